Source: an optimization exercise on an open RTL-to-GDS flow (aim: small area, a short achievable clock period and few clock cycles per item). Production flows keep margins and buffers that such runs may drop. At most, simulation tests tie the RTL to the original design; equivalence was not proved. The runs stand in the order in which they began. Some may have run side by side, so a run need not build on the results above it, and the first need not be the original design. Not every run is shown, and edits may drop behaviour that the tests do not exercise. No functional check of the RTL was part of runs 1 to 3. Power is estimated from default activity; no workload was simulated.

[design/flow/design.v]
module dpram_fifo #(
  parameter int VECTOR_LENGTH = 512,
  parameter int WORD_WIDTH    = 8,
  parameter int ADDR_WIDTH    = $clog2(VECTOR_LENGTH),
  parameter int LEVEL_WIDTH   = $clog2(VECTOR_LENGTH + 3)
) (
  input  logic                   clk_i,
  input  logic                   rst_i,
  input  logic                   clear_i,
  input  logic [WORD_WIDTH-1:0]  in_data_i,
  input  logic                   in_valid_i,
  output logic                   in_ready_o,
  output logic [WORD_WIDTH-1:0]  out_data_o,
  output logic                   out_valid_o,
  input  logic                   out_ready_i,
  output logic [LEVEL_WIDTH-1:0] level_o
);
  localparam int NQ = 3;
  logic                   flush_s;
  logic                   accept_s;
  logic                   pop_s;
  logic                   issue_s;
  logic [LEVEL_WIDTH-1:0] level_r;
  logic [LEVEL_WIDTH-1:0] level_s;
  logic                   full_r;
  logic [WORD_WIDTH-1:0]  in_data_r;
  logic                   in_we_r;
  logic [WORD_WIDTH-1:0]  mem_r [VECTOR_LENGTH];
  logic [ADDR_WIDTH:0]    wptr_r;
  logic [ADDR_WIDTH:0]    rptr_r;
  logic [1:0]             stage_cnt_r;
  logic [WORD_WIDTH-1:0]  part_r [8];
  logic [2:0]             hi_r;
  logic                   v1_r;
  logic [WORD_WIDTH-1:0]  land_s;
  logic [WORD_WIDTH-1:0]  q_r [NQ];
  logic [1:0]             qn_r;
  logic [1:0]             qn_pop_s;
  logic [WORD_WIDTH-1:0]  q_s [NQ];
  assign flush_s    = rst_i || clear_i;
  assign in_ready_o = !full_r && !flush_s;
  assign accept_s   = in_valid_i && in_ready_o;
  assign pop_s      = (qn_r != 2'd0) && out_ready_i && !flush_s;
  always_comb begin
    case ({accept_s, pop_s})
      2'b10:   level_s = level_r + LEVEL_WIDTH'(1);
      2'b01:   level_s = level_r - LEVEL_WIDTH'(1);
      default: level_s = level_r;
    endcase
  end
  always_ff @(posedge clk_i) begin
    if (flush_s) begin
      level_r <= '0;
      full_r  <= 1'b0;
    end else begin
      level_r <= level_s;
      full_r  <= level_s[LEVEL_WIDTH-1];
    end
  end
  always_ff @(posedge clk_i) begin
    in_data_r <= in_data_i;
    in_we_r   <= accept_s;
  end
  always_ff @(posedge clk_i) begin
    if (in_we_r) begin
      mem_r[wptr_r[ADDR_WIDTH-1:0]] <= in_data_r;
    end
  end
  assign issue_s = (wptr_r != rptr_r) && (stage_cnt_r != 2'(NQ));
  always_ff @(posedge clk_i) begin
    if (flush_s) begin
      wptr_r      <= '0;
      rptr_r      <= '0;
      stage_cnt_r <= '0;
    end else begin
      wptr_r      <= wptr_r + (ADDR_WIDTH+1)'(in_we_r);
      rptr_r      <= rptr_r + (ADDR_WIDTH+1)'(issue_s);
      stage_cnt_r <= stage_cnt_r + 2'(issue_s) - 2'(pop_s);
    end
  end
  always_ff @(posedge clk_i) begin
    for (int j = 0; j < 8; j++) begin
      part_r[j] <= mem_r[{3'(j), rptr_r[5:0]}];
    end
    hi_r <= rptr_r[8:6];
    v1_r <= issue_s && !flush_s;
  end
  assign land_s   = part_r[hi_r];
  assign qn_pop_s = qn_r - 2'(pop_s);
  always_comb begin
    for (int i = 0; i < NQ; i++) begin
      if (2'(i) < qn_pop_s) begin
        q_s[i] = pop_s ? q_r[(i + 1) % NQ] : q_r[i];
      end else begin
        q_s[i] = land_s;
      end
    end
  end
  always_ff @(posedge clk_i) begin
    for (int i = 0; i < NQ; i++) begin
      q_r[i] <= q_s[i];
    end
    if (flush_s) begin
      qn_r <= '0;
    end else begin
      qn_r <= qn_pop_s + 2'(v1_r);
    end
  end
  assign out_valid_o = (qn_r != 2'd0);
  assign out_data_o  = q_r[0];
  assign level_o     = level_r;
endmodule
[design/flow/run.sh]
#!/bin/bash
# synth_recipe.tcl (not shown) runs the flow's synth.tcl, then flattens the netlist and writes it again
# the make line also repeats each setting of config.mk as NAME=value (left out here)
make -C /OpenROAD-flow-scripts/flow DESIGN_CONFIG=/design/flow/config.mk WORK_HOME=/design/flow/orfs CLKGATE_MAP_FILE= SYNTH_SCRIPT=/design/flow/synth_recipe.tcl finish
[design/flow/config.mk]
export PLATFORM = sky130hd
export DESIGN_NAME = dpram_fifo
export DESIGN_NICKNAME = dpram_fifo
export VERILOG_FILES = /design/flow/design.v
export SDC_FILE = /design/flow/constraint.sdc
export NUM_CORES = 4
export LEC_CHECK = 0
export CAP_MARGIN = 20
export CORE_MARGIN = 2
export CORE_UTILIZATION = 30
export SETUP_SLACK_MARGIN = 0.4
export SLEW_MARGIN = 20
[design/flow/constraint.sdc]
create_clock -name core_clock -period 4.5 [get_ports {clk_i}]
set_input_delay 0.9000 -clock core_clock [delete_from_list [all_inputs] [get_ports {clk_i}]]
set_output_delay 0.9000 -clock core_clock [all_outputs]
set_load 0.01 [all_outputs]
==> summary.md, run 1 <==
| Metric | Value |
|---|---|
| Wire per inst | `25.8 µm` |
| ANT nets after route | `0` |
| Die Y | `741 µm` |
| Slew HR | `15.2%` |
| Setup crit end kind | `register` |
| Total gr overflow | `0` |
| Pins Over Slew Limit | `0` |
| DRC viols | `0` |
| Post-DP HPWL | `233 mm` |
| Gr usage total | `13.8%` |
| HP Start | `in_data_i[4]` |
| Slack of the worst reg-to-reg path | `960 ps` |
| Mean area per synthesized cell | `22.8 µm²` |
| Fmax | `0.282 GHz` |
| Async set-reset flop share out of synthesis | `0%` |
| Area Overhead vs Synth | `15.2%` |
| #FFs+latches synth | `4231` |
| Initial DRC count | `8691` |
| WHS Path Cells | `1` |
| Latest clock arrival within the worst-skew pair | `970 ps` |
| Initial Utilization | `30.1%` |
| Main synth FF type | `edfxtp_1` |
| Setup Fix Bufs, Post-CTS | `0` |
| Layout fillers | `49300` |
| Hold_buf cts | `0` |
| Max FO, Critical Path | `31` |
| Crit path DAT | `4320 ps` |
| Via Count | `75600` |
| Warnings from Yosys | `4` |
| Leak pwr | `55.0 nW` |
| Placement Rows | `270` |
| Seq/Total Area, Yosys | `77.3%` |
| Hold Crit Class | `input pin to register` |
| Max IR drop VDD | `0.000344 V` |
| Clock transition at the registers of the reported paths | `80 ps` |
| Slew @ Worst Pin | `1240 ps` |
| Fin cells | `15100` |
| RSZ-0062 raised after global routing | `false` |
| CTS resizes | `0` |
| Maxcap violations | `0` |
| H-tree depth | `5` |
| Tmin final | `3540 ps` |
| Largest net degree at the start of global routing | `188` |
| CTS Root Cell | `clkbuf_16` |
| Worst-case clock buffer depth | `4` |
| Initial antenna violation count | `19` |
| Fin nets | `7573` |
| WHS Endpoint | `in_data_r[4]` |
| Final Wtd Congestion | `0.779` |
| Core ar. | `541000 µm²` |
| Worst clock skew | `74.0 ps` |
| Synth cell types | `56` |
| DRT Pass-1 Iters | `5` |
| Vias in the first global route | `77900` |
| Final Hold Vio Count | `0` |
| Num ports | `33` |
| Number of flops mapped to enable cells by yosys | `4120` |
| Post-Syn Area | `163000 µm²` |
| Vias per cell | `5.00` |
| Status | `no timing/DRC/antenna violations` |
| Reg2reg start | `rptr_r[0]` |
| Post-synthesis cell count | `7163` |
| First-pass GRT wire length | `566 mm` |
| WP data required | `5270 ps` |
| Reg-to-reg endpoint | `part_r[5][5]` |
| Critical path type | `register to register` |
| Num CTS Buffers | `414` |
| Die W | `741 µm` |
| Cell Pwr Density | `419 nW/µm²` |
| Setup TNS Final | `0 ps` |
| PortBufs | `32` |
| Worst Setup Start Kind | `register` |
| Total Wirelength | `390 mm` |
| Reg2Reg Depth | `7` |
| Clk sinks | `4231` |
| Share of post-route cells with drive strength above 1 | `29.0%` |
| Period utilization | `78.7%` |
| TritonCTS clock tree | `built` |
| Most common cell after layout, fill and taps aside | `edfxtp_1` |
| Most frequent cells in the layout | `4120 x edfxtp_1, 1273 x mux4_2, 551 x nor2_1, 422 x clkbuf_16, 297 x buf_4` |
| Placed Cells incl. Taps | `14300` |
| Setup Viol. Count Final | `0` |
| Die Area | `549000 µm²` |
[metrics by stage]
stage,power (mW),hold slack (ps),worst slack (ps),util [%],cell area (µm²)
detailed placement,45.4,411,442,32.2,174000
global placement,45.3,398,415,32.2,174000
floorplan,44.8,379,553,-,163000
CTS,79.3,282,975,34.7,188000
global route,80.9,343,743,34.7,188000
finish,78.7,385,959,34.7,188000
[metal layers]
metal | wire length [µm] | share of wire (%) | track usage [%]
met1 | 163000 | 42 | 19.3
met2 | 190000 | 49 | 22.8
met3 | 26400 | 6.8 | 1.93
met4 | 10100 | 2.6 | 3.59
met5 | 34 | 0.0087 | 0
[registers in the layout, summed over array words and instances (netlist names)]
signal,count
hi_r,3
v1_r,1
wptr_r,10
q_r,24
level_r,9
in_we_r,1
part_r,64
full_r,1
in_data_r,8
rptr_r,10
stage_cnt_r,2
mem_r,4096
qn_r,2
[how the worst max path moves through the flow]
stage                   start           end  slack [ps]  depth (start not counted)
floorplan             clear_i    level_r[4]         550                         15
global placement      clear_i    level_r[4]         420                         13
detailed placement    clear_i    level_r[6]         440                         13
CTS                 rptr_r[0]  part_r[5][0]         970                          7
global route        rptr_r[0]  part_r[5][0]         740                          7
finish              rptr_r[0]  part_r[5][5]         960                          7
[cell usage after synthesis (all sizes together) (2+ instances only)]
master / instances / area [µm²]
a211o: 2 / 17.5
a211oi: 79 / 593
a21boi: 4 / 30.0
a21oi: 76 / 380
a22oi: 2 / 15.0
a2bb2oi: 2 / 17.5
a31oi: 20 / 125
a32oi: 3 / 26.3
and2: 32 / 200
and3: 3 / 18.8
and3b: 4 / 35.0
buf: 221 / 1160
clkbuf: 221 / 830
dfxtp: 111 / 2220
edfxtp: 4120 / 124000
ha: 12 / 150
inv: 15 / 56.3
mux2: 9 / 101
mux2i: 71 / 711
mux4: 1273 / 28700
nand2: 122 / 458
nand2b: 4 / 25.0
nand3: 18 / 90.1
nand3b: 4 / 30.0
nand4: 4 / 25.0
nor2: 553 / 2080
nor2b: 59 / 369
nor3: 7 / 35.0
nor3b: 4 / 30.0
nor4: 4 / 25.0
o211ai: 4 / 30.0
o21ai: 33 / 165
o22ai: 3 / 18.8
o31a: 2 / 17.5
o31ai: 4 / 30.0
o41ai: 3 / 26.3
or2: 2 / 12.5
or3: 9 / 56.3
or3b: 2 / 17.5
xnor2: 12 / 105
xor2: 20 / 175
[final cells by class]
class | count | area, µm² | area share [%]
Antenna cell | 7 | 17.5 | 0.00933
Clock buffer | 542 | 11200 | 5.98
Clock inverter | 213 | 2080 | 1.11
Inverter | 16 | 67.6 | 0.0360
Multi-Input combinational cell | 2474 | 35100 | 18.7
Sequential cell | 4231 | 126000 | 67.1
Tap cell | 7208 | 9020 | 4.80
Timing Repair Buffer | 411 | 4190 | 2.23
[logic make-up after synthesis]
kind of cell | after synthesis | synth area share, %
AOI/OAI and AO/OA | 243 | 0.947
adders and majority gates | 12 | 0.0921
muxes | 1353 | 18.1
buffers and inverters | 458 | 1.26
DFF | 4231 | 77.3
and+or+nand+nor | 834 | 2.16
xor gates and xnor gates | 32 | 0.172
[worst max-delay path, stage by stage (launching register included)]
cell and delay (ps):
dfxtp_4 750, buf_12 270, buf_12 290, mux4_2 550
mux4_2 480, and2_1 170, a211oi_1 700, a21oi_1 110
[where the power goes]
| part | internal, mW | switching [mW] | total (mW) |
|---|---|---|---|
| clock network | 19.4 | 14.8 | 34.2 |
| logic | 0.368 | 0.844 | 1.21 |
| registers | 43.2 | 0.104 | 43.3 |
==> inputs of run 2 (changes only) <==
--- a/design/flow/design.v
+++ b/design/flow/design.v
@@ -25,8 +25,8 @@
   logic                   full_r;
-  logic [WORD_WIDTH-1:0]  in_data_r;
-  logic                   in_we_r;
   logic [WORD_WIDTH-1:0]  mem_r [VECTOR_LENGTH];
-  logic [ADDR_WIDTH:0]    wptr_r;
-  logic [ADDR_WIDTH:0]    rptr_r;
-  logic [1:0]             stage_cnt_r;
+  logic [ADDR_WIDTH-1:0]  raddr_r;       
+  logic                   ram_empty_r;
+  logic [1:0]             stage_cnt_r;   
+  logic [63:0]            rsel_s;
+  logic [WORD_WIDTH-1:0]  part_s [8];
   logic [WORD_WIDTH-1:0]  part_r [8];
@@ -60,20 +60,30 @@
   always_ff @(posedge clk_i) begin
-    in_data_r <= in_data_i;
-    in_we_r   <= accept_s;
-  end
-  always_ff @(posedge clk_i) begin
-    if (in_we_r) begin
-      mem_r[wptr_r[ADDR_WIDTH-1:0]] <= in_data_r;
+    if (accept_s) begin
+      mem_r[0] <= in_data_i;
+      for (int i = 1; i < VECTOR_LENGTH; i++) begin
+        mem_r[i] <= mem_r[i-1];
+      end
     end
   end
-  assign issue_s = (wptr_r != rptr_r) && (stage_cnt_r != 2'(NQ));
+  assign issue_s = !ram_empty_r && (stage_cnt_r != 2'(NQ));
   always_ff @(posedge clk_i) begin
     if (flush_s) begin
-      wptr_r      <= '0;
-      rptr_r      <= '0;
+      raddr_r     <= '1;
+      ram_empty_r <= 1'b1;
       stage_cnt_r <= '0;
     end else begin
-      wptr_r      <= wptr_r + (ADDR_WIDTH+1)'(in_we_r);
-      rptr_r      <= rptr_r + (ADDR_WIDTH+1)'(issue_s);
+      raddr_r     <= raddr_r + ADDR_WIDTH'(accept_s) - ADDR_WIDTH'(issue_s);
+      ram_empty_r <= accept_s ? 1'b0 : (ram_empty_r || (issue_s && raddr_r == '0));
       stage_cnt_r <= stage_cnt_r + 2'(issue_s) - 2'(pop_s);
+    end
+  end
+  always_comb begin
+    for (int k = 0; k < 64; k++) begin
+      rsel_s[k] = (raddr_r[5:0] == 6'(k));
+    end
+    for (int j = 0; j < 8; j++) begin
+      part_s[j] = '0;
+      for (int k = 0; k < 64; k++) begin
+        part_s[j] = part_s[j] | (mem_r[j*64+k] & {WORD_WIDTH{rsel_s[k]}});
+      end
     end
@@ -82,5 +92,5 @@
     for (int j = 0; j < 8; j++) begin
-      part_r[j] <= mem_r[{3'(j), rptr_r[5:0]}];
+      part_r[j] <= part_s[j];
     end
-    hi_r <= rptr_r[8:6];
+    hi_r <= raddr_r[8:6];
     v1_r <= issue_s && !flush_s;
--- a/design/flow/config.mk
+++ b/design/flow/config.mk
@@ -9,3 +9,3 @@
 export CORE_MARGIN = 2
-export CORE_UTILIZATION = 30
+export CORE_UTILIZATION = 55
 export SETUP_SLACK_MARGIN = 0.4
==> summary.md, run 2 <==
| Metric | Value |
|---|---|
| Status | `no timing/DRC/antenna violations` |
| Hold_buf cts | `0 (unchanged)` |
| Initial Utilization | `55.2% (+25 points)` |
| CTS Root Cell | `clkbuf_16` |
| Net Sw Power | `19.0 mW (+21%)` |
| Fmax | `0.255 GHz (-9.7%)` |
| #FFs+latches synth | `4212 (-0.45%)` |
| Reg-to-reg endpoint | `part_r[6][4]` |
| Max reg flops | `4096 (unchanged)` |
| Clk pwr share | `42.1% (-1.3 points)` |
| Sw frac | `22.5% (+2.5 points)` |
| Leak pwr | `57.4 nW (+4.4%)` |
| Initial DRC count | `20600 (+140%)` |
| Setup Fix Bufs, Post-CTS | `0 (unchanged)` |
| Via Count | `95200 (+26%)` |
| Worst Setup Start Kind | `register` |
| Buf+Inv Stages, Crit Path | `1 (-1)` |
| CTS resizes | `0 (unchanged)` |
| Most common cell after layout, fill and taps aside | `edfxtp_1` |
| Synth cell types | `66 (+18%)` |
| Largest net degree at the start of global routing | `188 (unchanged)` |
| Max FO, Critical Path | `33 (+6.5%)` |
| Mean area per synthesized cell | `19.0 µm² (-17%)` |
| Slew @ Worst Pin | `1310 ps (+68.3 ps)` |
| CP peak stage delay | `1150 ps (+400 ps)` |
| DRT Pass-1 Iters | `9 (+4)` |
| Commonest cells in the netlist | `4120 x edfxtp_1, 676 x a22oi_1, 475 x a221oi_1` |
| Placement Rows | `193 (-29%)` |
| Most frequent cells in the layout | `4120 x edfxtp_1, 676 x a22oi_1, 475 x a221oi_1, 426 x clkbuf_16, 348 x a22o_1` |
| Die Y | `531 µm (-28%)` |
| Setup Viol. Count Final | `0 (unchanged)` |
| Placed Instance Area | `160000 µm² (-8.0%)` |
| Final Hold Vio Count | `0 (unchanged)` |
| WHS Path Cells | `0 (-1)` |
| Pins Over Slew Limit | `0 (unchanged)` |
| Post-DP HPWL | `343 mm (+47%)` |
| First-pass GRT wire length | `750 mm (+33%)` |
| Final Instance Area | `174000 µm² (-7.2%)` |
| Core ar. | `276000 µm² (-49%)` |
| Share of the synthesized area in the top cell type | `81.0% (+5.1 points)` |
| Area Overhead vs Synth | `14.1%` |
| Async set-reset flop share out of synthesis | `0% (unchanged)` |
| RSZ-0062 raised after global routing | `false` |
| ANT nets after route | `0 (unchanged)` |
| Met3 WL | `89.7 mm (+240%)` |
| Reg2reg start | `raddr_r[3]` |
| Clock transition at the registers of the reported paths | `70 ps (about the same)` |
| H-tree depth | `5 (unchanged)` |
| Slew HR | `12.7% (-2.4 points)` |
| Final Wtd Congestion | `0.932 (+20%)` |
| Latest clock arrival within the worst-skew pair | `1000 ps (+30 ps)` |
| Period utilization | `87.1% (+8.5 points)` |
| CP top delay family | `simple AND/OR/NAND/NOR gates` |
| TritonCTS clock tree | `built` |
| Slowest library cell on the worst path | `and4b_4` |
| Reg2Reg Depth | `8 (+1)` |
| Slack of the worst reg-to-reg path | `580 ps (-380 ps)` |
| Vias per cell | `7.58 (+51%)` |
| Setup crit end kind | `register` |
| Post-Syn Area | `153000 µm² (-6.3%)` |
| Wl on met1 | `197 mm (+21%)` |
| PortBufs | `32 (unchanged)` |
| Post-synthesis cell count | `8055 (+12%)` |
| DRC viols | `0 (unchanged)` |
| Gr usage total | `39.5% (+26 points)` |
| Logic pwr share | `4.3% (+2.8 points)` |
| Clk sinks | `4212 (-0.45%)` |
| Hold Crit Class | `register to register` |
| Leading area contributor after synthesis | `edfxtp_1` |
| HP Start | `raddr_r[6]` |
| Setup TNS Final | `0 ps (unchanged)` |
| Total gr overflow | `0 (unchanged)` |
| Seq/Total Area, Yosys | `82.2% (+4.9 points)` |
| Critical path type | `register to register` |
| Share of post-route cells with drive strength above 1 | `13.4% (-16 points)` |
| Fin nets | `8491 (+12%)` |
| Sequential fraction of design power | `53.6% (-1.4 points)` |
| Most frequent cell after synthesis | `edfxtp_1` |
| WP data required | `5380 ps (+110 ps)` |
| Vias in the first global route | `87000 (+12%)` |
| Synth area leaders | `edfxtp_1 81%, a22oi_1 3.3%, a221oi_1 2.7%` |
| Number of flops mapped to enable cells by yosys | `4120 (unchanged)` |
| Cell Pwr Density | `485 nW/µm² (+16%)` |
| Tmin final | `3920 ps (+380 ps)` |
| Worst clock skew | `50.2 ps (-23.8 ps)` |
| Die W | `531 µm (-28%)` |
| Worst-case clock buffer depth | `4 (unchanged)` |
| Met2 Routed Length | `240 mm (+26%)` |
| Maxcap violations | `0 (unchanged)` |
| Total Wirelength | `565 mm (+45%)` |
| WHS Endpoint | `hi_r[0]` |
| Num CTS Buffers | `419 (+1.2%)` |
| Crit path DAT | `4800 ps (+480 ps)` |
| Die Area | `282000 µm² (-49%)` |
| Wire per inst | `45.0 µm (+74%)` |
| Uppermost layer routed | `met5` |
| Int Pwr | `65.6 mW (+4.2%)` |
| Warnings from Yosys | `6 (+2)` |
| Max IR drop VDD | `0.000344 V (about the same)` |
| Initial antenna violation count | `60 (+41)` |
| Num ports | `33 (unchanged)` |
| Main synth FF type | `edfxtp_1` |
| Critical path, cell by cell | `ha_2 -> and4b_4 -> buf_4 -> a22o_1 -> a221oi_1 -> nand3_1 -> nor3_1 -> nand4_1` |
-- run 2: changes by cell type in the layout (fill, tap and decap cells not counted), moves of 50 or more --
cell,previous run,this run
a221oi_1,1,475
o21ai_0,33,106
nand3_1,14,133
diode_2,7,57
a211oi_1,79,21
a22o_1,1,348
nand2_1,110,202
mux4_2,1273,8
a22oi_1,2,676
nor2_1,551,133
a222oi_1,0,62
nand4_1,4,216
mux2i_1,69,303
o22ai_1,3,87
-- run 2: worst max path at each step --
stage               start           end  slack (ps)  cells after the start
6_report       raddr_r[3]  part_r[6][4]         580                      8
5_1_grt        raddr_r[3]  part_r[6][4]         700                      8
4_1_cts        raddr_r[4]  part_r[5][7]         840                      9
3_5_place_dp      clear_i    level_r[9]         170                     12
3_3_place_gp      clear_i    level_r[9]         160                     12
2_1_floorplan     clear_i    raddr_r[0]      -60660                      7
-- run 2: power groups by stage --
stage          Clock, mW  Sequential [mW]  Combinational (mW)
3_5_place_dp           0             46.0                3.49
2_1_floorplan          0             48.7                1.79
4_1_cts             35.6             45.2                3.51
3_3_place_gp           0             46.0                3.45
6_report            35.6             45.3                3.66
5_1_grt             37.1             45.3                3.69
-- run 2: logic make-up after synthesis --
family	Yosys count	synth area share, %
muxes	344	2.35
and+or+nand+nor	924	3.28
DFF	4212	82.2
adders and majority gates	31	0.264
xor gates and xnor gates	19	0.109
AOI/OAI and AO/OA	2010	10.4
buffers and inverters	515	1.44
-- run 2: area by class of cell --
class                      count  area [µm²]
timing repair buffer         458        4620
clock buffer                 558       11400
antenna                       57         143
tap                         3705        4640
clock inverter               211        2300
inverter                      28         109
fill                       19300      102000
multi-input combinational   3328       25500
sequential                  4212      126000
-- run 2: worst reg2reg max path, stage by stage, from the launching register on --
cell      delay (ps)
dfxtp_1          390
ha_2             830
and4b_4         1160
buf_4            750
a22o_1           230
a221oi_1          50
nand3_1          110
nor3_1            60
nand4_1          250
-- run 2: per-layer routing --
metal | global-route usage [%] | vias up
met1 | 55.0 | 48700
li1 | - | 35000
met4 | 21.5 | 32
met3 | 11.9 | 1960
met5 | 0.325 | -
met2 | 56.2 | 9426
-- run 2: metrics by stage --
step | std cells | worst slack, ps | hold slack [ps] | power, mW | util, %
after floorplan | 8055 | -60660 | 355 | 50.5 | -
after global placement | 11700 | 164 | 355 | 49.5 | 58.0
after detailed placement | 11700 | 166 | 355 | 49.5 | 58.0
after CTS | 12500 | 844 | 364 | 84.4 | 63.0
after global routing | 12500 | 699 | 379 | 86.1 | 63.0
final | 12600 | 579 | 365 | 84.6 | 63.0
==> inputs of run 3 (changes only) <==
--- a/design/flow/config.mk
+++ b/design/flow/config.mk
@@ -10,2 +10,4 @@
 export CORE_UTILIZATION = 55
+export CTS_BUF_LIST = sky130_fd_sc_hd__clkbuf_8
+export CTS_CLUSTER_SIZE = 30
 export SETUP_SLACK_MARGIN = 0.4
==> summary.md, run 3 <==
| Metric | Value |
|---|---|
| Status | `no timing/DRC/antenna violations` |
| Power, Total | `80.1 mW (-5.3%)` |
| Worst-case clock buffer depth | `4 (unchanged)` |
| Post-synthesis cell count | `8055 (unchanged)` |
| Logic pwr share | `4.5% (+0.2 points)` |
| Crit path DAT | `5140 ps (+340 ps)` |
| Setup crit end kind | `register` |
| Total Wirelength | `570 mm (+0.82%)` |
| Reg2Reg Depth | `8 (unchanged)` |
| Sw frac | `24.4% (+2.0 points)` |
| Placement Rows | `193 (unchanged)` |
| WP data required | `5650 ps (+270 ps)` |
| Warnings from Yosys | `6 (unchanged)` |
| Initial Utilization | `55.2% (unchanged)` |
| Initial DRC count | `20300 (-1.4%)` |
| Hold_buf cts | `0 (unchanged)` |
| Via Count | `96500 (+1.4%)` |
| DRC viols | `0 (unchanged)` |
| Die W | `531 µm (unchanged)` |
| Leak pwr | `58.0 nW (+0.90%)` |
| Sequential fraction of design power | `56.6% (+3.0 points)` |
| Most frequent cells in the layout | `4120 x edfxtp_1, 707 x clkbuf_8, 676 x a22oi_1, 475 x a221oi_1, 348 x a22o_1` |
| Clk sinks | `4212 (unchanged)` |
| Hold slack | `209 ps (-156 ps)` |
| Maxcap violations | `0 (unchanged)` |
| Die Area | `282000 µm² (unchanged)` |
| CTS Root Cell | `clkbuf_8` |
| Vias per cell | `7.42 (-2.1%)` |
| DRT Pass-1 Iters | `8 (-1)` |
| Setup Fix Bufs, Post-CTS | `0 (unchanged)` |
| Max FO, Critical Path | `33 (unchanged)` |
| #FFs+latches synth | `4212 (unchanged)` |
| Final Hold Vio Count | `0 (unchanged)` |
| Total gr overflow | `0 (unchanged)` |
| Share of the synthesized area in the top cell type | `81.0% (unchanged)` |
| Core ar. | `276000 µm² (unchanged)` |
| Fmax | `0.251 GHz (-1.7%)` |
| Tmin final | `3990 ps (+67.5 ps)` |
| WHS Path Cells | `1 (+1)` |
| Die Y | `531 µm (unchanged)` |
| Post-DP HPWL | `343 mm (unchanged)` |
| Most common cell after layout, fill and taps aside | `edfxtp_1` |
| Reg2reg start | `raddr_r[2]` |
| Slew HR | `4.78% (-8.0 points)` |
| Period utilization | `88.6% (+1.5 points)` |
| Pins Over Slew Limit | `0 (unchanged)` |
| Worst Setup Start Kind | `register` |
| Post-Syn Area | `153000 µm² (unchanged)` |
| CTS resizes | `0 (unchanged)` |
| Setup Viol. Count Final | `0 (unchanged)` |
| HP Start | `in_data_i[5]` |
| First-pass GRT wire length | `756 mm (+0.84%)` |
| Num ports | `33 (unchanged)` |
| Share of post-route cells with drive strength above 1 | `15.2% (+1.7 points)` |
| Synth cell types | `66 (unchanged)` |
| Seq/Total Area, Yosys | `82.2% (unchanged)` |
| Final Wtd Congestion | `0.932 (unchanged)` |
| TritonCTS clock tree | `built` |
| Cell Pwr Density | `463 nW/µm² (-4.5%)` |
| Worst clock skew | `78.3 ps (+28.0 ps)` |
| Vias in the first global route | `89500 (+2.8%)` |
| Latest clock arrival within the worst-skew pair | `1280 ps (+280 ps)` |
| Max IR drop VDD | `0.000290 V (-16%)` |
| Async set-reset flop share out of synthesis | `0% (unchanged)` |
| ANT nets after route | `0 (unchanged)` |
| Slew @ Worst Pin | `1420 ps (+119 ps)` |
| Area Overhead vs Synth | `13.2%` |
| Initial antenna violation count | `61 (+1.7%)` |
| PortBufs | `32 (unchanged)` |
| RSZ-0062 raised after global routing | `false` |
| Reg-to-reg endpoint | `part_r[6][4]` |
| Most frequent cell after synthesis | `edfxtp_1` |
| Largest net degree at the start of global routing | `188 (unchanged)` |
| Num CTS Buffers | `665 (+59%)` |
| Gr usage total | `39.8% (+0.30 points)` |
| Clock transition at the registers of the reported paths | `70 ps (about the same)` |
| Synth area leaders | `edfxtp_1 81%, a22oi_1 3.3%, a221oi_1 2.7%` |
| Net Sw Power | `19.6 mW (+3.0%)` |
| Wire per inst | `43.8 µm (-2.6%)` |
| Max reg flops | `4096 (unchanged)` |
| WHS Endpoint | `mem_r[0][5]` |
| Critical path type | `register to register` |
| Number of flops mapped to enable cells by yosys | `4120 (unchanged)` |
| H-tree depth | `6 (+1)` |
| Fin nets | `8737 (+2.9%)` |
| Int Pwr | `60.6 mW (-7.7%)` |
| Mean area per synthesized cell | `19.0 µm² (unchanged)` |
| Setup TNS Final | `0 ps (unchanged)` |
| Main synth FF type | `edfxtp_1` |
| Slack of the worst reg-to-reg path | `510 ps (-70 ps)` |
| Hold Crit Class | `input pin to register` |
| Clk pwr share | `38.9% (-3.2 points)` |
| Commonest cells in the netlist | `4120 x edfxtp_1, 676 x a22oi_1, 475 x a221oi_1` |
| Leading area contributor after synthesis | `edfxtp_1` |
[run 3: cell types whose count changed in the layout (fill, tap and decap cells not counted), moves of 6 or more]
cell,previous run,this run
inv_12,0,6
inv_1,27,273
bufinv_16,41,10
clkinv_2,74,59
clkinv_1,58,135
inv_8,0,11
clkbuf_16,426,0
clkbuf_8,29,707
diode_2,57,64
inv_6,5,13
clkbuf_1,103,0
[run 3: logic make-up (layout without fill, tap and decap cells)]
group           count (synthesis)  in the layout  share of synthesized area [%]
flops                        4212           4212                           82.2
compound gates               2010           2010                           10.4
simple gates                  924            924                           3.28
buf+inv                       515           1694                           1.44
mux                           344            344                           2.35
fa+ha+maj                      31             31                          0.264
xor+xnor                       19             19                          0.109
other cells                     0             64                              0
[run 3: worst max-delay path, stage by stage, from the launching register on]
cell	delay, ps
dfxtp_1	380
ha_2	820
and4b_4	1120
buf_4	610
a22o_1	220
a221oi_1	50
nand3_1	110
nor3_1	70
nand4_1	250
[run 3: power groups by stage]
stage | sequential [mW] | combinational [mW] | clock, mW
2_1_floorplan | 48.7 | 1.79 | 0
3_3_place_gp | 46.0 | 3.45 | 0
3_5_place_dp | 46.0 | 3.49 | 0
4_1_cts | 45.3 | 3.50 | 31.2
5_1_grt | 45.4 | 3.67 | 32.9
6_report | 45.3 | 3.64 | 31.2
[run 3: cell type report]
| type | instances | area [µm²] |
|---|---|---|
| flip-flops and latches | 4212 | 126000 |
| multi-input cells | 3328 | 25500 |
| clock inverters | 501 | 2620 |
| repair buffers | 458 | 4620 |
| fillers | 19700 | 104000 |
| clock buffers | 707 | 9730 |
| diodes | 64 | 160 |
| well taps | 3705 | 4640 |
| inverters | 28 | 109 |
[run 3: worst max-delay path by stage]
stage | from | endpoint | cells after the start
final | raddr_r[2] | part_r[6][4] | 8
after global routing | raddr_r[3] | part_r[6][4] | 8
after CTS | raddr_r[3] | part_r[6][4] | 8
after detailed placement | clear_i | level_r[9] | 12
after global placement | clear_i | level_r[9] | 12
after floorplan | clear_i | raddr_r[0] | 7
[run 3: through the flow]
stage,setup WS [ps],util [%],instances,area [µm²]
6_report,511,62.5,13000,173000
5_1_grt,684,62.5,12900,173000
4_1_cts,827,62.5,12900,173000
3_5_place_dp,166,58.0,11700,160000
3_3_place_gp,164,58.0,11700,160000
2_1_floorplan,-60660,-,8055,153000
[run 3: metal layers]
layer | track usage [%] | vias to the layer above | routed length [µm] | part of all wire, %
li1 | - | 35600 | - | -
met1 | 54.7 | 49000 | 197000 | 35
met2 | 56.1 | 9903 | 242000 | 42
met3 | 13.3 | 1930 | 94000 | 17
met4 | 22.3 | 32 | 36600 | 6.4
met5 | 0.137 | - | 211 | 0.037
==> inputs of run 4 (changes only) <==
==> design/flow/design.v (replaced) <==
module dpram_fifo #(
  parameter int VECTOR_LENGTH = 512,
  parameter int WORD_WIDTH    = 8,
  parameter int ADDR_WIDTH    = $clog2(VECTOR_LENGTH),
  parameter int LEVEL_WIDTH   = $clog2(VECTOR_LENGTH + 3)
) (
  input  logic                   clk_i,
  input  logic                   rst_i,
  input  logic                   clear_i,
  input  logic [WORD_WIDTH-1:0]  in_data_i,
  input  logic                   in_valid_i,
  output logic                   in_ready_o,
  output logic [WORD_WIDTH-1:0]  out_data_o,
  output logic                   out_valid_o,
  input  logic                   out_ready_i,
  output logic [LEVEL_WIDTH-1:0] level_o
);
  localparam int NQ     = 3;    
  localparam int GSIZE  = 32;   
  localparam int NGRP   = VECTOR_LENGTH / GSIZE;
  localparam int LOBITS = $clog2(GSIZE);
  localparam int HIBITS = ADDR_WIDTH - LOBITS;
  logic                   flush_s;
  logic                   accept_s;
  logic                   pop_s;
  logic                   issue_s;
  logic [LEVEL_WIDTH-1:0] level_r;
  logic [LEVEL_WIDTH-1:0] level_inc_s;
  logic [LEVEL_WIDTH-1:0] level_dec_s;
  logic [LEVEL_WIDTH-1:0] level_s;
  logic                   full_r;
  logic                   not_full_r;    
  logic [WORD_WIDTH-1:0]  mem_r [VECTOR_LENGTH];
  logic [ADDR_WIDTH-1:0]  raddr_r;       
  logic [GSIZE-1:0]       rsel_r;        
  logic                   ram_empty_r;
  logic [1:0]             stage_cnt_r;   
  logic [WORD_WIDTH-1:0]  part_n_s [NGRP];   
  logic [WORD_WIDTH-1:0]  part_n_r [NGRP];
  logic [HIBITS-1:0]      hi_r;
  logic                   v1_r;
  logic [WORD_WIDTH-1:0]  land_s;
  logic [WORD_WIDTH-1:0]  q_r [NQ];
  logic [1:0]             qn_r;
  logic                   qv_r;          
  logic [1:0]             qn_pop_s;
  logic [1:0]             qn_s;
  logic [WORD_WIDTH-1:0]  q_s [NQ];
  assign flush_s    = rst_i || clear_i;
  dpram_fifo_and3nn u_in_ready (
    .a_i (not_full_r),
    .b_n_i (rst_i),
    .c_n_i (clear_i),
    .y_o (in_ready_o)
  );
  dpram_fifo_and4nnn u_accept (
    .a_i (in_valid_i),
    .b_n_i (full_r),
    .c_n_i (rst_i),
    .d_n_i (clear_i),
    .y_o (accept_s)
  );
  assign pop_s      = qv_r && out_ready_i && !flush_s;
  dpram_fifo_incdec #(.W(LEVEL_WIDTH)) u_level_incdec (
    .a_i   (level_r),
    .inc_o (level_inc_s),
    .dec_o (level_dec_s)
  );
  always_comb begin
    case ({accept_s, pop_s})
      2'b10:   level_s = level_inc_s;
      2'b01:   level_s = level_dec_s;
      default: level_s = level_r;
    endcase
  end
  always_ff @(posedge clk_i) begin
    if (flush_s) begin
      level_r    <= '0;
      full_r     <= 1'b0;
      not_full_r <= 1'b1;
    end else begin
      level_r    <= level_s;
      full_r     <= level_s[LEVEL_WIDTH-1];
      not_full_r <= !level_s[LEVEL_WIDTH-1];
    end
  end
  always_ff @(posedge clk_i) begin
    if (accept_s) begin
      mem_r[0] <= in_data_i;
      for (int i = 1; i < VECTOR_LENGTH; i++) begin
        mem_r[i] <= mem_r[i-1];
      end
    end
  end
  assign issue_s = !ram_empty_r && (stage_cnt_r != 2'(NQ));
  always_ff @(posedge clk_i) begin
    if (flush_s) begin
      raddr_r     <= '1;
      rsel_r      <= GSIZE'(1) << (GSIZE - 1);
      ram_empty_r <= 1'b1;
      stage_cnt_r <= '0;
    end else begin
      raddr_r     <= raddr_r + ADDR_WIDTH'(accept_s) - ADDR_WIDTH'(issue_s);
      if (accept_s && !issue_s) begin
        rsel_r <= {rsel_r[GSIZE-2:0], rsel_r[GSIZE-1]};
      end else if (!accept_s && issue_s) begin
        rsel_r <= {rsel_r[0], rsel_r[GSIZE-1:1]};
      end
      ram_empty_r <= accept_s ? 1'b0 : (ram_empty_r || (issue_s && raddr_r == '0));
      stage_cnt_r <= stage_cnt_r + 2'(issue_s) - 2'(pop_s);
    end
  end
  for (genvar g = 0; g < NGRP; g++) begin : g_grp
    for (genvar b = 0; b < WORD_WIDTH; b++) begin : g_bit
      logic [10:0] l1_s;
      logic [2:0]  l2_s;
      for (genvar t = 0; t < 10; t++) begin : g_l1
        dpram_fifo_aoi222 u_aoi (
          .a1_i (rsel_r[3*t]),   .a2_i (mem_r[g*GSIZE+3*t][b]),
          .b1_i (rsel_r[3*t+1]), .b2_i (mem_r[g*GSIZE+3*t+1][b]),
          .c1_i (rsel_r[3*t+2]), .c2_i (mem_r[g*GSIZE+3*t+2][b]),
          .y_o  (l1_s[t])
        );
      end
      dpram_fifo_aoi22 u_aoi_last (
        .a1_i (rsel_r[30]), .a2_i (mem_r[g*GSIZE+30][b]),
        .b1_i (rsel_r[31]), .b2_i (mem_r[g*GSIZE+31][b]),
        .y_o  (l1_s[10])
      );
      dpram_fifo_nand4 u_l2_a (.a_i(l1_s[0]), .b_i(l1_s[1]), .c_i(l1_s[2]), .d_i(l1_s[3]),
                               .y_o(l2_s[0]));
      dpram_fifo_nand4 u_l2_b (.a_i(l1_s[4]), .b_i(l1_s[5]), .c_i(l1_s[6]), .d_i(l1_s[7]),
                               .y_o(l2_s[1]));
      dpram_fifo_nand3 u_l2_c (.a_i(l1_s[8]), .b_i(l1_s[9]), .c_i(l1_s[10]), .y_o(l2_s[2]));
      dpram_fifo_nor3 u_l3 (.a_i(l2_s[0]), .b_i(l2_s[1]), .c_i(l2_s[2]), .y_o(part_n_s[g][b]));
    end
  end
  always_ff @(posedge clk_i) begin
    for (int g = 0; g < NGRP; g++) begin
      part_n_r[g] <= part_n_s[g];
    end
    hi_r <= raddr_r[ADDR_WIDTH-1:LOBITS];
    v1_r <= issue_s && !flush_s;
  end
  assign land_s   = ~part_n_r[hi_r];
  assign qn_pop_s = qn_r - 2'(pop_s);
  assign qn_s     = qn_pop_s + 2'(v1_r);
  for (genvar i = 0; i < NQ; i++) begin : g_q
    logic [1:0] sel_s;
    assign sel_s[1] = !(2'(i) < qn_pop_s);
    assign sel_s[0] = pop_s;
    dpram_fifo_qmux #(.W(WORD_WIDTH)) u_qmux (
      .sel_i  (sel_s),
      .hold_i (q_r[i]),
      .next_i (q_r[(i + 1) % NQ]),
      .land_i (land_s),
      .y_o    (q_s[i])
    );
  end
  always_ff @(posedge clk_i) begin
    for (int i = 0; i < NQ; i++) begin
      q_r[i] <= q_s[i];
    end
    if (flush_s) begin
      qn_r <= '0;
      qv_r <= 1'b0;
    end else begin
      qn_r <= qn_s;
      qv_r <= (qn_s != 2'd0);
    end
  end
  assign out_valid_o = qv_r;
  assign out_data_o  = q_r[0];
  assign level_o     = level_r;
endmodule
module dpram_fifo_incdec #(
  parameter int W = 10
) (
  input  logic [W-1:0] a_i,
  output logic [W-1:0] inc_o,
  output logic [W-1:0] dec_o
);
  assign inc_o = a_i + W'(1);
  assign dec_o = a_i - W'(1);
endmodule
module dpram_fifo_aoi222 (
  input  logic a1_i, a2_i, b1_i, b2_i, c1_i, c2_i,
  output logic y_o
);
  assign y_o = !((a1_i && a2_i) || (b1_i && b2_i) || (c1_i && c2_i));
endmodule
module dpram_fifo_aoi22 (
  input  logic a1_i, a2_i, b1_i, b2_i,
  output logic y_o
);
  assign y_o = !((a1_i && a2_i) || (b1_i && b2_i));
endmodule
module dpram_fifo_nand3 (
  input  logic a_i, b_i, c_i,
  output logic y_o
);
  assign y_o = !(a_i && b_i && c_i);
endmodule
module dpram_fifo_nand4 (
  input  logic a_i, b_i, c_i, d_i,
  output logic y_o
);
  assign y_o = !(a_i && b_i && c_i && d_i);
endmodule
module dpram_fifo_nor3 (
  input  logic a_i, b_i, c_i,
  output logic y_o
);
  assign y_o = !(a_i || b_i || c_i);
endmodule
module dpram_fifo_qmux #(
  parameter int W = 8
) (
  input  logic [1:0]   sel_i,
  input  logic [W-1:0] hold_i,
  input  logic [W-1:0] next_i,
  input  logic [W-1:0] land_i,
  output logic [W-1:0] y_o
);
  assign y_o = sel_i[1] ? land_i : (sel_i[0] ? next_i : hold_i);
endmodule
module dpram_fifo_and3nn (
  input  logic a_i, b_n_i, c_n_i,
  output logic y_o
);
  assign y_o = a_i && !b_n_i && !c_n_i;
endmodule
module dpram_fifo_and4nnn (
  input  logic a_i, b_n_i, c_n_i, d_n_i,
  output logic y_o
);
  assign y_o = a_i && !b_n_i && !c_n_i && !d_n_i;
endmodule
--- a/design/flow/config.mk
+++ b/design/flow/config.mk
@@ -9,6 +9,8 @@
 export CORE_MARGIN = 2
-export CORE_UTILIZATION = 55
-export CTS_BUF_LIST = sky130_fd_sc_hd__clkbuf_8
+export CORE_UTILIZATION = 40
+export CTS_CLUSTER_DIAMETER = 100
 export CTS_CLUSTER_SIZE = 30
-export SETUP_SLACK_MARGIN = 0.4
+export SETUP_SLACK_MARGIN = 2.4
 export SLEW_MARGIN = 20
+export SYNTH_HIERARCHICAL = 1
+export SYNTH_MINIMUM_KEEP_SIZE = 0
==> summary.md, run 4 <==
| Metric | Value |
|---|---|
| Adder-cell share of the synthesized area | `0.173% (-0.091 points)` |
| Setup crit end kind | `output pin` |
| Post-synthesis cell count | `6849 (-15%)` |
| Vias in the first global route | `79400 (-11%)` |
| Clock transition at the registers of the reported paths | `110 ps (+40 ps)` |
| Maxcap violations | `0 (unchanged)` |
| Main combinational cell family by area after synthesis | `compound AO/OA/AOI/OAI gates` |
| Gr usage total | `22.0% (-18 points)` |
| Fin nets | `7907 (-9.5%)` |
| Total Wirelength | `456 mm (-20%)` |
| Die Y | `615 µm (+16%)` |
| Max FO, Critical Path | `5 (-85%)` |
| Reg2reg start | `stage_cnt_r[0]` |
| Async set-reset flop share out of synthesis | `0% (unchanged)` |
| Worst Setup Start Kind | `input pin` |
| Area Overhead vs Synth | `18.2%` |
| Mean area per synthesized cell | `21.8 µm² (+15%)` |
| First-pass GRT wire length | `608 mm (-20%)` |
| WHS Path Cells | `0 (-1)` |
| Critical path type | `input pin to output pin` |
| Final Instance Area | `176000 µm² (+2.0%)` |
| Commonest cells in the netlist | `4096 x edfxtp_1, 1280 x a222oi_1, 257 x nand4_1` |
| Post-Syn Area | `149000 µm² (-2.3%)` |
| WHS Endpoint | `mem_r[349][5]` |
| Power, Total | `68.2 mW (-15%)` |
| Fmax | `0.411 GHz (+64%)` |
| Final Wtd Congestion | `0.824 (-12%)` |
| Tmin final | `2430 ps (-1550 ps)` |
| Multiplexer share of the synthesized area | `0.569% (-1.8 points)` |
| Max IR drop VDD | `0.000356 V (+23%)` |
| Hold slack | `430 ps (+221 ps)` |
| Setup Viol. Count Final | `0 (unchanged)` |
| Core ar. | `372000 µm² (+35%)` |
| HP Start | `mem_r[348][5]` |
| Die Area | `378000 µm² (+34%)` |
| Slew @ Worst Pin | `835 ps (-590 ps)` |
| Seq/Total Area, Yosys | `85.3% (+3.1 points)` |
| Hold Crit Class | `register to register` |
| CTS Root Cell | `clkbuf_16` |
| Fin cells | `13000 (-0.22%)` |
| Pins Over Slew Limit | `0 (unchanged)` |
| Via Count | `86300 (-11%)` |
| Number of flops mapped to enable cells by yosys | `4096 (-0.58%)` |
| Xor-xnor portion of the synthesized cell area | `0.123% (+0.014 points)` |
| Reg2Reg Depth | `11 (+3)` |
| TritonCTS clock tree | `built` |
| Warnings from Yosys | `15 (+9)` |
| Latest clock arrival within the worst-skew pair | `960 ps (-320 ps)` |
| Reg-to-reg endpoint | `raddr_r[8]` |
| Placed Instance Area | `158000 µm² (-1.3%)` |
| Synth area leaders | `edfxtp_1 82%, a222oi_1 8.6%, dfxtp_1 2.9%` |
| Worst clock skew | `59.5 ps (-18.7 ps)` |
| Num CTS Buffers | `168 (-75%)` |
| Most frequent cell after synthesis | `edfxtp_1` |
| Initial Utilization | `40.1% (-15 points)` |
| H-tree depth | `4 (-2)` |
| Status | `no timing/DRC/antenna violations` |
| Slew HR | `44.3% (+40 points)` |
| PortBufs | `32 (unchanged)` |
| Placement Rows | `224 (+16%)` |
| Share of post-route cells with drive strength above 1 | `19.1% (+3.9 points)` |
| Final Hold Vio Count | `0 (unchanged)` |
| WP data required | `3600 ps (-2050 ps)` |
| ANT nets after route | `0 (unchanged)` |
| RSZ-0062 raised after global routing | `true` |
| Leak pwr | `55.3 nW (-4.6%)` |
| Initial antenna violation count | `23 (-62%)` |
| Total gr overflow | `0 (unchanged)` |
| Wire per inst | `35.1 µm (-20%)` |
| Slack of the worst reg-to-reg path | `2140 ps (+1630 ps)` |
| Final WS setup | `2070 ps (+1550 ps)` |
| DRT Pass-1 Iters | `13 (+5)` |
| Clk sinks | `4311 (+2.4%)` |
| Most frequent cells in the layout | `4096 x edfxtp_1, 1280 x a222oi_1, 341 x clkbuf_16, 263 x buf_4, 257 x nand4_1` |
| Setup TNS Final | `0 ps (unchanged)` |
| Initial DRC count | `18900 (-7.0%)` |
| Period utilization | `54.1% (-35 points)` |
| Die W | `615 µm (+16%)` |
| #FFs+latches synth | `4311 (+2.4%)` |
| Placed Cells incl. Taps | `12000 (+2.5%)` |
| Largest net degree at the start of global routing | `134 (-29%)` |
| Post-DP HPWL | `215 mm (-37%)` |
| Num ports | `33 (unchanged)` |
| Vias per cell | `6.65 (-10%)` |
| Final design utilization | `47.4% (-15 points)` |
| Share of the synthesized area in the top cell type | `82.4% (+1.4 points)` |
| Main synth FF type | `edfxtp_1` |
| Crit path DAT | `1530 ps (-3610 ps)` |
| Dpl ws | `768 ps (+602 ps)` |
| Leading area contributor after synthesis | `edfxtp_1` |
| Max reg flops | `4096 (unchanged)` |
| Simple-gate share of the synthesized area | `3.13% (-0.15 points)` |
| Post-synthesis compound-gate area fraction | `10.4% (+0.035 points)` |
| Worst-case clock buffer depth | `4 (unchanged)` |
| Cell Pwr Density | `387 nW/µm² (-17%)` |
| Synth cell types | `72 (+9.1%)` |
| Hold_buf cts | `0 (unchanged)` |
| Most common cell after layout, fill and taps aside | `edfxtp_1` |
| Layout fillers | `30100 (+53%)` |
| DRC viols | `0 (unchanged)` |
==> run 4: routing by layer <==
metal	wire, µm	track usage, %	vias up	share of wire [%]
li1	-	-	33600	-
met1	171000	32.0	45200	38
met2	203000	33.7	6717	44
met3	64400	4.39	789	14
met4	17000	6.30	18	3.7
met5	303	0.366	-	0.066
==> run 4: logic make-up after synthesis <==
logic type / after synthesis
buf+inv: 78
flops: 4311
xor+xnor: 21
mux: 83
simple gates: 754
compound gates: 1582
fa+ha+maj: 20
==> run 4: layout make-up <==
type / instances / area [µm²] / share of cell area [%]
clock buffers: 274 / 4640 / 2.63
well taps: 4972 / 6220 / 3.53
inverters: 27 / 105 / 0.0596
flip-flops and latches: 4311 / 128000 / 72.3
diodes: 4 / 10.0 / 0.00568
multi-input cells: 2460 / 22200 / 12.6
clock inverters: 21 / 278 / 0.158
repair buffers: 906 / 15400 / 8.71
==> run 4: Yosys stat by module (local to each module, per instance), excerpt <==
module | cell area [µm²] | copies in the design | cells | flops+latches
dpram_fifo | 130000 | 1 | 4799 | 4311
dpram_fifo_and3nn | 12.5 | 1 | 1 | 0
dpram_fifo_and4nnn | 15.0 | 1 | 1 | 0
dpram_fifo_aoi22 | 12.5 | 128 | 1 | 0
dpram_fifo_aoi222 | 10.0 | 1280 | 1 | 0
dpram_fifo_nand3 | 5.00 | 128 | 1 | 0
dpram_fifo_nand4 | 6.26 | 256 | 1 | 0
dpram_fifo_nor3 | 10.0 | 128 | 1 | 0
==> run 4: power breakdown <==
group          leakage, nW  total, mW  switching, mW  internal (mW)
sequential            39.4       45.6          0.748           44.8
clock                 2.35       19.4           12.0           7.39
combinational         13.5       3.24           1.80           1.45
==> run 4: worst max path at each step <==
stage               startpoint            end
floorplan           in_valid_i     rsel_r[30]
global placement       hi_r[3]      q_r[2][3]
detailed placement     clear_i  mem_r[270][0]
CTS                 not_full_r     in_ready_o
global route        not_full_r     in_ready_o
finish                   rst_i     in_ready_o
==> run 4: what timing repair did <==
item	4_1_cts	5_1_grt
endpoints found under the hold margin	0	0
setup buffers	171	162
cloned	62	251
resized for setup	384	340
pin swaps	21	54
setup endpoints to repair	3743	3541
==> run 4: critical path: stages <==
cell	delay (ps)
dlygate4sd2_1	300
nor3b_2	190
buf_2	150
Testbench counts for the RTL of run 4, summed over its fixed seeds: cycles 83,225, items 48,000.
==> inputs of run 5 (changes only) <==
--- a/design/flow/design.v
+++ b/design/flow/design.v
@@ -18,2 +18,3 @@
   localparam int NQ     = 3;    
+  localparam int DEPTH  = VECTOR_LENGTH - NQ;
   localparam int GSIZE  = 32;   
@@ -32,5 +33,9 @@
   logic                   not_full_r;    
-  logic [WORD_WIDTH-1:0]  mem_r [VECTOR_LENGTH];
+  logic [WORD_WIDTH-1:0]  in_data_r;     
+  logic                   in_we_r;
+  logic [WORD_WIDTH-1:0]  mem_r [DEPTH];
   logic [ADDR_WIDTH-1:0]  raddr_r;       
-  logic [GSIZE-1:0]       rsel_r;        
+  logic [7:0]             sel_a_r;       
+  logic [3:0]             sel_b_r;       
+  logic [GSIZE-1:0]       rsel_s;        
   logic                   ram_empty_r;
@@ -87,5 +92,9 @@
   always_ff @(posedge clk_i) begin
-    if (accept_s) begin
-      mem_r[0] <= in_data_i;
-      for (int i = 1; i < VECTOR_LENGTH; i++) begin
+    in_data_r <= in_data_i;
+    in_we_r   <= accept_s;
+  end
+  always_ff @(posedge clk_i) begin
+    if (in_we_r) begin
+      mem_r[0] <= in_data_r;
+      for (int i = 1; i < DEPTH; i++) begin
         mem_r[i] <= mem_r[i-1];
@@ -98,3 +107,4 @@
       raddr_r     <= '1;
-      rsel_r      <= GSIZE'(1) << (GSIZE - 1);
+      sel_a_r     <= 8'h80;
+      sel_b_r     <= 4'h8;
       ram_empty_r <= 1'b1;
@@ -102,10 +112,21 @@
     end else begin
-      raddr_r     <= raddr_r + ADDR_WIDTH'(accept_s) - ADDR_WIDTH'(issue_s);
-      if (accept_s && !issue_s) begin
-        rsel_r <= {rsel_r[GSIZE-2:0], rsel_r[GSIZE-1]};
-      end else if (!accept_s && issue_s) begin
-        rsel_r <= {rsel_r[0], rsel_r[GSIZE-1:1]};
-      end
-      ram_empty_r <= accept_s ? 1'b0 : (ram_empty_r || (issue_s && raddr_r == '0));
+      raddr_r     <= raddr_r + ADDR_WIDTH'(in_we_r) - ADDR_WIDTH'(issue_s);
+      if (in_we_r && !issue_s) begin
+        sel_a_r <= {sel_a_r[6:0], sel_a_r[7]};
+        if (sel_a_r[7]) begin
+          sel_b_r <= {sel_b_r[2:0], sel_b_r[3]};
+        end
+      end else if (!in_we_r && issue_s) begin
+        sel_a_r <= {sel_a_r[0], sel_a_r[7:1]};
+        if (sel_a_r[0]) begin
+          sel_b_r <= {sel_b_r[0], sel_b_r[3:1]};
+        end
+      end
+      ram_empty_r <= in_we_r ? 1'b0 : (ram_empty_r || (issue_s && raddr_r == '0));
       stage_cnt_r <= stage_cnt_r + 2'(issue_s) - 2'(pop_s);
+    end
+  end
+  always_comb begin
+    for (int k = 0; k < GSIZE; k++) begin
+      rsel_s[k] = sel_a_r[k % 8] && sel_b_r[k / 8];
     end
@@ -116,15 +137,32 @@
       logic [2:0]  l2_s;
+      logic [31:0] d_s;
+      for (genvar k = 0; k < 32; k++) begin : g_d
+        if (g*GSIZE+k < DEPTH) begin : g_word
+          assign d_s[k] = mem_r[g*GSIZE+k][b];
+        end else begin : g_none
+          assign d_s[k] = 1'b0;
+        end
+      end
       for (genvar t = 0; t < 10; t++) begin : g_l1
-        dpram_fifo_aoi222 u_aoi (
-          .a1_i (rsel_r[3*t]),   .a2_i (mem_r[g*GSIZE+3*t][b]),
-          .b1_i (rsel_r[3*t+1]), .b2_i (mem_r[g*GSIZE+3*t+1][b]),
-          .c1_i (rsel_r[3*t+2]), .c2_i (mem_r[g*GSIZE+3*t+2][b]),
-          .y_o  (l1_s[t])
+        if (g*GSIZE+3*t+2 < DEPTH) begin : g_full
+          dpram_fifo_aoi222 u_aoi (
+            .a1_i (rsel_s[3*t]),   .a2_i (d_s[3*t]),
+            .b1_i (rsel_s[3*t+1]), .b2_i (d_s[3*t+1]),
+            .c1_i (rsel_s[3*t+2]), .c2_i (d_s[3*t+2]),
+            .y_o  (l1_s[t])
+          );
+        end else begin : g_part
+          assign l1_s[t] = !((rsel_s[3*t] && d_s[3*t]) || (rsel_s[3*t+1] && d_s[3*t+1]) ||
+                             (rsel_s[3*t+2] && d_s[3*t+2]));
+        end
+      end
+      if (g*GSIZE+31 < DEPTH) begin : g_l1_full
+        dpram_fifo_aoi22 u_aoi_last (
+          .a1_i (rsel_s[30]), .a2_i (d_s[30]),
+          .b1_i (rsel_s[31]), .b2_i (d_s[31]),
+          .y_o  (l1_s[10])
         );
-      end
-      dpram_fifo_aoi22 u_aoi_last (
-        .a1_i (rsel_r[30]), .a2_i (mem_r[g*GSIZE+30][b]),
-        .b1_i (rsel_r[31]), .b2_i (mem_r[g*GSIZE+31][b]),
-        .y_o  (l1_s[10])
-      );
+      end else begin : g_l1_part
+        assign l1_s[10] = !((rsel_s[30] && d_s[30]) || (rsel_s[31] && d_s[31]));
+      end
       dpram_fifo_nand4 u_l2_a (.a_i(l1_s[0]), .b_i(l1_s[1]), .c_i(l1_s[2]), .d_i(l1_s[3]),
@@ -191,14 +229,2 @@
 endmodule
-module dpram_fifo_aoi22 (
-  input  logic a1_i, a2_i, b1_i, b2_i,
-  output logic y_o
-);
-  assign y_o = !((a1_i && a2_i) || (b1_i && b2_i));
-endmodule
-module dpram_fifo_nand3 (
-  input  logic a_i, b_i, c_i,
-  output logic y_o
-);
-  assign y_o = !(a_i && b_i && c_i);
-endmodule
 module dpram_fifo_nand4 (
@@ -208,8 +234,2 @@
   assign y_o = !(a_i && b_i && c_i && d_i);
-endmodule
-module dpram_fifo_nor3 (
-  input  logic a_i, b_i, c_i,
-  output logic y_o
-);
-  assign y_o = !(a_i || b_i || c_i);
 endmodule
@@ -238 +258,19 @@
 endmodule
+module dpram_fifo_aoi22 (
+  input  logic a1_i, a2_i, b1_i, b2_i,
+  output logic y_o
+);
+  assign y_o = !((a1_i && a2_i) || (b1_i && b2_i));
+endmodule
+module dpram_fifo_nand3 (
+  input  logic a_i, b_i, c_i,
+  output logic y_o
+);
+  assign y_o = !(a_i && b_i && c_i);
+endmodule
+module dpram_fifo_nor3 (
+  input  logic a_i, b_i, c_i,
+  output logic y_o
+);
+  assign y_o = !(a_i || b_i || c_i);
+endmodule
--- a/design/flow/config.mk
+++ b/design/flow/config.mk
@@ -9,6 +9,6 @@
 export CORE_MARGIN = 2
-export CORE_UTILIZATION = 40
-export CTS_CLUSTER_DIAMETER = 100
-export CTS_CLUSTER_SIZE = 30
-export SETUP_SLACK_MARGIN = 2.4
+export CORE_UTILIZATION = 50
+export CTS_CLUSTER_DIAMETER = 80
+export CTS_CLUSTER_SIZE = 24
+export SETUP_SLACK_MARGIN = 2.2
 export SLEW_MARGIN = 20
==> summary.md, run 5 <==
| Metric | Value |
|---|---|
| Status | `no timing/DRC/antenna violations` |
| RSZ-0062 raised after global routing | `true` |
| Multi-input gate area | `21700 µm² (-2.3%)` |
| Most frequent cell after synthesis | `edfxtp_1` |
| Crit path DAT | `1530 ps (about the same)` |
| Final design utilization | `55.7% (+8.3 points)` |
| Gr usage total | `26.7% (+4.7 points)` |
| WHS Path Cells | `0 (unchanged)` |
| Critical Path Stages | `2 (-1)` |
| Dpl ws | `871 ps (+103 ps)` |
| Number of flops mapped to enable cells by yosys | `4072 (-0.59%)` |
| H-tree depth | `4 (unchanged)` |
| Placed Cells incl. Taps | `10900 (-9.6%)` |
| Vias per cell | `7.10 (+6.7%)` |
| Num CTS Buffers | `204 (+21%)` |
| Layout fillers | `21900 (-27%)` |
| Final Hold Vio Count | `0 (unchanged)` |
| Slew @ Worst Pin | `1130 ps (+298 ps)` |
| DRC viols | `0 (unchanged)` |
| Setup Viol. Count Final | `0 (unchanged)` |
| Critical path type | `register to output pin` |
| Synth area leaders | `edfxtp_1 83%, a222oi_1 8.6%, dfxtp_1 2.8%` |
| Max IR drop VDD | `0.000349 V (-1.9%)` |
| Met2 GRT Util | `40.4% (+6.6 points)` |
| Reg2Reg Depth | `6 (-5)` |
| Most frequent cells in the layout | `4072 x edfxtp_1, 1272 x a222oi_1, 258 x nand4_1, 220 x buf_4, 209 x clkbuf_16` |
| Busiest grt layer | `met2` |
| Main synth FF type | `edfxtp_1` |
| Clock transition at the registers of the reported paths | `100 ps (about the same)` |
| Final Instance Area | `164000 µm² (-7.1%)` |
| Wire per inst | `36.1 µm (+2.7%)` |
| Seq/Total Area, Yosys | `85.5% (+0.17 points)` |
| Final WS setup | `2070 ps (+1.11 ps)` |
| Critical path, cell by cell | `nor3b_2 -> buf_2` |
| Worst-case clock buffer depth | `4 (unchanged)` |
| Worst clock skew | `64.9 ps (+5.33 ps)` |
| Initial antenna violation count | `11 (-52%)` |
| Commonest cells in the netlist | `4072 x edfxtp_1, 1272 x a222oi_1, 258 x nand4_1` |
| TritonCTS clock tree | `built` |
| CP peak stage delay | `310 ps (about the same)` |
| Cell Pwr Density | `418 nW/µm² (+8.1%)` |
| M3 GR Usage | `5.35% (+0.96 points)` |
| Final Wtd Congestion | `0.813 (-1.2%)` |
| Max FO, Critical Path | `1 (-4)` |
| Hold_buf cts | `0 (unchanged)` |
| Warnings from Yosys | `15 (unchanged)` |
| Max reg flops | `4072 (-0.59%)` |
| Fmax | `0.411 GHz (about the same)` |
| Fin cells | `11400 (-12%)` |
| Tmin final | `2430 ps (-1.11 ps)` |
| Share of the synthesized area in the top cell type | `82.7% (+0.29 points)` |
| Maxcap violations | `0 (unchanged)` |
| Placed Instance Area | `156000 µm² (-1.7%)` |
| Power, Total | `68.5 mW (+0.42%)` |
| CTS Root Cell | `clkbuf_16` |
| ANT nets after route | `0 (unchanged)` |
| Vias in the first global route | `76600 (-3.6%)` |
| WP data required | `3600 ps (about the same)` |
| Share of post-route cells with drive strength above 1 | `13.6% (-5.5 points)` |
| Register area | `126000 µm² (-0.81%)` |
| Hold Crit Class | `register to register` |
| PortBufs | `32 (unchanged)` |
| Slowest library cell on the worst path | `dfxtp_1` |
| Setup crit end kind | `output pin` |
| Most common cell after layout, fill and taps aside | `edfxtp_1` |
| Core ar. | `294000 µm² (-21%)` |
| Die Y | `548 µm (-11%)` |
| Initial Utilization | `50.3% (+10 points)` |
| Hold slack | `388 ps (-42.4 ps)` |
| Synth cell types | `71 (-1.4%)` |
| Leak pwr | `50.7 nW (-8.3%)` |
| Async set-reset flop share out of synthesis | `0% (unchanged)` |
| Setup TNS Final | `0 ps (unchanged)` |
| Period utilization | `54.1% (about the same)` |
| Pins Over Slew Limit | `0 (unchanged)` |
| Worst Setup Start Kind | `register` |
| Post-Syn Area | `148000 µm² (-0.93%)` |
| Buf+Inv Stages, Crit Path | `1 (-1)` |
| Mean area per synthesized cell | `21.9 µm² (+0.56%)` |
| DRT Pass-1 Iters | `10 (-3)` |
| Post-synthesis cell count | `6747 (-1.5%)` |
| Met1 Use GR | `39.9% (+7.9 points)` |
| First-pass GRT wire length | `580 mm (-4.7%)` |
| Initial DRC count | `17800 (-5.7%)` |
| CP top delay family | `flip-flops` |
| Area Overhead vs Synth | `10.8%` |
| Fin nets | `7365 (-6.9%)` |
| Die Area | `300000 µm² (-21%)` |
| Die W | `548 µm (-11%)` |
| Via Count | `81100 (-6.1%)` |
| Latest clock arrival within the worst-skew pair | `950 ps (about the same)` |
| Placement Rows | `199 (-11%)` |
| Largest net degree at the start of global routing | `168 (+25%)` |
| Total gr overflow | `0 (unchanged)` |
| Total Wirelength | `412 mm (-9.6%)` |
| Slew HR | `24.5% (-20 points)` |
| Leading area contributor after synthesis | `edfxtp_1` |
| Num ports | `33 (unchanged)` |
| Post-DP HPWL | `207 mm (-3.8%)` |
| Clk sinks | `4276 (-0.81%)` |
| #FFs+latches synth | `4276 (-0.81%)` |
-- run 5: cell types whose count changed after synthesis, moves of 11 or more --
| cell | change |
|---|---|
| nor2_1 | -45 |
| and2_1 | +31 |
| a21oi_1 | -26 |
| edfxtp_1 | -24 |
| mux2i_1 | -23 |
| dfxtp_1 | -11 |
-- run 5: kinds of logic (layout without fill, tap and decap cells) --
family / count (synthesis) / in the layout / share of synthesized area [%]
AO/OA/AOI/OAI: 1556 / 1556 / 10.4
flip-flops: 4276 / 4276 / 85.5
AND/OR/NAND/NOR: 741 / 770 / 3.17
multiplexers: 59 / 59 / 0.416
adder cells (fa/ha/maj): 20 / 20 / 0.174
buffers and inverters: 73 / 788 / 0.267
other: 1 / 15 / 0.00254
XOR/XNOR: 21 / 21 / 0.124
-- run 5: repair_timing --
item,4_1_cts,5_1_grt
pin swaps,38,17
setup endpoints to repair,2597,73
gates cloned,30,0
setup buffers,130,15
resized for setup,230,23
-- run 5: Yosys stat by module, one instance, submodules excluded, a selection --
module	cells	flops+latches	area (µm²)
dpram_fifo	4713	4276	129000
dpram_fifo_and3nn	1	0	12.5
dpram_fifo_and4nnn	1	0	15.0
dpram_fifo_aoi22	1	0	12.5
dpram_fifo_aoi222	1	0	10.0
dpram_fifo_nand3	1	0	5.00
dpram_fifo_nand4	1	0	6.26
dpram_fifo_nor3	1	0	10.0
-- run 5: where the power goes --
group	internal [mW]	switching [mW]	total, mW
logic	0.664	1.37	2.03
clock network	8.96	12.3	21.2
registers	44.5	0.731	45.2
total	54.1	14.4	68.5
-- run 5: area by class of cell --
cell class | instances | share of cell area [%]
antenna | 7 | 0.0107
tap | 3919 | 2.99
clock inverter | 20 | 0.152
clock buffer | 352 | 3.53
inverter | 28 | 0.0664
timing repair buffer | 388 | 2.80
multi-input combinational | 2434 | 13.3
sequential | 4276 | 77.2
-- run 5: final timing paths --
path | from | endpoint | slack, ps
hold reg to reg | raddr_r[6] | hi_r[1] | 390
setup / recovery | not_full_r | in_ready_o | 2070
hold / removal | raddr_r[6] | hi_r[1] | 390
setup reg to reg | sel_a_r[3] | part_n_r[3][3] | 2170
-- run 5: worst reg2reg max path, delay by kind of cell, from the launching register on --
kind,cells,cell delay [ps]
AO/OA/AOI/OAI,1,500
AND/OR/NAND/NOR,3,860
flip-flops,1,490
buffers and inverters,2,370
-- run 5: layer usage --
layer | vias to the layer above | wire [µm]
li1 | 32300 | -
met1 | 42700 | 160000
met2 | 5583 | 186000
met3 | 530 | 53100
met4 | 2 | 12700
met5 | - | 13
Testbench counts for the RTL of run 5, summed over its fixed seeds: cycles 83,234, items 48,000.
==> inputs of run 6 (changes only) <==
--- a/design/flow/design.v
+++ b/design/flow/design.v
@@ -42,4 +42,4 @@
   logic [1:0]             stage_cnt_r;   
-  logic [WORD_WIDTH-1:0]  part_n_s [NGRP];   
-  logic [WORD_WIDTH-1:0]  part_n_r [NGRP];
+  logic [WORD_WIDTH-1:0]  part_s [NGRP];   
+  logic [WORD_WIDTH-1:0]  part_r [NGRP];
   logic [HIBITS-1:0]      hi_r;
@@ -172,3 +172,3 @@
       dpram_fifo_nand3 u_l2_c (.a_i(l1_s[8]), .b_i(l1_s[9]), .c_i(l1_s[10]), .y_o(l2_s[2]));
-      dpram_fifo_nor3 u_l3 (.a_i(l2_s[0]), .b_i(l2_s[1]), .c_i(l2_s[2]), .y_o(part_n_s[g][b]));
+      dpram_fifo_or3 u_l3 (.a_i(l2_s[0]), .b_i(l2_s[1]), .c_i(l2_s[2]), .y_o(part_s[g][b]));
     end
@@ -177,3 +177,3 @@
     for (int g = 0; g < NGRP; g++) begin
-      part_n_r[g] <= part_n_s[g];
+      part_r[g] <= part_s[g];
     end
@@ -182,3 +182,3 @@
   end
-  assign land_s   = ~part_n_r[hi_r];
+  assign land_s   = part_r[hi_r];
   assign qn_pop_s = qn_r - 2'(pop_s);
@@ -270,3 +270,3 @@
 endmodule
-module dpram_fifo_nor3 (
+module dpram_fifo_or3 (
   input  logic a_i, b_i, c_i,
@@ -274,3 +274,3 @@
 );
-  assign y_o = !(a_i || b_i || c_i);
-endmodule
+  assign y_o = a_i || b_i || c_i;
+endmodule
--- a/design/flow/config.mk
+++ b/design/flow/config.mk
@@ -16 +16,2 @@
 export SYNTH_MINIMUM_KEEP_SIZE = 0
+export TNS_END_PERCENT = 0
==> summary.md, run 6 <==
| Metric | Value |
|---|---|
| Period utilization | `56.6% (+2.5 points)` |
| CP peak stage delay | `790 ps (+480 ps)` |
| Synth cell types | `71 (unchanged)` |
| Num ports | `33 (unchanged)` |
| Net Sw Power | `14.3 mW (-0.19%)` |
| Post-DP HPWL | `200 mm (-3.4%)` |
| PortBufs | `32 (unchanged)` |
| Post-Syn Area | `147000 µm² (-0.30%)` |
| DRC viols | `0 (unchanged)` |
| Share of post-route cells with drive strength above 1 | `10.4% (-3.2 points)` |
| Status | `no timing/DRC/antenna violations` |
| Hold Crit Class | `input pin to register` |
| Leak pwr | `50.1 nW (-1.3%)` |
| Seq/Total Area, Yosys | `85.7% (+0.26 points)` |
| Tmin final | `2550 ps (+114 ps)` |
| Largest net degree at the start of global routing | `215 (+28%)` |
| Critical path, cell by cell | `nand2_1 -> nor2_1 -> a221oi_1 -> a21boi_0 -> o22a_1 -> nand2_1 -> o21ai_1` |
| ANT nets after route | `0 (unchanged)` |
| TritonCTS clock tree | `built` |
| Slowest library cell on the worst path | `dfxtp_4` |
| Worst clock skew | `49.2 ps (-15.7 ps)` |
| Clk pwr share | `31.2% (+0.2 points)` |
| Placement Rows | `199 (unchanged)` |
| Post-synthesis cell count | `6748 (+0.015%)` |
| Commonest cells in the netlist | `4072 x edfxtp_1, 1272 x a222oi_1, 257 x nand4_1` |
| Share of the synthesized area in the top cell type | `83.0% (+0.25 points)` |
| Clk sinks | `4276 (unchanged)` |
| RSZ-0062 raised after global routing | `true` |
| Slew HR | `12.6% (-12 points)` |
| Critical path type | `register to register` |
| Die Y | `547 µm (-0.15%)` |
| Int Pwr | `54.1 mW (about the same)` |
| Initial antenna violation count | `26 (+15)` |
| Num CTS Buffers | `205 (+0.49%)` |
| WP data required | `5340 ps (+1740 ps)` |
| #FFs+latches synth | `4276 (unchanged)` |
| Met1 Use GR | `38.4% (-1.5 points)` |
| Initial DRC count | `18500 (+4.2%)` |
| Sequential fraction of design power | `66.1% (about the same)` |
| Cell Pwr Density | `421 nW/µm² (+0.75%)` |
| Most frequent cells in the layout | `4072 x edfxtp_1, 1272 x a222oi_1, 257 x nand4_1, 215 x clkbuf_16, 173 x dfxtp_1` |
| Maxcap violations | `0 (unchanged)` |
| Clock transition at the registers of the reported paths | `100 ps (about the same)` |
| Wire per inst | `36.5 µm (+1.1%)` |
| CTS Root Cell | `clkbuf_16` |
| Async set-reset flop share out of synthesis | `0% (unchanged)` |
| First-pass GRT wire length | `552 mm (-4.9%)` |
| DRT Pass-1 Iters | `13 (+3)` |
| Max IR drop VDD | `0.000477 V (+36%)` |
| Crit path DAT | `3390 ps (+1860 ps)` |
| Setup crit end kind | `register` |
| Vias in the first global route | `75100 (-1.9%)` |
| Gr usage total | `25.1% (-1.6 points)` |
| H-tree depth | `4 (unchanged)` |
| Core ar. | `294000 µm² (-0.17%)` |
| Leading area contributor after synthesis | `edfxtp_1` |
| Latest clock arrival within the worst-skew pair | `940 ps (about the same)` |
| Busiest grt layer | `met1` |
| Worst-case clock buffer depth | `4 (unchanged)` |
| Max reg flops | `4072 (unchanged)` |
| Worst Setup Start Kind | `register` |
| Pins Over Slew Limit | `0 (unchanged)` |
| M3 GR Usage | `4.76% (-0.59 points)` |
| Final Wtd Congestion | `0.834 (+2.5%)` |
| Warnings from Yosys | `15 (unchanged)` |
| Max FO, Critical Path | `26 (+25)` |
| Main synth FF type | `edfxtp_1` |
| Total gr overflow | `0 (unchanged)` |
| Initial Utilization | `50.2% (-0.065 points)` |
| Setup TNS Final | `0 ps (unchanged)` |
| Die W | `547 µm (-0.15%)` |
| Slew @ Worst Pin | `1310 ps (+178 ps)` |
| Die Area | `299000 µm² (-0.30%)` |
| Total Wirelength | `414 mm (+0.44%)` |
| Met2 GRT Util | `37.6% (-2.7 points)` |
| Fin nets | `7271 (-1.3%)` |
| Mean area per synthesized cell | `21.8 µm² (-0.31%)` |
| Logic pwr share | `2.7% (-0.3 points)` |
| Number of flops mapped to enable cells by yosys | `4072 (unchanged)` |
| Final Hold Vio Count | `0 (unchanged)` |
| Fmax | `0.393 GHz (-4.5%)` |
| Most common cell after layout, fill and taps aside | `edfxtp_1` |
| Via Count | `81100 (+0.056%)` |
| Sw frac | `21.0% (about the same)` |
| Setup Viol. Count Final | `0 (unchanged)` |
| Area Overhead vs Synth | `10.2%` |
| Most used cell, CP | `nand2_1` |
| Most frequent cell after synthesis | `edfxtp_1` |
| Vias per cell | `7.15 (+0.72%)` |
| Final design utilization | `55.3% (-0.38 points)` |
| Synth area leaders | `edfxtp_1 83%, a222oi_1 8.6%, dfxtp_1 2.8%` |
run 6: layout make-up:
| cell class | instances | area, µm² |
|---|---|---|
| diodes | 30 | 75.1 |
| clock buffers | 343 | 5730 |
| clock inverters | 26 | 344 |
| fillers | 22000 | 131000 |
| inverters | 28 | 105 |
| multi-input cells | 2433 | 21000 |
| flip-flops and latches | 4276 | 126000 |
| well taps | 3919 | 4900 |
| repair buffers | 294 | 3780 |
run 6: worst max-delay path: cells and delay by family, from the launching register on:
kind | cells | cell delay (ps)
simple gates | 3 | 510
flops | 1 | 790
compound gates | 4 | 1120
run 6: cells by family after synthesis:
| kind of cell | synth area share [%] |
|---|---|
| DFF | 85.7 |
| AOI/OAI and AO/OA | 10.4 |
| and+or+nand+nor | 2.85 |
| buffers and inverters | 0.284 |
| muxes | 0.454 |
| xor gates and xnor gates | 0.125 |
| adders and majority gates | 0.175 |
| other | 0.00254 |
run 6: per-stage QoR:
step	hold WS [ps]	cells	worst slack [ps]	total power, mW	cell area, µm²
after floorplan	355	6755	-27020	48.3	147000
after global placement	355	10800	712	47.7	155000
after detailed placement	358	10800	681	47.8	155000
after CTS	356	11200	1750	68.7	161000
after global routing	282	11300	2010	70.3	162000
final	284	11300	1950	68.4	162000
run 6: metal layers:
metal	vias to the layer above	wire [µm]	share of wire, %
met1	42500	159000	38
li1	32200	-	-
met3	593	57000	14
met5	-	113	0.027
met4	18	11000	2.7
met2	5895	187000	45
run 6: repair_timing:
| action | in CTS | in global routing |
|---|---|---|
| pin swaps | 0 | 39 |
| hold buffers | 0 | 0 |
| cloned | 0 | 35 |
| gates resized for setup | 46 | 107 |
| endpoints found under the setup margin | 2818 | 2564 |
| setup buffers | 4 | 85 |
run 6: power groups by stage:
| stage | clock network (mW) | registers, mW | logic [mW] |
|---|---|---|---|
| after floorplan | 0 | 47.6 | 0.681 |
| after global placement | 0 | 46.1 | 1.62 |
| after detailed placement | 0 | 46.2 | 1.66 |
| after CTS | 21.8 | 45.3 | 1.67 |
| after global routing | 23.0 | 45.3 | 1.94 |
| final | 21.3 | 45.2 | 1.85 |
run 6: Yosys stat by module, one instance, submodules excluded, a selection:
module,copies in the design,flops+latches
dpram_fifo,1,4276
dpram_fifo_and3nn,1,0
dpram_fifo_and4nnn,1,0
dpram_fifo_aoi22,120,0
dpram_fifo_aoi222,1272,0
dpram_fifo_nand3,128,0
dpram_fifo_nand4,256,0
dpram_fifo_or3,128,0
run 6: final timing paths:
path | start | endpoint | slack [ps] | depth (start not counted)
worst min-delay path | clear_i | in_we_r | 280 | 2
worst min register to register | raddr_r[5] | hi_r[0] | 370 | 0
worst max-delay path | hi_r[1] | q_r[1][1] | 1950 | 7
worst max register to register | hi_r[1] | q_r[1][1] | 1950 | 7
Testbench counts for the RTL of run 6, summed over its fixed seeds: cycles 83,234, items 48,000.
==> inputs of run 7 (changes only) <==
--- a/design/flow/config.mk
+++ b/design/flow/config.mk
@@ -9,3 +9,3 @@
 export CORE_MARGIN = 2
-export CORE_UTILIZATION = 50
+export CORE_UTILIZATION = 62
 export CTS_CLUSTER_DIAMETER = 80
==> summary.md, run 7 <==
| Metric | Value |
|---|---|
| Hold_buf cts | `0 (unchanged)` |
| Worst-case clock buffer depth | `3 (-1)` |
| Vias in the first global route | `74900 (-0.34%)` |
| Met1 Use GR | `48.4% (+10 points)` |
| Most frequent cells in the layout | `4072 x edfxtp_1, 1272 x a222oi_1, 257 x nand4_1, 205 x clkbuf_16, 187 x dfxtp_1` |
| Total gr overflow | `0 (unchanged)` |
| Setup TNS Final | `0 ps (unchanged)` |
| Worst Setup Start Kind | `register` |
| Initial DRC count | `18600 (+0.16%)` |
| Vias per cell | `7.60 (+6.3%)` |
| Num ports | `33 (unchanged)` |
| Die Y | `492 µm (-10%)` |
| Most common cell after layout, fill and taps aside | `edfxtp_1` |
| Core ar. | `236000 µm² (-20%)` |
| TritonCTS clock tree | `built` |
| Busiest grt layer | `met1` |
| Die W | `492 µm (-10%)` |
| Pins Over Slew Limit | `0 (unchanged)` |
| Die Area | `242000 µm² (-19%)` |
| Maxcap violations | `0 (unchanged)` |
| Met2 GRT Util | `45.1% (+7.5 points)` |
| CP startpoint | `sel_b_r[3]` |
| Post-Syn Area | `147000 µm² (unchanged)` |
| Dpl ws | `920 ps (+239 ps)` |
| Max reg flops | `4072 (unchanged)` |
| Main synth FF type | `edfxtp_1` |
| HP Start | `raddr_r[6]` |
| Wire per inst | `36.1 µm (-0.92%)` |
| Final design utilization | `67.7% (+12 points)` |
| Initial antenna violation count | `6 (-77%)` |
| Async set-reset flop share out of synthesis | `0% (unchanged)` |
| Warnings from Yosys | `15 (unchanged)` |
| Max IR drop VDD | `0.000411 V (-14%)` |
| Leading area contributor after synthesis | `edfxtp_1` |
| Final Hold Vio Count | `0 (unchanged)` |
| Worst clock skew | `23.0 ps (-26.2 ps)` |
| Status | `no timing/DRC/antenna violations` |
| Gr usage total | `30.6% (+5.5 points)` |
| Setup crit end kind | `register` |
| Hold slack | `381 ps (+97.3 ps)` |
| Setup Viol. Count Final | `0 (unchanged)` |
| Reg2reg start | `sel_b_r[3]` |
| Total Wirelength | `378 mm (-8.7%)` |
| Hold Crit Class | `register to register` |
| Slew HR | `26.3% (+14 points)` |
| Post-synthesis cell count | `6748 (unchanged)` |
| Max FO, Critical Path | `39 (+50%)` |
| DRC viols | `0 (unchanged)` |
| Latest clock arrival within the worst-skew pair | `880 ps (-60 ps)` |
| ANT nets after route | `0 (unchanged)` |
| Area Overhead vs Synth | `8.41%` |
| #FFs+latches synth | `4276 (unchanged)` |
| Clk sinks | `4276 (unchanged)` |
| Final WS setup | `1750 ps (-198 ps)` |
| Leak pwr | `49.3 nW (-1.5%)` |
| Final Wtd Congestion | `0.833 (-0.13%)` |
| Most frequent cell after synthesis | `edfxtp_1` |
| Mean area per synthesized cell | `21.8 µm² (unchanged)` |
| DRT Pass-1 Iters | `13 (unchanged)` |
| Power, Total | `67.5 mW (-1.4%)` |
| Share of the synthesized area in the top cell type | `83.0% (unchanged)` |
| PortBufs | `32 (unchanged)` |
| Number of flops mapped to enable cells by yosys | `4072 (unchanged)` |
| Synth cell types | `71 (unchanged)` |
| Cell Pwr Density | `422 nW/µm² (+0.26%)` |
| Placement Rows | `178 (-11%)` |
| Commonest cells in the netlist | `4072 x edfxtp_1, 1272 x a222oi_1, 257 x nand4_1` |
| Tmin final | `2750 ps (+198 ps)` |
| Largest net degree at the start of global routing | `217 (+0.93%)` |
| Share of post-route cells with drive strength above 1 | `8.42% (-1.9 points)` |
| RSZ-0062 raised after global routing | `true` |
| Synth area leaders | `edfxtp_1 83%, a222oi_1 8.6%, dfxtp_1 2.8%` |
| Seq/Total Area, Yosys | `85.7% (unchanged)` |
| Initial Utilization | `62.5% (+12 points)` |
| CTS Root Cell | `clkbuf_16` |
| Crit path DAT | `3550 ps (+160 ps)` |
| Slew @ Worst Pin | `1100 ps (-207 ps)` |
| Via Count | `79400 (-2.1%)` |
| WP data required | `5310 ps (-30 ps)` |
| Post-DP HPWL | `204 mm (+1.9%)` |
| Num CTS Buffers | `197 (-3.9%)` |
| First-pass GRT wire length | `540 mm (-2.1%)` |
| Fin nets | `7173 (-1.3%)` |
| H-tree depth | `4 (unchanged)` |
| Period utilization | `61.0% (+4.4 points)` |
| Clock transition at the registers of the reported paths | `100 ps (about the same)` |
| M3 GR Usage | `5.53% (+0.76 points)` |
| Fmax | `0.364 GHz (-7.2%)` |
| Critical path type | `register to register` |
## run 7: layer usage
metal  routed length (µm)  up-vias
met5                   20        -
met4                 9240        2
met3                49500      509
met2               171000     5627
met1               149000    41400
li1                     -    31900
## run 7: layout make-up
| class | instances | area [µm²] |
|---|---|---|
| flip-flops and latches | 4276 | 126000 |
| fillers | 15000 | 76100 |
| multi-input cells | 2403 | 20700 |
| clock buffers | 353 | 5700 |
| well taps | 3150 | 3940 |
| repair buffers | 234 | 2810 |
| inverters | 28 | 105 |
| clock inverters | 8 | 65.1 |
| diodes | 3 | 7.51 |
## run 7: worst max-delay path, stage by stage, from the launching register on
cell and delay, ps:
dfxtp_1 560, and2_4 830, buf_4 720, a222oi_1 240
nand3_1 160, or3_1 120
## run 7: logic make-up after synthesis
logic type	synth area share (%)
AO/OA/AOI/OAI	10.4
XOR/XNOR	0.125
adder cells (fa/ha/maj)	0.175
buffers and inverters	0.284
flip-flops	85.7
multiplexers	0.454
other	0.00254
AND/OR/NAND/NOR	2.85
## run 7: where the power goes
part           total, mW  switching, mW  internal (mW)
Combinational       1.80           1.30          0.499
Sequential          45.2          0.706           44.5
Clock               20.5           11.8           8.65
## run 7: final timing paths
path | endpoint | slack (ps) | cells after the start
setup / recovery | part_r[10][7] | 1750 | 5
hold / removal | hi_r[1] | 380 | 0
setup reg to reg | part_r[10][7] | 1750 | 5
hold reg to reg | hi_r[1] | 380 | 0
## run 7: metrics by stage
stage	instances	instance area [µm²]
after floorplan	6755	147000
after global placement	10100	154000
after detailed placement	10100	154000
after CTS	10500	160000
after global routing	10500	160000
final	10500	160000
## run 7: what timing repair did
action	CTS	global route
gates cloned	0	0
setup endpoints to repair	2342	2652
pin swaps	1	0
setup buffers	8	1
gates resized for setup	49	3
## run 7: per-module statistics from Yosys (local to each module, per instance), a selection
module,copies in the design,flops+latches,cells inside,area [µm²]
dpram_fifo_aoi222,1272,0,1,10.0
dpram_fifo_nand4,256,0,1,6.26
dpram_fifo_and4nnn,1,0,1,15.0
dpram_fifo_nand3,128,0,1,5.00
dpram_fifo,1,4276,4714,129000
dpram_fifo_aoi22,120,0,1,12.5
==> inputs of run 8 (changes only) <==
==> design/flow/flow/run.sh (new file) <==
#!/bin/bash
# Layout flow: the standard ORFS flow, with two changes:
#  - ports are buffered with buf_4 instead of the default (a delay-cell
#    buffer), so hold fixing inserts its own delay cells and the
#    rst_i/clear_i -> in_ready_o path stays fast;
#  - clock tree synthesis is run without dummy loads.
# Each tool's full output goes to its own log in the run folder (ORFS also
# keeps its per-step logs under orfs/logs/).
set -euo pipefail
export BUFFER_PORTS_ARGS="-buffer_cell sky130_fd_sc_hd__buf_4"
export CTS_ARGS="-sink_clustering_enable -repair_clock_nets -dont_use_dummy_load -sink_clustering_size 24 -sink_clustering_max_diameter 80"
bash standard.sh synth > flow_synth.log 2>&1
bash standard.sh finish > flow_layout.log 2>&1
==> design/flow/standard.sh (new file) <==
#!/bin/bash
# synth_recipe.tcl (not shown) runs the flow's synth.tcl, then flattens the netlist and writes it again
# the make line also repeats each setting of config.mk as NAME=value (left out here)
make -C /OpenROAD-flow-scripts/flow DESIGN_CONFIG=/design/flow/config.mk WORK_HOME=/design/flow/orfs CLKGATE_MAP_FILE= SYNTH_SCRIPT=/design/flow/synth_recipe.tcl "${@:-finish}"
--- a/design/flow/config.mk
+++ b/design/flow/config.mk
@@ -9,3 +9,3 @@
 export CORE_MARGIN = 2
-export CORE_UTILIZATION = 62
+export CORE_UTILIZATION = 50
 export CTS_CLUSTER_DIAMETER = 80
@@ -16,2 +16 @@
 export SYNTH_MINIMUM_KEEP_SIZE = 0
-export TNS_END_PERCENT = 0
removed: design/flow/run.sh
==> summary.md, run 8 <==
| Metric | Value |
|---|---|
| Maxcap violations | `0 (unchanged)` |
| Main synth FF type | `edfxtp_1` |
| Fin nets | `7391 (+3.0%)` |
| WP data required | `5300 ps (about the same)` |
| Leak pwr | `50.5 nW (+2.4%)` |
| Async set-reset flop share out of synthesis | `0% (unchanged)` |
| ANT nets after route | `0 (unchanged)` |
| PortBufs | `32 (unchanged)` |
| Most frequent cells in the layout | `4072 x edfxtp_1, 1272 x a222oi_1, 257 x nand4_1, 231 x buf_4, 207 x clkbuf_16` |
| Reg2Reg Depth | `6 (+1)` |
| Hold Crit Class | `input pin to register` |
| Via Count | `81300 (+2.3%)` |
| Tmin final | `2410 ps (-337 ps)` |
| Synth cell types | `71 (unchanged)` |
| Final Wtd Congestion | `0.818 (-1.8%)` |
| Number of flops mapped to enable cells by yosys | `4072 (unchanged)` |
| Commonest cells in the netlist | `4072 x edfxtp_1, 1272 x a222oi_1, 257 x nand4_1` |
| Most frequent cell after synthesis | `edfxtp_1` |
| Cell Pwr Density | `413 nW/µm² (-2.3%)` |
| Final WS setup | `2090 ps (+337 ps)` |
| Vias in the first global route | `76800 (+2.5%)` |
| Placement Rows | `199 (+12%)` |
| Total Wirelength | `419 mm (+11%)` |
| #FFs+latches synth | `4276 (unchanged)` |
| WHS Endpoint | `in_data_r[3]` |
| WHS Path Cells | `1 (+1)` |
| Status | `no timing/DRC/antenna violations` |
| Wire per inst | `37.2 µm (+2.9%)` |
| Die Area | `299000 µm² (+24%)` |
| Post-synthesis cell count | `6748 (unchanged)` |
| Post-DP HPWL | `213 mm (+4.2%)` |
| First-pass GRT wire length | `584 mm (+8.2%)` |
| Core ar. | `294000 µm² (+24%)` |
| Share of the synthesized area in the top cell type | `83.0% (unchanged)` |
| Initial antenna violation count | `24 (+18)` |
| Leading area contributor after synthesis | `edfxtp_1` |
| CTS Root Cell | `clkbuf_16` |
| Largest net degree at the start of global routing | `196 (-9.7%)` |
| DRC viols | `0 (unchanged)` |
| Worst-case clock buffer depth | `4 (+1)` |
| Max reg flops | `4072 (unchanged)` |
| Slew @ Worst Pin | `1130 ps (+20.9 ps)` |
| Fmax | `0.415 GHz (+14%)` |
| Max IR drop VDD | `0.000321 V (-22%)` |
| Period utilization | `53.5% (-7.5 points)` |
| H-tree depth | `4 (unchanged)` |
| Dpl ws | `1000 ps (+84.9 ps)` |
| Max FO, Critical Path | `67 (+72%)` |
| RSZ-0062 raised after global routing | `true` |
| HP Start | `in_data_i[3]` |
| Num ports | `33 (unchanged)` |
| Mean area per synthesized cell | `21.8 µm² (unchanged)` |
| DRT Pass-1 Iters | `13 (unchanged)` |
| Slew HR | `24.9% (-1.4 points)` |
| Slack of the worst reg-to-reg path | `2090 ps (+340 ps)` |
| Final Hold Vio Count | `0 (unchanged)` |
| Worst Setup Start Kind | `register` |
| Setup Viol. Count Final | `0 (unchanged)` |
| Layout fillers | `21700 (+45%)` |
| Total gr overflow | `0 (unchanged)` |
| Initial Utilization | `50.2% (-12 points)` |
| Latest clock arrival within the worst-skew pair | `900 ps (+20 ps)` |
| Crit path DAT | `3210 ps (-340 ps)` |
| Reg-to-reg endpoint | `part_r[2][5]` |
| Final design utilization | `55.5% (-12 points)` |
| Placed Instance Area | `155000 µm² (+0.84%)` |
| Warnings from Yosys | `15 (unchanged)` |
| Initial DRC count | `19400 (+4.3%)` |
| Num CTS Buffers | `205 (+4.1%)` |
| Seq/Total Area, Yosys | `85.7% (unchanged)` |
| Area Overhead vs Synth | `10.6%` |
| Vias per cell | `7.20 (-5.2%)` |
| Setup TNS Final | `0 ps (unchanged)` |
| Final Instance Area | `163000 µm² (+2.0%)` |
| Die W | `547 µm (+11%)` |
| Power, Total | `67.3 mW (-0.30%)` |
| TritonCTS clock tree | `built` |
| Synth area leaders | `edfxtp_1 83%, a222oi_1 8.6%, dfxtp_1 2.8%` |
| Critical path type | `register to register` |
| Post-Syn Area | `147000 µm² (unchanged)` |
| Setup crit end kind | `register` |
| Die Y | `547 µm (+11%)` |
| Clock transition at the registers of the reported paths | `100 ps (about the same)` |
| Share of post-route cells with drive strength above 1 | `12.3% (+3.9 points)` |
| Reg2reg start | `sel_b_r[0]` |
| Clk sinks | `4276 (unchanged)` |
| Pins Over Slew Limit | `0 (unchanged)` |
| Worst clock skew | `96.5 ps (+73.5 ps)` |
| Gr usage total | `27.1% (-3.5 points)` |
| Most common cell after layout, fill and taps aside | `edfxtp_1` |
run 8: cell counts after synthesis:
Identical to the previous run, type by type.
run 8: metal layers:
layer  GRT usage, %  wire, µm  up-vias
met5              0        88        -
li1               -         -    32200
met3           6.14     59300      571
met1           40.5    161000    42600
met2           40.3    187000     5892
met4           7.16     12200       14
run 8: where the power goes:
part / switching, mW / internal [mW]
registers: 0.699 / 44.5
logic: 1.47 / 0.709
clock network: 11.8 / 8.14
run 8: logic make-up (layout without fill, tap and decap cells):
group | count (synthesis) | after routing | synth area share, %
compound gates | 1554 | 1554 | 10.4
xor+xnor | 21 | 21 | 0.125
fa+ha+maj | 20 | 20 | 0.175
buf+inv | 76 | 645 | 0.284
flops | 4276 | 4276 | 85.7
mux | 60 | 60 | 0.454
other cells | 1 | 16 | 0.00254
simple gates | 740 | 772 | 2.85
run 8: per-module statistics from Yosys (local to each module, per instance), a selection:
module | flops+latches | cells | times used | cell area [µm²]
dpram_fifo_aoi222 | 0 | 1 | 1272 | 10.0
dpram_fifo_aoi22 | 0 | 1 | 120 | 12.5
dpram_fifo_or3 | 0 | 1 | 128 | 6.26
dpram_fifo_nand4 | 0 | 1 | 256 | 6.26
dpram_fifo_and4nnn | 0 | 1 | 1 | 15.0
dpram_fifo_nand3 | 0 | 1 | 128 | 5.00
dpram_fifo | 4276 | 4714 | 1 | 129000
dpram_fifo_and3nn | 0 | 1 | 1 | 12.5
run 8: worst max path at each step:
stage                     from  cells after the start      endpoint  slack (ps)
finish              sel_b_r[0]                      6  part_r[2][5]        2090
global route        not_full_r                      2    in_ready_o        2070
CTS                 not_full_r                      2    in_ready_o        2070
detailed placement     hi_r[0]                      8     q_r[0][1]        1000
global placement       hi_r[2]                      7     q_r[0][5]         530
floorplan              in_we_r                      8    raddr_r[8]      -26880
run 8: metrics by stage:
step	cells	hold slack, ps
after global routing	11300	58.5
after detailed placement	10900	367
final	11300	87.1
after floorplan	6755	355
after global placement	10900	367
after CTS	11300	24.7
run 8: timing repair:
action / CTS / global route
setup buffers: 151 / 19
pin swaps: 55 / 52
resized for setup: 127 / 32
setup endpoints to repair: 2689 / 138
hold buffers: 0 / 0
cloned: 36 / 2
run 8: area by class of cell:
cell class,count,area [µm²],share of cell area [%]
tap,3919,4900,3.01
timing repair buffer,412,5140,3.16
multi-input combinational,2435,21200,13.0
sequential,4276,126000,77.6
antenna,8,20.0,0.0123
clock buffer,205,5130,3.15
inverter,28,105,0.0645
run 8: worst max-delay path, stage by stage, from the launching register on:
cell and delay, ps:
dfxtp_4 400, buf_4 150, and2_4 180, buf_12 190, a222oi_1 540, nand4_1 180, or3_1 370
==> inputs of run 9 (changes only) <==
==> design/flow/run.sh (new file) <==
#!/bin/bash
# synth_recipe.tcl (not shown) runs the flow's synth.tcl, then flattens the netlist and writes it again
# the make line also repeats each setting of config.mk as NAME=value (left out here)
make -C /OpenROAD-flow-scripts/flow DESIGN_CONFIG=/design/flow/config.mk WORK_HOME=/design/flow/orfs CLKGATE_MAP_FILE= SYNTH_SCRIPT=/design/flow/synth_recipe.tcl finish
removed: design/flow/flow/run.sh
removed: design/flow/standard.sh
==> summary.md, run 9 <==
| Metric | Value |
|---|---|
| Largest net degree at the start of global routing | `187 (-4.6%)` |
| Period utilization | `53.4% (-0.079 points)` |
| Worst clock skew | `52.6 ps (-43.9 ps)` |
| Num CTS Buffers | `205 (unchanged)` |
| Pins Over Slew Limit | `0 (unchanged)` |
| Fmax | `0.416 GHz (+0.15%)` |
| Vias per cell | `7.14 (-0.93%)` |
| Initial DRC count | `18700 (-3.6%)` |
| Synth area leaders | `edfxtp_1 83%, a222oi_1 8.6%, dfxtp_1 2.8%` |
| Wire per inst | `36.4 µm (-2.1%)` |
| Share of the synthesized area in the top cell type | `83.0% (unchanged)` |
| Core ar. | `294000 µm² (unchanged)` |
| Worst Setup Start Kind | `register` |
| Async set-reset flop share out of synthesis | `0% (unchanged)` |
| Number of flops mapped to enable cells by yosys | `4072 (unchanged)` |
| Share of post-route cells with drive strength above 1 | `12.3% (about the same)` |
| #FFs+latches synth | `4276 (unchanged)` |
| Register area | `126000 µm² (about the same)` |
| Slew HR | `26.6% (+1.6 points)` |
| H-tree depth | `4 (unchanged)` |
| ANT nets after route | `0 (unchanged)` |
| Status | `no timing/DRC/antenna violations` |
| DRC viols | `0 (unchanged)` |
| Final Hold Vio Count | `0 (unchanged)` |
| Setup TNS Final | `0 ps (unchanged)` |
| Seq/Total Area, Yosys | `85.7% (unchanged)` |
| Setup Viol. Count Final | `0 (unchanged)` |
| Most frequent cells in the layout | `4072 x edfxtp_1, 1272 x a222oi_1, 257 x nand4_1, 228 x buf_4, 212 x clkbuf_16` |
| Cell Pwr Density | `418 nW/µm² (+1.3%)` |
| Critical path type | `register to output pin` |
| Gr usage total | `26.6% (-0.44 points)` |
| Worst-case clock buffer depth | `4 (unchanged)` |
| Clk sinks | `4276 (unchanged)` |
| PortBufs | `32 (unchanged)` |
| Final WS setup | `2100 ps (+3.56 ps)` |
| Area Overhead vs Synth | `11.2%` |
| Layout fillers | `21800 (+0.38%)` |
| Post-DP HPWL | `203 mm (-4.3%)` |
| Hold Crit Class | `input pin to register` |
| Total gr overflow | `0 (unchanged)` |
| Initial antenna violation count | `14 (-42%)` |
| Max IR drop VDD | `0.000384 V (+20%)` |
| Total Wirelength | `417 mm (-0.68%)` |
| Post-Syn Area | `147000 µm² (unchanged)` |
| Dpl ws | `613 ps (-392 ps)` |
| Setup crit end kind | `output pin` |
| Tmin final | `2400 ps (-3.56 ps)` |
| Main synth FF type | `edfxtp_1` |
| Clock transition at the registers of the reported paths | `80 ps (-20 ps)` |
| Final Instance Area | `164000 µm² (+0.50%)` |
| Fin nets | `7391 (unchanged)` |
| Most frequent cell after synthesis | `edfxtp_1` |
| Crit path DAT | `1500 ps (-1710 ps)` |
| Placement Rows | `199 (unchanged)` |
| Commonest cells in the netlist | `4072 x edfxtp_1, 1272 x a222oi_1, 257 x nand4_1` |
| Leak pwr | `50.8 nW (+0.60%)` |
| WP data required | `3600 ps (-1700 ps)` |
| Post-synthesis cell count | `6748 (unchanged)` |
| Via Count | `81700 (+0.47%)` |
| Buf+Inv Stages, Crit Path | `1 (-1)` |
| Max reg flops | `4072 (unchanged)` |
| Max FO, Critical Path | `1 (-99%)` |
| Multi-input gate area | `21200 µm² (about the same)` |
| Placed Instance Area | `155000 µm² (-0.13%)` |
| Die Y | `547 µm (unchanged)` |
| Die Area | `299000 µm² (unchanged)` |
| Hold_buf cts | `0 (unchanged)` |
| Mean area per synthesized cell | `21.8 µm² (unchanged)` |
| Vias in the first global route | `76700 (-0.092%)` |
| Leading area contributor after synthesis | `edfxtp_1` |
| CP top delay family | `flip-flops` |
| Slowest library cell on the worst path | `dfxtp_1` |
| Num ports | `33 (unchanged)` |
| Die W | `547 µm (unchanged)` |
| CP peak stage delay | `320 ps (-220 ps)` |
| DRT Pass-1 Iters | `14 (+1)` |
| Synth cell types | `71 (unchanged)` |
| Initial Utilization | `50.2% (unchanged)` |
| Most common cell after layout, fill and taps aside | `edfxtp_1` |
| First-pass GRT wire length | `578 mm (-1.1%)` |
| Slack of the worst reg-to-reg path | `2140 ps (+50 ps)` |
| Slew @ Worst Pin | `1100 ps (-24.6 ps)` |
| RSZ-0062 raised after global routing | `true` |
| TritonCTS clock tree | `built` |
| Latest clock arrival within the worst-skew pair | `930 ps (+30 ps)` |
| CTS Root Cell | `clkbuf_16` |
| Final Wtd Congestion | `0.824 (+0.72%)` |
| Critical path, cell by cell | `nor3b_2 -> buf_2` |
| Warnings from Yosys | `15 (unchanged)` |
| Maxcap violations | `0 (unchanged)` |
-- run 9: final cells by class --
class                   count  area share, %
well taps                3919           2.99
repair buffers            411           3.10
flip-flops and latches   4276           77.2
diodes                      8         0.0122
inverters                  28         0.0664
multi-input cells        2436           12.9
clock buffers             338           3.49
clock inverters            27          0.183
-- run 9: cell families after synthesis --
| group | count (synthesis) | synth area share [%] |
|---|---|---|
| xor gates and xnor gates | 21 | 0.125 |
| DFF | 4276 | 85.7 |
| and+or+nand+nor | 740 | 2.85 |
| adders and majority gates | 20 | 0.175 |
| other | 1 | 0.00254 |
| muxes | 60 | 0.454 |
| buffers and inverters | 76 | 0.284 |
| AOI/OAI and AO/OA | 1554 | 10.4 |
-- run 9: path summary, 6_finish.rpt --
check,endpoint,cells past startpoint,startpoint
worst max-delay path,in_ready_o,2,not_full_r
worst min-delay path,in_we_r,2,rst_i
worst max register to register,part_r[11][5],6,sel_b_r[1]
worst min register to register,hi_r[1],0,raddr_r[6]
-- run 9: per-layer routing --
layer / up-vias / wire length (µm) / track usage [%]
met1: 42800 / 160000 / 40.0
met5: - / 21 / 0
met4: 4 / 13700 / 7.89
met2: 5837 / 187000 / 39.6
li1: 32400 / - / -
met3: 615 / 56100 / 5.29
-- run 9: per-module statistics from Yosys (local to each module, per instance), a selection --
module | cells inside | times used | flip-flops and latches | cell area, µm²
dpram_fifo_nand4 | 1 | 256 | 0 | 6.26
dpram_fifo_aoi22 | 1 | 120 | 0 | 12.5
dpram_fifo_and4nnn | 1 | 1 | 0 | 15.0
dpram_fifo_aoi222 | 1 | 1272 | 0 | 10.0
dpram_fifo_nand3 | 1 | 128 | 0 | 5.00
dpram_fifo_or3 | 1 | 128 | 0 | 6.26
dpram_fifo | 4714 | 1 | 4276 | 129000
dpram_fifo_and3nn | 1 | 1 | 0 | 12.5
-- run 9: power breakdown --
part | internal, mW | leakage (nW) | switching (mW)
clock network | 8.96 | 2.88 | 12.3
registers | 44.5 | 39.1 | 0.724
logic | 0.657 | 8.81 | 1.37
-- run 9: metrics by stage --
stage,instances,power [mW],hold WS (ps),util [%]
finish,11400,68.5,258,55.8
global route,11400,70.4,267,55.8
CTS,11400,68.9,340,55.6
detailed placement,10800,47.8,365,52.8
global placement,10800,47.8,360,52.8
floorplan,6755,48.3,355,-
-- run 9: what timing repair did --
item	4_1_cts	5_1_grt
gates cloned	34	7
pin swaps	20	49
setup buffers	153	31
setup endpoints to repair	2912	104
resized for setup	214	49
==> inputs of run 10 (changes only) <==
--- a/design/flow/design.v
+++ b/design/flow/design.v
@@ -37,5 +37,3 @@
   logic [ADDR_WIDTH-1:0]  raddr_r;       
-  logic [7:0]             sel_a_r;       
-  logic [3:0]             sel_b_r;       
-  logic [GSIZE-1:0]       rsel_s;        
+  logic [GSIZE-1:0]       rsel_r;        
   logic                   ram_empty_r;
@@ -107,4 +105,3 @@
       raddr_r     <= '1;
-      sel_a_r     <= 8'h80;
-      sel_b_r     <= 4'h8;
+      rsel_r      <= GSIZE'(1) << (GSIZE - 1);
       ram_empty_r <= 1'b1;
@@ -114,11 +111,5 @@
       if (in_we_r && !issue_s) begin
-        sel_a_r <= {sel_a_r[6:0], sel_a_r[7]};
-        if (sel_a_r[7]) begin
-          sel_b_r <= {sel_b_r[2:0], sel_b_r[3]};
-        end
+        rsel_r <= {rsel_r[GSIZE-2:0], rsel_r[GSIZE-1]};
       end else if (!in_we_r && issue_s) begin
-        sel_a_r <= {sel_a_r[0], sel_a_r[7:1]};
-        if (sel_a_r[0]) begin
-          sel_b_r <= {sel_b_r[0], sel_b_r[3:1]};
-        end
+        rsel_r <= {rsel_r[0], rsel_r[GSIZE-1:1]};
       end
@@ -126,7 +117,2 @@
       stage_cnt_r <= stage_cnt_r + 2'(issue_s) - 2'(pop_s);
-    end
-  end
-  always_comb begin
-    for (int k = 0; k < GSIZE; k++) begin
-      rsel_s[k] = sel_a_r[k % 8] && sel_b_r[k / 8];
     end
@@ -148,5 +134,5 @@
           dpram_fifo_aoi222 u_aoi (
-            .a1_i (rsel_s[3*t]),   .a2_i (d_s[3*t]),
-            .b1_i (rsel_s[3*t+1]), .b2_i (d_s[3*t+1]),
-            .c1_i (rsel_s[3*t+2]), .c2_i (d_s[3*t+2]),
+            .a1_i (rsel_r[3*t]),   .a2_i (d_s[3*t]),
+            .b1_i (rsel_r[3*t+1]), .b2_i (d_s[3*t+1]),
+            .c1_i (rsel_r[3*t+2]), .c2_i (d_s[3*t+2]),
             .y_o  (l1_s[t])
@@ -154,4 +140,4 @@
         end else begin : g_part
-          assign l1_s[t] = !((rsel_s[3*t] && d_s[3*t]) || (rsel_s[3*t+1] && d_s[3*t+1]) ||
-                             (rsel_s[3*t+2] && d_s[3*t+2]));
+          assign l1_s[t] = !((rsel_r[3*t] && d_s[3*t]) || (rsel_r[3*t+1] && d_s[3*t+1]) ||
+                             (rsel_r[3*t+2] && d_s[3*t+2]));
         end
@@ -160,4 +146,4 @@
         dpram_fifo_aoi22 u_aoi_last (
-          .a1_i (rsel_s[30]), .a2_i (d_s[30]),
-          .b1_i (rsel_s[31]), .b2_i (d_s[31]),
+          .a1_i (rsel_r[30]), .a2_i (d_s[30]),
+          .b1_i (rsel_r[31]), .b2_i (d_s[31]),
           .y_o  (l1_s[10])
@@ -165,3 +151,3 @@
       end else begin : g_l1_part
-        assign l1_s[10] = !((rsel_s[30] && d_s[30]) || (rsel_s[31] && d_s[31]));
+        assign l1_s[10] = !((rsel_r[30] && d_s[30]) || (rsel_r[31] && d_s[31]));
       end
==> design/flow/flow/run.sh (new file) <==
#!/bin/bash
# Layout flow: the standard ORFS flow, with two changes:
#  - ports are buffered with buf_4 instead of the default (a delay-cell
#    buffer), so hold fixing inserts its own delay cells and the
#    rst_i/clear_i -> in_ready_o path stays fast;
#  - clock tree synthesis is run without dummy loads.
# Each tool's full output goes to its own log in the run folder (ORFS also
# keeps its per-step logs under orfs/logs/).
set -euo pipefail
export BUFFER_PORTS_ARGS="-buffer_cell sky130_fd_sc_hd__buf_4"
export CTS_ARGS="-sink_clustering_enable -repair_clock_nets -dont_use_dummy_load -sink_clustering_size 24 -sink_clustering_max_diameter 80"
bash standard.sh synth > flow_synth.log 2>&1
bash standard.sh finish > flow_layout.log 2>&1
==> design/flow/standard.sh (new file) <==
#!/bin/bash
# synth_recipe.tcl (not shown) runs the flow's synth.tcl, then flattens the netlist and writes it again
# the make line also repeats each setting of config.mk as NAME=value (left out here)
make -C /OpenROAD-flow-scripts/flow DESIGN_CONFIG=/design/flow/config.mk WORK_HOME=/design/flow/orfs CLKGATE_MAP_FILE= SYNTH_SCRIPT=/design/flow/synth_recipe.tcl "${@:-finish}"
removed: design/flow/run.sh
==> summary.md, run 10 <==
| Metric | Value |
|---|---|
| Share of the synthesized area in the top cell type | `82.6% (-0.35 points)` |
| Slowest library cell on the worst path | `dfxtp_4` |
| Latest clock arrival within the worst-skew pair | `930 ps (about the same)` |
| ANT nets after route | `0 (unchanged)` |
| Post-DP HPWL | `197 mm (-3.3%)` |
| Buf+Inv Stages, Crit Path | `1 (unchanged)` |
| Synth cell types | `72 (+1.4%)` |
| DRT Pass-1 Iters | `11 (-3)` |
| Post-synthesis cell count | `6830 (+1.2%)` |
| Commonest cells in the netlist | `4072 x edfxtp_1, 1272 x a222oi_1, 257 x nand4_1` |
| Die Area | `300000 µm² (+0.42%)` |
| Post-Syn Area | `148000 µm² (+0.42%)` |
| Max FO, Critical Path | `3 (+2)` |
| Hold Crit Class | `input pin to register` |
| Worst-case clock buffer depth | `4 (unchanged)` |
| Critical path type | `register to output pin` |
| CP top delay family | `flip-flops` |
| Hold slack | `74.9 ps (-183 ps)` |
| Number of flops mapped to enable cells by yosys | `4072 (unchanged)` |
| TritonCTS clock tree | `built` |
| Num ports | `33 (unchanged)` |
| Setup crit end kind | `output pin` |
| #FFs+latches synth | `4296 (+0.47%)` |
| Final Wtd Congestion | `0.812 (-1.4%)` |
| Crit path DAT | `1510 ps (about the same)` |
| First-pass GRT wire length | `563 mm (-2.5%)` |
| Placement Rows | `199 (unchanged)` |
| Clk sinks | `4296 (+0.47%)` |
| CP startpoint | `q_r[0][6]` |
| Max IR drop VDD | `0.000385 V (+0.29%)` |
| Initial DRC count | `18400 (-1.5%)` |
| Initial antenna violation count | `9 (-5)` |
| Setup Viol. Count Final | `0 (unchanged)` |
| PortBufs | `32 (unchanged)` |
| Wire per inst | `36.0 µm (-1.2%)` |
| Fin cells | `11200 (-2.2%)` |
| Total Wirelength | `403 mm (-3.4%)` |
| Final design utilization | `55.0% (-0.81 points)` |
| Area Overhead vs Synth | `9.35%` |
| Vias per cell | `7.19 (+0.72%)` |
| Final Hold Vio Count | `0 (unchanged)` |
| Initial Utilization | `50.3% (+0.085 points)` |
| Slew HR | `26.9% (+0.35 points)` |
| Worst Setup Start Kind | `register` |
| Die W | `548 µm (+0.21%)` |
| Critical path, cell by cell | `buf_6` |
| RSZ-0062 raised after global routing | `true` |
| CP peak stage delay | `460 ps (+140 ps)` |
| Placed Cells incl. Taps | `10900 (+0.37%)` |
| Die Y | `548 µm (+0.21%)` |
| Slew @ Worst Pin | `1100 ps (-5.27 ps)` |
| Status | `no timing/DRC/antenna violations` |
| Warnings from Yosys | `15 (unchanged)` |
| Core ar. | `294000 µm² (+0.25%)` |
| Most frequent cells in the layout | `4072 x edfxtp_1, 1272 x a222oi_1, 257 x nand4_1, 211 x clkbuf_16, 167 x dfxtp_1` |
| DRC viols | `0 (unchanged)` |
| Final WS setup | `2090 ps (-1.44 ps)` |
| Fmax | `0.416 GHz (about the same)` |
| Fin nets | `7300 (-1.2%)` |
| Synth area leaders | `edfxtp_1 83%, a222oi_1 8.6%, dfxtp_1 3.0%` |
| Reg2Reg Depth | `4 (-2)` |
| Pins Over Slew Limit | `0 (unchanged)` |
| Most frequent cell after synthesis | `edfxtp_1` |
| WHS Path Cells | `1 (-1)` |
| Most common cell after layout, fill and taps aside | `edfxtp_1` |
| Layout fillers | `22100 (+1.3%)` |
| Max reg flops | `4072 (unchanged)` |
| Seq/Total Area, Yosys | `85.6% (-0.092 points)` |
| Maxcap violations | `0 (unchanged)` |
| HP Start | `in_data_i[5]` |
| Dpl ws | `1160 ps (+543 ps)` |
| Tmin final | `2410 ps (+1.44 ps)` |
| Critical Path Stages | `1 (-1)` |
| Leak pwr | `49.7 nW (-2.2%)` |
| Via Count | `80500 (-1.5%)` |
| Period utilization | `53.5% (about the same)` |
| Mean area per synthesized cell | `21.7 µm² (-0.78%)` |
| Async set-reset flop share out of synthesis | `0% (unchanged)` |
| WP data required | `3600 ps (about the same)` |
| Main synth FF type | `edfxtp_1` |
| Reg2reg start | `rsel_r[4]` |
| Cell Pwr Density | `417 nW/µm² (-0.29%)` |
| Num CTS Buffers | `207 (+0.98%)` |
| Vias in the first global route | `76700 (-0.080%)` |
| Leading area contributor after synthesis | `edfxtp_1` |
| H-tree depth | `4 (unchanged)` |
| Clock transition at the registers of the reported paths | `90 ps (about the same)` |
| Setup TNS Final | `0 ps (unchanged)` |
| Share of post-route cells with drive strength above 1 | `9.77% (-2.6 points)` |
| Gr usage total | `25.6% (-1.0 points)` |
| Worst clock skew | `122 ps (+69.1 ps)` |
| CTS Root Cell | `clkbuf_16` |
| Total gr overflow | `0 (unchanged)` |
| Largest net degree at the start of global routing | `175 (-6.4%)` |
[run 10: cells by family after synthesis]
| group | count (synthesis) | share of synthesized area (%) |
|---|---|---|
| other | 1 | 0.00253 |
| AND/OR/NAND/NOR | 747 | 2.78 |
| adder cells (fa/ha/maj) | 20 | 0.174 |
| flip-flops | 4296 | 85.6 |
| XOR/XNOR | 22 | 0.130 |
| multiplexers | 78 | 0.534 |
| AO/OA/AOI/OAI | 1581 | 10.4 |
| buffers and inverters | 85 | 0.308 |
[run 10: path summary, 6_finish.rpt]
check / endpoint / slack, ps
setup / recovery: out_data_o[6] / 2090
hold / removal: in_data_r[5] / 70
setup reg to reg: part_r[0][3] / 2150
hold reg to reg: hi_r[1] / 340
[run 10: power breakdown]
| group | switching, mW | internal, mW |
|---|---|---|
| clock network | 11.8 | 8.21 |
| logic | 1.33 | 0.658 |
| registers | 0.811 | 44.7 |
| total | 13.9 | 53.5 |
[run 10: per-stage QoR]
stage / power, mW / area (µm²)
global placement: 47.9 / 155000
global route: 69.3 / 162000
floorplan: 48.5 / 148000
finish: 67.5 / 162000
CTS: 67.8 / 161000
detailed placement: 48.0 / 155000
[run 10: final cells by class]
class | count | area, µm² | share of cell area (%)
Clock buffer | 207 | 5180 | 3.20
Antenna cell | 9 | 22.5 | 0.0139
Inverter | 30 | 116 | 0.0719
Sequential cell | 4296 | 127000 | 78.4
Multi-Input combinational cell | 2456 | 21000 | 13.0
Timing Repair Buffer | 276 | 3670 | 2.27
Tap cell | 3919 | 4900 | 3.03
[run 10: timing repair]
action,in CTS,in global routing
pin swaps,3,7
hold buffers,1,0
endpoints found under the hold margin,1,0
resized for setup,105,30
cloned,8,4
setup buffers,60,20
setup endpoints to repair,2863,291
[run 10: per-module statistics from Yosys (local to each module, per instance), excerpt]
| module | times used | area [µm²] | cells inside |
|---|---|---|---|
| dpram_fifo_or3 | 128 | 6.26 | 1 |
| dpram_fifo_and4nnn | 1 | 15.0 | 1 |
| dpram_fifo_nand4 | 256 | 6.26 | 1 |
| dpram_fifo_and3nn | 1 | 12.5 | 1 |
| dpram_fifo_nand3 | 128 | 5.00 | 1 |
| dpram_fifo | 1 | 130000 | 4795 |
| dpram_fifo_aoi222 | 1272 | 10.0 | 1 |
| dpram_fifo_aoi22 | 120 | 12.5 | 1 |
[run 10: metal layers]
layer,wire length (µm),vias to the layer above,GRT usage (%)
li1,-,32100,-
met1,159000,42300,38.9
met2,181000,5443,38.4
met3,50600,583,4.81
met4,11600,2,6.48
met5,13,-,0
Testbench counts for the RTL of run 10, summed over its fixed seeds: cycles 83,234, items 48,000.
==> inputs of run 11 (changes only) <==
--- a/design/flow/config.mk
+++ b/design/flow/config.mk
@@ -12,3 +12,3 @@
 export CTS_CLUSTER_SIZE = 24
-export SETUP_SLACK_MARGIN = 2.2
+export SETUP_SLACK_MARGIN = 2.35
 export SLEW_MARGIN = 20
==> summary.md, run 11 <==
| Metric | Value |
|---|---|
| Die Y | `548 µm (unchanged)` |
| #FFs+latches synth | `4296 (unchanged)` |
| CP top delay family | `flip-flops` |
| Fin cells | `11300 (+0.79%)` |
| Pins Over Slew Limit | `0 (unchanged)` |
| Placed Cells incl. Taps | `10900 (unchanged)` |
| Post-synthesis cell count | `6830 (unchanged)` |
| Initial antenna violation count | `17 (+8)` |
| Area Overhead vs Synth | `10.6%` |
| Die Area | `300000 µm² (unchanged)` |
| Via Count | `82000 (+1.9%)` |
| Slowest library cell on the worst path | `dfxtp_4` |
| First-pass GRT wire length | `588 mm (+4.4%)` |
| Final design utilization | `55.6% (+0.64 points)` |
| ANT nets after route | `0 (unchanged)` |
| Buf+Inv Stages, Crit Path | `1 (unchanged)` |
| Commonest cells in the netlist | `4072 x edfxtp_1, 1272 x a222oi_1, 257 x nand4_1` |
| Slack of the worst reg-to-reg path | `2290 ps (+140 ps)` |
| Tmin final | `2410 ps (+3.91 ps)` |
| H-tree depth | `4 (unchanged)` |
| Number of flops mapped to enable cells by yosys | `4072 (unchanged)` |
| TritonCTS clock tree | `built` |
| Worst clock skew | `119 ps (-3.20 ps)` |
| Placed Instance Area | `155000 µm² (unchanged)` |
| Synth area leaders | `edfxtp_1 83%, a222oi_1 8.6%, dfxtp_1 3.0%` |
| Largest net degree at the start of global routing | `162 (-7.4%)` |
| Num ports | `33 (unchanged)` |
| Worst-case clock buffer depth | `4 (unchanged)` |
| Met2 Routed Length | `190 mm (+4.6%)` |
| Slew @ Worst Pin | `941 ps (-155 ps)` |
| Die W | `548 µm (unchanged)` |
| Clock transition at the registers of the reported paths | `90 ps (about the same)` |
| Setup Viol. Count Final | `0 (unchanged)` |
| Leak pwr | `50.5 nW (+1.6%)` |
| Met3 WL | `60.2 mm (+19%)` |
| Most frequent cells in the layout | `4072 x edfxtp_1, 1272 x a222oi_1, 257 x nand4_1, 216 x clkbuf_16, 165 x dfxtp_1` |
| Fin nets | `7392 (+1.3%)` |
| DRC viols | `0 (unchanged)` |
| Vias per cell | `7.27 (+1.1%)` |
| Fmax | `0.415 GHz (-0.16%)` |
| CTS Root Cell | `clkbuf_16` |
| Max IR drop VDD | `0.000391 V (+1.5%)` |
| Uppermost layer routed | `met5` |
| Worst Setup Start Kind | `register` |
| Hold Crit Class | `input pin to register` |
| Final Wtd Congestion | `0.812 (unchanged)` |
| PortBufs | `32 (unchanged)` |
| Status | `no timing/DRC/antenna violations` |
| Post-Syn Area | `148000 µm² (unchanged)` |
| RSZ-0062 raised after global routing | `true` |
| Async set-reset flop share out of synthesis | `0% (unchanged)` |
| Clk sinks | `4296 (unchanged)` |
| Core ar. | `294000 µm² (unchanged)` |
| CP peak stage delay | `460 ps (about the same)` |
| Total Wirelength | `426 mm (+5.8%)` |
| Most common cell after layout, fill and taps aside | `edfxtp_1` |
| WP data required | `3600 ps (about the same)` |
| Gr usage total | `27.1% (+1.5 points)` |
| Wl on met1 | `162 mm (+2.0%)` |
| Placement Rows | `199 (unchanged)` |
| Hold slack | `70.8 ps (-4.17 ps)` |
| Max FO, Critical Path | `3 (unchanged)` |
| Max reg flops | `4072 (unchanged)` |
| Final Hold Vio Count | `0 (unchanged)` |
| Slew HR | `37.3% (+10 points)` |
| Total gr overflow | `0 (unchanged)` |
| Synth cell types | `72 (unchanged)` |
| Initial DRC count | `19500 (+6.1%)` |
| Mean area per synthesized cell | `21.7 µm² (unchanged)` |
| Vias in the first global route | `77300 (+0.83%)` |
| Latest clock arrival within the worst-skew pair | `930 ps (about the same)` |
| Period utilization | `53.6% (+0.087 points)` |
| Setup TNS Final | `0 ps (unchanged)` |
| Cell Pwr Density | `413 nW/µm² (-0.93%)` |
| Post-DP HPWL | `197 mm (unchanged)` |
| Main synth FF type | `edfxtp_1` |
| Most frequent cell after synthesis | `edfxtp_1` |
| Crit path DAT | `1510 ps (about the same)` |
| Warnings from Yosys | `15 (unchanged)` |
| Final Instance Area | `164000 µm² (+1.2%)` |
| Critical path, cell by cell | `buf_6` |
| Setup crit end kind | `output pin` |
| Leading area contributor after synthesis | `edfxtp_1` |
| Wire per inst | `37.8 µm (+4.9%)` |
| Critical path type | `register to output pin` |
| Maxcap violations | `0 (unchanged)` |
| DRT Pass-1 Iters | `13 (+2)` |
| Seq/Total Area, Yosys | `85.6% (unchanged)` |
| Share of post-route cells with drive strength above 1 | `11.2% (+1.5 points)` |
| Num CTS Buffers | `207 (unchanged)` |
| Initial Utilization | `50.3% (unchanged)` |
| Share of the synthesized area in the top cell type | `82.6% (unchanged)` |
[run 11: path summary, 6_finish.rpt]
check | from | to | depth (start not counted)
setup reg to reg | stage_cnt_r[0] | raddr_r[8] | 12
setup / recovery | q_r[0][6] | out_data_o[6] | 1
hold / removal | in_data_i[5] | in_data_r[5] | 1
hold reg to reg | mem_r[141][1] | mem_r[142][1] | 0
[run 11: cells by family (layout without fill, tap and decap cells)]
family                   Yosys count  after routing  synth area share [%]
flip-flops                      4296           4296                  85.6
other                              1             13               0.00253
AND/OR/NAND/NOR                  747            747                  2.78
buffers and inverters             85            605                 0.308
XOR/XNOR                          22             22                 0.130
multiplexers                      78             78                 0.534
adder cells (fa/ha/maj)           20             20                 0.174
AO/OA/AOI/OAI                   1581           1581                  10.4
[run 11: timing repair]
item | 4_1_cts | 5_1_grt
gates cloned | 19 | 8
gates resized for setup | 157 | 72
setup buffers | 110 | 47
pin swaps | 8 | 19
endpoints found under the setup margin | 3320 | 1333
hold endpoints to repair | 1 | 0
hold buffers | 1 | 0
[run 11: where the power goes]
group | switching [mW] | total, mW | leakage, nW | internal (mW)
Sequential | 0.802 | 45.5 | 39.3 | 44.7
Combinational | 1.39 | 2.09 | 8.63 | 0.706
Clock | 11.9 | 20.1 | 2.55 | 8.21
[run 11: metal layers]
metal / track usage, % / vias up
met5: 0 / -
met4: 7.75 / 2
met3: 5.49 / 635
met2: 40.4 / 6203
met1: 40.8 / 42800
li1: - / 32300
[run 11: final cells by class]
cell class / count / area (µm²)
antenna: 5 / 12.5
timing repair buffer: 368 / 5380
fill: 21900 / 131000
sequential: 4296 / 127000
multi-input combinational: 2456 / 21200
inverter: 30 / 124
clock buffer: 207 / 5180
tap: 3919 / 4900
[run 11: modules after synthesis, one instance, submodules excluded, excerpt]
module / cells inside / cell area (µm²)
dpram_fifo: 4795 / 130000
dpram_fifo_and4nnn: 1 / 15.0
dpram_fifo_and3nn: 1 / 12.5
dpram_fifo_aoi22: 1 / 12.5
dpram_fifo_aoi222: 1 / 10.0
dpram_fifo_nand4: 1 / 6.26
dpram_fifo_or3: 1 / 6.26
dpram_fifo_nand3: 1 / 5.00
[run 11: per-stage QoR]
stage / setup slack (ps) / total power [mW]
final: 2090 / 67.6
after global routing: 2000 / 69.4
after CTS: 2030 / 67.9
after detailed placement: 1160 / 48.0
after global placement: 899 / 47.9
after floorplan: -26750 / 48.5
==> inputs of run 12 (changes only) <==
--- a/design/flow/flow/run.sh
+++ b/design/flow/flow/run.sh
@@ -10,3 +10,3 @@
 export BUFFER_PORTS_ARGS="-buffer_cell sky130_fd_sc_hd__buf_4"
-export CTS_ARGS="-sink_clustering_enable -repair_clock_nets -dont_use_dummy_load -sink_clustering_size 24 -sink_clustering_max_diameter 80"
+export CTS_ARGS="-sink_clustering_enable -repair_clock_nets -dont_use_dummy_load -sink_clustering_size 28 -sink_clustering_max_diameter 90"
 bash standard.sh synth > flow_synth.log 2>&1
--- a/design/flow/config.mk
+++ b/design/flow/config.mk
@@ -10,5 +10,5 @@
 export CORE_UTILIZATION = 50
-export CTS_CLUSTER_DIAMETER = 80
-export CTS_CLUSTER_SIZE = 24
-export SETUP_SLACK_MARGIN = 2.35
+export CTS_CLUSTER_DIAMETER = 90
+export CTS_CLUSTER_SIZE = 28
+export SETUP_SLACK_MARGIN = 2.2
 export SLEW_MARGIN = 20
==> summary.md, run 12 <==
| Metric | Value |
|---|---|
| Num ports | `33 (unchanged)` |
| Area Overhead vs Synth | `8.76%` |
| Hold Crit Class | `input pin to register` |
| Slew @ Worst Pin | `1100 ps (+156 ps)` |
| Setup crit end kind | `output pin` |
| Worst Setup Start Kind | `register` |
| Via Count | `80400 (-2.0%)` |
| Die Y | `548 µm (unchanged)` |
| Wire per inst | `36.1 µm (-4.5%)` |
| Initial Utilization | `50.3% (unchanged)` |
| Die W | `548 µm (unchanged)` |
| First-pass GRT wire length | `563 mm (-4.3%)` |
| Post-synthesis cell count | `6830 (unchanged)` |
| Setup Viol. Count Final | `0 (unchanged)` |
| Share of post-route cells with drive strength above 1 | `9.35% (-1.9 points)` |
| Clk sinks | `4296 (unchanged)` |
| Initial DRC count | `18000 (-7.6%)` |
| Worst-case clock buffer depth | `4 (unchanged)` |
| Latest clock arrival within the worst-skew pair | `890 ps (-40 ps)` |
| Maxcap violations | `0 (unchanged)` |
| Main synth FF type | `edfxtp_1` |
| Warnings from Yosys | `15 (unchanged)` |
| Leak pwr | `49.2 nW (-2.5%)` |
| Fmax | `0.416 GHz (+0.13%)` |
| Vias in the first global route | `76100 (-1.5%)` |
| Num CTS Buffers | `178 (-14%)` |
| Total Wirelength | `402 mm (-5.6%)` |
| Period utilization | `53.5% (-0.072 points)` |
| Gr usage total | `25.6% (-1.5 points)` |
| Placed Cells incl. Taps | `10900 (unchanged)` |
| Critical path type | `register to output pin` |
| CP peak stage delay | `470 ps (about the same)` |
| Most frequent cell after synthesis | `edfxtp_1` |
| Cell Pwr Density | `411 nW/µm² (-0.51%)` |
| Worst clock skew | `90.4 ps (-28.1 ps)` |
| Slew HR | `26.9% (-10 points)` |
| WP data required | `3600 ps (about the same)` |
| PortBufs | `32 (unchanged)` |
| Setup TNS Final | `0 ps (unchanged)` |
| Share of the synthesized area in the top cell type | `82.6% (unchanged)` |
| Post-Syn Area | `148000 µm² (unchanged)` |
| Post-DP HPWL | `197 mm (unchanged)` |
| Synth cell types | `72 (unchanged)` |
| Tmin final | `2410 ps (-3.24 ps)` |
| Seq/Total Area, Yosys | `85.6% (unchanged)` |
| Largest net degree at the start of global routing | `207 (+28%)` |
| Number of flops mapped to enable cells by yosys | `4072 (unchanged)` |
| Slowest library cell on the worst path | `dfxtp_4` |
| Most frequent cells in the layout | `4072 x edfxtp_1, 1272 x a222oi_1, 257 x nand4_1, 184 x clkbuf_16, 166 x dfxtp_1` |
| CP top delay family | `flip-flops` |
| Fin cells | `11200 (-1.1%)` |
| Max IR drop VDD | `0.000314 V (-20%)` |
| DRT Pass-1 Iters | `12 (-1)` |
| H-tree depth | `4 (unchanged)` |
| Crit path DAT | `1510 ps (about the same)` |
| Commonest cells in the netlist | `4072 x edfxtp_1, 1272 x a222oi_1, 257 x nand4_1` |
| Pins Over Slew Limit | `0 (unchanged)` |
| Max reg flops | `4072 (unchanged)` |
| Max FO, Critical Path | `3 (unchanged)` |
| Leading area contributor after synthesis | `edfxtp_1` |
| DRC viols | `0 (unchanged)` |
| Status | `no timing/DRC/antenna violations` |
| Critical path, cell by cell | `buf_6` |
| Mean area per synthesized cell | `21.7 µm² (unchanged)` |
| Most common cell after layout, fill and taps aside | `edfxtp_1` |
| Vias per cell | `7.21 (-0.85%)` |
| Power, Total | `66.2 mW (-2.2%)` |
| Async set-reset flop share out of synthesis | `0% (unchanged)` |
| Buf+Inv Stages, Crit Path | `1 (unchanged)` |
| Fin nets | `7265 (-1.7%)` |
| Hold_buf cts | `0 (-1)` |
| Placement Rows | `199 (unchanged)` |
| Die Area | `300000 µm² (unchanged)` |
| #FFs+latches synth | `4296 (unchanged)` |
| ANT nets after route | `0 (unchanged)` |
| Core ar. | `294000 µm² (unchanged)` |
| Clock transition at the registers of the reported paths | `110 ps (+20 ps)` |
| Initial antenna violation count | `7 (-10)` |
| CTS Root Cell | `clkbuf_16` |
| Final Hold Vio Count | `0 (unchanged)` |
| Final Wtd Congestion | `0.812 (unchanged)` |
| RSZ-0062 raised after global routing | `true` |
| Synth area leaders | `edfxtp_1 83%, a222oi_1 8.6%, dfxtp_1 3.0%` |
| TritonCTS clock tree | `built` |
| Total gr overflow | `0 (unchanged)` |
==> run 12: cells by family (layout without fill, tap and decap cells) <==
kind of cell / Yosys count / after routing / share of synthesized area [%]
compound gates: 1581 / 1581 / 10.4
xor+xnor: 22 / 22 / 0.130
fa+ha+maj: 20 / 20 / 0.174
buf+inv: 85 / 478 / 0.308
flops: 4296 / 4296 / 85.6
mux: 78 / 78 / 0.534
other cells: 1 / 12 / 0.00253
simple gates: 747 / 747 / 2.78
==> run 12: area by class of cell <==
| class | count | area [µm²] |
|---|---|---|
| flip-flops and latches | 4296 | 127000 |
| multi-input cells | 2456 | 21000 |
| inverters | 30 | 116 |
| fillers | 22200 | 133000 |
| repair buffers | 270 | 3520 |
| well taps | 3919 | 4900 |
| diodes | 4 | 10.0 |
| clock buffers | 178 | 4450 |
==> run 12: path summary, 6_finish.rpt <==
check	slack [ps]	cells past startpoint	to	from
worst min register to register	390	0	mem_r[186][4]	mem_r[185][4]
worst min-delay path	70	1	in_data_r[7]	in_data_i[7]
worst max-delay path	2090	1	out_data_o[6]	q_r[0][6]
worst max register to register	2160	4	part_r[9][3]	rsel_r[14]
==> run 12: timing repair <==
item | in CTS | in global routing
endpoints found under the setup margin | 2857 | 1062
pin swaps | 3 | 7
setup buffers | 61 | 16
gates cloned | 4 | 6
gates resized for setup | 102 | 23
==> run 12: layer usage <==
metal | track usage [%] | up-vias | share of wire (%)
met5 | 0 | - | 0.016
met4 | 6.19 | 6 | 2.9
li1 | - | 32000 | -
met1 | 39.1 | 42300 | 40
met2 | 38.5 | 5442 | 45
met3 | 4.70 | 587 | 13
==> run 12: modules after synthesis (local to each module, per instance), a selection <==
module / flip-flops and latches / area, µm² / copies in the design
dpram_fifo: 4296 / 130000 / 1
dpram_fifo_and4nnn: 0 / 15.0 / 1
dpram_fifo_and3nn: 0 / 12.5 / 1
dpram_fifo_aoi22: 0 / 12.5 / 120
dpram_fifo_aoi222: 0 / 10.0 / 1272
dpram_fifo_nand4: 0 / 6.26 / 256
dpram_fifo_or3: 0 / 6.26 / 128
dpram_fifo_nand3: 0 / 5.00 / 128
==> run 12: report_power, final <==
part	total [mW]	switching [mW]	leakage, nW	internal (mW)
registers	45.5	0.802	39.3	44.7
logic	1.99	1.34	7.74	0.644
clock network	18.7	11.6	2.19	7.14
==> run 12: per-stage QoR <==
| step | setup slack [ps] | util [%] | cell area, µm² | hold WS [ps] |
|---|---|---|---|---|
| 2_1_floorplan | -26750 | - | 148000 | 355 |
| 3_3_place_gp | 899 | 52.6 | 155000 | 365 |
| 3_5_place_dp | 1160 | 52.6 | 155000 | 365 |
| 4_1_cts | 2040 | 54.5 | 160000 | 6.65 |
| 5_1_grt | 2010 | 54.7 | 161000 | 14.9 |
| 6_report | 2090 | 54.7 | 161000 | 67.0 |
==> inputs of run 13 (changes only) <==
--- a/design/flow/flow/run.sh
+++ b/design/flow/flow/run.sh
@@ -10,3 +10,3 @@
 export BUFFER_PORTS_ARGS="-buffer_cell sky130_fd_sc_hd__buf_4"
-export CTS_ARGS="-sink_clustering_enable -repair_clock_nets -dont_use_dummy_load -sink_clustering_size 28 -sink_clustering_max_diameter 90"
+export CTS_ARGS="-sink_clustering_enable -repair_clock_nets -dont_use_dummy_load -sink_clustering_size 24 -sink_clustering_max_diameter 80"
 bash standard.sh synth > flow_synth.log 2>&1
--- a/design/flow/config.mk
+++ b/design/flow/config.mk
@@ -9,5 +9,5 @@
 export CORE_MARGIN = 2
-export CORE_UTILIZATION = 50
-export CTS_CLUSTER_DIAMETER = 90
-export CTS_CLUSTER_SIZE = 28
+export CORE_UTILIZATION = 56
+export CTS_CLUSTER_DIAMETER = 80
+export CTS_CLUSTER_SIZE = 24
 export SETUP_SLACK_MARGIN = 2.2
==> summary.md, run 13 <==
| Metric | Value |
|---|---|
| Share of the synthesized area in the top cell type | `82.6% (unchanged)` |
| WHS Endpoint | `in_data_r[0]` |
| Vias in the first global route | `76700 (+0.76%)` |
| Largest net degree at the start of global routing | `202 (-2.4%)` |
| WHS Path Cells | `1 (unchanged)` |
| Maxcap violations | `0 (unchanged)` |
| Clk sinks | `4296 (unchanged)` |
| CTS Root Cell | `clkbuf_16` |
| Placement Rows | `188 (-5.5%)` |
| Number of flops mapped to enable cells by yosys | `4072 (unchanged)` |
| Die W | `518 µm (-5.5%)` |
| WP data required | `3600 ps (about the same)` |
| Xor-xnor portion of the synthesized cell area | `0.130% (unchanged)` |
| CP top delay family | `flip-flops` |
| Pins Over Slew Limit | `0 (unchanged)` |
| Max FO, Critical Path | `2 (-1)` |
| Cell Pwr Density | `416 nW/µm² (+1.3%)` |
| Area Overhead vs Synth | `9.40%` |
| Share of post-route cells with drive strength above 1 | `10.4% (+1.0 points)` |
| Via Count | `80700 (+0.45%)` |
| Initial antenna violation count | `16 (+9)` |
| Reg2Reg Depth | `2 (-2)` |
| Final Hold Vio Count | `0 (unchanged)` |
| First-pass GRT wire length | `566 mm (+0.54%)` |
| Latest clock arrival within the worst-skew pair | `940 ps (+50 ps)` |
| Seq/Total Area, Yosys | `85.6% (unchanged)` |
| Post-synthesis cell count | `6830 (unchanged)` |
| Wire per inst | `37.3 µm (+3.5%)` |
| Most frequent cell after synthesis | `edfxtp_1` |
| Reg-to-reg endpoint | `mem_r[211][4]` |
| ANT nets after route | `0 (unchanged)` |
| Leading area contributor after synthesis | `edfxtp_1` |
| Synth area leaders | `edfxtp_1 83%, a222oi_1 8.6%, dfxtp_1 3.0%` |
| Total gr overflow | `0 (unchanged)` |
| Reg2reg start | `in_we_r` |
| Fin nets | `7351 (+1.2%)` |
| Tmin final | `2370 ps (-36.3 ps)` |
| Die Area | `268000 µm² (-11%)` |
| Crit path DAT | `1470 ps (-40 ps)` |
| Synth cell types | `72 (unchanged)` |
| Setup TNS Final | `0 ps (unchanged)` |
| TritonCTS clock tree | `built` |
| Final Instance Area | `162000 µm² (+0.59%)` |
| Layout fillers | `18300 (-17%)` |
| Most common cell after layout, fill and taps aside | `edfxtp_1` |
| Fmax | `0.422 GHz (+1.5%)` |
| Slew @ Worst Pin | `1150 ps (+49.2 ps)` |
| Placed Cells incl. Taps | `10500 (-3.2%)` |
| Hold Crit Class | `input pin to register` |
| Multi-input gate area | `21000 µm² (-0.11%)` |
| Final Wtd Congestion | `0.828 (+1.9%)` |
| Setup Viol. Count Final | `0 (unchanged)` |
| Main synth FF type | `edfxtp_1` |
| Initial DRC count | `17600 (-2.1%)` |
| CP peak stage delay | `410 ps (-60 ps)` |
| Simple-gate share of the synthesized area | `2.78% (unchanged)` |
| Register area | `127000 µm² (about the same)` |
| Worst Setup Start Kind | `register` |
| Max IR drop VDD | `0.000395 V (+26%)` |
| Max reg flops | `4072 (unchanged)` |
| Post-DP HPWL | `212 mm (+7.8%)` |
| Warnings from Yosys | `15 (unchanged)` |
| Core ar. | `263000 µm² (-11%)` |
| Commonest cells in the netlist | `4072 x edfxtp_1, 1272 x a222oi_1, 257 x nand4_1` |
| #FFs+latches synth | `4296 (unchanged)` |
| Num ports | `33 (unchanged)` |
| Placed Instance Area | `155000 µm² (+0.11%)` |
| DRT Pass-1 Iters | `11 (-1)` |
| Main combinational cell family by area after synthesis | `compound AO/OA/AOI/OAI gates` |
| Final design utilization | `61.7% (+7.0 points)` |
| Mean area per synthesized cell | `21.7 µm² (unchanged)` |
| Status | `no timing/DRC/antenna violations` |
| Async set-reset flop share out of synthesis | `0% (unchanged)` |
| Post-synthesis compound-gate area fraction | `10.4% (unchanged)` |
| Adder-cell share of the synthesized area | `0.174% (unchanged)` |
| Dpl ws | `1260 ps (+107 ps)` |
| Multiplexer share of the synthesized area | `0.534% (unchanged)` |
| H-tree depth | `4 (unchanged)` |
| Die Y | `518 µm (-5.5%)` |
| Initial Utilization | `56.4% (+6.1 points)` |
| Worst clock skew | `63.2 ps (-27.2 ps)` |
| Setup crit end kind | `output pin` |
| Clock transition at the registers of the reported paths | `90 ps (-20 ps)` |
| Period utilization | `52.7% (-0.81 points)` |
| Slowest library cell on the worst path | `dfxtp_4` |
| RSZ-0062 raised after global routing | `true` |
| Hold_buf cts | `0 (unchanged)` |
| Slew HR | `23.6% (-3.3 points)` |
| Leak pwr | `50.0 nW (+1.5%)` |
| Buf+Inv Stages, Crit Path | `1 (unchanged)` |
| PortBufs | `32 (unchanged)` |
| HP Start | `in_data_i[0]` |
| Num CTS Buffers | `208 (+17%)` |
| Final WS setup | `2130 ps (+36.3 ps)` |
| Worst-case clock buffer depth | `4 (unchanged)` |
| Gr usage total | `28.9% (+3.3 points)` |
| Critical path type | `register to output pin` |
| Total Wirelength | `404 mm (+0.54%)` |
| Vias per cell | `7.45 (+3.4%)` |
| Post-Syn Area | `148000 µm² (unchanged)` |
| Critical path, cell by cell | `buf_6` |
| Fin cells | `10800 (-2.8%)` |
| Slack of the worst reg-to-reg path | `2190 ps (+30 ps)` |
| DRC viols | `0 (unchanged)` |
| Most frequent cells in the layout | `4072 x edfxtp_1, 1272 x a222oi_1, 257 x nand4_1, 212 x clkbuf_16, 169 x buf_4` |
-- run 13: cell counts after synthesis --
Identical to the previous run, type by type.
-- run 13: cells by family after synthesis --
logic type | Yosys count
AO/OA/AOI/OAI | 1581
XOR/XNOR | 22
adder cells (fa/ha/maj) | 20
buffers and inverters | 85
flip-flops | 4296
multiplexers | 78
other | 1
AND/OR/NAND/NOR | 747
-- run 13: worst max-delay path by stage --
| stage | from | endpoint | slack [ps] | cells past startpoint |
|---|---|---|---|---|
| 6_report | q_r[0][6] | out_data_o[6] | 2130 | 1 |
| 5_1_grt | not_full_r | in_ready_o | 2070 | 2 |
| 4_1_cts | q_r[0][6] | out_data_o[6] | 2070 | 1 |
| 3_5_place_dp | clear_i | q_r[0][1] | 1260 | 9 |
| 3_3_place_gp | hi_r[0] | q_r[0][7] | 950 | 7 |
| 2_1_floorplan | in_we_r | raddr_r[8] | -26750 | 8 |
-- run 13: layout make-up --
class                           instances  share of cell area, %
Multi-Input combinational cell       2456                   13.0
Sequential cell                      4296                   78.4
Antenna cell                            7                 0.0108
Inverter                               30                 0.0719
Timing Repair Buffer                  326                   2.62
Tap cell                             3515                   2.72
Clock buffer                          208                   3.21
-- run 13: metrics by stage --
| step | hold WS, ps | power [mW] |
|---|---|---|
| finish | 82.2 | 67.4 |
| global route | 37.6 | 69.2 |
| CTS | 32.4 | 67.7 |
| detailed placement | 371 | 48.0 |
| global placement | 371 | 47.9 |
| floorplan | 355 | 48.5 |
-- run 13: report_power, final --
group          internal [mW]  switching, mW
Clock                   8.25           11.7
Combinational          0.632           1.32
Sequential              44.7          0.764
-- run 13: what timing repair did --
item	CTS	global route
endpoints found under the setup margin	3476	1205
cloned	4	4
gates resized for setup	98	35
setup buffers	51	27
pin swaps	5	8
-- run 13: per-layer routing --
metal	global-route usage [%]	vias to the layer above	wire length [µm]	part of all wire [%]
met2	43.8	5469	184000	45
met1	44.3	42400	158000	39
met5	0	-	50	0.012
met4	7.30	8	12300	3.0
met3	4.58	597	50600	13
li1	-	32200	-	-
-- run 13: per-module statistics from Yosys (local to each module, per instance), excerpt --
module              copies in the design  flip-flops and latches  cell area [µm²]  cells inside
dpram_fifo_and4nnn                     1                       0             15.0             1
dpram_fifo_aoi22                     120                       0             12.5             1
dpram_fifo_and3nn                      1                       0             12.5             1
dpram_fifo_aoi222                   1272                       0             10.0             1
dpram_fifo_or3                       128                       0             6.26             1
dpram_fifo_nand4                     256                       0             6.26             1
==> inputs of run 14 (changes only) <==
--- a/design/flow/flow/run.sh
+++ b/design/flow/flow/run.sh
@@ -10,3 +10,3 @@
 export BUFFER_PORTS_ARGS="-buffer_cell sky130_fd_sc_hd__buf_4"
-export CTS_ARGS="-sink_clustering_enable -repair_clock_nets -dont_use_dummy_load -sink_clustering_size 24 -sink_clustering_max_diameter 80"
+export CTS_ARGS="-sink_clustering_enable -repair_clock_nets -dont_use_dummy_load -sink_clustering_size 28 -sink_clustering_max_diameter 90"
 bash standard.sh synth > flow_synth.log 2>&1
--- a/design/flow/config.mk
+++ b/design/flow/config.mk
@@ -10,4 +10,4 @@
 export CORE_UTILIZATION = 56
-export CTS_CLUSTER_DIAMETER = 80
-export CTS_CLUSTER_SIZE = 24
+export CTS_CLUSTER_DIAMETER = 90
+export CTS_CLUSTER_SIZE = 28
 export SETUP_SLACK_MARGIN = 2.2
==> summary.md, run 14 <==
| Metric | Value |
|---|---|
| Commonest cells in the netlist | `4072 x edfxtp_1, 1272 x a222oi_1, 257 x nand4_1` |
| Synth cell types | `72 (unchanged)` |
| Met2 GRT Util | `43.7% (-0.083 points)` |
| Num CTS Buffers | `181 (-13%)` |
| Period utilization | `52.7% (about the same)` |
| Clk sinks | `4296 (unchanged)` |
| Final design utilization | `61.4% (-0.29 points)` |
| Slowest library cell on the worst path | `dfxtp_4` |
| Slack of the worst reg-to-reg path | `2150 ps (-40 ps)` |
| Clk pwr share | `28.3% (-1.4 points)` |
| TritonCTS clock tree | `built` |
| Share of the synthesized area in the top cell type | `82.6% (unchanged)` |
| Max reg flops | `4072 (unchanged)` |
| Most frequent cell after synthesis | `edfxtp_1` |
| Hold Crit Class | `input pin to register` |
| Maxcap violations | `0 (unchanged)` |
| Fmax | `0.422 GHz (about the same)` |
| Synth area leaders | `edfxtp_1 83%, a222oi_1 8.6%, dfxtp_1 3.0%` |
| Slew @ Worst Pin | `1040 ps (-108 ps)` |
| Most common cell after layout, fill and taps aside | `edfxtp_1` |
| DRC viols | `0 (unchanged)` |
| Buf+Inv Stages, Crit Path | `1 (unchanged)` |
| Pins Over Slew Limit | `0 (unchanged)` |
| Sw frac | `20.5% (-0.036 points)` |
| CP peak stage delay | `440 ps (+30 ps)` |
| Wire per inst | `37.4 µm (+0.31%)` |
| Seq/Total Area, Yosys | `85.6% (unchanged)` |
| Worst-case clock buffer depth | `4 (unchanged)` |
| Total Wirelength | `404 mm (about the same)` |
| Final Hold Vio Count | `0 (unchanged)` |
| Cell Pwr Density | `410 nW/µm² (-1.4%)` |
| Setup TNS Final | `0 ps (unchanged)` |
| Warnings from Yosys | `15 (unchanged)` |
| Num ports | `33 (unchanged)` |
| Critical Path Stages | `1 (unchanged)` |
| Layout fillers | `18400 (+0.47%)` |
| Critical path type | `register to output pin` |
| Logic pwr share | `3.0% (about the same)` |
| DRT Pass-1 Iters | `11 (unchanged)` |
| Initial antenna violation count | `11 (-5)` |
| Hold_buf cts | `0 (unchanged)` |
| Fin nets | `7315 (-0.49%)` |
| Largest net degree at the start of global routing | `202 (unchanged)` |
| Area Overhead vs Synth | `8.89%` |
| First-pass GRT wire length | `563 mm (-0.56%)` |
| RSZ-0062 raised after global routing | `true` |
| Initial DRC count | `18000 (+2.3%)` |
| Setup crit end kind | `output pin` |
| M3 GR Usage | `4.32% (-0.25 points)` |
| Async set-reset flop share out of synthesis | `0% (unchanged)` |
| Sequential fraction of design power | `68.7% (+1.3 points)` |
| CP top delay family | `flip-flops` |
| Die W | `518 µm (unchanged)` |
| Share of post-route cells with drive strength above 1 | `9.88% (-0.48 points)` |
| Reg2reg start | `in_we_r` |
| PortBufs | `32 (unchanged)` |
| CTS Root Cell | `clkbuf_16` |
| Placement Rows | `188 (unchanged)` |
| ANT nets after route | `0 (unchanged)` |
| Crit path DAT | `1470 ps (about the same)` |
| Via Count | `80700 (-0.0099%)` |
| Met1 Use GR | `44.2% (-0.16 points)` |
| Die Y | `518 µm (unchanged)` |
| Critical path, cell by cell | `buf_6` |
| Gr usage total | `28.7% (-0.14 points)` |
| Clock transition at the registers of the reported paths | `100 ps (about the same)` |
| Worst Setup Start Kind | `register` |
| Setup Viol. Count Final | `0 (unchanged)` |
| Core ar. | `263000 µm² (unchanged)` |
| Post-Syn Area | `148000 µm² (unchanged)` |
| Latest clock arrival within the worst-skew pair | `910 ps (-30 ps)` |
| WP data required | `3600 ps (about the same)` |
| Slew HR | `30.8% (+7.2 points)` |
| Final Wtd Congestion | `0.828 (unchanged)` |
| Busiest grt layer | `met1` |
| #FFs+latches synth | `4296 (unchanged)` |
| Vias per cell | `7.47 (+0.34%)` |
| Net Sw Power | `13.5 mW (-2.1%)` |
| Critical Path End | `out_data_o[4]` |
| Hold slack | `113 ps (+30.3 ps)` |
| Mean area per synthesized cell | `21.7 µm² (unchanged)` |
| Die Area | `268000 µm² (unchanged)` |
| Post-synthesis cell count | `6830 (unchanged)` |
| Post-DP HPWL | `212 mm (unchanged)` |
| Main synth FF type | `edfxtp_1` |
| Most frequent cells in the layout | `4072 x edfxtp_1, 1272 x a222oi_1, 257 x nand4_1, 190 x clkbuf_16, 167 x dfxtp_1` |
| Leak pwr | `49.6 nW (-0.78%)` |
| Max IR drop VDD | `0.000427 V (+8.0%)` |
| Leading area contributor after synthesis | `edfxtp_1` |
| Max FO, Critical Path | `3 (+1)` |
| Number of flops mapped to enable cells by yosys | `4072 (unchanged)` |
| Int Pwr | `52.6 mW (-1.9%)` |
| Status | `no timing/DRC/antenna violations` |
| Tmin final | `2370 ps (+1.63 ps)` |
| Vias in the first global route | `76200 (-0.61%)` |
| Worst clock skew | `71.8 ps (+8.57 ps)` |
| Reg2Reg Depth | `2 (unchanged)` |
| Initial Utilization | `56.4% (unchanged)` |
| CP startpoint | `q_r[0][4]` |
| Reg-to-reg endpoint | `mem_r[104][7]` |
| Total gr overflow | `0 (unchanged)` |
| H-tree depth | `4 (unchanged)` |
==> run 14: cell count changes in the layout (fill, tap and decap cells not counted), sizes merged <==
cell    change
diode       -2
bufbuf      -3
buf        -11
clkbuf     -22
==> run 14: power by group through the flow <==
stage	clock [mW]	combinational, mW	sequential [mW]
after floorplan	0	0.684	47.8
after global placement	0	1.63	46.3
after detailed placement	0	1.66	46.3
after CTS	19.1	1.85	45.4
after global routing	20.3	2.05	45.5
final	18.7	1.96	45.4
==> run 14: worst min path at each step <==
| stage | startpoint | end | slack (ps) | cells past startpoint |
|---|---|---|---|---|
| 2_1_floorplan | raddr_r[5] | hi_r[0] | 360 | 0 |
| 3_3_place_gp | raddr_r[7] | hi_r[2] | 370 | 0 |
| 3_5_place_dp | raddr_r[7] | hi_r[2] | 370 | 0 |
| 4_1_cts | in_data_i[5] | in_data_r[5] | 40 | 1 |
| 5_1_grt | in_data_i[5] | in_data_r[5] | 70 | 1 |
| 6_report | in_data_i[5] | in_data_r[5] | 110 | 1 |
==> run 14: metrics by stage <==
step / setup WS, ps / power (mW) / cell area (µm²) / cells
2_1_floorplan: -26750 / 48.5 / 148000 / 6837
3_3_place_gp: 950 / 47.9 / 155000 / 10500
3_5_place_dp: 1260 / 48.0 / 155000 / 10500
4_1_cts: 2060 / 66.4 / 160000 / 10800
5_1_grt: 2060 / 67.9 / 161000 / 10800
6_report: 2130 / 66.1 / 161000 / 10800
==> run 14: final cells by class <==
| class | instances | area, µm² | area share [%] |
|---|---|---|---|
| Antenna cell | 5 | 12.5 | 0.00776 |
| Clock buffer | 181 | 4530 | 2.81 |
| Inverter | 30 | 116 | 0.0722 |
| Multi-Input combinational cell | 2456 | 21000 | 13.0 |
| Sequential cell | 4296 | 127000 | 78.8 |
| Tap cell | 3515 | 4400 | 2.73 |
| Timing Repair Buffer | 317 | 4180 | 2.59 |
==> run 14: worst reg2reg max path, stage by stage (launching register included) <==
cell,delay (ps)
dfxtp_4,610
buf_12,380
buf_12,710
==> run 14: routing by layer <==
layer,vias to the layer above,wire length (µm)
li1,32100,-
met1,42500,158000
met2,5577,184000
met3,517,49800
met4,8,11800
met5,-,81
==> run 14: cell families after synthesis <==
kind of cell | count (synthesis) | synth area share (%)
xor gates and xnor gates | 22 | 0.130
and+or+nand+nor | 747 | 2.78
DFF | 4296 | 85.6
buffers and inverters | 85 | 0.308
AOI/OAI and AO/OA | 1581 | 10.4
adders and majority gates | 20 | 0.174
muxes | 78 | 0.534
other | 1 | 0.00253
==> run 14: per-module statistics from Yosys, one instance, submodules excluded, excerpt <==
module	cells inside	copies in the design	flops+latches	cell area, µm²
dpram_fifo	4795	1	4296	130000
dpram_fifo_and3nn	1	1	0	12.5
dpram_fifo_and4nnn	1	1	0	15.0
dpram_fifo_aoi22	1	120	0	12.5
dpram_fifo_aoi222	1	1272	0	10.0
dpram_fifo_nand3	1	128	0	5.00
dpram_fifo_or3	1	128	0	6.26
==> run 14: repair_timing <==
action                      CTS  global route
setup buffers                50            17
setup endpoints to repair  3474          1555
pin swaps                     5             8
cloned                        1             9
resized for setup           102            28
==> inputs of run 15 (changes only) <==
--- a/design/flow/flow/run.sh
+++ b/design/flow/flow/run.sh
@@ -10,3 +10,3 @@
 export BUFFER_PORTS_ARGS="-buffer_cell sky130_fd_sc_hd__buf_4"
-export CTS_ARGS="-sink_clustering_enable -repair_clock_nets -dont_use_dummy_load -sink_clustering_size 28 -sink_clustering_max_diameter 90"
+export CTS_ARGS="-sink_clustering_enable -repair_clock_nets -dont_use_dummy_load -sink_clustering_size 24 -sink_clustering_max_diameter 80"
 bash standard.sh synth > flow_synth.log 2>&1
--- a/design/flow/config.mk
+++ b/design/flow/config.mk
@@ -9,5 +9,5 @@
 export CORE_MARGIN = 2
-export CORE_UTILIZATION = 56
-export CTS_CLUSTER_DIAMETER = 90
-export CTS_CLUSTER_SIZE = 28
+export CORE_UTILIZATION = 60
+export CTS_CLUSTER_DIAMETER = 80
+export CTS_CLUSTER_SIZE = 24
 export SETUP_SLACK_MARGIN = 2.2
==> summary.md, run 15 <==
| Metric | Value |
|---|---|
| Pins Over Slew Limit | `0 (unchanged)` |
| #FFs+latches synth | `4296 (unchanged)` |
| Warnings from Yosys | `15 (unchanged)` |
| Wire per inst | `38.1 µm (+1.8%)` |
| WP data required | `3600 ps (about the same)` |
| Via Count | `80100 (-0.76%)` |
| Gr usage total | `31.1% (+2.3 points)` |
| Num ports | `33 (unchanged)` |
| Crit path DAT | `1420 ps (-50 ps)` |
| Num CTS Buffers | `198 (+9.4%)` |
| Share of post-route cells with drive strength above 1 | `9.37% (-0.51 points)` |
| Largest net degree at the start of global routing | `203 (+0.50%)` |
| Most common cell after layout, fill and taps aside | `edfxtp_1` |
| ANT nets after route | `0 (unchanged)` |
| Max FO, Critical Path | `1 (-2)` |
| Cell Pwr Density | `416 nW/µm² (+1.5%)` |
| CTS Root Cell | `clkbuf_16` |
| Initial Utilization | `60.2% (+3.9 points)` |
| Async set-reset flop share out of synthesis | `0% (unchanged)` |
| Maxcap violations | `0 (unchanged)` |
| Main synth FF type | `edfxtp_1` |
| Tmin final | `2320 ps (-53.5 ps)` |
| Most frequent cells in the layout | `4072 x edfxtp_1, 1272 x a222oi_1, 257 x nand4_1, 199 x clkbuf_16, 166 x dfxtp_1` |
| Slew HR | `25.8% (-5.0 points)` |
| Share of the synthesized area in the top cell type | `82.6% (unchanged)` |
| Synth area leaders | `edfxtp_1 83%, a222oi_1 8.6%, dfxtp_1 3.0%` |
| H-tree depth | `4 (unchanged)` |
| Area Overhead vs Synth | `8.36%` |
| Core ar. | `246000 µm² (-6.4%)` |
| Post-DP HPWL | `197 mm (-7.0%)` |
| Most frequent cell after synthesis | `edfxtp_1` |
| Final design utilization | `65.3% (+3.9 points)` |
| Max reg flops | `4072 (unchanged)` |
| Synth cell types | `72 (unchanged)` |
| Commonest cells in the netlist | `4072 x edfxtp_1, 1272 x a222oi_1, 257 x nand4_1` |
| Clk sinks | `4296 (unchanged)` |
| Final Hold Vio Count | `0 (unchanged)` |
| Total gr overflow | `0 (unchanged)` |
| DRC viols | `0 (unchanged)` |
| Post-synthesis cell count | `6830 (unchanged)` |
| Leak pwr | `49.4 nW (-0.51%)` |
| Post-Syn Area | `148000 µm² (unchanged)` |
| RSZ-0062 raised after global routing | `true` |
| Total Wirelength | `399 mm (-1.4%)` |
| Hold Crit Class | `input pin to register` |
| Layout fillers | `16300 (-12%)` |
| Die W | `501 µm (-3.4%)` |
| Worst-case clock buffer depth | `3 (-1)` |
| TritonCTS clock tree | `built` |
| Leading area contributor after synthesis | `edfxtp_1` |
| Max IR drop VDD | `0.000412 V (-3.4%)` |
| DRT Pass-1 Iters | `13 (+2)` |
| Hold slack | `122 ps (+9.19 ps)` |
| Placement Rows | `182 (-3.2%)` |
| Clock transition at the registers of the reported paths | `90 ps (about the same)` |
| Critical path type | `register to output pin` |
| Die Y | `501 µm (-3.4%)` |
| First-pass GRT wire length | `561 mm (-0.33%)` |
| Setup TNS Final | `0 ps (unchanged)` |
| Setup Viol. Count Final | `0 (unchanged)` |
| Worst clock skew | `71.2 ps (-0.638 ps)` |
| Number of flops mapped to enable cells by yosys | `4072 (unchanged)` |
| Worst Setup Start Kind | `register` |
| Fmax | `0.431 GHz (+2.3%)` |
| Slew @ Worst Pin | `1110 ps (+75.2 ps)` |
| Mean area per synthesized cell | `21.7 µm² (unchanged)` |
| Initial DRC count | `18500 (+2.5%)` |
| Seq/Total Area, Yosys | `85.6% (unchanged)` |
| Fin nets | `7270 (-0.62%)` |
| Initial antenna violation count | `13 (+2)` |
| PortBufs | `32 (unchanged)` |
| Slack of the worst reg-to-reg path | `2190 ps (+40 ps)` |
| Hold_buf cts | `0 (unchanged)` |
| Final Wtd Congestion | `0.818 (-1.1%)` |
| Status | `no timing/DRC/antenna violations` |
| Period utilization | `51.5% (-1.2 points)` |
| Latest clock arrival within the worst-skew pair | `880 ps (-30 ps)` |
| Setup crit end kind | `output pin` |
| Vias per cell | `7.66 (+2.5%)` |
| Die Area | `251000 µm² (-6.6%)` |
| Vias in the first global route | `75400 (-1.1%)` |
==> run 15: changes by cell type in the layout (fill, tap and decap cells not counted), sizes merged <==
cell	before	now
buf	307	253
clkbuf	190	199
clkinv	2	1
diode	5	6
inv	27	28
==> run 15: Yosys stat by module (local to each module, per instance), excerpt <==
module | flops+latches | times used | cells inside | area (µm²)
dpram_fifo_and3nn | 0 | 1 | 1 | 12.5
dpram_fifo_nand3 | 0 | 128 | 1 | 5.00
dpram_fifo_nand4 | 0 | 256 | 1 | 6.26
dpram_fifo | 4296 | 1 | 4795 | 130000
dpram_fifo_or3 | 0 | 128 | 1 | 6.26
dpram_fifo_aoi22 | 0 | 120 | 1 | 12.5
dpram_fifo_aoi222 | 0 | 1272 | 1 | 10.0
dpram_fifo_and4nnn | 0 | 1 | 1 | 15.0
==> run 15: area by class of cell <==
type                            count  area, µm²  share of cell area (%)
Antenna cell                        6       15.0                 0.00936
Sequential cell                  4296     127000                    79.2
Inverter                           30        116                  0.0726
Tap cell                         3220       4030                    2.51
Clock buffer                      198       4950                    3.09
Multi-Input combinational cell   2456      21000                    13.1
Timing Repair Buffer              255       3310                    2.07
==> run 15: kinds of logic (layout without fill, tap and decap cells) <==
logic type | Yosys count | after routing | synth area share, %
flops | 4296 | 4296 | 85.6
mux | 78 | 78 | 0.534
simple gates | 747 | 747 | 2.78
other cells | 1 | 14 | 0.00253
buf+inv | 85 | 483 | 0.308
fa+ha+maj | 20 | 20 | 0.174
compound gates | 1581 | 1581 | 10.4
xor+xnor | 22 | 22 | 0.130
==> run 15: critical path: stages, from the launching register on <==
cell,delay (ps)
dfxtp_1,310
nor3b_2,140
buf_4,140
==> run 15: path summary, 6_finish.rpt <==
kind / start / endpoint / depth (start not counted)
worst max-delay path: not_full_r / in_ready_o / 2
worst min register to register: raddr_r[7] / hi_r[2] / 0
worst max register to register: rsel_r[10] / part_r[3][1] / 4
worst min-delay path: in_data_i[7] / in_data_r[7] / 1
==> run 15: per-stage QoR <==
step | worst slack (ps) | cells | instance area, µm² | total power, mW
3_3_place_gp | 1030 | 10200 | 154000 | 47.9
6_report | 2180 | 10500 | 160000 | 66.8
3_5_place_dp | 904 | 10200 | 154000 | 48.0
4_1_cts | 2120 | 10400 | 160000 | 67.1
5_1_grt | 2080 | 10500 | 160000 | 68.5
2_1_floorplan | -26750 | 6837 | 148000 | 48.5
==> run 15: power breakdown <==
part | switching [mW] | internal (mW)
registers | 0.816 | 44.7
logic | 1.27 | 0.620
clock network | 11.5 | 7.85
==> run 15: metal layers <==
metal  vias to the layer above  wire length, µm  GRT usage [%]
li1                      32000                -              -
met1                     42200           156000           48.0
met2                      5401           180000           46.5
met3                       529            50600           5.79
met4                         6            11400           7.73
met5                         -               40              0
==> run 15: timing repair <==
action	4_1_cts	5_1_grt
pin swaps	2	9
gates cloned	1	1
setup buffers	57	11
endpoints found under the setup margin	2719	354
resized for setup	83	25

re-timing with driven ports:
In the flow no input, the clock included, has a driving cell. The finished layouts below were timed again as built, in two steps. Step 1 (the two cells are an assumption about what drives the block):
set clk [get_ports {clk_i}]
set_driving_cell -lib_cell sky130_fd_sc_hd__clkbuf_16 $clk
set_driving_cell -lib_cell sky130_fd_sc_hd__buf_2 [delete_from_list [all_inputs] $clk]
Step 2, shift: input delay + t, output delay - t, t = (earliest + latest rising clock arrival at the registers) / 2. This alone moves slack from input paths to output paths. Three values: ideal ports, drivers, drivers and shift; two values: the first two.
run	t (ns)	setup WS [ns]	worst data-port slew with drivers (ns)	pins driven straight from the clock port
run 1	1.054	0.959 / 0.959 / 0.288	0.08	1
run 2	1.071	0.579 / 0.579 / 0.131	0.05	1
run 3	1.339	0.511 / 0.511 / 0.159	0.05	1
run 4	1.020	2.066 / 1.979 / 1.230	0.15	1
run 5	1.006	2.067 / 1.972 / 1.428	0.05	1
run 6	1.004	1.953 / 1.942 / 1.219	0.04	1
run 7	0.959	1.755 / 1.755 / 1.118	0.04	1
run 8	0.968	2.092 / 2.052 / 1.445	0.07	1
run 9	1.002	2.096 / 2.000 / 1.287	0.05	1
run 10	0.966	2.094 / 2.003 / 1.447	0.06	1
run 11	0.970	2.090 / 1.999 / 1.514	0.06	1
run 12	0.959	2.093 / 2.003 / 1.437	0.06	1
run 13	1.000	2.130 / 2.034 / 1.386	0.03	1
run 14	0.964	2.128 / 2.032 / 1.406	0.03	1
run 15	0.938	2.182 / 2.084 / 1.339	0.04	1
After both steps setup and hold are still met in every run listed. For run 15, which loses most, drivers alone change the setup slack by -0.098 ns; drivers and shift together by -0.843 ns.
